What follows belongs to an exercise in optimizing a design on an open flow for small area, a short achievable clock period and few clock cycles per item; a production flow would make more cautious choices. At most, simulation tests tie the RTL to the original design; equivalence was not proved. Runs are listed by start time; runs that overlapped did not see each other's results, and the first one shown may already differ from the original design. Not every run is shown, and edits may drop behaviour that the tests do not exercise. Only the layout flow was run in runs 3 to 6 and 17; the RTL was not checked for function there. The flow treats the clock pin as an ideal source, which a real chip does not have.

`design/flow/config.mk`:
```
export PLATFORM = sky130hd
export DESIGN_NAME = ofdm_frame_sched
export DESIGN_NICKNAME = ofdm_frame_sched
export VERILOG_FILES = /design/flow/design.v
export SDC_FILE = /design/flow/constraint.sdc
export NUM_CORES = 4
export LEC_CHECK = 0
export CAP_MARGIN = 20
export CORE_MARGIN = 2
export CORE_UTILIZATION = 30
export PLACE_DENSITY = 0.5
export SLEW_MARGIN = 20
```
`design/flow/constraint.sdc`:
```
create_clock -name core_clock -period 6.5 [get_ports {clk}]
set_input_delay 1.3000 -clock core_clock [delete_from_list [all_inputs] [get_ports {clk}]]
set_output_delay 1.3000 -clock core_clock [all_outputs]
set_load 0.01 [all_outputs]
```
`design/flow/design.v`:
```
module ofdm_frame_sched #(
    parameter int DW   = 8,
    parameter int NFFT = 128
) (
    input  logic          clk,
    input  logic          reset,
    input  logic          sym_valid,
    output logic          sym_ready,
    input  logic [DW-1:0] sym_i,
    input  logic [DW-1:0] sym_q,
    input  logic          sink_ready,
    output logic          sink_valid,
    output logic          sink_sop,
    output logic          sink_eop,
    output logic [DW-1:0] sink_real,
    output logic [DW-1:0] sink_imag,
    output logic          frame_done
);
    localparam int H  = NFFT / 2;
    localparam int AW = $clog2(H);
    localparam int KW = $clog2(NFFT);
    localparam logic [AW-1:0] WR_FIRST = AW'(0);
    localparam logic [AW-1:0] WR_LAST  = AW'(H - 1);
    localparam logic [DW-1:0] MIN_VAL  = {1'b1, {(DW-1){1'b0}}};
    localparam logic [DW-1:0] MAX_VAL  = {1'b0, {(DW-1){1'b1}}};
    typedef enum logic [1:0] {S_IDLE, S_LOAD, S_STREAM} state_t;
    logic [DW-1:0] mem_i [2][H];
    logic [DW-1:0] mem_q [2][H];
    logic [1:0]    full;
    logic          wr_bank;
    logic [AW-1:0] wr_idx;
    logic          run;       
    logic          accept;
    logic          fill;
    logic          free;
    logic          rd_bank;
    assign sym_ready = run && !full[wr_bank];
    assign accept    = sym_valid && sym_ready;
    assign fill      = accept && (wr_idx == WR_LAST);
    always_ff @(posedge clk) begin
        if (reset) begin
            full    <= 2'b00;
            wr_bank <= 1'b0;
            wr_idx  <= WR_FIRST;
            run     <= 1'b0;
        end else begin
            run <= 1'b1;
            if (accept) begin
                if (fill) begin
                    wr_idx  <= WR_FIRST;
                    wr_bank <= ~wr_bank;
                end else begin
                    wr_idx <= wr_idx + 1'b1;
                end
            end
            if (fill) full[wr_bank] <= 1'b1;
            if (free) full[rd_bank] <= 1'b0;
        end
    end
    always_ff @(posedge clk) begin
        if (accept) begin
            mem_i[wr_bank][wr_idx] <= sym_i;
            mem_q[wr_bank][wr_idx] <= sym_q;
        end
    end
    state_t        state, state_n;
    logic [KW-1:0] k, k_n;
    logic [KW-1:0] smp_k;
    logic [KW-1:0] mirror;
    logic [AW-1:0] addr;
    logic [DW-1:0] rd_i, rd_q;
    logic [DW-1:0] smp_re, smp_im;
    assign smp_k  = (state == S_STREAM) ? k + 1'b1 : '0;
    assign mirror = -smp_k;
    assign addr   = smp_k[KW-1] ? mirror[AW-1:0] : smp_k[AW-1:0];
    assign rd_i   = mem_i[rd_bank][addr];
    assign rd_q   = mem_q[rd_bank][addr];
    always_comb begin
        smp_re = rd_i;
        smp_im = rd_q;
        if (smp_k == '0) begin
            smp_re = rd_i;
            smp_im = '0;
        end else if (smp_k == KW'(H)) begin
            smp_re = rd_q;
            smp_im = '0;
        end else if (smp_k[KW-1]) begin
            smp_im = (rd_q == MIN_VAL) ? MAX_VAL : -rd_q;
        end
    end
    logic          rd_bank_n;
    logic          valid_n, sop_n, eop_n;
    logic [DW-1:0] real_n, imag_n;
    logic          other_full;
    assign other_full = full[~rd_bank] || (fill && (wr_bank != rd_bank));
    always_comb begin
        state_n   = state;
        k_n       = k;
        rd_bank_n = rd_bank;
        valid_n   = sink_valid;
        sop_n     = sink_sop;
        eop_n     = sink_eop;
        real_n    = sink_real;
        imag_n    = sink_imag;
        free      = 1'b0;
        case (state)
            S_IDLE: begin
                if (full[rd_bank]) state_n = S_LOAD;
            end
            S_LOAD: begin
                state_n = S_STREAM;
                k_n     = '0;
                valid_n = 1'b1;
                sop_n   = 1'b1;
                eop_n   = 1'b0;
                real_n  = smp_re;
                imag_n  = smp_im;
            end
            S_STREAM: begin
                if (sink_ready) begin
                    if (k == KW'(NFFT - 1)) begin
                        free      = 1'b1;
                        rd_bank_n = ~rd_bank;
                        state_n   = other_full ? S_LOAD : S_IDLE;
                        valid_n   = 1'b0;
                        sop_n     = 1'b0;
                        eop_n     = 1'b0;
                        real_n    = '0;
                        imag_n    = '0;
                    end else begin
                        k_n    = k + 1'b1;
                        sop_n  = 1'b0;
                        eop_n  = (k == KW'(NFFT - 2));
                        real_n = smp_re;
                        imag_n = smp_im;
                    end
                end
            end
            default: state_n = S_IDLE;
        endcase
    end
    always_ff @(posedge clk) begin
        if (reset) begin
            state      <= S_IDLE;
            k          <= '0;
            rd_bank    <= 1'b0;
            sink_valid <= 1'b0;
            sink_sop   <= 1'b0;
            sink_eop   <= 1'b0;
            sink_real  <= '0;
            sink_imag  <= '0;
        end else begin
            state      <= state_n;
            k          <= k_n;
            rd_bank    <= rd_bank_n;
            sink_valid <= valid_n;
            sink_sop   <= sop_n;
            sink_eop   <= eop_n;
            sink_real  <= real_n;
            sink_imag  <= imag_n;
        end
    end
    assign frame_done = sink_valid && sink_ready && sink_eop;
endmodule
```
`design/flow/run.sh`:
```
#!/bin/bash
# synth_recipe.tcl (not shown) runs the flow's synth.tcl, then flattens the netlist and writes it again
# the make line also repeats each setting of config.mk as NAME=value (left out here)
make -C /OpenROAD-flow-scripts/flow DESIGN_CONFIG=/design/flow/config.mk WORK_HOME=/design/flow/orfs CLKGATE_MAP_FILE= SYNTH_SCRIPT=/design/flow/synth_recipe.tcl finish
```
==> results of run 1 <==
## flip-flops by register name, indices dropped and copies added (netlist names)
signal and cells:
mem_i 1024, sink_real 8, rd_bank 1, state 2
sink_imag 8, wr_idx 6, sink_eop 1, sink_valid 1
mem_q 1024, full 2, wr_bank 1, sink_sop 1
run 1, k 7
## cell families after synthesis
group           after synthesis
simple gates               2324
buf+inv                     470
compound gates              991
flops                      2087
fa+ha+maj                     5
mux                         179
xor+xnor                     11
## synthesized netlist by cell type (13+ instances only)
cell	instances	area, sq um
a2111oi_0	19	166
a211oi_1	215	1610
a21oi_1	147	736
a221oi_1	26	228
a311oi_1	224	1960
a31oi_1	89	557
a32oi_1	24	210
and2_1	13	81.3
and3_1	199	1240
buf_1	40	150
buf_2	154	771
buf_4	32	240
clkbuf_1	217	815
dfxtp_1	39	781
edfxtp_1	2048	61500
inv_1	13	48.8
mux2i_1	153	1530
mux4_2	20	450
nand2_1	1319	4950
nand3_1	471	2360
nand4_1	24	150
nor2_1	186	698
nor3_1	51	255
nor4_1	13	81.3
o21ai_0	56	280
o22ai_1	31	194
## cell type report
cell class,instances,share of cell area (%)
sequential,2087,64.2
multi-input combinational,3511,20.7
clock buffer,278,5.93
tap,3724,4.80
timing repair buffer,383,3.40
clock inverter,114,0.898
inverter,14,0.0619
antenna,5,0.0129
## worst max path at each step
stage / from / end
6_report: k[0] / sink_imag[5]
5_1_grt: k[0] / sink_imag[4]
4_1_cts: k[0] / sink_imag[4]
3_5_place_dp: k[0] / sink_imag[4]
3_3_place_gp: k[0] / sink_real[0]
2_1_floorplan: state[0] / sink_imag[4]
## stage by stage
| stage | hold WS (ps) | instances | cell area (sq um) | worst slack, ps |
|---|---|---|---|---|
| after detailed placement | 531 | 9718 | 90300 | 97.3 |
| final | 529 | 10100 | 97000 | 285 |
| after global placement | 500 | 9718 | 90300 | 83.5 |
| after global routing | 571 | 10100 | 97000 | 58.4 |
| after floorplan | 483 | 6067 | 84300 | 38.0 |
| after CTS | 541 | 10100 | 97000 | 36.4 |
## what timing repair did
action | CTS | global route
gates resized for setup | 0 | 5
setup endpoints to repair | 0 | 7
setup buffers | 0 | 0
## metal layers
metal | share of wire, % | GRT usage, %
met4 | 4.0 | 7.36
met3 | 7.4 | 3.28
met5 | 0.013 | 0
met1 | 43 | 26.8
met2 | 46 | 30.6
## worst max-delay path: cells and delay by family, from the launching register on
| kind | cells | cell delay [ps] |
|---|---|---|
| buffers and inverters | 3 | 600 |
| AND/OR/NAND/NOR | 4 | 970 |
| flip-flops | 1 | 430 |
| AO/OA/AOI/OAI | 9 | 3140 |
| adder cells (fa/ha/maj) | 2 | 800 |
==> results.json, run 1 <==
{
  "synth_fa_ha_area_share_pct": 0.0742,
  "grt_max_degree": 126,
  "ys_ff_latch": 2087,
  "die_x_microns": 534,
  "yosysUniqueCellTypes": 99,
  "avgSynthCellArea_sq_um": 13.9,
  "layout-drive-gt1-share_pct": 11.5,
  "r2r_slack_ps": 290,
  "routed_wirelength_microns": 285000,
  "async_flop_share_pct": 0,
  "dpl.hpwl_microns": 168000,
  "r2r-start": "k[0]",
  "hp-start": "sink_sop",
  "cts_sinks": 2087,
  "nNetsFinal": 6238,
  "path_cells": "inv_1 > ha_1 > nand2b_1 > ha_1 > nand2b_1 > a2111o_2 > buf_12 > buf_12 > and3_1 > a211oi_1 > a311oi_1 > o21ai_1 > o221ai_1 > o22a_1 > a21oi_1 > and3_1 > a2111oi_0 > a2111oi_0",
  "ctsHoldBuffers": 0,
  "max-slew-margin-rel_pct": 22.8,
  "muxShareOfSynthArea_pct": 2.43,
  "regArea_sq_um": 62300,
  "drt_iter0_drc": 6666,
  "critPathMaxStageDelay_ps": 650,
  "syn2layout_area_growth_pct": 15.0,
  "worstPathArrival_ps": 6950,
  "synth_compound_area_share_pct": 8.85,
  "r2r_end": "sink_imag[5]",
  "setup_viol": 0,
  "drv_slew": 0,
  "hp-class": "reg2reg",
  "grt_antenna_before_repair": 16,
  "drc": 0,
  "cts_inserted_buffers": 216,
  "syn-cell-area_sq_um": 84300,
  "via_per_inst": 5.39,
  "final_cell_mix": "edfxtp_1 (2048), nand2_1 (1319), nand3_1 (471)",
  "num_vias": 54600,
  "mostFrequentLayoutCell": "edfxtp_1",
  "wl_per_cell_microns": 28.1,
  "synth_top_flop_cell": "edfxtp_1",
  "n_fill_cell": 26800,
  "clock_skew_ps": 37.7,
  "critPathCaptureType": "flip-flop",
  "portBuffers": 40,
  "synth_edf_count": 2048,
  "synth_comb_area_leader": "simple AND/OR/NAND/NOR gates",
  "required_ps": 7230,
  "die-area_sq_um": 285000,
  "place_congestion": 0.895,
  "grt_pass1_vias": 52100,
  "rsz0062_at_grt": "no",
  "grt_pass1_wl_microns": 403000,
  "track_usage_pct": 19.4,
  "crit_path_start_kind": "flip-flop",
  "min_period_over_period_pct": 95.6,
  "insertion_delay_ps": 880,
  "htreeDepth": 4,
  "grt_overflow_total": 0,
  "whs_path_depth": 2,
  "min_period_ps": 6210,
  "ff2ff_path_depth": 18,
  "clock_path_buffers": 3,
  "io_pins": 41,
  "path_max_fanout": 89,
  "ys_warn_count": 1,
  "cts_tree": "built",
  "path_class": "reg2reg",
  "clkTransAtPathRegs_ps": 70,
  "die_y_microns": 534,
  "syn_inst": 6067,
  "multi_input_area_sq_um": 20100,
  "outcome": "no timing/DRC/antenna violations",
  "synth_fp_nets": 6092,
  "row_count": 194,
  "hold_end": "sink_sop",
  "yosysSeqAreaShare_pct": 73.8,
  "coreArea_sq_um": 279000,
  "worstMarginPinSlew_ps": 1150,
  "crit_slowest_cell": "a2111o_2",
  "drtAntennaViolNets": 0,
  "fmax_ghz": 0.161,
  "start_util_pct": 30.2,
  "drt_first_pass_iters": 6,
  "yosys.area_share.simple_pct": 12.1,
  "utilization_pct": 34.7,
  "finalHoldViolCount": 0,
  "cap_violations": 0,
  "tns_ps": 0,
  "yosys.area_share.xor_xnor_pct": 0.114,
  "cts-root-buf": "clkbuf_16"
}
Testbench counts, summed over its fixed seeds: cycles 17,040, frames 128.
Power of run 1 is not shown: the default activity estimate is doubtful for this run.
==> inputs of run 2 (changes only) <==
==> design/flow/design.v (replaced) <==
module ofdm_frame_sched #(
    parameter int DW   = 8,
    parameter int NFFT = 128
) (
    input  logic          clk,
    input  logic          reset,
    input  logic          sym_valid,
    output logic          sym_ready,
    input  logic [DW-1:0] sym_i,
    input  logic [DW-1:0] sym_q,
    input  logic          sink_ready,
    output logic          sink_valid,
    output logic          sink_sop,
    output logic          sink_eop,
    output logic [DW-1:0] sink_real,
    output logic [DW-1:0] sink_imag,
    output logic          frame_done
);
    localparam int H  = NFFT / 2;
    localparam int AW = $clog2(H);
    localparam int KW = $clog2(NFFT);
    localparam logic [DW-1:0] MIN_VAL = {1'b1, {(DW-1){1'b0}}};
    localparam logic [DW-1:0] MAX_VAL = {1'b0, {(DW-1){1'b1}}};
    logic [2*DW-1:0] ring [H];
    logic [AW-1:0] wmis;      
    logic [AW-1:0] wr_j;      
    logic          wf;        
    logic          rf;        
    logic [KW-1:0] rd_k;      
    logic          ahead;
    logic          accept;
    assign ahead     = wf ^ rf;
    assign sym_ready = (wmis == '0) &&
                       (!ahead || (wr_j == '0 && rd_k[KW-1] && rd_k[KW-2:0] != '0));
    assign accept    = sym_valid && sym_ready;
    always_ff @(posedge clk) begin
        ring[0] <= accept ? {sym_i, sym_q} : ring[H-1];
        for (int p = 1; p < H; p++) ring[p] <= ring[p-1];
    end
    always_ff @(posedge clk) begin
        if (reset) begin
            wmis <= '0;
            wr_j <= '0;
            wf   <= 1'b0;
        end else begin
            wmis <= accept ? '0 : wmis + 1'b1;
            if (accept) begin
                wr_j <= wr_j + 1'b1;
                if (wr_j == AW'(H - 1)) wf <= ~wf;
            end
        end
    end
    logic [AW-1:0]   pos;     
    logic            avail;
    logic            r_load, o_load;
    logic            r_valid;
    logic [2*DW-1:0] r_data;
    logic            r_sop, r_mid, r_neg, r_eop;
    assign avail  = ahead || (rd_k[AW-1:0] != wr_j);
    assign o_load = r_valid && (!sink_valid || sink_ready);
    assign r_load = avail && !pos[0] && (!r_valid || o_load);
    always_ff @(posedge clk) begin
        if (reset) begin
            rd_k    <= '0;
            rf      <= 1'b0;
            pos     <= '1;
            r_valid <= 1'b0;
        end else begin
            if (r_load) begin
                rd_k <= rd_k + 1'b1;
                if (rd_k == KW'(NFFT - 1)) rf <= ~rf;
                pos  <= rd_k[KW-1] ? pos + AW'(2) : pos;
            end else begin
                pos  <= pos + 1'b1;
            end
            r_valid <= r_load || (r_valid && !o_load);
        end
    end
    always_ff @(posedge clk) begin
        if (r_load) begin
            r_data <= ring[{pos[AW-1:1], 1'b0}];
            r_sop  <= (rd_k == '0);
            r_mid  <= (rd_k == KW'(H));
            r_neg  <= rd_k[KW-1] && (rd_k[KW-2:0] != '0);
            r_eop  <= (rd_k == KW'(NFFT - 1));
        end
    end
    logic [DW-1:0] ri, rq, re_n, im_n;
    assign ri = r_data[2*DW-1:DW];
    assign rq = r_data[DW-1:0];
    always_comb begin
        re_n = ri;
        im_n = rq;
        if (r_sop) begin
            im_n = '0;
        end else if (r_mid) begin
            re_n = rq;
            im_n = '0;
        end else if (r_neg) begin
            im_n = (rq == MIN_VAL) ? MAX_VAL : -rq;
        end
    end
    always_ff @(posedge clk) begin
        if (reset) begin
            sink_valid <= 1'b0;
        end else begin
            sink_valid <= o_load || (sink_valid && !sink_ready);
        end
    end
    always_ff @(posedge clk) begin
        if (o_load) begin
            sink_sop  <= r_sop;
            sink_eop  <= r_eop;
            sink_real <= re_n;
            sink_imag <= im_n;
        end
    end
    assign frame_done = sink_valid && sink_ready && sink_eop;
endmodule
==> run 2 against run 1 <==
  * Synthesized area shrank 66%
  * Count of clock-buffer cells in the layout fell by 126
  * Sequential share of layout area is 1.9 points higher
  * Cell area shrank 65%
  * Routed wire length is 74% lower
  * First-iteration DRC count shrank 79%
  * Via count is 71% lower
  * Worst setup slack better by 2100 ps
  * Flip-flop and latch count fell by 996
  * Critical path depth shrank 11
  * Hold slack got worse by 230 ps
==> results.json, run 2 <==
{
  "outcome": "no timing/DRC/antenna violations",
  "layout-drive-gt1-share_pct": 13.6,
  "yosysSeqAreaShare_pct": 78.5,
  "yosysUniqueCellTypes": 76,
  "row_count": 112,
  "insertion_delay_ps": 670,
  "io_pins": 41,
  "synth_fa_ha_area_share_pct": 0.619,
  "max-slew-margin-rel_pct": 20.0,
  "num_vias": 15800,
  "async_flop_share_pct": 0,
  "hp-class": "reg2reg",
  "critPathMaxStageDelay_ps": 850,
  "die-area_sq_um": 96800,
  "dpl.hpwl_microns": 48900,
  "nNetsFinal": 2080,
  "cts_resized": 0,
  "cts-root-buf": "clkbuf_16",
  "drc": 0,
  "crit_path_start_kind": "flip-flop",
  "grt_pass1_vias": 16000,
  "muxShareOfSynthArea_pct": 3.72,
  "mostFrequentLayoutCell": "dfxtp_1",
  "finalHoldViolCount": 0,
  "ctsHoldBuffers": 0,
  "synth_edf_count": 38,
  "syn2layout_area_growth_pct": 18.9,
  "portBuffers": 40,
  "largest_reg_flops": 1024,
  "coreArea_sq_um": 93300,
  "path_cells": "inv_1 > ha_2 > nand2_1 > a21oi_1 > o32a_1 > or2_1 > mux2_4",
  "grt_overflow_total": 0,
  "min_period_over_period_pct": 62.8,
  "routed_wirelength_microns": 75400,
  "yosys.area_share.xor_xnor_pct": 0.557,
  "required_ps": 6900,
  "cts_setup_buffers": 0,
  "avgSynthCellArea_sq_um": 14.3,
  "yosysMostFrequentCell": "dfxtp_1",
  "cts_inserted_buffers": 104,
  "syn-cell-area_sq_um": 28300,
  "cap_violations": 0,
  "synth_comb_area_leader": "compound AO/OA/AOI/OAI gates",
  "cts_tree": "built",
  "syn_inst": 1975,
  "ys_warn_count": 2,
  "drv_slew": 0,
  "yosys.area_share.simple_pct": 5.86,
  "grt_max_degree": 54,
  "synth_top_flop_cell": "dfxtp_1",
  "critPathCaptureType": "flip-flop",
  "place_congestion": 0.822,
  "yosysTopAreaCell": "dfxtp_1",
  "grt_antenna_before_repair": 3,
  "drt_iter0_drc": 1410,
  "crit_slowest_cell": "or2_1",
  "synth_commonest_cells": "dfxtp_1 (1053), clkbuf_1 (70), nand3_1 (69)",
  "synth_area_leaders": "dfxtp_1 (75%), edfxtp_1 (4.0%), mux2_2 (2.5%)",
  "grt_pass1_wl_microns": 109000,
  "worstPathArrival_ps": 4480,
  "min_period_ps": 4080,
  "hold_slack_ps": 298,
  "drt_first_pass_iters": 8,
  "tns_ps": 0,
  "htreeDepth": 3,
  "cts_sinks": 1091,
  "rsz0062_at_grt": "no",
  "clock_skew_ps": 28.4,
  "fmax_ghz": 0.245,
  "largest_registers": "ring (1024), r_data (16)",
  "final_cell_mix": "dfxtp_1 (1050), clkbuf_16 (111), nand3_1 (68)",
  "die_x_microns": 311,
  "die_y_microns": 311,
  "wl_per_cell_microns": 22.3,
  "setup_viol": 0,
  "via_per_inst": 4.67,
  "netlist.area_leader.share_pct": 74.5,
  "ys_ff_latch": 1091,
  "start_util_pct": 30.3,
  "path_max_fanout": 25,
  "worstMarginPinSlew_ps": 1200,
  "synth_fp_nets": 2009,
  "path_class": "reg2reg",
  "registers.top_by_ff_count": "ring",
  "synth_compound_area_share_pct": 8.79,
  "track_usage_pct": 15.3,
  "clock_path_buffers": 3,
  "drtAntennaViolNets": 0,
  "clkTransAtPathRegs_ps": 60
}
[run 2: worst max-delay path, delay by kind of cell (launching register included)]
kind,cells,cell delay [ps]
compound gates,2,1060
mux,1,350
simple gates,2,1220
flops,1,390
fa+ha+maj,1,670
buf+inv,1,120
[run 2: path summary, 6_finish.rpt]
check	from	endpoint	slack (ps)	cells past startpoint
worst max-delay path	pos[2]	r_data[11]	2420	7
worst min-delay path	ring[19][8]	ring[20][8]	300	0
worst max register to register	pos[2]	r_data[11]	2420	7
worst min register to register	ring[19][8]	ring[20][8]	300	0
[run 2: logic make-up (layout without fill, tap and decap cells)]
group	after synthesis	in the layout
compound gates	331	331
xor+xnor	18	18
fa+ha+maj	14	14
buf+inv	125	275
flops	1091	1091
mux	95	95
other cells	0	1
simple gates	301	301
[run 2: per-layer routing]
| metal | track usage, % | routed length [microns] |
|---|---|---|
| met5 | 0 | 0 |
| met4 | 6.88 | 3410 |
| met3 | 3.78 | 5660 |
| met2 | 23.4 | 32900 |
| met1 | 20.4 | 33400 |
[run 2: layout make-up]
cell class	count	area, sq um
fill	8972	59700
antenna	1	2.50
clock buffer	152	3100
multi-input combinational	759	5640
clock inverter	33	365
inverter	19	71.3
timing repair buffer	71	646
sequential	1091	22200
tap	1254	1570
[run 2: per-stage QoR]
stage	utilization, %	area (sq um)	worst slack [ps]	cells
2_1_floorplan	-	28300	3040	1975
3_3_place_gp	32.3	30100	2380	3194
3_5_place_dp	32.3	30100	2350	3194
4_1_cts	36.0	33600	2320	3379
5_1_grt	36.0	33600	2270	3379
6_report	36.0	33600	2420	3380
Testbench counts for the RTL of run 2, summed over its fixed seeds: cycles 16,408, frames 128.
Power of run 2 is not shown: the default activity estimate is doubtful for this run.
==> inputs of run 3 (changes only) <==
--- a/design/flow/design.v
+++ b/design/flow/design.v
@@ -29,25 +29,32 @@
     logic [KW-1:0] rd_k;      
     logic          ahead;
     logic          accept;
-    assign ahead     = wf ^ rf;
-    assign sym_ready = (wmis == '0) &&
-                       (!ahead || (wr_j == '0 && rd_k[KW-1] && rd_k[KW-2:0] != '0));
-    assign accept    = sym_valid && sym_ready;
+    assign ahead  = wf ^ rf;
+    assign accept = sym_valid && sym_ready;
     always_ff @(posedge clk) begin
         ring[0] <= accept ? {sym_i, sym_q} : ring[H-1];
         for (int p = 1; p < H; p++) ring[p] <= ring[p-1];
     end
+    logic [AW-1:0] wmis_n, wr_j_n;
+    logic          wf_n, ahead_n;
+    always_comb begin
+        wmis_n = accept ? '0 : wmis + 1'b1;
+        wr_j_n = accept ? wr_j + 1'b1 : wr_j;
+        wf_n   = (accept && wr_j == AW'(H - 1)) ? ~wf : wf;
+        ahead_n = wf_n ^ rf_n;
+    end
     always_ff @(posedge clk) begin
         if (reset) begin
-            wmis <= '0;
-            wr_j <= '0;
-            wf   <= 1'b0;
+            wmis      <= '0;
+            wr_j      <= '0;
+            wf        <= 1'b0;
+            sym_ready <= 1'b1;
         end else begin
-            wmis <= accept ? '0 : wmis + 1'b1;
-            if (accept) begin
-                wr_j <= wr_j + 1'b1;
-                if (wr_j == AW'(H - 1)) wf <= ~wf;
-            end
+            wmis      <= wmis_n;
+            wr_j      <= wr_j_n;
+            wf        <= wf_n;
+            sym_ready <= (wmis_n == '0) &&
+                         (!ahead_n || (wr_j_n == '0 && rd_k_n[KW-1] && rd_k_n[KW-2:0] != '0));
         end
     end
     logic [AW-1:0]   pos;     
@@ -59,6 +66,10 @@
     assign avail  = ahead || (rd_k[AW-1:0] != wr_j);
     assign o_load = r_valid && (!sink_valid || sink_ready);
     assign r_load = avail && !pos[0] && (!r_valid || o_load);
+    logic [KW-1:0] rd_k_n;
+    logic          rf_n;
+    assign rd_k_n = r_load ? rd_k + 1'b1 : rd_k;
+    assign rf_n   = (r_load && rd_k == KW'(NFFT - 1)) ? ~rf : rf;
     always_ff @(posedge clk) begin
         if (reset) begin
             rd_k    <= '0;
@@ -66,19 +77,25 @@
             pos     <= '1;
             r_valid <= 1'b0;
         end else begin
-            if (r_load) begin
-                rd_k <= rd_k + 1'b1;
-                if (rd_k == KW'(NFFT - 1)) rf <= ~rf;
-                pos  <= rd_k[KW-1] ? pos + AW'(2) : pos;
-            end else begin
-                pos  <= pos + 1'b1;
-            end
+            rd_k <= rd_k_n;
+            rf   <= rf_n;
+            if (r_load) pos <= rd_k[KW-1] ? pos + AW'(2) : pos;
+            else        pos <= pos + 1'b1;
             r_valid <= r_load || (r_valid && !o_load);
         end
     end
+    logic [H/2-1:0]  rsel;
+    logic [2*DW-1:0] rd_word;
+    always_comb begin
+        rsel = '0;
+        rsel[pos[AW-1:1]] = 1'b1;
+        rd_word = '0;
+        for (int e = 0; e < H/2; e++)
+            rd_word = rd_word | ({(2*DW){rsel[e]}} & ring[2*e]);
+    end
     always_ff @(posedge clk) begin
         if (r_load) begin
-            r_data <= ring[{pos[AW-1:1], 1'b0}];
+            r_data <= rd_word;
             r_sop  <= (rd_k == '0);
             r_mid  <= (rd_k == KW'(H));
             r_neg  <= rd_k[KW-1] && (rd_k[KW-2:0] != '0);
--- a/design/flow/config.mk
+++ b/design/flow/config.mk
@@ -7,6 +7,8 @@
 export LEC_CHECK = 0
 export CAP_MARGIN = 20
 export CORE_MARGIN = 2
-export CORE_UTILIZATION = 30
-export PLACE_DENSITY = 0.5
+export CORE_UTILIZATION = 50
+export CTS_BUF_LIST = sky130_fd_sc_hd__clkbuf_4 sky130_fd_sc_hd__clkbuf_8
+export PLACE_DENSITY = 0.65
+export SETUP_SLACK_MARGIN = 3.4
 export SLEW_MARGIN = 20
==> run 3 against run 2 <==
  * Worst setup slack improved by 1000 ps
  * Via count rose by 4.1%
  * Cell area down 1.4%
  * Core utilization grew 24 points
  * Critical path depth fell by 4
  * Synthesized area decreased by 0.84%
  * First-iteration DRC count is 31% higher
  * Routed wire length decreased by 8.0%
  * Critical path type is now in2out
  * Highest routed layer is now met5
==> results.json, run 3 <==
{
  "worstPathArrival_ps": 1780,
  "place_congestion": 0.902,
  "critPathCapture": "frame_done",
  "hp-class": "reg2reg",
  "max-slew-margin-rel_pct": 38.0,
  "clock_path_buffers": 3,
  "row_count": 86,
  "yosysSeqAreaShare_pct": 79.3,
  "stdcell_area_sq_um": 33100,
  "synth_compound_area_share_pct": 10.4,
  "registers.top_by_ff_count": "ring",
  "layout-drive-gt1-share_pct": 17.9,
  "drc": 0,
  "fmax_ghz": 0.325,
  "ff2ff_path_depth": 10,
  "synth_top_flop_cell": "dfxtp_1",
  "coreArea_sq_um": 55300,
  "ys_ff_latch": 1092,
  "grt_overflow_total": 0,
  "r2r_slack_ps": 3420,
  "path_max_fanout": 3,
  "min_period_ps": 3080,
  "min_period_over_period_pct": 47.4,
  "crit_slowest_cell": "clkdlybuf4s15_1",
  "dpl.hpwl_microns": 41600,
  "drv_slew": 0,
  "synth_edf_count": 38,
  "path_class": "in2out",
  "path_delay_family": "buffers and inverters",
  "drt_iter0_drc": 1852,
  "ys_warn_count": 2,
  "portBuffers": 40,
  "async_flop_share_pct": 0,
  "path_cells": "clkdlybuf4s15_1 > and3_1 > buf_2",
  "yosys.area_share.simple_pct": 5.67,
  "fin_ws_ps": 3420,
  "drt_first_pass_iters": 6,
  "clkTransAtPathRegs_ps": 70,
  "wl_per_cell_microns": 22.8,
  "syn-cell-area_sq_um": 28100,
  "critPathMaxStageDelay_ps": 190,
  "io_pins": 41,
  "worstMarginPinSlew_ps": 927,
  "place_ws_ps": 2300,
  "cts_tree": "built",
  "cts-root-buf": "clkbuf_8",
  "cp_num_cells": 3,
  "placed_cell_area_sq_um": 29300,
  "largest_reg_flops": 1024,
  "synth_fa_ha_area_share_pct": 0.446,
  "routed_wirelength_microns": 69400,
  "die_y_microns": 241,
  "track_usage_pct": 24.0,
  "hold_slack_ps": 304,
  "synth_fp_nets": 2033,
  "r2r-start": "pos[2]",
  "synth_comb_area_leader": "compound AO/OA/AOI/OAI gates",
  "r2r_end": "r_data[9]",
  "grt_pass1_vias": 16600,
  "ctsHoldBuffers": 0,
  "finalHoldViolCount": 0,
  "die-area_sq_um": 58000,
  "yosysMostFrequentCell": "dfxtp_1",
  "muxShareOfSynthArea_pct": 1.32,
  "synth_area_leaders": "dfxtp_1 (75%), edfxtp_1 (4.1%), a22oi_1 (2.2%)",
  "grt_antenna_before_repair": 5,
  "cap_violations": 0,
  "clock_skew_ps": 27.5,
  "crit_buf_inv": 2,
  "die_x_microns": 241,
  "grt_pass1_wl_microns": 101000,
  "required_ps": 5200,
  "outcome": "no timing/DRC/antenna violations",
  "htreeDepth": 4,
  "nNetsFinal": 2202,
  "setup_viol": 0,
  "syn_inst": 2003,
  "n_fill_cell": 4239,
  "start_util_pct": 50.7,
  "yosys.area_share.xor_xnor_pct": 1.22,
  "cts_sinks": 1092,
  "crit_path_start_kind": "input port",
  "drtAntennaViolNets": 0,
  "num_vias": 16400,
  "final_cell_mix": "dfxtp_1 (1049), clkbuf_8 (194), nand2_1 (111)",
  "tns_ps": 0,
  "cts_inserted_buffers": 157,
  "via_per_inst": 5.41,
  "syn2layout_area_growth_pct": 18.1,
  "netlist.area_leader.share_pct": 75.2,
  "worstSetupStartpoint": "sink_ready",
  "synth_commonest_cells": "dfxtp_1 (1054), nand2_1 (113), a22oi_1 (83)",
  "largest_registers": "ring (1024), r_data (16)",
  "yosysTopAreaCell": "dfxtp_1",
  "yosysUniqueCellTypes": 77,
  "avgSynthCellArea_sq_um": 14.0,
  "insertion_delay_ps": 820,
  "grt_max_degree": 56,
  "rsz0062_at_grt": "yes",
  "mostFrequentLayoutCell": "dfxtp_1",
  "critPathCaptureType": "primary output"
}
[run 3: changes by cell type after synthesis, moves of 11 or more]
cell	before	now
a21oi_1	33	53
xnor2_1	12	27
a32oi_1	33	19
nor2_1	27	69
a22o_1	27	50
a222oi_1	16	27
mux2_2	64	15
nor4_1	16	4
nand2_1	59	113
a22oi_1	67	83
nand3_1	69	37
nor2b_1	18	4
clkbuf_1	70	52
[run 3: worst min path at each step]
stage | end | depth (start not counted) | slack (ps) | from
CTS | ring[32][14] | 0 | 300 | ring[31][14]
detailed placement | ring[34][0] | 0 | 310 | ring[33][0]
global route | ring[50][15] | 0 | 300 | ring[49][15]
finish | ring[32][14] | 0 | 300 | ring[31][14]
floorplan | ring[10][0] | 0 | 310 | ring[9][0]
global placement | ring[8][5] | 0 | 310 | ring[7][5]
[run 3: layer usage]
layer / wire length (microns) / vias up / global-route usage, %
met1: 30900 / 8018 / 32.6
met4: 2360 / 6 / 10.3
li1: - / 7453 / -
met2: 30500 / 789 / 36.3
met5: 35 / - / 0
met3: 5610 / 157 / 6.33
[run 3: area by class of cell]
class | count | area (sq um) | area share, %
Inverter | 16 | 65.1 | 0.196
Clock inverter | 33 | 278 | 0.838
Sequential cell | 1092 | 22300 | 67.2
Tap cell | 748 | 936 | 2.82
Multi-Input combinational cell | 801 | 5570 | 16.8
Antenna cell | 2 | 5.00 | 0.0151
Timing Repair Buffer | 104 | 998 | 3.01
Clock buffer | 242 | 3030 | 9.14
[run 3: worst register-to-register path: stages, from the launching register on]
cell        delay, ps
dfxtp_4           400
clkinvlp_4        170
ha_4              220
or2_2             340
o32a_2            470
nor2_2            360
buf_4             410
a22oi_1           180
o22ai_1           180
nor4_1             70
o2111ai_1         100
[run 3: stage by stage]
step / cells / utilization (%)
final: 3038 / 59.9
after global routing: 3038 / 59.9
after CTS: 3014 / 59.3
after detailed placement: 2725 / 52.9
after global placement: 2725 / 52.9
after floorplan: 2003 / -
[run 3: what timing repair did]
action / 4_1_cts / 5_1_grt
setup endpoints to repair: 18 / 17
setup buffers: 14 / 20
cloned: 0 / 2
pin swaps: 3 / 9
endpoints found under the hold margin: 0 / 0
gates resized for setup: 48 / 31
[run 3: kinds of logic after synthesis]
kind of cell / count (synthesis)
AND/OR/NAND/NOR: 329
XOR/XNOR: 39
multiplexers: 35
flip-flops: 1092
adder cells (fa/ha/maj): 10
buffers and inverters: 110
AO/OA/AOI/OAI: 388
Power of run 3 is not shown: the default activity estimate is doubtful for this run.
==> inputs of run 4 (changes only) <==
--- a/design/flow/config.mk
+++ b/design/flow/config.mk
@@ -10,5 +10,4 @@
 export CORE_UTILIZATION = 50
 export CTS_BUF_LIST = sky130_fd_sc_hd__clkbuf_4 sky130_fd_sc_hd__clkbuf_8
 export PLACE_DENSITY = 0.65
-export SETUP_SLACK_MARGIN = 3.4
 export SLEW_MARGIN = 20
==> run 4 against run 3 <==
  * Critical path depth rose by 6
  * Clock skew grew 13 ps
  * Count of clock-buffer cells in the layout up 7
  * Register-to-register slack got worse by 1200 ps
  * Non-clock buffer count shrank 35
  * Critical path type is now reg2reg
  * Largest cell class unchanged
  * Highest routed layer unchanged
==> results.json, run 4 <==
{
  "start_util_pct": 50.7,
  "grt_pass1_vias": 16500,
  "drv_slew": 0,
  "outcome": "no timing/DRC/antenna violations",
  "routed_wirelength_microns": 68300,
  "worstMarginPinSlew_ps": 1040,
  "largest_registers": "ring (1024), r_data (16)",
  "registers.top_by_ff_count": "ring",
  "via_per_inst": 5.45,
  "portBuffers": 40,
  "synth_area_leaders": "dfxtp_1 (75%), edfxtp_1 (4.1%), a22oi_1 (2.2%)",
  "r2r-start": "pos[1]",
  "drt_iter0_drc": 1576,
  "yosysMostFrequentCell": "dfxtp_1",
  "synth_top_flop_cell": "dfxtp_1",
  "multi_input_area_sq_um": 5410,
  "setup_viol": 0,
  "synth_fp_nets": 2033,
  "wl_per_cell_microns": 22.7,
  "place_congestion": 0.884,
  "num_vias": 16400,
  "avgSynthCellArea_sq_um": 14.0,
  "worstSetupStartpoint": "pos[1]",
  "row_count": 86,
  "largest_reg_flops": 1024,
  "required_ps": 7040,
  "final_cell_mix": "dfxtp_1 (1053), clkbuf_8 (191), nand2_1 (113)",
  "cts_sinks": 1092,
  "n_fill_cell": 4336,
  "drtAntennaViolNets": 0,
  "ys_ff_latch": 1092,
  "cts_setup_buffers": 0,
  "io_pins": 41,
  "cts-root-buf": "clkbuf_8",
  "stdcell_area_sq_um": 32700,
  "clkTransAtPathRegs_ps": 70,
  "hp-class": "reg2reg",
  "cts_inserted_buffers": 157,
  "cts_resized": 0,
  "clock_path_buffers": 3,
  "die-area_sq_um": 58000,
  "syn-cell-area_sq_um": 28100,
  "dpl.hpwl_microns": 42200,
  "finalHoldViolCount": 0,
  "ctsHoldBuffers": 0,
  "coreArea_sq_um": 55300,
  "regArea_sq_um": 22200,
  "fmax_ghz": 0.232,
  "min_period_over_period_pct": 66.2,
  "rsz0062_at_grt": "no",
  "hp-start": "ring[53][9]",
  "mostFrequentLayoutCell": "dfxtp_1",
  "worstPathArrival_ps": 4840,
  "crit_path_start_kind": "flip-flop",
  "cap_violations": 0,
  "nNetsFinal": 2167,
  "grt_pass1_wl_microns": 102000,
  "ys_warn_count": 2,
  "grt_overflow_total": 0,
  "syn_inst": 2003,
  "grt_max_degree": 51,
  "max-slew-margin-rel_pct": 30.6,
  "critPathCaptureType": "flip-flop",
  "syn2layout_area_growth_pct": 16.6,
  "drt_first_pass_iters": 6,
  "netlist.area_leader.share_pct": 75.2,
  "placed_cell_area_sq_um": 29300,
  "yosysSeqAreaShare_pct": 79.3,
  "die_y_microns": 241,
  "grt_antenna_before_repair": 3,
  "yosysTopAreaCell": "dfxtp_1",
  "drc": 0,
  "tns_ps": 0,
  "layout-drive-gt1-share_pct": 15.7,
  "synth_edf_count": 38,
  "synth_commonest_cells": "dfxtp_1 (1054), nand2_1 (113), a22oi_1 (83)",
  "track_usage_pct": 24.0,
  "yosysUniqueCellTypes": 77,
  "path_max_fanout": 19,
  "async_flop_share_pct": 0,
  "die_x_microns": 241,
  "min_period_ps": 4300,
  "path_class": "reg2reg",
  "htreeDepth": 4,
  "cts_tree": "built",
  "clock_skew_ps": 40.2,
  "insertion_delay_ps": 800
}
[run 4: cells by family (layout without fill, tap and decap cells)]
logic type,count (synthesis),in the layout,synth area share [%]
and+or+nand+nor,329,329,5.67
muxes,35,35,1.32
other,0,1,0
adders and majority gates,10,10,0.446
AOI/OAI and AO/OA,388,388,10.4
DFF,1092,1092,79.3
buffers and inverters,110,369,1.72
xor gates and xnor gates,39,39,1.22
[run 4: cell type report]
| class | count | area share (%) |
|---|---|---|
| multi-input cells | 801 | 16.6 |
| clock buffers | 249 | 9.37 |
| inverters | 16 | 0.184 |
| diodes | 1 | 0.00765 |
| well taps | 748 | 2.86 |
| repair buffers | 69 | 1.89 |
| clock inverters | 35 | 1.11 |
| flip-flops and latches | 1092 | 68.0 |
[run 4: through the flow]
| stage | std cells | util, % | setup slack, ps | hold slack, ps |
|---|---|---|---|---|
| floorplan | 2003 | - | 3370 | 310 |
| global placement | 2726 | 52.9 | 2270 | 310 |
| detailed placement | 2726 | 52.9 | 2260 | 312 |
| CTS | 3010 | 59.1 | 2300 | 300 |
| global route | 3010 | 59.1 | 2060 | 314 |
| finish | 3011 | 59.1 | 2200 | 299 |
[run 4: worst paths after layout]
| kind | endpoint | slack (ps) | cells past startpoint |
|---|---|---|---|
| max | r_data[10] | 2200 | 9 |
| min reg2reg | ring[54][9] | 300 | 0 |
| max reg2reg | r_data[10] | 2200 | 9 |
| min | ring[54][9] | 300 | 0 |
[run 4: layer usage]
layer,vias to the layer above,share of wire [%],global-route usage [%],wire length (microns)
met2,756,44,36.1,30000
li1,7387,-,-,-
met4,2,3.3,11.0,2240
met1,8087,45,32.9,30600
met5,-,0.019,0,13
met3,170,8.1,5.88,5500
[run 4: critical path, stage by stage, from the launching register on]
cell     delay [ps]
dfxtp_1         940
inv_1           170
ha_1            580
nor2_1          250
and3_1          510
buf_4           300
a32oi_1         160
nand3_1         100
or4_1           490
or4_1           530
Power of run 4 is not shown: the default activity estimate is doubtful for this run.
==> inputs of run 5 (changes only) <==
--- a/design/flow/design.v
+++ b/design/flow/design.v
@@ -84,14 +84,14 @@
             r_valid <= r_load || (r_valid && !o_load);
         end
     end
-    logic [H/2-1:0]  rsel;
     logic [2*DW-1:0] rd_word;
+    logic [2*DW-1:0] l1 [16], l2 [8], l3 [4], l4 [2];
     always_comb begin
-        rsel = '0;
-        rsel[pos[AW-1:1]] = 1'b1;
-        rd_word = '0;
-        for (int e = 0; e < H/2; e++)
-            rd_word = rd_word | ({(2*DW){rsel[e]}} & ring[2*e]);
+        for (int e = 0; e < 16; e++) l1[e] = pos[1] ? ring[4*e+2] : ring[4*e];
+        for (int e = 0; e < 8; e++)  l2[e] = pos[2] ? l1[2*e+1] : l1[2*e];
+        for (int e = 0; e < 4; e++)  l3[e] = pos[3] ? l2[2*e+1] : l2[2*e];
+        for (int e = 0; e < 2; e++)  l4[e] = pos[4] ? l3[2*e+1] : l3[2*e];
+        rd_word = pos[5] ? l4[1] : l4[0];
     end
     always_ff @(posedge clk) begin
         if (r_load) begin
--- a/design/flow/config.mk
+++ b/design/flow/config.mk
@@ -8,6 +8,9 @@
 export CAP_MARGIN = 20
 export CORE_MARGIN = 2
 export CORE_UTILIZATION = 50
-export CTS_BUF_LIST = sky130_fd_sc_hd__clkbuf_4 sky130_fd_sc_hd__clkbuf_8
+export CTS_BUF_LIST = sky130_fd_sc_hd__clkbuf_16
+export CTS_CLUSTER_DIAMETER = 45
+export CTS_CLUSTER_SIZE = 24
 export PLACE_DENSITY = 0.65
+export SETUP_SLACK_MARGIN = 3.4
 export SLEW_MARGIN = 20
==> run 5 against run 4 <==
  * Routed wire length down 38%
  * Worst setup slack gained 1300 ps
  * Global-route usage shrank 8.9 points
  * Hold slack improved by 7.1 ps
==> results.json, run 5 <==
{
  "stdcell_area_sq_um": 32000,
  "yosysMostFrequentCell": "dfxtp_1",
  "hp-start": "ring[3][10]",
  "syn2layout_area_growth_pct": 15.1,
  "path_class": "in2out",
  "fmax_ghz": 0.337,
  "max-slew-margin-rel_pct": 39.9,
  "hold_slack_ps": 306,
  "hp-class": "reg2reg",
  "min_period_over_period_pct": 45.7,
  "dpl.hpwl_microns": 23200,
  "syn_inst": 1573,
  "clock_path_buffers": 3,
  "grt_pass1_wl_microns": 67400,
  "drc": 0,
  "ff2ff_path_depth": 4,
  "r2r_end": "r_data[10]",
  "placed_cell_area_sq_um": 29000,
  "cts_inserted_buffers": 83,
  "avgSynthCellArea_sq_um": 17.7,
  "start_util_pct": 50.5,
  "final_cell_mix": "dfxtp_1 (1049), mux4_2 (160), clkbuf_16 (85)",
  "syn-cell-area_sq_um": 27800,
  "largest_reg_flops": 1024,
  "cap_violations": 0,
  "die_x_microns": 240,
  "num_vias": 11600,
  "rsz0062_at_grt": "no",
  "drv_slew": 0,
  "outcome": "no timing/DRC/antenna violations",
  "r2r_slack_ps": 3610,
  "via_per_inst": 4.71,
  "coreArea_sq_um": 55100,
  "largest_registers": "ring (1024), r_data (16)",
  "path_max_fanout": 3,
  "synth_edf_count": 38,
  "worstPathArrival_ps": 1670,
  "insertedDiodeCount": 0,
  "r2r-start": "pos[1]",
  "die_y_microns": 240,
  "whs_path_depth": 0,
  "drtAntennaViolNets": 0,
  "cts-root-buf": "clkbuf_16",
  "ys_ff_latch": 1092,
  "synth_commonest_cells": "dfxtp_1 (1054), mux4_2 (160), nand2_1 (65)",
  "yosysTopAreaCell": "dfxtp_1",
  "async_flop_share_pct": 0,
  "synth_fp_nets": 1600,
  "finalHoldViolCount": 0,
  "tns_ps": 0,
  "yosysUniqueCellTypes": 52,
  "portBuffers": 40,
  "io_pins": 41,
  "row_count": 86,
  "setup_viol": 0,
  "layout-drive-gt1-share_pct": 20.7,
  "grt_antenna_before_repair": 0,
  "netlist.area_leader.share_pct": 75.8,
  "routed-wl-met3_microns": 1590,
  "grt_overflow_total": 0,
  "routed_wirelength_microns": 42200,
  "registers.top_by_ff_count": "ring",
  "cts_sinks": 1092,
  "clkTransAtPathRegs_ps": 70,
  "drt_iter0_drc": 669,
  "htreeDepth": 3,
  "hold_end": "ring[4][10]",
  "insertion_delay_ps": 640,
  "mostFrequentLayoutCell": "dfxtp_1",
  "clock_skew_ps": 21.6,
  "ys_warn_count": 6,
  "required_ps": 5200,
  "worstMarginPinSlew_ps": 895,
  "synth_top_flop_cell": "dfxtp_1",
  "crit_path_start_kind": "input port",
  "yosysSeqAreaShare_pct": 79.9,
  "min_period_ps": 2970,
  "synth_area_leaders": "dfxtp_1 (76%), mux4_2 (13%), edfxtp_1 (4.1%)",
  "routed.top_layer": "met4",
  "track_usage_pct": 15.1,
  "grt_max_degree": 77,
  "cts_tree": "built",
  "grt_pass1_vias": 12200,
  "wl_per_cell_microns": 17.1,
  "critPathCaptureType": "primary output",
  "die-area_sq_um": 57600,
  "wl_met2_microns": 18300,
  "nNetsFinal": 1680,
  "drt_first_pass_iters": 5,
  "place_congestion": 0.756,
  "met1_length_microns": 21500
}
-- run 5: what timing repair did --
item,CTS,global route
gates resized for setup,7,3
hold buffers,0,0
setup buffers,1,1
endpoints found under the setup margin,17,12
cloned,0,1
pin swaps,0,0
-- run 5: final cells by class --
cell class	instances	area, sq um
clock inverters	71	873
well taps	748	936
fillers	4139	23100
inverters	11	43.8
clock buffers	84	2100
flip-flops and latches	1092	22300
repair buffers	52	556
multi-input cells	413	5270
-- run 5: through the flow --
stage | setup WS [ps] | utilization [%] | std cells
6_report | 3530 | 58.1 | 2471
5_1_grt | 3440 | 58.1 | 2471
4_1_cts | 3420 | 58.1 | 2469
3_5_place_dp | 2570 | 52.6 | 2313
3_3_place_gp | 2640 | 52.6 | 2313
2_1_floorplan | 3640 | - | 1573
-- run 5: kinds of logic after synthesis --
logic type / synth area share, %
muxes: 14.1
adders and majority gates: 0.315
AOI/OAI and AO/OA: 1.06
and+or+nand+nor: 2.38
buffers and inverters: 1.20
DFF: 79.9
xor gates and xnor gates: 1.09
-- run 5: critical path, stage by stage --
cell,delay [ps]
clkbuf_2,90
and3_1,140
buf_2,140
-- run 5: worst max-delay path by stage --
stage / start / end / slack (ps) / depth (start not counted)
final: sink_ready / frame_done / 3530 / 3
after global routing: sym_valid / sym_ready / 3440 / 8
after CTS: pos[1] / r_data[3] / 3420 / 4
after detailed placement: sink_ready / sym_ready / 2570 / 8
after global placement: sink_ready / sym_ready / 2640 / 8
after floorplan: sink_ready / sym_ready / 3640 / 8
-- run 5: metal layers --
layer	vias up	GRT usage, %
li1	5624	-
met1	5796	22.1
met2	165	22.4
met3	60	3.07
met4	0	5.44
met5	-	0
Power of run 5 is not shown: the default activity estimate is doubtful for this run.
==> inputs of run 6 (changes only) <==
--- a/design/flow/config.mk
+++ b/design/flow/config.mk
@@ -9,8 +9,8 @@
 export CORE_MARGIN = 2
 export CORE_UTILIZATION = 50
 export CTS_BUF_LIST = sky130_fd_sc_hd__clkbuf_16
-export CTS_CLUSTER_DIAMETER = 45
-export CTS_CLUSTER_SIZE = 24
+export CTS_CLUSTER_DIAMETER = 60
+export CTS_CLUSTER_SIZE = 30
 export PLACE_DENSITY = 0.65
 export SETUP_SLACK_MARGIN = 3.4
 export SLEW_MARGIN = 20
==> run 6 against run 5 <==
  * Via count fell by 2.0%
  * Count of clock-buffer cells in the layout fell by 32
  * Global-route usage fell by 0.43 points
  * Register-to-register slack barely moved
  * Final cell count fell by 3.0%
  * Synthesized area did not move
  * Flip-flop and latch count did not move
  * Hold slack got worse by 8.9 ps
  * Cell area fell by 4.0%
  * Critical endpoint unchanged
==> results.json, run 6 <==
{
  "drt_first_pass_iters": 5,
  "final_cell_mix": "dfxtp_1 (1049), mux4_2 (160), nand2_1 (65)",
  "grt_pass1_vias": 11900,
  "worstPathArrival_ps": 1670,
  "crit_path_start_kind": "input port",
  "n_fill_cell": 4271,
  "cts_inserted_buffers": 50,
  "grt_max_degree": 77,
  "netlist.area_leader.share_pct": 75.8,
  "track_usage_pct": 14.7,
  "regArea_sq_um": 22300,
  "ctsHoldBuffers": 0,
  "cap_violations": 0,
  "grt_antenna_before_repair": 0,
  "max-slew-margin-rel_pct": 41.0,
  "async_flop_share_pct": 0,
  "critPathCaptureType": "primary output",
  "layout-drive-gt1-share_pct": 17.4,
  "yosysTopAreaCell": "dfxtp_1",
  "clkTransAtPathRegs_ps": 100,
  "outcome": "no timing/DRC/antenna violations",
  "yosysUniqueCellTypes": 52,
  "die-area_sq_um": 57600,
  "drc": 0,
  "path_max_fanout": 3,
  "num_vias": 11400,
  "syn-cell-area_sq_um": 27800,
  "syn_inst": 1573,
  "fmax_ghz": 0.337,
  "htreeDepth": 2,
  "path_delay_family": "buffers and inverters",
  "clock_skew_ps": 43.2,
  "r2r_slack_ps": 3620,
  "grt_pass1_wl_microns": 65900,
  "path_cells": "clkbuf_2 > and3_1 > buf_2",
  "synth_fp_nets": 1600,
  "portBuffers": 40,
  "via_per_inst": 4.76,
  "worstMarginPinSlew_ps": 879,
  "largest_registers": "ring (1024), r_data (16)",
  "synth_commonest_cells": "dfxtp_1 (1054), mux4_2 (160), nand2_1 (65)",
  "die_y_microns": 240,
  "die_x_microns": 240,
  "ys_ff_latch": 1092,
  "final_cells": 2397,
  "row_count": 86,
  "routed_wirelength_microns": 41200,
  "min_period_ps": 2970,
  "critPathMaxStageDelay_ps": 140,
  "dpl.hpwl_microns": 23200,
  "avgSynthCellArea_sq_um": 17.7,
  "cts-root-buf": "clkbuf_16",
  "cts_tree": "built",
  "min_period_over_period_pct": 45.7,
  "path_class": "in2out",
  "multi_input_area_sq_um": 5270,
  "insertion_delay_ps": 610,
  "crit_slowest_cell": "and3_1",
  "synth_top_flop_cell": "dfxtp_1",
  "place_congestion": 0.756,
  "rsz0062_at_grt": "no",
  "setup_viol": 0,
  "drtAntennaViolNets": 0,
  "crit_buf_inv": 2,
  "io_pins": 41,
  "drv_slew": 0,
  "yosysSeqAreaShare_pct": 79.9,
  "nNetsFinal": 1647,
  "finalHoldViolCount": 0,
  "start_util_pct": 50.5,
  "yosysMostFrequentCell": "dfxtp_1",
  "dp.cells": 2313,
  "registers.top_by_ff_count": "ring",
  "drt_iter0_drc": 740,
  "mostFrequentLayoutCell": "dfxtp_1",
  "clock_path_buffers": 3,
  "syn2layout_area_growth_pct": 10.5,
  "synth_edf_count": 38,
  "hp-class": "reg2reg",
  "required_ps": 5200,
  "cts_sinks": 1092,
  "synth_area_leaders": "dfxtp_1 (76%), mux4_2 (13%), edfxtp_1 (4.1%)",
  "wl_per_cell_microns": 17.2,
  "grt_overflow_total": 0,
  "largest_reg_flops": 1024,
  "ys_warn_count": 6,
  "coreArea_sq_um": 55100,
  "tns_ps": 0
}
## run 6: cell counts after synthesis
No cell type changed its count.
## run 6: area by class of cell
cell class                      count  share of cell area (%)
Timing Repair Buffer               52                    1.81
Antenna cell                        1                 0.00813
Multi-Input combinational cell    413                    17.1
Inverter                           11                   0.142
Clock buffer                       52                    4.23
Sequential cell                  1092                    72.3
Clock inverter                     28                    1.32
Tap cell                          748                    3.04
## run 6: worst paths after layout
path | cells past startpoint | from | endpoint
min reg2reg | 0 | ring[17][9] | ring[18][9]
min | 0 | ring[17][9] | ring[18][9]
max reg2reg | 4 | pos[1] | r_data[10]
max | 3 | sink_ready | frame_done
## run 6: metrics by stage
stage	util (%)	instance area, sq um	hold WS (ps)	setup slack (ps)
floorplan	-	27800	310	3640
global placement	52.6	29000	310	2640
detailed placement	52.6	29000	312	2570
CTS	55.8	30700	292	3420
global route	55.8	30800	304	3440
finish	55.8	30800	298	3530
## run 6: cell families (layout without fill, tap and decap cells)
group / Yosys count / count (layout) / share of synthesized area [%]
other: 0 / 1 / 0
buffers and inverters: 68 / 143 / 1.20
flip-flops: 1092 / 1092 / 79.9
XOR/XNOR: 33 / 33 / 1.09
AO/OA/AOI/OAI: 44 / 44 / 1.06
adder cells (fa/ha/maj): 7 / 7 / 0.315
multiplexers: 188 / 188 / 14.1
AND/OR/NAND/NOR: 141 / 141 / 2.38
## run 6: repair_timing
item,in CTS,in global routing
cloned,0,1
pin swaps,0,0
setup buffers,1,1
resized for setup,7,3
setup endpoints to repair,16,12
## run 6: worst register-to-register path, cell delays in order (launching register included)
cell and delay [ps]:
dfxtp_4 750, buf_4 490, mux4_2 560, mux4_2 490, mux2_2 350
## run 6: layer usage
metal / routed length (microns) / GRT usage [%]
met5: 0 / 0
met2: 17700 / 22.0
met4: 903 / 4.27
met3: 1320 / 2.64
met1: 21200 / 21.8
Power of run 6 is not shown: the default activity estimate is doubtful for this run.
==> inputs of run 7 (changes only) <==
==> design/flow/design.v (replaced) <==
module ofdm_frame_sched #(
    parameter int DW   = 8,
    parameter int NFFT = 128
) (
    input  logic          clk,
    input  logic          reset,
    input  logic          sym_valid,
    output logic          sym_ready,
    input  logic [DW-1:0] sym_i,
    input  logic [DW-1:0] sym_q,
    input  logic          sink_ready,
    output logic          sink_valid,
    output logic          sink_sop,
    output logic          sink_eop,
    output logic [DW-1:0] sink_real,
    output logic [DW-1:0] sink_imag,
    output logic          frame_done
);
    localparam int H  = NFFT / 2;
    localparam int AW = $clog2(H);
    localparam int KW = $clog2(NFFT);
    localparam logic [DW-1:0] MIN_VAL = {1'b1, {(DW-1){1'b0}}};
    localparam logic [DW-1:0] MAX_VAL = {1'b0, {(DW-1){1'b1}}};
    logic [2*DW-1:0] ring [H];
    logic [2*DW-1:0] din;
    assign din = {sym_i, sym_q};
    logic [AW-1:0] wpos;      
    logic [AW-1:0] wr_j;      
    logic          wf;        
    logic [KW-1:0] rd_k;      
    logic          rf;        
    logic [AW-1:0] rpos;      
    logic          ahead;
    logic          accept;
    logic          avail;
    logic          r_valid, r_load, o_load, r_tap;
    assign ahead  = wf ^ rf;
    assign accept = sym_valid && sym_ready;
    assign avail  = ahead || (rd_k[AW-1:0] != wr_j);
    assign r_tap  = (rpos[2:0] == 3'd0);
    assign o_load = r_valid && (!sink_valid || sink_ready);
    assign r_load = (!r_valid || o_load) && (avail ? r_tap : accept);
    always_ff @(posedge clk) begin
        ring[0] <= ring[H-1];
        for (int p = 1; p < H; p++) begin
            if (p < 8 && p[0] && accept && wpos == AW'(p)) ring[p] <= din;
            else                                          ring[p] <= ring[p-1];
        end
    end
    logic [AW-1:0] wpos_n, wr_j_n, rpos_n;
    logic [KW-1:0] rd_k_n;
    logic          wf_n, rf_n, ahead_n;
    always_comb begin
        wr_j_n = accept ? wr_j + 1'b1 : wr_j;
        wf_n   = (accept && wr_j == AW'(H - 1)) ? ~wf : wf;
        if (accept) wpos_n = (wr_j[1:0] == 2'd3) ? wpos - AW'(6) : wpos + AW'(2);
        else        wpos_n = wpos + 1'b1;
        rd_k_n = r_load ? rd_k + 1'b1 : rd_k;
        rf_n   = (r_load && rd_k == KW'(NFFT - 1)) ? ~rf : rf;
        if (!r_load)              rpos_n = rpos + 1'b1;
        else if (!rd_k[KW-1])     rpos_n = (rd_k[1:0] == 2'd3) ? rpos - AW'(6) : rpos + AW'(2);
        else                      rpos_n = (rd_k[1:0] == 2'd0) ? rpos + AW'(8) : rpos;
        ahead_n = wf_n ^ rf_n;
    end
    always_ff @(posedge clk) begin
        if (reset) begin
            wpos      <= AW'(1);
            wr_j      <= '0;
            wf        <= 1'b0;
            rd_k      <= '0;
            rf        <= 1'b0;
            rpos      <= '0;
            r_valid   <= 1'b0;
            sym_ready <= 1'b1;
        end else begin
            wpos      <= wpos_n;
            wr_j      <= wr_j_n;
            wf        <= wf_n;
            rd_k      <= rd_k_n;
            rf        <= rf_n;
            rpos      <= rpos_n;
            r_valid   <= r_load || (r_valid && !o_load);
            sym_ready <= (wpos_n[AW-1:3] == '0) && wpos_n[0] &&
                         (!ahead_n || (wr_j_n == '0 && rd_k_n[KW-1] && rd_k_n[KW-2:0] != '0));
        end
    end
    logic [2*DW-1:0] r_data;
    logic            r_sop, r_mid, r_neg, r_eop;
    logic [2*DW-1:0] tap [H/8];
    always_comb for (int e = 0; e < H/8; e++) tap[e] = ring[8*e];
    always_ff @(posedge clk) begin
        if (r_load) begin
            r_data <= avail ? tap[rpos[AW-1:3]] : din;
            r_sop  <= (rd_k == '0);
            r_mid  <= (rd_k == KW'(H));
            r_neg  <= rd_k[KW-1] && (rd_k[KW-2:0] != '0);
            r_eop  <= (rd_k == KW'(NFFT - 1));
        end
    end
    logic [DW-1:0] ri, rq, re_n, im_n;
    assign ri = r_data[2*DW-1:DW];
    assign rq = r_data[DW-1:0];
    always_comb begin
        re_n = ri;
        im_n = rq;
        if (r_sop) begin
            im_n = '0;
        end else if (r_mid) begin
            re_n = rq;
            im_n = '0;
        end else if (r_neg) begin
            im_n = (rq == MIN_VAL) ? MAX_VAL : -rq;
        end
    end
    always_ff @(posedge clk) begin
        if (reset) begin
            sink_valid <= 1'b0;
        end else begin
            sink_valid <= o_load || (sink_valid && !sink_ready);
        end
    end
    always_ff @(posedge clk) begin
        if (o_load) begin
            sink_sop  <= r_sop;
            sink_eop  <= r_eop;
            sink_real <= re_n;
            sink_imag <= im_n;
        end
    end
    assign frame_done = sink_valid && sink_ready && sink_eop;
endmodule
==> run 7 against run 6 <==
  * Synthesized cell count rose by 1.6%
  * Clock skew decreased by 13 ps
  * Critical path depth unchanged
  * Fmax is 1.3% lower
  * Critical path type unchanged
  * Critical endpoint unchanged
==> results.json, run 7 <==
{
  "largest_reg_flops": 1024,
  "crit_path_start_kind": "input port",
  "synth_top_flop_cell": "dfxtp_1",
  "n_fill_cell": 3952,
  "ys_ff_latch": 1092,
  "path_max_fanout": 3,
  "mostFrequentLayoutCell": "dfxtp_1",
  "ys_warn_count": 3,
  "setup_viol": 0,
  "drt_iter0_drc": 656,
  "grt_antenna_before_repair": 0,
  "ff2ff_path_depth": 8,
  "async_flop_share_pct": 0,
  "coreArea_sq_um": 51200,
  "worstMarginPinSlew_ps": 748,
  "cp_num_cells": 3,
  "rsz0062_at_grt": "no",
  "synth_commonest_cells": "dfxtp_1 (1054), mux2_2 (104), nand2_1 (55)",
  "finalHoldViolCount": 0,
  "critPathMaxStageDelay_ps": 140,
  "cts-root-buf": "clkbuf_16",
  "path_delay_family": "buffers and inverters",
  "registers.top_by_ff_count": "ring",
  "tns_ps": 0,
  "nNetsFinal": 1695,
  "drv_slew": 0,
  "final_cell_mix": "dfxtp_1 (1053), mux2_2 (104), nand2_1 (55)",
  "die-area_sq_um": 53600,
  "outcome": "no timing/DRC/antenna violations",
  "row_count": 83,
  "netlist.area_leader.share_pct": 81.5,
  "cts_tree": "built",
  "portBuffers": 40,
  "syn2layout_area_growth_pct": 10.8,
  "layout-drive-gt1-share_pct": 12.2,
  "cap_violations": 0,
  "max-slew-margin-rel_pct": 50.0,
  "htreeDepth": 2,
  "largest_registers": "ring (1024), r_data (16)",
  "yosysTopAreaCell": "dfxtp_1",
  "drt_first_pass_iters": 5,
  "grt_pass1_wl_microns": 58700,
  "synth_edf_count": 38,
  "syn-cell-area_sq_um": 25900,
  "insertion_delay_ps": 620,
  "drc": 0,
  "track_usage_pct": 14.3,
  "yosysMostFrequentCell": "dfxtp_1",
  "start_util_pct": 50.6,
  "path_cells": "dlymetal6s2s_1 > and3_1 > buf_2",
  "syn_inst": 1598,
  "grt_pass1_vias": 10600,
  "crit_buf_inv": 2,
  "wl_per_cell_microns": 16.0,
  "synth_area_leaders": "dfxtp_1 (82%), mux2_2 (4.5%), edfxtp_1 (4.4%)",
  "die_x_microns": 232,
  "cts_inserted_buffers": 48,
  "drtAntennaViolNets": 0,
  "worstPathArrival_ps": 1710,
  "synth_fp_nets": 1638,
  "num_vias": 10700,
  "ctsHoldBuffers": 0,
  "clkTransAtPathRegs_ps": 100,
  "grt_overflow_total": 0,
  "crit_slowest_cell": "and3_1",
  "io_pins": 41,
  "yosysUniqueCellTypes": 54,
  "required_ps": 5200,
  "insertedDiodeCount": 0,
  "die_y_microns": 232,
  "path_class": "in2out",
  "via_per_inst": 4.52,
  "clock_skew_ps": 30.1,
  "hp-class": "reg2reg",
  "routed_wirelength_microns": 37800,
  "yosysSeqAreaShare_pct": 85.9,
  "cts_sinks": 1092,
  "min_period_over_period_pct": 46.3,
  "clock_path_buffers": 3,
  "whs_path_depth": 0,
  "fmax_ghz": 0.333,
  "avgSynthCellArea_sq_um": 16.2,
  "place_congestion": 0.775,
  "grt_max_degree": 39,
  "critPathCaptureType": "primary output",
  "min_period_ps": 3010,
  "dpl.hpwl_microns": 22900
}
==> run 7: final timing paths <==
| check | end | from | slack [ps] |
|---|---|---|---|
| setup / recovery | frame_done | sink_ready | 3490 |
| hold / removal | ring[28][8] | ring[27][8] | 300 |
| setup reg to reg | r_data[6] | rpos[5] | 3570 |
| hold reg to reg | ring[28][8] | ring[27][8] | 300 |
==> run 7: logic make-up (layout without fill, tap and decap cells) <==
| family | count (synthesis) | count (layout) | share of synthesized area, % |
|---|---|---|---|
| AOI/OAI and AO/OA | 105 | 105 | 2.63 |
| xor gates and xnor gates | 38 | 38 | 1.34 |
| adders and majority gates | 20 | 20 | 0.967 |
| buffers and inverters | 57 | 143 | 0.952 |
| DFF | 1092 | 1092 | 85.9 |
| muxes | 111 | 111 | 4.86 |
| and+or+nand+nor | 175 | 175 | 3.31 |
==> run 7: layout make-up <==
class                   count  area [sq um]  area share, %
flip-flops and latches   1092         22200           77.6
multi-input cells         449          3430           11.9
clock buffers              52          1300           4.54
well taps                 680           851           2.97
repair buffers             51           475           1.66
clock inverters            27           322           1.12
inverters                  13          53.8          0.188
==> run 7: stage by stage <==
step | hold slack (ps) | instances | worst slack (ps) | util, % | cell area [sq um]
2_1_floorplan | 310 | 1598 | 3620 | - | 25900
6_report | 298 | 2364 | 3490 | 56.0 | 28700
3_3_place_gp | 310 | 2281 | 2550 | 52.7 | 27000
4_1_cts | 306 | 2362 | 3140 | 55.9 | 28600
3_5_place_dp | 312 | 2281 | 2490 | 52.7 | 27000
5_1_grt | 301 | 2364 | 3420 | 56.0 | 28700
==> run 7: worst reg2reg max path, cell delays in order, from the launching register on <==
cell      delay (ps)
dfxtp_2          720
buf_4            460
inv_1             90
ha_1             200
buf_4            240
a222oi_1         330
nand4_1          220
o21ai_0          150
a21oi_1          210
==> run 7: layer usage <==
layer  vias up  GRT usage, %  routed length [microns]
met1      5109          21.2                    19800
li1       5357             -                        -
met4         0          4.76                      845
met2       147          21.2                    15800
met3        63          2.40                     1320
met5         -             0                        0
==> run 7: repair_timing <==
item,in CTS,in global routing
setup buffers,2,2
resized for setup,7,5
cloned,0,0
endpoints found under the setup margin,67,35
pin swaps,2,0
hold endpoints to repair,0,0
Testbench counts for the RTL of run 7, summed over its fixed seeds: cycles 16,400, frames 128.
Power of run 7 is not shown: the default activity estimate is doubtful for this run.
==> inputs of run 8 (changes only) <==
--- a/design/flow/config.mk
+++ b/design/flow/config.mk
@@ -12,5 +12,5 @@
 export CTS_CLUSTER_DIAMETER = 60
 export CTS_CLUSTER_SIZE = 30
 export PLACE_DENSITY = 0.65
-export SETUP_SLACK_MARGIN = 3.4
+export SETUP_SLACK_MARGIN = 3.65
 export SLEW_MARGIN = 20
==> run 8 against run 7 <==
  * Via count up 0.46%
  * Synthesized area unchanged
  * Core utilization down 0.16 points
==> results.json, run 8 <==
{
  "outcome": "no timing/DRC/antenna violations",
  "row_count": 83,
  "io_pins": 41,
  "regArea_sq_um": 22200,
  "grt_antenna_before_repair": 0,
  "setup_viol": 0,
  "min_period_over_period_pct": 45.2,
  "synth_compound_area_share_pct": 2.63,
  "drt_iter0_drc": 623,
  "cts_inserted_buffers": 46,
  "layout-drive-gt1-share_pct": 12.4,
  "crit_path_start_kind": "input port",
  "finalHoldViolCount": 0,
  "synth_commonest_cells": "dfxtp_1 (1054), mux2_2 (104), nand2_1 (55)",
  "grt_max_degree": 39,
  "avgSynthCellArea_sq_um": 16.2,
  "rsz0062_at_grt": "yes",
  "insertedDiodeCount": 0,
  "fmax_ghz": 0.340,
  "drv_slew": 0,
  "yosys.area_share.xor_xnor_pct": 1.34,
  "ys_warn_count": 3,
  "final_cells": 2363,
  "path_class": "in2out",
  "synth_comb_area_leader": "multiplexers",
  "syn2layout_area_growth_pct": 10.5,
  "ctsHoldBuffers": 0,
  "path_max_fanout": 2,
  "n_fill_cell": 3998,
  "grt_pass1_vias": 10500,
  "crit_buf_inv": 2,
  "worstMarginPinSlew_ps": 737,
  "start_util_pct": 50.6,
  "multi_input_area_sq_um": 3490,
  "ys_ff_latch": 1092,
  "drc": 0,
  "netlist.area_leader.share_pct": 81.5,
  "largest_registers": "ring (1024), r_data (16)",
  "critPathMaxStageDelay_ps": 140,
  "tns_ps": 0,
  "die-area_sq_um": 53600,
  "worstPathArrival_ps": 1640,
  "drtAntennaViolNets": 0,
  "routed_wirelength_microns": 38100,
  "dp.cells": 2280,
  "yosysMostFrequentCell": "dfxtp_1",
  "drt_first_pass_iters": 7,
  "mostFrequentLayoutCell": "dfxtp_1",
  "synth_fp_nets": 1638,
  "yosysTopAreaCell": "dfxtp_1",
  "coreArea_sq_um": 51200,
  "synth_fa_ha_area_share_pct": 0.967,
  "wl_per_cell_microns": 16.1,
  "die_x_microns": 232,
  "stdcell_area_sq_um": 28600,
  "track_usage_pct": 14.3,
  "final_cell_mix": "dfxtp_1 (1051), mux2_2 (104), nand2_1 (55)",
  "clkTransAtPathRegs_ps": 100,
  "cts_tree": "built",
  "largest_reg_flops": 1024,
  "hold_slack_ps": 323,
  "htreeDepth": 2,
  "muxShareOfSynthArea_pct": 4.86,
  "critPathCaptureType": "primary output",
  "grt_pass1_wl_microns": 58700,
  "syn-cell-area_sq_um": 25900,
  "num_vias": 10700,
  "insertion_delay_ps": 620,
  "placed_cell_area_sq_um": 27000,
  "path_delay_family": "buffers and inverters",
  "yosys.area_share.simple_pct": 3.31,
  "synth_top_flop_cell": "dfxtp_1",
  "cts-root-buf": "clkbuf_16",
  "dpl.hpwl_microns": 23400,
  "min_period_ps": 2940,
  "grt_overflow_total": 0,
  "cap_violations": 0,
  "place_congestion": 0.832,
  "via_per_inst": 4.54,
  "crit_slowest_cell": "and3_4",
  "synth_area_leaders": "dfxtp_1 (82%), mux2_2 (4.5%), edfxtp_1 (4.4%)",
  "cts_sinks": 1092,
  "nNetsFinal": 1695,
  "cp_common_cell": "buf_6",
  "portBuffers": 40,
  "registers.top_by_ff_count": "ring",
  "clock_skew_ps": 23.7,
  "path_cells": "buf_6 > and3_4 > buf_6",
  "die_y_microns": 232,
  "yosysUniqueCellTypes": 54,
  "required_ps": 5200,
  "clock_path_buffers": 3,
  "hp-class": "reg2reg",
  "synth_edf_count": 38,
  "max-slew-margin-rel_pct": 50.8,
  "async_flop_share_pct": 0,
  "yosysSeqAreaShare_pct": 85.9,
  "syn_inst": 1598
}
==> run 8: cell counts after synthesis <==
No cell type changed its count.
==> run 8: cell type report <==
cell class | instances | area share [%]
timing repair buffer | 52 | 1.73
tap | 680 | 2.98
clock buffer | 46 | 4.03
clock inverter | 30 | 1.05
inverter | 13 | 0.197
multi-input combinational | 450 | 12.2
sequential | 1092 | 77.8
==> run 8: kinds of logic (layout without fill, tap and decap cells) <==
kind of cell,after synthesis,count (layout)
buf+inv,57,141
fa+ha+maj,20,20
mux,111,111
xor+xnor,38,38
simple gates,175,176
compound gates,105,105
flops,1092,1092
==> run 8: worst reg2reg max path, cell delays in order (launching register included) <==
cell and delay (ps):
dfxtp_1 550, xor2_1 130, nor3_2 440, nand2_4 310, mux2i_4 330, or3_1 380, a2111oi_2 390, a211o_1 170
==> run 8: metrics by stage <==
stage | util (%) | setup slack [ps]
floorplan | - | 3730
global placement | 52.7 | 2700
detailed placement | 52.7 | 2650
CTS | 55.6 | 3320
global route | 55.8 | 3560
finish | 55.8 | 3560
==> run 8: worst paths after layout <==
kind                   to  cells past startpoint         start  slack, ps
min reg2reg  ring[50][12]                      0  ring[49][12]        320
max            frame_done                      3    sink_ready       3560
min          ring[50][12]                      0  ring[49][12]        320
max reg2reg     sym_ready                      7       rd_k[4]       3760
==> run 8: metal layers <==
metal / GRT usage, % / up-vias / wire, microns
met3: 2.93 / 65 / 1490
met1: 21.0 / 5137 / 19700
met2: 21.2 / 171 / 15900
met4: 4.74 / 0 / 980
li1: - / 5352 / -
met5: 0 / - / 0
==> run 8: timing repair <==
action	CTS	global route
resized for setup	22	24
pin swaps	0	1
cloned	0	1
setup buffers	4	2
endpoints found under the setup margin	91	50
Power of run 8 is not shown: the default activity estimate is doubtful for this run.
==> inputs of run 9 (changes only) <==
==> design/flow/flow/run.sh (new file) <==
#!/bin/bash
set -euo pipefail
export BUFFER_PORTS_ARGS="-buffer_cell sky130_fd_sc_hd__buf_2"
export CTS_ARGS="-sink_clustering_enable -repair_clock_nets -buf_list sky130_fd_sc_hd__clkbuf_16 -sink_clustering_size 40 -sink_clustering_max_diameter 40 -dont_use_dummy_load"
bash standard.sh > standard_flow.log 2>&1
==> design/flow/standard.sh (new file) <==
#!/bin/bash
# synth_recipe.tcl (not shown) runs the flow's synth.tcl, then flattens the netlist and writes it again
# the make line also repeats each setting of config.mk as NAME=value (left out here)
make -C /OpenROAD-flow-scripts/flow DESIGN_CONFIG=/design/flow/config.mk WORK_HOME=/design/flow/orfs CLKGATE_MAP_FILE= SYNTH_SCRIPT=/design/flow/synth_recipe.tcl "${@:-finish}"
removed: design/flow/run.sh
==> run 9 against run 8 <==
  * Worst setup slack got worse by 4.5 ps
  * Largest cell class unchanged
  * Still clean
  * Clock skew rose by 68 ps
  * Non-clock buffer count is 2 lower
  * Die area is the same
==> results.json, run 9 <==
{
  "dpl.hpwl_microns": 23100,
  "start_util_pct": 50.6,
  "routed_wirelength_microns": 38600,
  "min_period_ps": 2940,
  "die-area_sq_um": 53600,
  "cts_sinks": 1092,
  "placed_cell_area_sq_um": 26800,
  "crit_buf_inv": 2,
  "tns_ps": 0,
  "synth_area_leaders": "dfxtp_1 (82%), mux2_2 (4.5%), edfxtp_1 (4.4%)",
  "yosysSeqAreaShare_pct": 85.9,
  "path_max_fanout": 2,
  "die_y_microns": 232,
  "via_per_inst": 4.63,
  "ff2ff_path_depth": 9,
  "drtAntennaViolNets": 0,
  "crit_slowest_cell": "and3_4",
  "fin_ws_ps": 3560,
  "syn_inst": 1598,
  "place_ws_ps": 3060,
  "critPathCaptureType": "primary output",
  "max-slew-margin-rel_pct": 33.9,
  "registers.top_by_ff_count": "ring",
  "grt_max_degree": 39,
  "drc": 0,
  "grt_overflow_total": 0,
  "synth_commonest_cells": "dfxtp_1 (1054), mux2_2 (104), nand2_1 (55)",
  "clkTransAtPathRegs_ps": 60,
  "htreeDepth": 3,
  "cap_violations": 0,
  "grt_pass1_vias": 11200,
  "r2r_end": "sym_ready",
  "drv_slew": 0,
  "cts-root-buf": "clkbuf_16",
  "min_period_over_period_pct": 45.3,
  "largest_registers": "ring (1024), r_data (16)",
  "portBuffers": 40,
  "r2r-start": "wr_j[1]",
  "path_delay_family": "buffers and inverters",
  "hold_end": "ring[55][12]",
  "path_class": "in2out",
  "async_flop_share_pct": 0,
  "path_cells": "buf_6 > and3_4 > buf_6",
  "outcome": "no timing/DRC/antenna violations",
  "die_x_microns": 232,
  "netlist.area_leader.share_pct": 81.5,
  "largest_reg_flops": 1024,
  "critPathMaxStageDelay_ps": 140,
  "num_vias": 11000,
  "stdcell_area_sq_um": 29400,
  "ys_warn_count": 3,
  "clock_path_buffers": 3,
  "layout-drive-gt1-share_pct": 16.1,
  "synth_fp_nets": 1638,
  "yosysUniqueCellTypes": 54,
  "grt_pass1_wl_microns": 60500,
  "io_pins": 41,
  "worstPathArrival_ps": 1640,
  "ys_ff_latch": 1092,
  "cts_inserted_buffers": 99,
  "rsz0062_at_grt": "yes",
  "yosysTopAreaCell": "dfxtp_1",
  "worstMarginPinSlew_ps": 991,
  "nNetsFinal": 1746,
  "grt_antenna_before_repair": 4,
  "finalHoldViolCount": 0,
  "row_count": 83,
  "whs_path_depth": 0,
  "clock_skew_ps": 91.9,
  "hp-class": "reg2reg",
  "hp-start": "ring[54][12]",
  "crit_path_start_kind": "input port",
  "wl_per_cell_microns": 16.2,
  "required_ps": 5200,
  "syn-cell-area_sq_um": 25900,
  "cts_tree": "built",
  "drt_first_pass_iters": 5,
  "insertion_delay_ps": 660,
  "track_usage_pct": 14.7,
  "drt_iter0_drc": 525,
  "r2r_slack_ps": 3830,
  "cp_common_cell": "buf_6",
  "synth_edf_count": 38,
  "syn2layout_area_growth_pct": 13.6,
  "cp_num_cells": 3,
  "synth_top_flop_cell": "dfxtp_1",
  "yosysMostFrequentCell": "dfxtp_1",
  "place_congestion": 0.799,
  "coreArea_sq_um": 51200,
  "mostFrequentLayoutCell": "dfxtp_1",
  "fmax_ghz": 0.340,
  "final_cells": 2386,
  "avgSynthCellArea_sq_um": 16.2,
  "final_cell_mix": "dfxtp_1 (1052), mux2_2 (104), clkbuf_16 (99)",
  "dp.cells": 2279,
  "setup_viol": 0
}
run 9: cell count changes in the layout (fill, tap and decap cells not counted), sizes merged, moves of 8 or more:
cell / before / now
buf: 15 / 50
dlygate4sd2: 10 / 0
inv: 30 / 13
clkbuf: 46 / 99
clkinv: 10 / 0
dlymetal6s2s: 8 / 0
clkdlybuf4s50: 19 / 0
run 9: worst reg2reg max path, cell delays in order (launching register included):
cell and delay (ps):
dfxtp_1 440, ha_4 210, ha_1 260, and3_1 190, or3_1 350, a31oi_1 210, xor2_1 230, o21ai_1 170
a2111oi_2 400, a211o_1 170
run 9: logic make-up (layout without fill, tap and decap cells):
group                      Yosys count  count (layout)  synth area share, %
other                                0               2                    0
AOI/OAI and AO/OA                  105             105                 2.63
buffers and inverters               57             162                0.952
adders and majority gates           20              20                0.967
xor gates and xnor gates            38              38                 1.34
muxes                              111             111                 4.86
DFF                               1092            1092                 85.9
and+or+nand+nor                    175             176                 3.31
run 9: how the worst max path moves through the flow:
stage / from / to / slack, ps
final: sink_ready / frame_done / 3560
after CTS: sink_ready / frame_done / 3560
after detailed placement: sym_valid / ring[1][5] / 3060
after global placement: sym_valid / ring[1][8] / 3110
after floorplan: sink_ready / frame_done / 3730
after global routing: sink_ready / frame_done / 3550
run 9: what timing repair did:
item | in CTS | in global routing
setup buffers | 1 | 4
gates cloned | 0 | 1
resized for setup | 9 | 12
hold buffers | 0 | 0
pin swaps | 1 | 4
setup endpoints to repair | 16 | 75
run 9: through the flow:
step | utilization (%) | hold slack, ps
3_5_place_dp | 52.3 | 312
4_1_cts | 57.2 | 248
3_3_place_gp | 52.3 | 310
5_1_grt | 57.4 | 252
2_1_floorplan | - | 310
6_report | 57.4 | 249
run 9: area by class of cell:
type	count	area (sq um)
antenna	2	5.00
tap	680	851
timing repair buffer	50	292
fill	3903	21800
multi-input combinational	450	3480
inverter	13	56.3
sequential	1092	22200
clock buffer	99	2480
run 9: per-layer routing:
metal	GRT usage (%)	vias to the layer above	wire [microns]
met5	0	-	23
met4	5.71	4	1100
met3	3.78	86	1890
met2	21.8	203	16600
met1	20.7	5287	19000
li1	-	5460	-
Power of run 9 is not shown: the default activity estimate is doubtful for this run.
==> inputs of run 10 (changes only) <==
==> design/flow/flow/run.sh (replaced) <==
#!/bin/bash
set -euo pipefail
export BUFFER_PORTS_ARGS="-buffer_cell sky130_fd_sc_hd__buf_2"
export CTS_ARGS="-sink_clustering_enable -repair_clock_nets -buf_list sky130_fd_sc_hd__clkbuf_16 -sink_clustering_size 30 -sink_clustering_max_diameter 60 -dont_use_dummy_load"
bash standard.sh > standard_flow.log 2>&1
--- a/design/flow/config.mk
+++ b/design/flow/config.mk
@@ -7,10 +7,10 @@
 export LEC_CHECK = 0
 export CAP_MARGIN = 20
 export CORE_MARGIN = 2
-export CORE_UTILIZATION = 50
+export CORE_UTILIZATION = 70
 export CTS_BUF_LIST = sky130_fd_sc_hd__clkbuf_16
 export CTS_CLUSTER_DIAMETER = 60
 export CTS_CLUSTER_SIZE = 30
-export PLACE_DENSITY = 0.65
+export PLACE_DENSITY = 0.85
 export SETUP_SLACK_MARGIN = 3.65
 export SLEW_MARGIN = 20
==> run 10 against run 9 <==
  * Synthesized cell count is the same
  * Routed wire length grew 9.5%
  * Final cell count shrank 11%
  * Hold slack gained 36 ps
  * Cell area shrank 5.6%
  * Synthesized area is the same
  * Flip-flop and latch count is the same
  * Worst setup slack lost 10 ps
  * Die area shrank 28%
  * Critical path type unchanged
  * Largest cell class unchanged
==> results.json, run 10 <==
{
  "min_period_over_period_pct": 45.4,
  "mostFrequentLayoutCell": "dfxtp_1",
  "grt_pass1_vias": 11400,
  "wl_per_cell_microns": 20.0,
  "hp-class": "reg2reg",
  "cap_violations": 0,
  "yosysUniqueCellTypes": 54,
  "synth_commonest_cells": "dfxtp_1 (1054), mux2_2 (104), nand2_1 (55)",
  "hold_end": "ring[23][0]",
  "cts_tree": "built",
  "coreArea_sq_um": 36500,
  "largest_reg_flops": 1024,
  "setup_viol": 0,
  "hp-start": "ring[22][0]",
  "io_pins": 41,
  "synth_edf_count": 38,
  "finalHoldViolCount": 0,
  "rsz0062_at_grt": "yes",
  "yosysSeqAreaShare_pct": 85.9,
  "drv_slew": 0,
  "syn_inst": 1598,
  "largest_registers": "ring (1024), r_data (16)",
  "grt_max_degree": 35,
  "tns_ps": 0,
  "synth_comb_area_leader": "multiplexers",
  "drc": 0,
  "drt_iter0_drc": 785,
  "dpl.hpwl_microns": 25100,
  "portBuffers": 40,
  "registers.top_by_ff_count": "ring",
  "path_delay_family": "buffers and inverters",
  "synth_compound_area_share_pct": 2.63,
  "regArea_sq_um": 22200,
  "yosys.area_share.xor_xnor_pct": 1.34,
  "yosys.area_share.simple_pct": 3.31,
  "ctsHoldBuffers": 0,
  "crit_buf_inv": 2,
  "whs_path_depth": 0,
  "drt_first_pass_iters": 7,
  "global_route.peak_usage_layer": "met2",
  "drtAntennaViolNets": 0,
  "synth_area_leaders": "dfxtp_1 (82%), mux2_2 (4.5%), edfxtp_1 (4.4%)",
  "crit_slowest_cell": "and3_4",
  "use_met3_pct": 3.18,
  "nNetsFinal": 1691,
  "yosysMostFrequentCell": "dfxtp_1",
  "clkTransAtPathRegs_ps": 100,
  "worstMarginPinSlew_ps": 1030,
  "start_util_pct": 70.9,
  "critPathCaptureType": "primary output",
  "clock_skew_ps": 59.1,
  "muxShareOfSynthArea_pct": 4.86,
  "critPathMaxStageDelay_ps": 140,
  "synth_top_flop_cell": "dfxtp_1",
  "layout-drive-gt1-share_pct": 13.3,
  "via_per_inst": 5.21,
  "die_y_microns": 196,
  "row_count": 70,
  "r2r-start": "wr_j[1]",
  "grt_antenna_before_repair": 1,
  "path_cells": "buf_6 > and3_4 > buf_6",
  "synth_fp_nets": 1638,
  "min_period_ps": 2950,
  "r2r_end": "sym_ready",
  "final_cell_mix": "dfxtp_1 (1052), mux2_2 (104), nand2_1 (55)",
  "required_ps": 5200,
  "syn2layout_area_growth_pct": 7.29,
  "syn-cell-area_sq_um": 25900,
  "die-area_sq_um": 38500,
  "grt_pass1_wl_microns": 64500,
  "grtUsageMet2_pct": 37.9,
  "yosysTopAreaCell": "dfxtp_1",
  "insertion_delay_ps": 610,
  "n_fill_cell": 1998,
  "ys_ff_latch": 1092,
  "die_x_microns": 196,
  "cts-root-buf": "clkbuf_16",
  "fmax_ghz": 0.339,
  "cts_sinks": 1092,
  "path_class": "in2out",
  "clock_path_buffers": 3,
  "cts_inserted_buffers": 45,
  "ff2ff_path_depth": 9,
  "async_flop_share_pct": 0,
  "place_congestion": 0.838,
  "netlist.area_leader.share_pct": 81.5,
  "grt_overflow_total": 0,
  "path_max_fanout": 3,
  "outcome": "no timing/DRC/antenna violations",
  "avgSynthCellArea_sq_um": 16.2,
  "cp_common_cell": "buf_6",
  "crit_path_start_kind": "input port",
  "worstPathArrival_ps": 1650,
  "ys_warn_count": 3,
  "grt_util_met1_pct": 30.0,
  "track_usage_pct": 22.4,
  "htreeDepth": 2,
  "num_vias": 11000,
  "routed_wirelength_microns": 42300,
  "synth_fa_ha_area_share_pct": 0.967,
  "r2r_slack_ps": 3710,
  "max-slew-margin-rel_pct": 31.1,
  "multi_input_area_sq_um": 3470
}
-- run 10: cell counts after synthesis --
Identical to the previous run, type by type.
-- run 10: final cells by class --
type,count,share of cell area [%]
clock buffer,45,4.06
inverter,13,0.194
tap,468,2.11
sequential,1092,80.1
timing repair buffer,49,1.01
antenna,1,0.00901
multi-input combinational,450,12.5
-- run 10: cell families after synthesis --
family                     count (synthesis)
DFF                                     1092
and+or+nand+nor                          175
muxes                                    111
AOI/OAI and AO/OA                        105
buffers and inverters                     57
xor gates and xnor gates                  38
adders and majority gates                 20
-- run 10: what timing repair did --
action	4_1_cts	5_1_grt
endpoints found under the setup margin	40	51
pin swaps	2	1
setup buffers	3	1
resized for setup	13	5
cloned	1	0
-- run 10: per-stage QoR --
stage | setup slack (ps) | instances | util, % | hold WS (ps) | instance area [sq um]
6_report | 3550 | 2118 | 76.0 | 286 | 27800
4_1_cts | 3560 | 2116 | 75.9 | 287 | 27700
5_1_grt | 3540 | 2117 | 76.0 | 288 | 27800
3_3_place_gp | 3130 | 2067 | 72.6 | 310 | 26500
2_1_floorplan | 3730 | 1598 | - | 310 | 25900
3_5_place_dp | 2980 | 2067 | 72.6 | 312 | 26500
-- run 10: worst max path at each step --
| stage | cells past startpoint | slack [ps] | endpoint | from |
|---|---|---|---|---|
| 2_1_floorplan | 1 | 3730 | frame_done | sink_ready |
| 3_3_place_gp | 8 | 3130 | rpos[3] | sym_valid |
| 3_5_place_dp | 5 | 2980 | ring[1][11] | sym_valid |
| 4_1_cts | 3 | 3560 | frame_done | sink_ready |
| 5_1_grt | 3 | 3540 | frame_done | sink_ready |
| 6_report | 3 | 3550 | frame_done | sink_ready |
-- run 10: routing by layer --
layer	share of wire (%)	up-vias
met3	3.9	74
met2	49	220
met1	45	5412
li1	-	5327
met4	2.3	0
met5	0	-
Power of run 10 is not shown: the default activity estimate is doubtful for this run.
==> inputs of run 11 (changes only) <==
--- a/design/flow/config.mk
+++ b/design/flow/config.mk
@@ -7,10 +7,10 @@
 export LEC_CHECK = 0
 export CAP_MARGIN = 20
 export CORE_MARGIN = 2
-export CORE_UTILIZATION = 70
+export CORE_UTILIZATION = 50
 export CTS_BUF_LIST = sky130_fd_sc_hd__clkbuf_16
 export CTS_CLUSTER_DIAMETER = 60
 export CTS_CLUSTER_SIZE = 30
-export PLACE_DENSITY = 0.85
+export PLACE_DENSITY = 0.65
 export SETUP_SLACK_MARGIN = 3.65
 export SLEW_MARGIN = 20
==> run 11 against run 10 <==
  * Via count down 3.3%
  * Fmax up 0.41%
  * Count of clock-buffer cells in the layout up 2
  * Sequential share of layout area shrank 0.97 points
  * First-iteration DRC count down 25%
  * Cell area increased by 1.2%
  * Core utilization is 21 points lower
  * Synthesized cell count unchanged
  * Worst setup slack improved by 12 ps
  * Register-to-register slack improved by 130 ps
  * Largest cell class unchanged
  * Highest routed layer is now met5
==> results.json, run 11 <==
{
  "synth_comb_area_leader": "multiplexers",
  "die_y_microns": 232,
  "grt_pass1_wl_microns": 57700,
  "grt_pass1_vias": 10500,
  "registers.top_by_ff_count": "ring",
  "portBuffers": 40,
  "path_max_fanout": 2,
  "cts-root-buf": "clkbuf_16",
  "synth_area_leaders": "dfxtp_1 (82%), mux2_2 (4.5%), edfxtp_1 (4.4%)",
  "utilization_pct": 54.9,
  "clkTransAtPathRegs_ps": 100,
  "clock_skew_ps": 67.7,
  "wl_per_cell_microns": 16.0,
  "min_period_ps": 2940,
  "async_flop_share_pct": 0,
  "whs_path_depth": 0,
  "cp_common_cell": "buf_6",
  "yosysTopAreaCell": "dfxtp_1",
  "finalHoldViolCount": 0,
  "hp-class": "reg2reg",
  "start_util_pct": 50.6,
  "fmax_ghz": 0.340,
  "cts_tree": "built",
  "grt_overflow_total": 0,
  "crit_path_start_kind": "input port",
  "yosys.area_share.xor_xnor_pct": 1.34,
  "required_ps": 5200,
  "worstPathArrival_ps": 1640,
  "min_period_over_period_pct": 45.2,
  "path_cells": "buf_6 > and3_4 > buf_6",
  "nNetsFinal": 1695,
  "place_ws_ps": 3060,
  "rsz0062_at_grt": "yes",
  "drt_iter0_drc": 585,
  "place_congestion": 0.799,
  "avgSynthCellArea_sq_um": 16.2,
  "drt_first_pass_iters": 5,
  "cp_num_cells": 3,
  "row_count": 83,
  "track_usage_pct": 14.0,
  "critPathCaptureType": "primary output",
  "syn_inst": 1598,
  "die_x_microns": 232,
  "tns_ps": 0,
  "crit_buf_inv": 2,
  "largest_registers": "ring (1024), r_data (16)",
  "syn2layout_area_growth_pct": 8.60,
  "drv_slew": 0,
  "fin_ws_ps": 3560,
  "yosysUniqueCellTypes": 54,
  "yosysMostFrequentCell": "dfxtp_1",
  "netlist.area_leader.share_pct": 81.5,
  "path_delay_family": "buffers and inverters",
  "final_cell_mix": "dfxtp_1 (1052), mux2_2 (104), nand2_1 (55)",
  "synth_fp_nets": 1638,
  "syn-cell-area_sq_um": 25900,
  "num_vias": 10700,
  "crit_slowest_cell": "and3_4",
  "synth_edf_count": 38,
  "critPathMaxStageDelay_ps": 140,
  "largest_reg_flops": 1024,
  "r2r_slack_ps": 3840,
  "htreeDepth": 2,
  "grt_antenna_before_repair": 5,
  "coreArea_sq_um": 51200,
  "muxShareOfSynthArea_pct": 4.86,
  "synth_fa_ha_area_share_pct": 0.967,
  "io_pins": 41,
  "synth_top_flop_cell": "dfxtp_1",
  "yosys.area_share.simple_pct": 3.31,
  "final_cells": 2334,
  "ys_warn_count": 3,
  "ys_ff_latch": 1092,
  "outcome": "no timing/DRC/antenna violations",
  "yosysSeqAreaShare_pct": 85.9,
  "dpl.hpwl_microns": 23100,
  "setup_viol": 0,
  "via_per_inst": 4.57,
  "cap_violations": 0,
  "ff2ff_path_depth": 9,
  "routed_wirelength_microns": 37300,
  "cts_inserted_buffers": 47,
  "die-area_sq_um": 53600,
  "path_class": "in2out",
  "drtAntennaViolNets": 0,
  "layout-drive-gt1-share_pct": 13.6,
  "drc": 0,
  "grt_max_degree": 39,
  "dp.cells": 2279,
  "clock_path_buffers": 3,
  "cts_sinks": 1092,
  "max-slew-margin-rel_pct": 31.3,
  "insertion_delay_ps": 610,
  "mostFrequentLayoutCell": "dfxtp_1",
  "synth_compound_area_share_pct": 2.63,
  "synth_commonest_cells": "dfxtp_1 (1054), mux2_2 (104), nand2_1 (55)",
  "worstMarginPinSlew_ps": 1030
}
[run 11: changes by cell type in the layout (fill, tap and decap cells not counted), sizes merged]
cell / previous run / this run
buf: 49 / 51
clkbuf: 45 / 47
[run 11: worst register-to-register path, stage by stage (launching register included)]
cell and delay (ps):
dfxtp_1 450, ha_4 210, ha_1 260, and3_1 190
or3_1 350, a31oi_1 210, xor2_1 230, o21ai_1 160
a2111oi_2 390, a211o_1 170
[run 11: per-layer routing]
layer / GRT usage [%] / up-vias / routed length (microns)
li1: - / 5338 / -
met1: 20.3 / 5119 / 18900
met2: 20.8 / 145 / 15700
met3: 2.72 / 65 / 1640
met4: 5.26 / 6 / 1050
met5: 0 / - / 41
[run 11: path summary, 6_finish.rpt]
path | endpoint | startpoint
min | ring[20][9] | ring[19][9]
max | frame_done | sink_ready
min reg2reg | ring[20][9] | ring[19][9]
max reg2reg | sym_ready | wr_j[1]
[run 11: kinds of logic (layout without fill, tap and decap cells)]
group	Yosys count	after routing
DFF	1092	1092
and+or+nand+nor	175	176
muxes	111	111
AOI/OAI and AO/OA	105	105
buffers and inverters	57	111
xor gates and xnor gates	38	38
adders and majority gates	20	20
other	0	1
[run 11: cell type report]
| type | count | area [sq um] |
|---|---|---|
| Fill cell | 4031 | 23100 |
| Sequential cell | 1092 | 22200 |
| Multi-Input combinational cell | 450 | 3480 |
| Clock buffer | 47 | 1180 |
| Tap cell | 680 | 851 |
| Timing Repair Buffer | 51 | 299 |
| Inverter | 13 | 56.3 |
| Antenna cell | 1 | 2.50 |
[run 11: through the flow]
| stage | hold slack (ps) | area (sq um) |
|---|---|---|
| floorplan | 310 | 25900 |
| global placement | 310 | 26800 |
| detailed placement | 312 | 26800 |
| CTS | 249 | 28000 |
| global route | 242 | 28100 |
| finish | 253 | 28100 |
[run 11: timing repair]
action / CTS / global route
pin swaps: 1 / 4
endpoints found under the setup margin: 17 / 79
gates resized for setup: 8 / 13
setup buffers: 1 / 5
hold buffers: 0 / 0
gates cloned: 0 / 1
Power of run 11 is not shown: the default activity estimate is doubtful for this run.
==> inputs of run 12 (changes only) <==
==> design/flow/flow/run.sh (replaced) <==
#!/bin/bash
set -euo pipefail
export BUFFER_PORTS_ARGS="-buffer_cell sky130_fd_sc_hd__buf_2"
export CTS_ARGS="-sink_clustering_enable -repair_clock_nets -buf_list sky130_fd_sc_hd__clkbuf_16 -sink_clustering_size 36 -sink_clustering_max_diameter 60 -dont_use_dummy_load"
bash standard.sh > standard_flow.log 2>&1
--- a/design/flow/config.mk
+++ b/design/flow/config.mk
@@ -7,10 +7,10 @@
 export LEC_CHECK = 0
 export CAP_MARGIN = 20
 export CORE_MARGIN = 2
-export CORE_UTILIZATION = 50
+export CORE_UTILIZATION = 70
 export CTS_BUF_LIST = sky130_fd_sc_hd__clkbuf_16
 export CTS_CLUSTER_DIAMETER = 60
 export CTS_CLUSTER_SIZE = 30
-export PLACE_DENSITY = 0.65
+export PLACE_DENSITY = 0.85
 export SETUP_SLACK_MARGIN = 3.65
 export SLEW_MARGIN = 20
==> run 12 against run 11 <==
  * Via count rose by 3.0%
  * Non-clock buffer count is the same
  * Synthesized cell count unchanged
  * Clock skew up 13 ps
  * Cell area shrank 1.5%
  * Largest cell class unchanged
==> results.json, run 12 <==
{
  "outcome": "no timing/DRC/antenna violations",
  "portBuffers": 40,
  "cts_sinks": 1092,
  "insertion_delay_ps": 610,
  "routed.top_layer": "met4",
  "syn_inst": 1598,
  "coreArea_sq_um": 36500,
  "syn2layout_area_growth_pct": 6.94,
  "nNetsFinal": 1689,
  "largest_registers": "ring (1024), r_data (16)",
  "track_usage_pct": 22.1,
  "cap_violations": 0,
  "routed-wl-met3_microns": 1530,
  "synth_area_leaders": "dfxtp_1 (82%), mux2_2 (4.5%), edfxtp_1 (4.4%)",
  "place_congestion": 0.838,
  "mostFrequentLayoutCell": "dfxtp_1",
  "num_vias": 11000,
  "htreeDepth": 2,
  "die_x_microns": 196,
  "synth_edf_count": 38,
  "multi_input_area_sq_um": 3470,
  "drv_slew": 0,
  "regArea_sq_um": 22200,
  "netlist.area_leader.share_pct": 81.5,
  "clock_path_buffers": 3,
  "synth_commonest_cells": "dfxtp_1 (1054), mux2_2 (104), nand2_1 (55)",
  "cp_common_cell": "buf_6",
  "cts_tree": "built",
  "largest_reg_flops": 1024,
  "r2r-start": "rd_k[2]",
  "n_fill_cell": 2000,
  "wl_met2_microns": 20300,
  "grt_pass1_vias": 11500,
  "required_ps": 5200,
  "hold_slack_ps": 274,
  "drtAntennaViolNets": 0,
  "path_max_fanout": 3,
  "cts-root-buf": "clkbuf_16",
  "drc": 0,
  "synth_fp_nets": 1638,
  "crit_buf_inv": 2,
  "grt_antenna_before_repair": 1,
  "r2r_slack_ps": 3750,
  "yosysSeqAreaShare_pct": 85.9,
  "async_flop_share_pct": 0,
  "met1_length_microns": 18900,
  "setup_viol": 0,
  "path_cells": "buf_6 > and3_4 > buf_6",
  "fmax_ghz": 0.339,
  "path_delay_family": "buffers and inverters",
  "grt_max_degree": 37,
  "ys_warn_count": 3,
  "critPathCaptureType": "primary output",
  "syn-cell-area_sq_um": 25900,
  "die-area_sq_um": 38500,
  "hold_end": "ring[23][0]",
  "crit_slowest_cell": "and3_4",
  "io_pins": 41,
  "layout-drive-gt1-share_pct": 13.2,
  "whs_path_depth": 0,
  "max-slew-margin-rel_pct": 25.7,
  "grt_overflow_total": 0,
  "crit_path_start_kind": "input port",
  "finalHoldViolCount": 0,
  "row_count": 70,
  "hp-start": "ring[22][0]",
  "worstMarginPinSlew_ps": 1110,
  "dpl.hpwl_microns": 25100,
  "rsz0062_at_grt": "yes",
  "yosysTopAreaCell": "dfxtp_1",
  "hp-class": "reg2reg",
  "die_y_microns": 196,
  "r2r_end": "sym_ready",
  "yosysMostFrequentCell": "dfxtp_1",
  "clock_skew_ps": 80.8,
  "grt_pass1_wl_microns": 64100,
  "drt_iter0_drc": 722,
  "min_period_over_period_pct": 45.4,
  "via_per_inst": 5.20,
  "synth_top_flop_cell": "dfxtp_1",
  "ys_ff_latch": 1092,
  "tns_ps": 0,
  "start_util_pct": 70.9,
  "ff2ff_path_depth": 8,
  "min_period_ps": 2950,
  "critPathMaxStageDelay_ps": 140,
  "registers.top_by_ff_count": "ring",
  "routed_wirelength_microns": 41700,
  "worstPathArrival_ps": 1650,
  "drt_first_pass_iters": 5,
  "avgSynthCellArea_sq_um": 16.2,
  "path_class": "in2out",
  "cts_inserted_buffers": 41,
  "final_cell_mix": "dfxtp_1 (1052), mux2_2 (104), nand2_1 (55)",
  "wl_per_cell_microns": 19.7,
  "yosysUniqueCellTypes": 54,
  "clkTransAtPathRegs_ps": 110
}
[run 12: cell types whose count changed in the layout (fill, tap and decap cells not counted), sizes merged]
cell,previous run,this run
clkbuf,47,41
[run 12: metrics by stage]
step	area (sq um)	utilization (%)	std cells	setup WS, ps
finish	27700	75.8	2116	3550
global route	27700	75.8	2115	3540
CTS	27600	75.7	2112	3560
detailed placement	26500	72.6	2067	2980
global placement	26500	72.6	2067	3130
floorplan	25900	-	1598	3730
[run 12: layout make-up]
cell class	instances	share of cell area, %
Clock buffer	41	3.71
Antenna cell	1	0.00904
Sequential cell	1092	80.4
Inverter	13	0.203
Multi-Input combinational cell	450	12.5
Timing Repair Buffer	51	1.07
Tap cell	468	2.12
[run 12: per-layer routing]
metal  track usage (%)  vias up
met2              37.4      204
met3              3.06       78
li1                  -     5335
met5                 0        -
met4              8.02        0
met1              29.5     5377
[run 12: what timing repair did]
item / in CTS / in global routing
pin swaps: 2 / 0
cloned: 1 / 0
endpoints found under the setup margin: 40 / 52
hold buffers: 0 / 0
setup buffers: 3 / 3
gates resized for setup: 12 / 7
[run 12: how the worst max path moves through the flow]
stage,startpoint,cells after the start,slack [ps],to
floorplan,sink_ready,1,3730,frame_done
finish,sink_ready,3,3550,frame_done
CTS,sink_ready,3,3560,frame_done
global placement,sym_valid,8,3130,rpos[3]
global route,sink_ready,3,3540,frame_done
detailed placement,sym_valid,5,2980,ring[1][11]
[run 12: cell families (layout without fill, tap and decap cells)]
kind of cell    after synthesis  after routing  synth area share [%]
compound gates              105            105                  2.63
xor+xnor                     38             38                  1.34
other cells                   0              1                     0
simple gates                175            176                  3.31
fa+ha+maj                    20             20                 0.967
mux                         111            111                  4.86
buf+inv                      57            105                 0.952
flops                      1092           1092                  85.9
Power of run 12 is not shown: the default activity estimate is doubtful for this run.
==> inputs of run 13 (changes only) <==
--- a/design/flow/design.v
+++ b/design/flow/design.v
@@ -33,13 +33,12 @@
     logic          ahead;
     logic          accept;
     logic          avail;
-    logic          r_valid, r_load, o_load, r_tap;
+    logic          o_load, r_tap;
     assign ahead  = wf ^ rf;
     assign accept = sym_valid && sym_ready;
     assign avail  = ahead || (rd_k[AW-1:0] != wr_j);
     assign r_tap  = (rpos[2:0] == 3'd0);
-    assign o_load = r_valid && (!sink_valid || sink_ready);
-    assign r_load = (!r_valid || o_load) && (avail ? r_tap : accept);
+    assign o_load = (!sink_valid || sink_ready) && (avail ? r_tap : accept);
     always_ff @(posedge clk) begin
         ring[0] <= ring[H-1];
         for (int p = 1; p < H; p++) begin
@@ -55,9 +54,9 @@
         wf_n   = (accept && wr_j == AW'(H - 1)) ? ~wf : wf;
         if (accept) wpos_n = (wr_j[1:0] == 2'd3) ? wpos - AW'(6) : wpos + AW'(2);
         else        wpos_n = wpos + 1'b1;
-        rd_k_n = r_load ? rd_k + 1'b1 : rd_k;
-        rf_n   = (r_load && rd_k == KW'(NFFT - 1)) ? ~rf : rf;
-        if (!r_load)              rpos_n = rpos + 1'b1;
+        rd_k_n = o_load ? rd_k + 1'b1 : rd_k;
+        rf_n   = (o_load && rd_k == KW'(NFFT - 1)) ? ~rf : rf;
+        if (!o_load)              rpos_n = rpos + 1'b1;
         else if (!rd_k[KW-1])     rpos_n = (rd_k[1:0] == 2'd3) ? rpos - AW'(6) : rpos + AW'(2);
         else                      rpos_n = (rd_k[1:0] == 2'd0) ? rpos + AW'(8) : rpos;
         ahead_n = wf_n ^ rf_n;
@@ -70,7 +69,6 @@
             rd_k      <= '0;
             rf        <= 1'b0;
             rpos      <= '0;
-            r_valid   <= 1'b0;
             sym_ready <= 1'b1;
         end else begin
             wpos      <= wpos_n;
@@ -79,37 +77,27 @@
             rd_k      <= rd_k_n;
             rf        <= rf_n;
             rpos      <= rpos_n;
-            r_valid   <= r_load || (r_valid && !o_load);
             sym_ready <= (wpos_n[AW-1:3] == '0) && wpos_n[0] &&
                          (!ahead_n || (wr_j_n == '0 && rd_k_n[KW-1] && rd_k_n[KW-2:0] != '0));
         end
     end
-    logic [2*DW-1:0] r_data;
-    logic            r_sop, r_mid, r_neg, r_eop;
     logic [2*DW-1:0] tap [H/8];
+    logic [2*DW-1:0] smp;
+    logic [DW-1:0]   si, sq, re_n, im_n;
     always_comb for (int e = 0; e < H/8; e++) tap[e] = ring[8*e];
-    always_ff @(posedge clk) begin
-        if (r_load) begin
-            r_data <= avail ? tap[rpos[AW-1:3]] : din;
-            r_sop  <= (rd_k == '0);
-            r_mid  <= (rd_k == KW'(H));
-            r_neg  <= rd_k[KW-1] && (rd_k[KW-2:0] != '0);
-            r_eop  <= (rd_k == KW'(NFFT - 1));
-        end
-    end
-    logic [DW-1:0] ri, rq, re_n, im_n;
-    assign ri = r_data[2*DW-1:DW];
-    assign rq = r_data[DW-1:0];
+    assign smp = avail ? tap[rpos[AW-1:3]] : din;
+    assign si  = smp[2*DW-1:DW];
+    assign sq  = smp[DW-1:0];
     always_comb begin
-        re_n = ri;
-        im_n = rq;
-        if (r_sop) begin
+        re_n = si;
+        im_n = sq;
+        if (rd_k == '0) begin
             im_n = '0;
-        end else if (r_mid) begin
-            re_n = rq;
+        end else if (rd_k == KW'(H)) begin
+            re_n = sq;
             im_n = '0;
-        end else if (r_neg) begin
-            im_n = (rq == MIN_VAL) ? MAX_VAL : -rq;
+        end else if (rd_k[KW-1]) begin
+            im_n = (sq == MIN_VAL) ? MAX_VAL : -sq;
         end
     end
     always_ff @(posedge clk) begin
@@ -121,8 +109,8 @@
     end
     always_ff @(posedge clk) begin
         if (o_load) begin
-            sink_sop  <= r_sop;
-            sink_eop  <= r_eop;
+            sink_sop  <= (rd_k == '0);
+            sink_eop  <= (rd_k == KW'(NFFT - 1));
             sink_real <= re_n;
             sink_imag <= im_n;
         end
==> design/flow/flow/run.sh (replaced) <==
#!/bin/bash
set -euo pipefail
export BUFFER_PORTS_ARGS="-buffer_cell sky130_fd_sc_hd__buf_2"
export CTS_ARGS="-sink_clustering_enable -repair_clock_nets -buf_list sky130_fd_sc_hd__clkbuf_16 -sink_clustering_size 30 -sink_clustering_max_diameter 60 -dont_use_dummy_load"
bash standard.sh > standard_flow.log 2>&1
==> run 13 against run 12 <==
  * Still clean
  * Final cell count decreased by 0.47%
  * Clock skew down 17 ps
  * Synthesized area fell by 2.8%
  * Fmax shrank 0.99%
  * Register-to-register slack worse by 210 ps
  * Flip-flop and latch count decreased by 21
  * Die area is 2.8% lower
  * Via count increased by 5.3%
  * First-iteration DRC count grew 50%
  * Sequential share of layout area shrank 2.0 points
  * Critical path type is now in2reg
==> results.json, run 13 <==
{
  "r2r_slack_ps": 3540,
  "clock_skew_ps": 63.3,
  "drtAntennaViolNets": 0,
  "crit_path_start_kind": "input port",
  "yosysUniqueCellTypes": 55,
  "yosysTopAreaCell": "dfxtp_1",
  "min_period_ps": 2980,
  "layout-drive-gt1-share_pct": 16.6,
  "crit_slowest_cell": "nand3_2",
  "final_cell_mix": "dfxtp_1 (1047), mux2_2 (82), nand2_1 (52)",
  "die_x_microns": 194,
  "ys_warn_count": 3,
  "via_per_inst": 5.50,
  "netlist.area_leader.share_pct": 83.8,
  "place_congestion": 0.797,
  "avgSynthCellArea_sq_um": 16.2,
  "drv_slew": 0,
  "setup_viol": 0,
  "rsz0062_at_grt": "yes",
  "cp_num_cells": 5,
  "grt_max_degree": 43,
  "hp-start": "ring[44][12]",
  "path_cells": "buf_2 > nand2_1 > nor3_2 > nand3_2 > mux2_2",
  "clkTransAtPathRegs_ps": 100,
  "whs_path_depth": 0,
  "async_flop_share_pct": 0,
  "yosysMostFrequentCell": "dfxtp_1",
  "registers.top_by_ff_count": "ring",
  "synth_edf_count": 18,
  "path_class": "in2reg",
  "grt_antenna_before_repair": 4,
  "track_usage_pct": 23.6,
  "syn_inst": 1549,
  "required_ps": 6930,
  "drt_iter0_drc": 1085,
  "htreeDepth": 2,
  "r2r-start": "rpos[4]",
  "worstMarginPinSlew_ps": 752,
  "synth_commonest_cells": "dfxtp_1 (1053), mux2_2 (82), nand2_1 (53)",
  "cts-root-buf": "clkbuf_16",
  "r2r_end": "sink_imag[7]",
  "grt_pass1_wl_microns": 67200,
  "cts_inserted_buffers": 44,
  "num_vias": 11600,
  "hp-class": "reg2reg",
  "nNetsFinal": 1683,
  "fmax_ghz": 0.335,
  "grt_pass1_vias": 11600,
  "finalHoldViolCount": 0,
  "cap_violations": 0,
  "dpl.hpwl_microns": 25900,
  "wl_per_cell_microns": 23.4,
  "syn-cell-area_sq_um": 25100,
  "insertion_delay_ps": 590,
  "coreArea_sq_um": 35500,
  "io_pins": 41,
  "drt_first_pass_iters": 8,
  "largest_registers": "ring (1024), sink_imag (8), sink_real (8)",
  "hold_end": "ring[45][12]",
  "mostFrequentLayoutCell": "dfxtp_1",
  "cts_sinks": 1071,
  "yosysSeqAreaShare_pct": 86.0,
  "synth_area_leaders": "dfxtp_1 (84%), mux2_2 (3.7%), edfxtp_1 (2.1%)",
  "portBuffers": 40,
  "syn2layout_area_growth_pct": 9.81,
  "path_max_fanout": 16,
  "die-area_sq_um": 37500,
  "grt_overflow_total": 0,
  "ys_ff_latch": 1071,
  "outcome": "no timing/DRC/antenna violations",
  "max-slew-margin-rel_pct": 49.8,
  "critPathMaxStageDelay_ps": 660,
  "die_y_microns": 194,
  "min_period_over_period_pct": 45.9,
  "synth_top_flop_cell": "dfxtp_1",
  "routed_wirelength_microns": 49400,
  "cts_tree": "built",
  "ff2ff_path_depth": 12,
  "drc": 0,
  "row_count": 69,
  "synth_fp_nets": 1589,
  "clock_path_buffers": 3,
  "crit_buf_inv": 1,
  "worstPathArrival_ps": 3420,
  "critPathCaptureType": "flip-flop",
  "path_delay_family": "simple AND/OR/NAND/NOR gates",
  "tns_ps": 0,
  "largest_reg_flops": 1024,
  "start_util_pct": 70.9
}
[run 13: cell types whose count changed after synthesis, moves of 7 or more]
| cell | before | now |
|---|---|---|
| xnor2_1 | 12 | 26 |
| edfxtp_1 | 38 | 18 |
| mux2_2 | 104 | 82 |
| a21oi_1 | 37 | 23 |
| nand4_1 | 21 | 7 |
| xor2_1 | 25 | 18 |
| clkbuf_1 | 28 | 21 |
| or3_1 | 9 | 2 |
[run 13: logic make-up (layout without fill, tap and decap cells)]
logic type	after synthesis	in the layout	synth area share, %
other	0	4	0
AND/OR/NAND/NOR	157	159	3.11
AO/OA/AOI/OAI	108	108	2.98
multiplexers	99	99	4.54
XOR/XNOR	44	44	1.53
buffers and inverters	50	140	0.871
adder cells (fa/ha/maj)	20	20	0.995
flip-flops	1071	1071	86.0
[run 13: per-stage QoR]
stage               cell area, sq um  util [%]  setup WS, ps  cells  hold slack, ps
global placement               25800      72.7          2870   2016             310
global route                   27600      77.8          3430   2105             270
finish                         27600      77.8          3520   2106             275
detailed placement             25800      72.7          2740   2016             312
CTS                            27100      76.4          3260   2069             279
floorplan                      25200         -          3720   1549             310
[run 13: worst max-delay path by stage]
stage                     slack [ps]           end        from
after global routing            3430  sink_imag[0]     rpos[3]
after floorplan                 3720    frame_done  sink_ready
after global placement          2870   ring[7][14]   sym_valid
after detailed placement        2740   ring[5][14]   sym_valid
after CTS                       3260   ring[1][13]   sym_valid
final                           3520    ring[7][4]   sym_valid
[run 13: final cells by class]
cell class | instances | area, sq um
timing repair buffer | 86 | 687
multi-input combinational | 430 | 3570
fill | 1740 | 7870
antenna | 4 | 10.0
inverter | 10 | 41.3
sequential | 1071 | 21600
clock buffer | 44 | 1100
tap | 461 | 577
[run 13: what timing repair did]
action,4_1_cts,5_1_grt
cloned,2,3
pin swaps,5,24
setup buffers,7,30
setup endpoints to repair,82,75
gates resized for setup,30,48
hold buffers,0,0
[run 13: routing by layer]
metal / vias up / global-route usage [%] / share of wire (%)
li1: 5259 / - / -
met1: 5624 / 32.4 / 42
met2: 547 / 38.9 / 48
met3: 148 / 3.16 / 6.4
met4: 0 / 9.02 / 4.2
met5: - / 0 / 0
Testbench counts for the RTL of run 13, summed over its fixed seeds: cycles 16,392, frames 128.
Power of run 13 is not shown: the default activity estimate is doubtful for this run.
==> inputs of run 14 (changes only) <==
--- a/design/flow/config.mk
+++ b/design/flow/config.mk
@@ -7,10 +7,10 @@
 export LEC_CHECK = 0
 export CAP_MARGIN = 20
 export CORE_MARGIN = 2
-export CORE_UTILIZATION = 70
+export CORE_UTILIZATION = 50
 export CTS_BUF_LIST = sky130_fd_sc_hd__clkbuf_16
 export CTS_CLUSTER_DIAMETER = 60
 export CTS_CLUSTER_SIZE = 30
-export PLACE_DENSITY = 0.85
-export SETUP_SLACK_MARGIN = 3.65
+export PLACE_DENSITY = 0.65
+export SETUP_SLACK_MARGIN = 3.55
 export SLEW_MARGIN = 20
==> run 14 against run 13 <==
  * Still clean on timing, DRC and antenna
  * Register-to-register slack gained 30 ps
  * First-iteration DRC count shrank 33%
  * Clock skew shrank 9.6 ps
  * Critical path depth is the same
  * Die area grew 39%
  * Count of clock-buffer cells in the layout grew 2
==> results.json, run 14 <==
{
  "critPathCaptureType": "flip-flop",
  "drv_slew": 0,
  "synth_fp_nets": 1589,
  "grt_antenna_before_repair": 6,
  "portBuffers": 40,
  "mostFrequentLayoutCell": "dfxtp_1",
  "path_max_fanout": 16,
  "syn-cell-area_sq_um": 25100,
  "drt_iter0_drc": 728,
  "path_class": "in2reg",
  "fin_ws_ps": 3430,
  "dpl.hpwl_microns": 24000,
  "place_ws_ps": 2810,
  "worstMarginPinSlew_ps": 1110,
  "largest_reg_flops": 1024,
  "synth_top_flop_cell": "dfxtp_1",
  "synth_edf_count": 18,
  "clock_skew_ps": 53.7,
  "max-slew-margin-rel_pct": 25.7,
  "routed_wirelength_microns": 38800,
  "cts_inserted_buffers": 46,
  "htreeDepth": 2,
  "num_vias": 10500,
  "required_ps": 6960,
  "ys_warn_count": 3,
  "largest_registers": "ring (1024), sink_imag (8), sink_real (8)",
  "final_cells": 2292,
  "yosysSeqAreaShare_pct": 86.0,
  "worstPathArrival_ps": 3540,
  "cts_sinks": 1071,
  "via_per_inst": 4.58,
  "path_cells": "buf_2 > nand2_1 > nor3_1 > nand3_1 > mux2_2",
  "syn_inst": 1549,
  "drtAntennaViolNets": 0,
  "min_period_ps": 3070,
  "insertion_delay_ps": 610,
  "fmax_ghz": 0.326,
  "path_delay_family": "simple AND/OR/NAND/NOR gates",
  "critPathMaxStageDelay_ps": 880,
  "place_congestion": 0.822,
  "drc": 0,
  "dp.cells": 2230,
  "wl_per_cell_microns": 16.9,
  "global_route.peak_usage_layer": "met1",
  "syn2layout_area_growth_pct": 9.44,
  "nNetsFinal": 1657,
  "avgSynthCellArea_sq_um": 16.2,
  "setup_viol": 0,
  "yosysUniqueCellTypes": 55,
  "cap_violations": 0,
  "row_count": 82,
  "layout-drive-gt1-share_pct": 14.2,
  "die_x_microns": 228,
  "netlist.area_leader.share_pct": 83.8,
  "yosysTopAreaCell": "dfxtp_1",
  "grtUsageMet2_pct": 21.3,
  "ys_ff_latch": 1071,
  "registers.top_by_ff_count": "ring",
  "finalHoldViolCount": 0,
  "io_pins": 41,
  "die_y_microns": 228,
  "start_util_pct": 50.4,
  "final_cell_mix": "dfxtp_1 (1048), mux2_2 (82), nand2_1 (52)",
  "track_usage_pct": 14.9,
  "cts-root-buf": "clkbuf_16",
  "min_period_over_period_pct": 47.3,
  "rsz0062_at_grt": "yes",
  "use_met3_pct": 3.46,
  "synth_area_leaders": "dfxtp_1 (84%), mux2_2 (3.7%), edfxtp_1 (2.1%)",
  "coreArea_sq_um": 49900,
  "die-area_sq_um": 52100,
  "hp-class": "reg2reg",
  "async_flop_share_pct": 0,
  "crit_slowest_cell": "nand3_1",
  "r2r_slack_ps": 3570,
  "synth_commonest_cells": "dfxtp_1 (1053), mux2_2 (82), nand2_1 (53)",
  "clock_path_buffers": 3,
  "outcome": "no timing/DRC/antenna violations",
  "grt_pass1_vias": 10300,
  "drt_first_pass_iters": 5,
  "grt_util_met1_pct": 22.4,
  "grt_overflow_total": 0,
  "crit_path_start_kind": "input port",
  "cts_tree": "built",
  "yosysMostFrequentCell": "dfxtp_1",
  "clkTransAtPathRegs_ps": 100,
  "crit_buf_inv": 1,
  "grt_pass1_wl_microns": 59200,
  "grt_max_degree": 43,
  "tns_ps": 0
}
[run 14: cell families after synthesis]
family,count (synthesis),synth area share [%]
DFF,1071,86.0
and+or+nand+nor,157,3.11
AOI/OAI and AO/OA,108,2.98
muxes,99,4.54
buffers and inverters,50,0.871
xor gates and xnor gates,44,1.53
adders and majority gates,20,0.995
[run 14: final timing paths]
kind	end	from	cells past startpoint
setup reg to reg	sink_imag[6]	rpos[3]	10
hold / removal	ring[37][15]	ring[36][15]	0
hold reg to reg	ring[37][15]	ring[36][15]	0
setup / recovery	ring[7][9]	sym_valid	5
[run 14: timing repair]
item	4_1_cts	5_1_grt
gates cloned	0	1
resized for setup	15	34
endpoints found under the hold margin	0	0
pin swaps	2	6
endpoints found under the setup margin	55	74
setup buffers	4	6
hold buffers	0	0
[run 14: area by class of cell]
type / instances / area (sq um)
antenna: 5 / 12.5
clock buffer: 46 / 1150
sequential: 1071 / 21600
multi-input combinational: 428 / 3420
inverter: 10 / 37.5
tap: 672 / 841
fill: 3908 / 22300
timing repair buffer: 60 / 432
[run 14: per-layer routing]
| metal | wire [microns] | up-vias |
|---|---|---|
| li1 | - | 5189 |
| met1 | 20100 | 5039 |
| met2 | 15900 | 191 |
| met3 | 1960 | 67 |
| met4 | 860 | 0 |
| met5 | 0 | - |
[run 14: stage by stage]
stage	instance area, sq um	util (%)	hold slack, ps
detailed placement	26100	52.3	312
global placement	26100	52.3	310
global route	27500	55.2	281
finish	27500	55.2	277
CTS	27300	54.8	276
floorplan	25100	-	310
Power of run 14 is not shown: the default activity estimate is doubtful for this run.
==> inputs of run 15 (changes only) <==
==> design/flow/flow/run.sh (replaced) <==
#!/bin/bash
set -euo pipefail
export BUFFER_PORTS_ARGS="-buffer_cell sky130_fd_sc_hd__buf_2"
export CTS_ARGS="-sink_clustering_enable -repair_clock_nets -buf_list sky130_fd_sc_hd__clkbuf_16 -sink_clustering_size 32 -sink_clustering_max_diameter 80 -dont_use_dummy_load"
bash standard.sh > standard_flow.log 2>&1
--- a/design/flow/config.mk
+++ b/design/flow/config.mk
@@ -12,5 +12,5 @@
 export CTS_CLUSTER_DIAMETER = 60
 export CTS_CLUSTER_SIZE = 30
 export PLACE_DENSITY = 0.65
-export SETUP_SLACK_MARGIN = 3.55
+export SETUP_SLACK_MARGIN = 3.65
 export SLEW_MARGIN = 20
==> run 15 against run 14 <==
  * Still clean on timing, DRC and antenna
  * Critical path depth shrank 2
  * Non-clock buffer count grew 21
  * Synthesized area is the same
  * Final cell count grew 0.52%
  * Sequential share of layout area shrank 0.44 points
  * Core utilization grew 0.32 points
  * Critical path type is now in2out
==> results.json, run 15 <==
{
  "min_period_over_period_pct": 45.4,
  "crit_buf_inv": 2,
  "min_period_ps": 2950,
  "die_y_microns": 228,
  "drt_first_pass_iters": 8,
  "setup_viol": 0,
  "yosysTopAreaCell": "dfxtp_1",
  "max-slew-margin-rel_pct": 59.5,
  "whs_path_depth": 0,
  "final_cell_mix": "dfxtp_1 (1046), mux2_2 (82), nand2_1 (52)",
  "grt_overflow_total": 0,
  "path_class": "in2out",
  "cp_common_cell": "buf_6",
  "place_congestion": 0.800,
  "registers.top_by_ff_count": "ring",
  "io_pins": 41,
  "nNetsFinal": 1672,
  "layout-drive-gt1-share_pct": 15.6,
  "largest_reg_flops": 1024,
  "grt_antenna_before_repair": 3,
  "ys_ff_latch": 1071,
  "clkTransAtPathRegs_ps": 110,
  "syn-cell-area_sq_um": 25100,
  "cts_tree": "built",
  "routed_wirelength_microns": 38600,
  "drc": 0,
  "r2r_end": "sink_imag[3]",
  "hold_end": "ring[34][2]",
  "cts-root-buf": "clkbuf_16",
  "drtAntennaViolNets": 0,
  "synth_edf_count": 18,
  "num_vias": 10600,
  "synth_area_leaders": "dfxtp_1 (84%), mux2_2 (3.7%), edfxtp_1 (2.1%)",
  "tns_ps": 0,
  "track_usage_pct": 14.6,
  "dpl.hpwl_microns": 23600,
  "row_count": 82,
  "mostFrequentLayoutCell": "dfxtp_1",
  "fmax_ghz": 0.339,
  "utilization_pct": 55.5,
  "synth_commonest_cells": "dfxtp_1 (1053), mux2_2 (82), nand2_1 (53)",
  "path_delay_family": "buffers and inverters",
  "critPathMaxStageDelay_ps": 140,
  "rsz0062_at_grt": "yes",
  "insertion_delay_ps": 610,
  "largest_registers": "ring (1024), sink_imag (8), sink_real (8)",
  "crit_slowest_cell": "and3_4",
  "portBuffers": 40,
  "coreArea_sq_um": 49900,
  "r2r_slack_ps": 3760,
  "async_flop_share_pct": 0,
  "hp-start": "ring[33][2]",
  "final_cells": 2304,
  "avgSynthCellArea_sq_um": 16.2,
  "die_x_microns": 228,
  "cts_sinks": 1071,
  "syn_inst": 1549,
  "path_max_fanout": 2,
  "worstMarginPinSlew_ps": 607,
  "path_cells": "buf_6 > and3_4 > buf_6",
  "grt_max_degree": 39,
  "crit_path_start_kind": "input port",
  "synth_fp_nets": 1589,
  "cts_inserted_buffers": 40,
  "r2r-start": "rpos[3]",
  "synth_top_flop_cell": "dfxtp_1",
  "via_per_inst": 4.59,
  "hold_slack_ps": 291,
  "wl_per_cell_microns": 16.7,
  "ff2ff_path_depth": 10,
  "die-area_sq_um": 52100,
  "syn2layout_area_growth_pct": 10.1,
  "yosysUniqueCellTypes": 55,
  "clock_path_buffers": 3,
  "grt_pass1_vias": 10300,
  "dp.cells": 2230,
  "drv_slew": 0,
  "n_fill_cell": 3963,
  "clock_skew_ps": 74.8,
  "finalHoldViolCount": 0,
  "worstPathArrival_ps": 1650,
  "ys_warn_count": 3,
  "grt_pass1_wl_microns": 58500,
  "critPathCaptureType": "primary output",
  "start_util_pct": 50.4,
  "yosysMostFrequentCell": "dfxtp_1",
  "yosysSeqAreaShare_pct": 86.0,
  "drt_iter0_drc": 743,
  "netlist.area_leader.share_pct": 83.8,
  "htreeDepth": 2,
  "hp-class": "reg2reg",
  "required_ps": 5200,
  "cap_violations": 0,
  "outcome": "no timing/DRC/antenna violations"
}
[run 15: how the worst max path moves through the flow]
stage / slack (ps) / depth (start not counted) / startpoint / end
2_1_floorplan: 3720 / 1 / sink_ready / frame_done
6_report: 3550 / 3 / sink_ready / frame_done
3_3_place_gp: 2950 / 5 / sym_valid / ring[7][14]
3_5_place_dp: 2820 / 5 / sym_valid / ring[7][14]
4_1_cts: 3450 / 5 / sym_valid / ring[7][2]
5_1_grt: 3540 / 3 / sink_ready / frame_done
[run 15: cell type report]
class / instances / area, sq um / share of cell area (%)
Sequential cell: 1071 / 21600 / 78.2
Multi-Input combinational cell: 428 / 3460 / 12.5
Clock buffer: 40 / 1000 / 3.62
Tap cell: 672 / 841 / 3.04
Timing Repair Buffer: 81 / 694 / 2.51
Inverter: 10 / 41.3 / 0.149
Antenna cell: 2 / 5.00 / 0.0181
[run 15: kinds of logic (layout without fill, tap and decap cells)]
family / after synthesis / after routing / synth area share (%)
flip-flops: 1071 / 1071 / 86.0
AND/OR/NAND/NOR: 157 / 157 / 3.11
AO/OA/AOI/OAI: 108 / 108 / 2.98
multiplexers: 99 / 99 / 4.54
buffers and inverters: 50 / 131 / 0.871
XOR/XNOR: 44 / 44 / 1.53
adder cells (fa/ha/maj): 20 / 20 / 0.995
other: 0 / 2 / 0
[run 15: routing by layer]
layer / GRT usage (%) / vias up / wire length [microns]
met1: 22.2 / 5108 / 20200
met5: 0 / - / 16
met2: 21.2 / 181 / 15900
met3: 2.38 / 66 / 1490
met4: 4.72 / 2 / 940
li1: - / 5218 / -
[run 15: metrics by stage]
| step | instance area [sq um] | setup slack, ps |
|---|---|---|
| 2_1_floorplan | 25200 | 3720 |
| 5_1_grt | 27700 | 3540 |
| 3_5_place_dp | 26100 | 2820 |
| 6_report | 27700 | 3550 |
| 3_3_place_gp | 26100 | 2950 |
| 4_1_cts | 27200 | 3450 |
[run 15: timing repair]
| item | CTS | global route |
|---|---|---|
| pin swaps | 3 | 16 |
| setup buffers | 7 | 22 |
| hold buffers | 0 | 0 |
| setup endpoints to repair | 79 | 75 |
| cloned | 0 | 3 |
| gates resized for setup | 25 | 40 |
[run 15: worst reg2reg max path: cells and delay by family, from the launching register on]
kind                       cells  cell delay [ps]
AOI/OAI and AO/OA              3              940
DFF                            1              420
buffers and inverters          3              370
and+or+nand+nor                2              360
muxes                          1              250
adders and majority gates      1              230
Power of run 15 is not shown: the default activity estimate is doubtful for this run.
==> inputs of run 16 (changes only) <==
==> design/flow/flow/run.sh (replaced) <==
#!/bin/bash
set -euo pipefail
export BUFFER_PORTS_ARGS="-buffer_cell sky130_fd_sc_hd__buf_2"
export CTS_ARGS="-sink_clustering_enable -repair_clock_nets -buf_list sky130_fd_sc_hd__clkbuf_16 -sink_clustering_size 30 -sink_clustering_max_diameter 60 -dont_use_dummy_load"
bash standard.sh > standard_flow.log 2>&1
==> run 16 against run 15 <==
  * Die area unchanged
  * Fmax increased by 0.22%
  * Critical path type unchanged
  * Critical endpoint unchanged
  * Still clean
  * First-iteration DRC count decreased by 7.3%
==> results.json, run 16 <==
{
  "tns_ps": 0,
  "place_congestion": 0.800,
  "met1_length_microns": 20000,
  "n_fill_cell": 3928,
  "insertion_delay_ps": 600,
  "hold_slack_ps": 286,
  "ctsHoldBuffers": 0,
  "start_util_pct": 50.4,
  "yosysTopAreaCell": "dfxtp_1",
  "cts-root-buf": "clkbuf_16",
  "syn2layout_area_growth_pct": 10.8,
  "cts_sinks": 1071,
  "yosysUniqueCellTypes": 55,
  "setup_viol": 0,
  "wl_met2_microns": 15900,
  "synth_area_leaders": "dfxtp_1 (84%), mux2_2 (3.7%), edfxtp_1 (2.1%)",
  "drtAntennaViolNets": 0,
  "min_period_over_period_pct": 45.3,
  "fmax_ghz": 0.339,
  "grt_max_degree": 39,
  "cap_violations": 0,
  "row_count": 82,
  "ys_ff_latch": 1071,
  "routed.top_layer": "met5",
  "cp_common_cell": "buf_6",
  "worstPathArrival_ps": 1650,
  "via_per_inst": 4.60,
  "placed_cell_area_sq_um": 26100,
  "yosysSeqAreaShare_pct": 86.0,
  "drt_iter0_drc": 689,
  "largest_reg_flops": 1024,
  "layout-drive-gt1-share_pct": 15.9,
  "hp-class": "reg2reg",
  "yosysMostFrequentCell": "dfxtp_1",
  "num_vias": 10600,
  "cts_tree": "built",
  "syn-cell-area_sq_um": 25100,
  "track_usage_pct": 14.8,
  "critPathMaxStageDelay_ps": 140,
  "final_cell_mix": "dfxtp_1 (1047), mux2_2 (82), nand2_1 (52)",
  "synth_fp_nets": 1589,
  "outcome": "no timing/DRC/antenna violations",
  "path_max_fanout": 2,
  "crit_slowest_cell": "and3_4",
  "routed_wirelength_microns": 38600,
  "async_flop_share_pct": 0,
  "avgSynthCellArea_sq_um": 16.2,
  "coreArea_sq_um": 49900,
  "cts_inserted_buffers": 47,
  "synth_top_flop_cell": "dfxtp_1",
  "grt_antenna_before_repair": 3,
  "largest_registers": "ring (1024), sink_imag (8), sink_real (8)",
  "final_cells": 2313,
  "die_y_microns": 228,
  "stdcell_area_sq_um": 27900,
  "die-area_sq_um": 52100,
  "drv_slew": 0,
  "wl_per_cell_microns": 16.7,
  "dp.cells": 2230,
  "worstMarginPinSlew_ps": 606,
  "ys_warn_count": 3,
  "synth_commonest_cells": "dfxtp_1 (1053), mux2_2 (82), nand2_1 (53)",
  "netlist.area_leader.share_pct": 83.8,
  "mostFrequentLayoutCell": "dfxtp_1",
  "registers.top_by_ff_count": "ring",
  "drc": 0,
  "portBuffers": 40,
  "grt_pass1_wl_microns": 59300,
  "path_class": "in2out",
  "clkTransAtPathRegs_ps": 100,
  "critPathCaptureType": "primary output",
  "grt_pass1_vias": 10300,
  "max-slew-margin-rel_pct": 59.6,
  "io_pins": 41,
  "clock_skew_ps": 82.4,
  "required_ps": 5200,
  "min_period_ps": 2950,
  "grt_overflow_total": 0,
  "dpl.hpwl_microns": 23600,
  "rsz0062_at_grt": "yes",
  "finalHoldViolCount": 0,
  "nNetsFinal": 1681,
  "crit_path_start_kind": "input port",
  "syn_inst": 1549,
  "die_x_microns": 228,
  "htreeDepth": 2,
  "path_cells": "buf_6 > and3_4 > buf_6",
  "synth_edf_count": 18,
  "clock_path_buffers": 3,
  "drt_first_pass_iters": 7,
  "routed-wl-met3_microns": 1930
}
[run 16: kinds of logic after synthesis]
logic type	Yosys count	synth area share, %
mux	99	4.54
buf+inv	50	0.871
simple gates	157	3.11
flops	1071	86.0
fa+ha+maj	20	0.995
compound gates	108	2.98
xor+xnor	44	1.53
[run 16: worst max-delay path: cells and delay by family]
| family | cells | cell delay, ps |
|---|---|---|
| buffers and inverters | 2 | 200 |
| and+or+nand+nor | 1 | 140 |
[run 16: what timing repair did]
action | in CTS | in global routing
resized for setup | 25 | 40
setup buffers | 9 | 22
pin swaps | 4 | 13
hold endpoints to repair | 0 | 0
cloned | 1 | 2
endpoints found under the setup margin | 78 | 74
[run 16: metal layers]
layer / global-route usage, % / vias up
met5: 0 / -
met4: 3.90 / 2
met3: 3.11 / 67
met2: 21.4 / 195
met1: 22.5 / 5139
li1: - / 5244
[run 16: area by class of cell]
cell class	count	area (sq um)	share of cell area, %
diodes	2	5.00	0.0180
clock buffers	47	1180	4.22
inverters	10	41.3	0.148
multi-input cells	428	3480	12.5
flip-flops and latches	1071	21600	77.6
well taps	672	841	3.02
repair buffers	83	697	2.50
[run 16: path summary, 6_finish.rpt]
path,start,to,slack [ps],cells after the start
worst max-delay path,sink_ready,frame_done,3550,3
worst min-delay path,ring[33][2],ring[34][2],290,0
worst min register to register,ring[33][2],ring[34][2],290,0
worst max register to register,rpos[3],sink_imag[1],3720,10
[run 16: metrics by stage]
stage / utilization (%) / worst slack (ps)
finish: 55.9 / 3550
detailed placement: 52.3 / 2820
floorplan: - / 3720
global route: 55.9 / 3550
global placement: 52.3 / 2950
CTS: 55.1 / 3480
Power of run 16 is not shown: the default activity estimate is doubtful for this run.
==> inputs of run 17 (changes only) <==
--- a/design/flow/design.v
+++ b/design/flow/design.v
@@ -32,17 +32,18 @@
     logic [AW-1:0] rpos;      
     logic          ahead;
     logic          accept;
-    logic          avail;
-    logic          o_load, r_tap;
+    logic          avail;     
+    logic          tap_ok;    
+    logic          byp_ok;    
+    logic [3:0]    wen;       
+    logic          o_load;
     assign ahead  = wf ^ rf;
     assign accept = sym_valid && sym_ready;
-    assign avail  = ahead || (rd_k[AW-1:0] != wr_j);
-    assign r_tap  = (rpos[2:0] == 3'd0);
-    assign o_load = (!sink_valid || sink_ready) && (avail ? r_tap : accept);
+    assign o_load = (!sink_valid || sink_ready) && (tap_ok || (byp_ok && sym_valid));
     always_ff @(posedge clk) begin
         ring[0] <= ring[H-1];
         for (int p = 1; p < H; p++) begin
-            if (p < 8 && p[0] && accept && wpos == AW'(p)) ring[p] <= din;
+            if (p < 8 && p[0] && sym_valid && wen[p/2]) ring[p] <= din;
             else                                          ring[p] <= ring[p-1];
         end
     end
@@ -61,6 +62,12 @@
         else                      rpos_n = (rd_k[1:0] == 2'd0) ? rpos + AW'(8) : rpos;
         ahead_n = wf_n ^ rf_n;
     end
+    logic sym_ready_n, avail_n;
+    always_comb begin
+        sym_ready_n = (wpos_n[AW-1:3] == '0) && wpos_n[0] &&
+                      (!ahead_n || (wr_j_n == '0 && rd_k_n[KW-1] && rd_k_n[KW-2:0] != '0));
+        avail_n     = ahead_n || (rd_k_n[AW-1:0] != wr_j_n);
+    end
     always_ff @(posedge clk) begin
         if (reset) begin
             wpos      <= AW'(1);
@@ -70,6 +77,10 @@
             rf        <= 1'b0;
             rpos      <= '0;
             sym_ready <= 1'b1;
+            wen       <= 4'b0001;
+            avail     <= 1'b0;
+            tap_ok    <= 1'b0;
+            byp_ok    <= 1'b1;
         end else begin
             wpos      <= wpos_n;
             wr_j      <= wr_j_n;
@@ -77,8 +88,12 @@
             rd_k      <= rd_k_n;
             rf        <= rf_n;
             rpos      <= rpos_n;
-            sym_ready <= (wpos_n[AW-1:3] == '0) && wpos_n[0] &&
-                         (!ahead_n || (wr_j_n == '0 && rd_k_n[KW-1] && rd_k_n[KW-2:0] != '0));
+            sym_ready <= sym_ready_n;
+            for (int i = 0; i < 4; i++)
+                wen[i] <= sym_ready_n && (wpos_n[2:0] == 3'(2*i+1));
+            avail     <= avail_n;
+            tap_ok    <= avail_n && (rpos_n[2:0] == 3'd0);
+            byp_ok    <= !avail_n && sym_ready_n;
         end
     end
     logic [2*DW-1:0] tap [H/8];
==> design/flow/flow/run.sh (replaced) <==
#!/bin/bash
set -euo pipefail
export BUFFER_PORTS_ARGS="-buffer_cell sky130_fd_sc_hd__buf_2"
export CTS_ARGS="-sink_clustering_enable -repair_clock_nets -buf_list sky130_fd_sc_hd__clkbuf_16 -sink_clustering_size 32 -sink_clustering_max_diameter 80 -dont_use_dummy_load"
bash standard.sh > standard_flow.log 2>&1
==> run 17 against run 16 <==
  * Synthesized area is 0.44% higher
  * Fmax is 7.6% lower
  * Sequential share of layout area is 0.81 points higher
  * Worst setup slack worse by 240 ps
  * Critical endpoint is now sink_imag[7]
  * Still clean
  * Flip-flop and latch count is 7 higher
  * First-iteration DRC count is 0.15% lower
==> results.json, run 17 <==
{
  "yosysMostFrequentCell": "dfxtp_1",
  "min_period_ps": 3190,
  "syn2layout_area_growth_pct": 9.89,
  "grt_pass1_wl_microns": 61200,
  "clock_path_buffers": 3,
  "synth_edf_count": 18,
  "largest_registers": "ring (1024), sink_imag (8), sink_real (8)",
  "fmax_ghz": 0.314,
  "path_max_fanout": 6,
  "dpl.hpwl_microns": 24000,
  "ys_ff_latch": 1078,
  "final_cell_mix": "dfxtp_1 (1057), mux2_2 (91), nand2_1 (52)",
  "row_count": 82,
  "path_cells": "inv_4 > ha_4 > buf_12 > or3_4 > buf_4 > o21ai_1 > a31oi_1 > a21oi_2 > or4b_4 > o311a_1 > mux2_4",
  "crit_buf_inv": 3,
  "layout-drive-gt1-share_pct": 16.1,
  "tns_ps": 0,
  "ctsHoldBuffers": 0,
  "registers.top_by_ff_count": "ring",
  "cts_sinks": 1078,
  "io_pins": 41,
  "yosysTopAreaCell": "dfxtp_1",
  "critPathMaxStageDelay_ps": 520,
  "clkTransAtPathRegs_ps": 120,
  "cts_tree": "built",
  "drc": 0,
  "htreeDepth": 2,
  "nNetsFinal": 1691,
  "path_class": "reg2reg",
  "synth_top_flop_cell": "dfxtp_1",
  "netlist.area_leader.share_pct": 84.0,
  "synth_fp_nets": 1607,
  "grt_max_degree": 33,
  "insertion_delay_ps": 600,
  "outcome": "no timing/DRC/antenna violations",
  "coreArea_sq_um": 50000,
  "required_ps": 6830,
  "die-area_sq_um": 52300,
  "routed_wirelength_microns": 39600,
  "crit_slowest_cell": "or4b_4",
  "num_vias": 10800,
  "synth_area_leaders": "dfxtp_1 (84%), mux2_2 (4.1%), edfxtp_1 (2.1%)",
  "grt_overflow_total": 0,
  "clock_skew_ps": 72.9,
  "via_per_inst": 4.63,
  "critPathCaptureType": "flip-flop",
  "drv_slew": 0,
  "max-slew-margin-rel_pct": 21.8,
  "yosysSeqAreaShare_pct": 86.1,
  "die_y_microns": 229,
  "finalHoldViolCount": 0,
  "cts-root-buf": "clkbuf_16",
  "track_usage_pct": 15.2,
  "syn-cell-area_sq_um": 25300,
  "async_flop_share_pct": 0,
  "cts_inserted_buffers": 40,
  "yosysUniqueCellTypes": 56,
  "avgSynthCellArea_sq_um": 16.1,
  "path_delay_family": "simple AND/OR/NAND/NOR gates",
  "mostFrequentLayoutCell": "dfxtp_1",
  "crit_path_start_kind": "flip-flop",
  "worstPathArrival_ps": 3520,
  "portBuffers": 40,
  "worstMarginPinSlew_ps": 1170,
  "start_util_pct": 50.6,
  "setup_viol": 0,
  "synth_commonest_cells": "dfxtp_1 (1060), mux2_2 (92), nand2_1 (54)",
  "rsz0062_at_grt": "yes",
  "die_x_microns": 229,
  "drt_iter0_drc": 688,
  "wl_per_cell_microns": 17.0,
  "grt_pass1_vias": 10700,
  "syn_inst": 1569,
  "drt_first_pass_iters": 7,
  "ys_warn_count": 59,
  "n_fill_cell": 3943,
  "place_congestion": 0.831,
  "cap_violations": 0,
  "largest_reg_flops": 1024,
  "grt_antenna_before_repair": 1,
  "hp-class": "reg2reg",
  "drtAntennaViolNets": 0,
  "min_period_over_period_pct": 49.0
}
==> run 17: cell types whose count changed in the layout (fill, tap and decap cells not counted), sizes merged, moves of 5 or more <==
cell    before   now
clkbuf      50    40
a22oi        2     7
nand3       16    10
inv          9    14
mux2        82    92
o211ai       2     8
dfxtp     1053  1060
mux2i       17     0
a222oi      20    14
a31oi        9    20
o21ai       25    19
==> run 17: final timing paths <==
check	start	endpoint	cells past startpoint	slack (ps)
max	rpos[4]	sink_imag[7]	11	3310
max reg2reg	rpos[4]	sink_imag[7]	11	3310
min reg2reg	ring[54][0]	ring[55][0]	0	310
min	ring[54][0]	ring[55][0]	0	310
==> run 17: layer usage <==
metal	vias up	GRT usage [%]	routed length (microns)
met1	5180	22.3	20000
li1	5310	-	-
met4	0	5.97	1310
met3	75	2.66	1670
met5	-	0	0
met2	206	22.5	16600
==> run 17: area by class of cell <==
| cell class | count | area [sq um] | share of cell area [%] |
|---|---|---|---|
| Antenna cell | 1 | 2.50 | 0.00901 |
| Clock buffer | 40 | 1000 | 3.61 |
| Inverter | 15 | 65.1 | 0.234 |
| Multi-Input combinational cell | 439 | 3510 | 12.7 |
| Sequential cell | 1078 | 21800 | 78.4 |
| Tap cell | 672 | 841 | 3.03 |
| Timing Repair Buffer | 79 | 563 | 2.03 |
==> run 17: cell families (layout without fill, tap and decap cells) <==
group                      Yosys count  after routing  synth area share (%)
AOI/OAI and AO/OA                  126            126                  3.50
and+or+nand+nor                    161            162                  3.01
adders and majority gates           18             18                 0.892
xor gates and xnor gates            41             41                  1.48
muxes                               92             92                  4.10
buffers and inverters               53            134                 0.882
DFF                               1078           1078                  86.1
other                                0              1                     0
==> run 17: repair_timing <==
item	4_1_cts	5_1_grt
pin swaps	10	13
cloned	2	0
gates resized for setup	33	25
setup buffers	25	6
setup endpoints to repair	23	16
==> run 17: per-stage QoR <==
step	instances	util, %	setup WS [ps]	area, sq um	hold WS (ps)
final	2324	55.6	3310	27800	309
after global placement	2250	52.5	2470	26200	310
after floorplan	1569	-	3010	25400	310
after global routing	2324	55.6	3210	27800	315
after detailed placement	2250	52.5	2390	26200	312
after CTS	2317	55.2	3330	27600	309
Power of run 17 is not shown: the default activity estimate is doubtful for this run.
==> inputs of run 18 (changes only) <==
--- a/design/flow/design.v
+++ b/design/flow/design.v
@@ -36,6 +36,7 @@
     logic          tap_ok;    
     logic          byp_ok;    
     logic [3:0]    wen;       
+    logic [H/8-1:0] tsel;     
     logic          o_load;
     assign ahead  = wf ^ rf;
     assign accept = sym_valid && sym_ready;
@@ -81,6 +82,7 @@
             avail     <= 1'b0;
             tap_ok    <= 1'b0;
             byp_ok    <= 1'b1;
+            tsel      <= '0;
         end else begin
             wpos      <= wpos_n;
             wr_j      <= wr_j_n;
@@ -94,15 +96,28 @@
             avail     <= avail_n;
             tap_ok    <= avail_n && (rpos_n[2:0] == 3'd0);
             byp_ok    <= !avail_n && sym_ready_n;
+            for (int e = 0; e < H/8; e++)
+                tsel[e] <= avail_n && (rpos_n[AW-1:3] == (AW-3)'(e));
         end
     end
-    logic [2*DW-1:0] tap [H/8];
     logic [2*DW-1:0] smp;
-    logic [DW-1:0]   si, sq, re_n, im_n;
-    always_comb for (int e = 0; e < H/8; e++) tap[e] = ring[8*e];
-    assign smp = avail ? tap[rpos[AW-1:3]] : din;
+    logic [DW-1:0]   si, sq, re_n, im_n, nq;
+    always_comb begin
+        smp = avail ? '0 : din;
+        for (int e = 0; e < H/8; e++)
+            smp = smp | ({(2*DW){tsel[e]}} & ring[8*e]);
+    end
     assign si  = smp[2*DW-1:DW];
     assign sq  = smp[DW-1:0];
+    always_comb begin
+        logic seen;
+        seen = 1'b0;
+        for (int i = 0; i < DW; i++) begin
+            nq[i] = sq[i] ^ seen;
+            seen  = seen | sq[i];
+        end
+        if (sq == MIN_VAL) nq = MAX_VAL;
+    end
     always_comb begin
         re_n = si;
         im_n = sq;
@@ -112,7 +127,7 @@
             re_n = sq;
             im_n = '0;
         end else if (rd_k[KW-1]) begin
-            im_n = (sq == MIN_VAL) ? MAX_VAL : -sq;
+            im_n = nq;
         end
     end
     always_ff @(posedge clk) begin
==> design/flow/flow/run.sh (replaced) <==
#!/bin/bash
set -euo pipefail
export BUFFER_PORTS_ARGS="-buffer_cell sky130_fd_sc_hd__buf_2"
export CTS_ARGS="-sink_clustering_enable -repair_clock_nets -buf_list sky130_fd_sc_hd__clkbuf_16 -sink_clustering_size 30 -sink_clustering_max_diameter 60 -dont_use_dummy_load"
bash standard.sh > standard_flow.log 2>&1
==> run 18 against run 17 <==
  * Hold slack lost 46 ps
  * Sequential share of layout area grew 0.84 points
  * Core utilization shrank 0.074 points
  * Synthesized area shrank 0.43%
  * Flip-flop and latch count grew 8
  * Global-route usage shrank 0.25 points
  * Critical path depth shrank 8
  * Non-clock buffer count shrank 16
  * Count of clock-buffer cells in the layout grew 8
  * Highest routed layer is now met5
==> results.json, run 18 <==
{
  "via_per_inst": 4.59,
  "largest_reg_flops": 1024,
  "finalHoldViolCount": 0,
  "insertion_delay_ps": 600,
  "synth_area_leaders": "dfxtp_1 (85%), edfxtp_1 (2.1%), mux2_2 (1.9%)",
  "row_count": 82,
  "yosysUniqueCellTypes": 55,
  "final_cell_mix": "dfxtp_1 (1064), clkbuf_16 (48), nor2_1 (45)",
  "drt_first_pass_iters": 5,
  "hp-start": "ring[42][9]",
  "hold_end": "ring[43][9]",
  "r2r_slack_ps": 3700,
  "cap_violations": 0,
  "critPathCaptureType": "primary output",
  "drt_iter0_drc": 642,
  "yosysTopAreaCell": "dfxtp_1",
  "async_flop_share_pct": 0,
  "outcome": "no timing/DRC/antenna violations",
  "registers.top_by_ff_count": "ring",
  "yosysMostFrequentCell": "dfxtp_1",
  "clkTransAtPathRegs_ps": 100,
  "start_util_pct": 50.4,
  "cts_tree": "built",
  "max-slew-margin-rel_pct": 55.8,
  "multi_input_area_sq_um": 3240,
  "die_x_microns": 228,
  "hp-class": "reg2reg",
  "die_y_microns": 228,
  "synth_edf_count": 18,
  "drv_slew": 0,
  "rsz0062_at_grt": "yes",
  "worstPathArrival_ps": 1640,
  "whs_path_depth": 0,
  "ctsHoldBuffers": 0,
  "worstMarginPinSlew_ps": 663,
  "drtAntennaViolNets": 0,
  "wl_per_cell_microns": 17.1,
  "mostFrequentLayoutCell": "dfxtp_1",
  "setup_viol": 0,
  "yosysSeqAreaShare_pct": 87.2,
  "syn2layout_area_growth_pct": 9.99,
  "avgSynthCellArea_sq_um": 16.4,
  "path_class": "in2out",
  "critPathMaxStageDelay_ps": 140,
  "grt_pass1_vias": 10300,
  "place_congestion": 0.809,
  "cts-root-buf": "clkbuf_16",
  "clock_path_buffers": 3,
  "n_fill_cell": 3929,
  "synth_fp_nets": 1568,
  "r2r_end": "sink_imag[7]",
  "syn_inst": 1530,
  "crit_path_start_kind": "input port",
  "ys_ff_latch": 1086,
  "grt_antenna_before_repair": 4,
  "portBuffers": 40,
  "clock_skew_ps": 57.3,
  "synth_top_flop_cell": "dfxtp_1",
  "drc": 0,
  "io_pins": 41,
  "die-area_sq_um": 52100,
  "grt_overflow_total": 0,
  "num_vias": 10500,
  "layout-drive-gt1-share_pct": 12.0,
  "grt_pass1_wl_microns": 59800,
  "netlist.area_leader.share_pct": 85.0,
  "required_ps": 5200,
  "synth_commonest_cells": "dfxtp_1 (1068), nor2_1 (45), mux2_2 (42)",
  "routed_wirelength_microns": 39000,
  "path_max_fanout": 2,
  "grt_max_degree": 34,
  "crit_slowest_cell": "and3_4",
  "cp_common_cell": "buf_6",
  "track_usage_pct": 15.0,
  "regArea_sq_um": 21900,
  "cts_inserted_buffers": 48,
  "coreArea_sq_um": 49900,
  "ys_warn_count": 58,
  "min_period_ps": 2940,
  "tns_ps": 0,
  "syn-cell-area_sq_um": 25200,
  "htreeDepth": 2,
  "dpl.hpwl_microns": 23300,
  "nNetsFinal": 1645,
  "path_cells": "buf_6 > and3_4 > buf_6",
  "r2r-start": "tsel[7]",
  "fmax_ghz": 0.340,
  "cts_sinks": 1086,
  "ff2ff_path_depth": 12,
  "min_period_over_period_pct": 45.2
}
run 18: changes by cell type after synthesis, moves of 6 or more:
cell | before | now
o21ai_0 | 17 | 3
nand4_1 | 13 | 7
a31oi_1 | 20 | 5
dfxtp_1 | 1060 | 1068
mux2_1 | 0 | 22
mux2_2 | 92 | 42
mux2i_1 | 0 | 9
a22o_1 | 1 | 9
nand3_1 | 10 | 25
a221oi_1 | 2 | 10
a22oi_1 | 7 | 24
nand2_1 | 54 | 27
buf_2 | 1 | 8
run 18: worst max-delay path, delay by kind of cell:
kind | cells | cell delay, ps
and+or+nand+nor | 1 | 140
buffers and inverters | 2 | 200
run 18: repair_timing:
action | in CTS | in global routing
setup buffers | 3 | 7
endpoints found under the setup margin | 14 | 22
gates resized for setup | 14 | 29
cloned | 0 | 0
pin swaps | 2 | 12
run 18: final cells by class:
| type | instances | area share (%) |
|---|---|---|
| Antenna cell | 1 | 0.00905 |
| Clock buffer | 48 | 4.34 |
| Inverter | 12 | 0.208 |
| Multi-Input combinational cell | 396 | 11.7 |
| Sequential cell | 1086 | 79.3 |
| Tap cell | 672 | 3.04 |
| Timing Repair Buffer | 63 | 1.43 |
run 18: cell families after synthesis:
kind of cell,count (synthesis),synth area share [%]
DFF,1086,87.2
and+or+nand+nor,148,2.97
AOI/OAI and AO/OA,119,3.66
muxes,73,3.22
buffers and inverters,48,0.771
xor gates and xnor gates,38,1.32
adders and majority gates,18,0.895
run 18: layer usage:
layer	GRT usage (%)	part of all wire [%]
met1	21.1	49
met2	23.6	45
met5	0	0.064
met3	2.63	3.8
met4	4.74	2.3
run 18: worst max-delay path by stage:
stage | startpoint | to | slack, ps | cells after the start
floorplan | sym_q[2] | sink_imag[7] | 3260 | 11
global placement | sym_q[1] | sink_imag[7] | 2860 | 11
detailed placement | sym_q[1] | sink_imag[7] | 2810 | 11
CTS | sink_ready | frame_done | 3560 | 3
global route | sink_ready | frame_done | 3550 | 3
finish | sink_ready | frame_done | 3560 | 3
run 18: stage by stage:
step                cells  cell area (sq um)  utilization [%]  hold slack, ps  setup WS, ps
finish               2278              27700             55.5             262          3560
global route         2278              27700             55.5             262          3550
CTS                  2270              27500             55.1             263          3560
detailed placement   2219              26200             52.5             312          2810
global placement     2219              26200             52.5             310          2860
floorplan            1530              25200                -             310          3260
Testbench counts for the RTL of run 18, summed over its fixed seeds: cycles 16,392, frames 128.
Power of run 18 is not shown: the default activity estimate is doubtful for this run.
==> inputs of run 19 (changes only) <==
==> design/flow/flow/run.sh (replaced) <==
#!/bin/bash
set -euo pipefail
export BUFFER_PORTS_ARGS="-buffer_cell sky130_fd_sc_hd__buf_2"
export CTS_ARGS="-sink_clustering_enable -repair_clock_nets -buf_list sky130_fd_sc_hd__clkbuf_16 -sink_clustering_size 32 -sink_clustering_max_diameter 80 -dont_use_dummy_load"
bash standard.sh > standard_flow.log 2>&1
==> run 19 against run 18 <==
  * Count of clock-buffer cells in the layout down 7
  * Final cell count down 0.31%
  * Register-to-register slack worse by 60 ps
  * Largest cell class unchanged
  * Synthesized area unchanged
  * Core utilization down 0.37 points
  * Hold slack better by 31 ps
  * Via count down 1.3%
  * Flip-flop and latch count unchanged
  * Still clean on timing, DRC and antenna
==> results.json, run 19 <==
{
  "outcome": "no timing/DRC/antenna violations",
  "fmax_ghz": 0.340,
  "largest_reg_flops": 1024,
  "dpl.hpwl_microns": 23300,
  "grt_antenna_before_repair": 3,
  "ys_ff_latch": 1086,
  "muxShareOfSynthArea_pct": 3.22,
  "cap_violations": 0,
  "path_max_fanout": 2,
  "crit_buf_inv": 2,
  "ff2ff_path_depth": 12,
  "hp-class": "reg2reg",
  "cts_inserted_buffers": 41,
  "r2r-start": "tsel[7]",
  "syn_inst": 1530,
  "num_vias": 10300,
  "yosys.area_share.simple_pct": 2.97,
  "wl_per_cell_microns": 17.0,
  "grt_pass1_wl_microns": 59400,
  "yosysSeqAreaShare_pct": 87.2,
  "critPathMaxStageDelay_ps": 130,
  "whs_path_depth": 0,
  "drc": 0,
  "worstPathArrival_ps": 1640,
  "path_delay_family": "buffers and inverters",
  "synth_fa_ha_area_share_pct": 0.895,
  "clock_skew_ps": 44.5,
  "synth_commonest_cells": "dfxtp_1 (1068), nor2_1 (45), mux2_2 (42)",
  "crit_path_start_kind": "input port",
  "row_count": 82,
  "final_cell_mix": "dfxtp_1 (1064), nor2_1 (45), mux2_2 (42)",
  "place_congestion": 0.809,
  "grt_util_met1_pct": 21.2,
  "yosys.area_share.xor_xnor_pct": 1.32,
  "clock_path_buffers": 3,
  "synth_area_leaders": "dfxtp_1 (85%), edfxtp_1 (2.1%), mux2_2 (1.9%)",
  "drt_iter0_drc": 636,
  "async_flop_share_pct": 0,
  "via_per_inst": 4.55,
  "synth_comb_area_leader": "compound AO/OA/AOI/OAI gates",
  "synth_top_flop_cell": "dfxtp_1",
  "grt_overflow_total": 0,
  "drt_first_pass_iters": 5,
  "cts-root-buf": "clkbuf_16",
  "yosysTopAreaCell": "dfxtp_1",
  "layout-drive-gt1-share_pct": 11.5,
  "min_period_over_period_pct": 45.2,
  "grt_max_degree": 34,
  "fin_ws_ps": 3560,
  "syn2layout_area_growth_pct": 9.25,
  "registers.top_by_ff_count": "ring",
  "use_met3_pct": 2.52,
  "drv_slew": 0,
  "drtAntennaViolNets": 0,
  "global_route.peak_usage_layer": "met2",
  "avgSynthCellArea_sq_um": 16.4,
  "die_x_microns": 228,
  "place_ws_ps": 2810,
  "path_cells": "buf_6 > and3_4 > buf_6",
  "crit_slowest_cell": "and3_4",
  "syn-cell-area_sq_um": 25200,
  "mostFrequentLayoutCell": "dfxtp_1",
  "synth_edf_count": 18,
  "die-area_sq_um": 52100,
  "hold_end": "ring[34][2]",
  "path_class": "in2out",
  "insertion_delay_ps": 590,
  "track_usage_pct": 14.9,
  "clkTransAtPathRegs_ps": 110,
  "max-slew-margin-rel_pct": 55.8,
  "finalHoldViolCount": 0,
  "cts_sinks": 1086,
  "hp-start": "ring[33][2]",
  "tns_ps": 0,
  "setup_viol": 0,
  "n_fill_cell": 3948,
  "cp_common_cell": "buf_6",
  "cts_tree": "built",
  "rsz0062_at_grt": "yes",
  "yosysMostFrequentCell": "dfxtp_1",
  "r2r_end": "sink_imag[7]",
  "grt_pass1_vias": 10300,
  "nNetsFinal": 1638,
  "worstMarginPinSlew_ps": 663,
  "required_ps": 5200,
  "ys_warn_count": 58,
  "netlist.area_leader.share_pct": 85.0,
  "htreeDepth": 2,
  "die_y_microns": 228,
  "synth_fp_nets": 1568,
  "portBuffers": 40,
  "synth_compound_area_share_pct": 3.66,
  "critPathCaptureType": "primary output",
  "multi_input_area_sq_um": 3230,
  "regArea_sq_um": 21900,
  "io_pins": 41,
  "grtUsageMet2_pct": 23.1,
  "r2r_slack_ps": 3640,
  "routed_wirelength_microns": 38600,
  "coreArea_sq_um": 49900,
  "start_util_pct": 50.4,
  "min_period_ps": 2940,
  "yosysUniqueCellTypes": 55
}
-- run 19: cell counts after synthesis --
No cell type changed its count.
-- run 19: cell type report --
type | instances | area share, %
Sequential cell | 1086 | 79.8
Multi-Input combinational cell | 396 | 11.8
Clock buffer | 41 | 3.73
Tap cell | 672 | 3.06
Timing Repair Buffer | 63 | 1.43
Inverter | 12 | 0.209
Antenna cell | 1 | 0.00911
-- run 19: repair_timing --
| action | 4_1_cts | 5_1_grt |
|---|---|---|
| resized for setup | 27 | 12 |
| hold buffers | 0 | 0 |
| setup buffers | 3 | 7 |
| pin swaps | 5 | 10 |
| setup endpoints to repair | 14 | 22 |
-- run 19: logic make-up after synthesis --
kind of cell,after synthesis
fa+ha+maj,18
simple gates,148
flops,1086
buf+inv,48
xor+xnor,38
compound gates,119
mux,73
-- run 19: through the flow --
step / utilization (%) / area (sq um) / instances / hold slack [ps]
6_report: 55.1 / 27500 / 2271 / 293
5_1_grt: 55.1 / 27500 / 2271 / 302
4_1_cts: 54.9 / 27400 / 2263 / 298
3_5_place_dp: 52.5 / 26200 / 2219 / 312
3_3_place_gp: 52.5 / 26200 / 2219 / 310
2_1_floorplan: - / 25200 / 1530 / 310
-- run 19: worst max path at each step --
stage	start	end	depth (start not counted)
6_report	sink_ready	frame_done	3
5_1_grt	sym_q[3]	sink_imag[7]	7
4_1_cts	sink_ready	frame_done	3
3_5_place_dp	sym_q[1]	sink_imag[7]	11
3_3_place_gp	sym_q[1]	sink_imag[7]	11
2_1_floorplan	sym_q[2]	sink_imag[7]	11
-- run 19: routing by layer --
layer	wire length (microns)	up-vias
met1	19500	4951
met2	16700	143
li1	-	5167
met5	30	-
met3	1290	65
met4	1070	4
Power of run 19 is not shown: the default activity estimate is doubtful for this run.
==> inputs of run 20 (changes only) <==
==> design/flow/flow/run.sh (replaced) <==
#!/bin/bash
set -euo pipefail
export BUFFER_PORTS_ARGS="-buffer_cell sky130_fd_sc_hd__buf_2"
export CTS_ARGS="-sink_clustering_enable -repair_clock_nets -buf_list sky130_fd_sc_hd__clkbuf_16 -sink_clustering_size 32 -sink_clustering_max_diameter 100 -dont_use_dummy_load"
bash standard.sh > standard_flow.log 2>&1
==> run 20 against run 19 <==
  * Register-to-register slack better by 50 ps
  * Routed wire length rose by 0.70%
  * Flip-flop and latch count did not move
  * Sequential share of layout area grew 0.24 points
  * Critical path depth did not move
  * Via count up 0.36%
  * Worst setup slack about the same
  * Die area unchanged
  * Synthesized area stayed put
  * Fmax hardly changed
  * Hold slack improved by 31 ps
  * Critical endpoint unchanged
  * Largest cell class unchanged
==> results.json, run 20 <==
{
  "dp.cells": 2219,
  "hp-class": "reg2reg",
  "finalHoldViolCount": 0,
  "worstMarginPinSlew_ps": 673,
  "rsz0062_at_grt": "yes",
  "yosysTopAreaCell": "dfxtp_1",
  "cts_inserted_buffers": 39,
  "final_cells": 2266,
  "path_cells": "buf_6 > and3_4 > buf_6",
  "yosysUniqueCellTypes": 55,
  "utilization_pct": 55.0,
  "coreArea_sq_um": 49900,
  "mostFrequentLayoutCell": "dfxtp_1",
  "place_congestion": 0.809,
  "crit_path_start_kind": "input port",
  "min_period_over_period_pct": 45.2,
  "drtAntennaViolNets": 0,
  "syn-cell-area_sq_um": 25200,
  "cts_sinks": 1086,
  "drt_first_pass_iters": 7,
  "cap_violations": 0,
  "die-area_sq_um": 52100,
  "hp-start": "ring[37][0]",
  "yosysMostFrequentCell": "dfxtp_1",
  "clock_skew_ps": 21.0,
  "r2r_slack_ps": 3690,
  "cp_common_cell": "buf_6",
  "max-slew-margin-rel_pct": 55.1,
  "ys_warn_count": 58,
  "netlist.area_leader.share_pct": 85.0,
  "outcome": "no timing/DRC/antenna violations",
  "layout-drive-gt1-share_pct": 11.3,
  "synth_area_leaders": "dfxtp_1 (85%), edfxtp_1 (2.1%), mux2_2 (1.9%)",
  "min_period_ps": 2940,
  "final_cell_mix": "dfxtp_1 (1063), nor2_1 (45), mux2_2 (42)",
  "nNetsFinal": 1633,
  "ys_ff_latch": 1086,
  "start_util_pct": 50.4,
  "critPathMaxStageDelay_ps": 130,
  "syn2layout_area_growth_pct": 8.93,
  "registers.top_by_ff_count": "ring",
  "syn_inst": 1530,
  "tns_ps": 0,
  "crit_slowest_cell": "and3_4",
  "routed_wirelength_microns": 38900,
  "io_pins": 41,
  "largest_reg_flops": 1024,
  "worstPathArrival_ps": 1640,
  "clock_path_buffers": 3,
  "path_class": "in2out",
  "path_delay_family": "buffers and inverters",
  "portBuffers": 40,
  "cts-root-buf": "clkbuf_16",
  "async_flop_share_pct": 0,
  "drt_iter0_drc": 689,
  "drv_slew": 0,
  "crit_buf_inv": 2,
  "row_count": 82,
  "yosysSeqAreaShare_pct": 87.2,
  "grt_pass1_wl_microns": 59600,
  "clkTransAtPathRegs_ps": 120,
  "via_per_inst": 4.58,
  "cts_tree": "built",
  "ctsHoldBuffers": 0,
  "track_usage_pct": 14.9,
  "required_ps": 5200,
  "insertion_delay_ps": 590,
  "avgSynthCellArea_sq_um": 16.4,
  "die_y_microns": 228,
  "critPathCaptureType": "primary output",
  "die_x_microns": 228,
  "path_max_fanout": 2,
  "worstSetupStartpoint": "sink_ready",
  "r2r-start": "tsel[7]",
  "grt_overflow_total": 0,
  "dpl.hpwl_microns": 23300,
  "synth_top_flop_cell": "dfxtp_1",
  "drc": 0,
  "synth_fp_nets": 1568,
  "fmax_ghz": 0.340,
  "n_fill_cell": 3950,
  "wl_per_cell_microns": 17.1,
  "htreeDepth": 2,
  "synth_commonest_cells": "dfxtp_1 (1068), nor2_1 (45), mux2_2 (42)",
  "synth_edf_count": 18,
  "num_vias": 10400,
  "setup_viol": 0,
  "grt_max_degree": 34,
  "grt_pass1_vias": 10200,
  "grt_antenna_before_repair": 3
}
run 20: cell counts after synthesis:
Identical to the previous run, type by type.
run 20: cells by family after synthesis:
logic type | after synthesis | synth area share, %
flip-flops | 1086 | 87.2
AND/OR/NAND/NOR | 148 | 2.97
AO/OA/AOI/OAI | 119 | 3.66
buffers and inverters | 48 | 0.771
multiplexers | 73 | 3.22
adder cells (fa/ha/maj) | 18 | 0.895
XOR/XNOR | 38 | 1.32
run 20: final cells by class:
cell class / count / area, sq um / share of cell area [%]
multi-input cells: 396 / 3220 / 11.8
well taps: 672 / 841 / 3.07
inverters: 12 / 52.6 / 0.192
flip-flops and latches: 1086 / 21900 / 80.0
clock buffers: 39 / 976 / 3.56
diodes: 1 / 2.50 / 0.00913
repair buffers: 60 / 373 / 1.36
run 20: per-layer routing:
metal	vias up	GRT usage, %	part of all wire (%)
met3	55	3.11	3.8
met4	4	4.21	2.1
met5	-	0	0.059
met2	113	23.4	44
li1	5159	-	-
met1	5036	21.2	50
run 20: final timing paths:
kind                                     end  cells after the start
worst min-delay path             ring[38][0]                      0
worst max-delay path              frame_done                      3
worst min register to register   ring[38][0]                      0
worst max register to register  sink_imag[7]                     12
run 20: through the flow:
stage	hold slack [ps]	area, sq um	setup WS [ps]
finish	325	27400	3560
global route	333	27400	3560
CTS	326	27200	3560
detailed placement	312	26200	2810
global placement	310	26200	2860
floorplan	310	25200	3260
run 20: repair_timing:
item                       CTS  global route
gates cloned                 0             0
setup buffers                3             4
pin swaps                    2            10
setup endpoints to repair   14            22
resized for setup           16            25
Power of run 20 is not shown: the default activity estimate is doubtful for this run.
==> inputs of run 21 (changes only) <==
==> design/flow/flow/run.sh (replaced) <==
#!/bin/bash
set -euo pipefail
export BUFFER_PORTS_ARGS="-buffer_cell sky130_fd_sc_hd__buf_2"
export CTS_ARGS="-sink_clustering_enable -repair_clock_nets -buf_list sky130_fd_sc_hd__clkbuf_16 -sink_clustering_size 32 -sink_clustering_max_diameter 80 -dont_use_dummy_load"
bash standard.sh > standard_flow.log 2>&1
--- a/design/flow/config.mk
+++ b/design/flow/config.mk
@@ -7,10 +7,10 @@
 export LEC_CHECK = 0
 export CAP_MARGIN = 20
 export CORE_MARGIN = 2
-export CORE_UTILIZATION = 50
+export CORE_UTILIZATION = 60
 export CTS_BUF_LIST = sky130_fd_sc_hd__clkbuf_16
 export CTS_CLUSTER_DIAMETER = 60
 export CTS_CLUSTER_SIZE = 30
-export PLACE_DENSITY = 0.65
+export PLACE_DENSITY = 0.75
 export SETUP_SLACK_MARGIN = 3.65
 export SLEW_MARGIN = 20
==> run 21 against run 20 <==
  * Still clean
  * Synthesized cell count is the same
  * Global-route usage is 3.1 points higher
  * Fmax is essentially flat
  * Via count rose by 0.61%
  * Die area is 16% lower
  * Largest cell class unchanged
==> results.json, run 21 <==
{
  "outcome": "no timing/DRC/antenna violations",
  "crit_slowest_cell": "and3_4",
  "drv_slew": 0,
  "yosysTopAreaCell": "dfxtp_1",
  "worstPathArrival_ps": 1640,
  "row_count": 75,
  "cts_tree": "built",
  "die_y_microns": 209,
  "die_x_microns": 209,
  "met1_length_microns": 19100,
  "die-area_sq_um": 43600,
  "finalHoldViolCount": 0,
  "cts_inserted_buffers": 40,
  "critPathMaxStageDelay_ps": 140,
  "required_ps": 5200,
  "htreeDepth": 2,
  "routed-wl-met3_microns": 1620,
  "ys_ff_latch": 1086,
  "drtAntennaViolNets": 0,
  "yosysMostFrequentCell": "dfxtp_1",
  "drt_first_pass_iters": 5,
  "syn-cell-area_sq_um": 25200,
  "crit_buf_inv": 2,
  "grt_overflow_total": 0,
  "cts_sinks": 1086,
  "synth_fp_nets": 1568,
  "rsz0062_at_grt": "yes",
  "grt_max_degree": 34,
  "dp.cells": 2085,
  "syn_inst": 1530,
  "final_cell_mix": "dfxtp_1 (1061), nor2_1 (45), mux2_2 (42)",
  "track_usage_pct": 18.1,
  "synth_top_flop_cell": "dfxtp_1",
  "ff2ff_path_depth": 12,
  "coreArea_sq_um": 41700,
  "drc": 0,
  "worstMarginPinSlew_ps": 712,
  "wl_per_cell_microns": 18.3,
  "routed_wirelength_microns": 39100,
  "cp_num_cells": 3,
  "place_congestion": 0.846,
  "netlist.area_leader.share_pct": 85.0,
  "portBuffers": 40,
  "whs_path_depth": 0,
  "synth_commonest_cells": "dfxtp_1 (1068), nor2_1 (45), mux2_2 (42)",
  "tns_ps": 0,
  "n_fill_cell": 2831,
  "fmax_ghz": 0.340,
  "via_per_inst": 4.88,
  "grt_pass1_wl_microns": 59900,
  "largest_reg_flops": 1024,
  "path_delay_family": "buffers and inverters",
  "hp-class": "reg2reg",
  "yosysUniqueCellTypes": 55,
  "multi_input_area_sq_um": 3240,
  "yosysSeqAreaShare_pct": 87.2,
  "ys_warn_count": 58,
  "setup_viol": 0,
  "async_flop_share_pct": 0,
  "clock_skew_ps": 38.9,
  "registers.top_by_ff_count": "ring",
  "min_period_ps": 2940,
  "wl_met2_microns": 17200,
  "cts-root-buf": "clkbuf_16",
  "dpl.hpwl_microns": 23300,
  "cp_common_cell": "buf_6",
  "path_cells": "buf_6 > and3_4 > buf_6",
  "num_vias": 10400,
  "min_period_over_period_pct": 45.2,
  "avgSynthCellArea_sq_um": 16.4,
  "max-slew-margin-rel_pct": 52.5,
  "path_max_fanout": 2,
  "insertion_delay_ps": 600,
  "path_class": "in2out",
  "regArea_sq_um": 21900,
  "crit_path_start_kind": "input port",
  "clock_path_buffers": 3,
  "io_pins": 41,
  "mostFrequentLayoutCell": "dfxtp_1",
  "grt_antenna_before_repair": 3,
  "synth_area_leaders": "dfxtp_1 (85%), edfxtp_1 (2.1%), mux2_2 (1.9%)",
  "routed.top_layer": "met5",
  "utilization_pct": 65.5,
  "synth_edf_count": 18,
  "cap_violations": 0,
  "drt_iter0_drc": 696,
  "syn2layout_area_growth_pct": 8.56,
  "layout-drive-gt1-share_pct": 11.7,
  "final_cells": 2136,
  "nNetsFinal": 1635,
  "ctsHoldBuffers": 0,
  "grt_pass1_vias": 10400,
  "clkTransAtPathRegs_ps": 110,
  "start_util_pct": 60.4,
  "critPathCaptureType": "primary output"
}
==> run 21: cell counts after synthesis <==
Identical to the previous run, type by type.
==> run 21: per-layer routing <==
layer / vias up / GRT usage (%)
met5: - / 0
met4: 2 / 6.23
met3: 55 / 3.53
met2: 163 / 27.7
met1: 5034 / 26.0
li1: 5176 / -
==> run 21: final cells by class <==
cell class                 count  area share (%)
inverter                      12           0.183
timing repair buffer          61            1.48
tap                          539            2.47
clock buffer                  40            3.67
antenna                        2          0.0183
sequential                  1086            80.3
multi-input combinational    396            11.9
==> run 21: worst paths after layout <==
| path | start | endpoint | slack (ps) |
|---|---|---|---|
| max | sink_ready | frame_done | 3560 |
| min | ring[49][3] | ring[50][3] | 310 |
| max reg2reg | tsel[7] | sink_imag[6] | 3610 |
| min reg2reg | ring[49][3] | ring[50][3] | 310 |
==> run 21: through the flow <==
stage / setup WS (ps) / cell area (sq um) / hold WS [ps]
floorplan: 3260 / 25200 / 310
global placement: 2910 / 26000 / 310
detailed placement: 2840 / 26000 / 312
CTS: 3560 / 27200 / 306
global route: 3500 / 27300 / 308
finish: 3560 / 27300 / 307
==> run 21: worst reg2reg max path, delay by kind of cell (launching register included) <==
kind | cells | cell delay [ps]
simple gates | 1 | 200
compound gates | 3 | 690
fa+ha+maj | 6 | 1040
mux | 1 | 160
flops | 1 | 380
buf+inv | 1 | 160
==> run 21: logic make-up (layout without fill, tap and decap cells) <==
group | Yosys count | in the layout | synth area share [%]
xor gates and xnor gates | 38 | 38 | 1.32
and+or+nand+nor | 148 | 148 | 2.97
DFF | 1086 | 1086 | 87.2
muxes | 73 | 73 | 3.22
AOI/OAI and AO/OA | 119 | 119 | 3.66
buffers and inverters | 48 | 113 | 0.771
adders and majority gates | 18 | 18 | 0.895
other | 0 | 2 | 0
==> run 21: repair_timing <==
item,CTS,global route
gates resized for setup,40,10
setup buffers,5,4
pin swaps,10,8
endpoints found under the setup margin,14,20
endpoints found under the hold margin,0,0
Power of run 21 is not shown: the default activity estimate is doubtful for this run.
==> inputs of run 22 (changes only) <==
--- a/design/flow/config.mk
+++ b/design/flow/config.mk
@@ -7,10 +7,10 @@
 export LEC_CHECK = 0
 export CAP_MARGIN = 20
 export CORE_MARGIN = 2
-export CORE_UTILIZATION = 60
+export CORE_UTILIZATION = 50
 export CTS_BUF_LIST = sky130_fd_sc_hd__clkbuf_16
 export CTS_CLUSTER_DIAMETER = 60
 export CTS_CLUSTER_SIZE = 30
-export PLACE_DENSITY = 0.75
-export SETUP_SLACK_MARGIN = 3.65
+export PLACE_DENSITY = 0.65
+export SETUP_SLACK_MARGIN = 3.6
 export SLEW_MARGIN = 20
==> run 22 against run 21 <==
  * First-iteration DRC count decreased by 17%
  * Core utilization decreased by 11 points
  * Routed wire length decreased by 1.8%
  * Still clean
==> results.json, run 22 <==
{
  "outcome": "no timing/DRC/antenna violations",
  "cap_violations": 0,
  "crit_slowest_cell": "and3_4",
  "wl_per_cell_microns": 16.9,
  "io_pins": 41,
  "grt_pass1_wl_microns": 58100,
  "path_cells": "buf_6 > and3_4 > buf_6",
  "grt_pass1_vias": 10100,
  "placed_cell_area_sq_um": 26100,
  "dpl.hpwl_microns": 23900,
  "row_count": 82,
  "path_max_fanout": 2,
  "cts_sinks": 1086,
  "via_per_inst": 4.59,
  "clock_skew_ps": 52.8,
  "stdcell_area_sq_um": 27400,
  "final_cell_mix": "dfxtp_1 (1061), nor2_1 (45), mux2_2 (42)",
  "drv_slew": 0,
  "muxShareOfSynthArea_pct": 3.22,
  "syn_inst": 1530,
  "synth_fa_ha_area_share_pct": 0.895,
  "ys_ff_latch": 1086,
  "avgSynthCellArea_sq_um": 16.4,
  "die_x_microns": 228,
  "worstPathArrival_ps": 1640,
  "worstMarginPinSlew_ps": 754,
  "routed_wirelength_microns": 38400,
  "synth_fp_nets": 1568,
  "mostFrequentLayoutCell": "dfxtp_1",
  "synth_commonest_cells": "dfxtp_1 (1068), nor2_1 (45), mux2_2 (42)",
  "clkTransAtPathRegs_ps": 110,
  "syn2layout_area_growth_pct": 9.04,
  "path_class": "in2out",
  "synth_comb_area_leader": "compound AO/OA/AOI/OAI gates",
  "drt_iter0_drc": 576,
  "cts-root-buf": "clkbuf_16",
  "ys_warn_count": 58,
  "critPathMaxStageDelay_ps": 140,
  "coreArea_sq_um": 49900,
  "place_congestion": 0.769,
  "portBuffers": 40,
  "start_util_pct": 50.4,
  "fmax_ghz": 0.340,
  "nNetsFinal": 1631,
  "path_delay_family": "buffers and inverters",
  "min_period_over_period_pct": 45.3,
  "grtUsageMet2_pct": 22.2,
  "yosysUniqueCellTypes": 55,
  "drc": 0,
  "yosysMostFrequentCell": "dfxtp_1",
  "cp_common_cell": "buf_6",
  "max-slew-margin-rel_pct": 49.6,
  "global_route.peak_usage_layer": "met2",
  "min_period_ps": 2940,
  "yosys.area_share.simple_pct": 2.97,
  "insertion_delay_ps": 570,
  "clock_path_buffers": 3,
  "netlist.area_leader.share_pct": 85.0,
  "crit_path_start_kind": "input port",
  "use_met3_pct": 3.21,
  "yosysTopAreaCell": "dfxtp_1",
  "crit_buf_inv": 2,
  "synth_top_flop_cell": "dfxtp_1",
  "track_usage_pct": 14.6,
  "yosysSeqAreaShare_pct": 87.2,
  "die_y_microns": 228,
  "synth_edf_count": 18,
  "synth_area_leaders": "dfxtp_1 (85%), edfxtp_1 (2.1%), mux2_2 (1.9%)",
  "cts_tree": "built",
  "num_vias": 10400,
  "yosys.area_share.xor_xnor_pct": 1.32,
  "finalHoldViolCount": 0,
  "cts_inserted_buffers": 41,
  "required_ps": 5200,
  "tns_ps": 0,
  "largest_reg_flops": 1024,
  "drt_first_pass_iters": 5,
  "htreeDepth": 2,
  "async_flop_share_pct": 0,
  "setup_viol": 0,
  "grt_overflow_total": 0,
  "critPathCaptureType": "primary output",
  "hp-class": "reg2reg",
  "grt_max_degree": 34,
  "drtAntennaViolNets": 0,
  "registers.top_by_ff_count": "ring",
  "die-area_sq_um": 52100,
  "n_fill_cell": 3988,
  "synth_compound_area_share_pct": 3.66,
  "rsz0062_at_grt": "yes",
  "layout-drive-gt1-share_pct": 11.3,
  "grt_util_met1_pct": 20.8,
  "syn-cell-area_sq_um": 25200,
  "grt_antenna_before_repair": 5
}
-- run 22: timing repair --
item	in CTS	in global routing
setup buffers	3	3
pin swaps	2	6
setup endpoints to repair	14	17
resized for setup	15	27
hold buffers	0	0
cloned	0	0
-- run 22: cell type report --
type,count,area (sq um),share of cell area (%)
antenna,2,5.00,0.0182
clock buffer,41,1030,3.74
inverter,12,57.6,0.210
multi-input combinational,396,3230,11.8
sequential,1086,21900,80.0
tap,672,841,3.07
timing repair buffer,56,339,1.24
-- run 22: kinds of logic (layout without fill, tap and decap cells) --
kind of cell	count (synthesis)	count (layout)
compound gates	119	119
flops	1086	1086
fa+ha+maj	18	18
other cells	0	2
mux	73	73
buf+inv	48	109
simple gates	148	148
xor+xnor	38	38
-- run 22: worst paths after layout --
check                    from      endpoint  depth (start not counted)  slack, ps
setup / recovery   sink_ready    frame_done                          3       3560
hold / removal    ring[27][0]   ring[28][0]                          0        270
setup reg to reg      tsel[1]  sink_imag[7]                         12       3670
hold reg to reg   ring[27][0]   ring[28][0]                          0        270
-- run 22: routing by layer --
layer | up-vias | wire (microns)
li1 | 5161 | -
met1 | 5011 | 19100
met5 | - | 24
met3 | 60 | 1680
met2 | 154 | 16500
met4 | 4 | 1020
-- run 22: through the flow --
| step | std cells | worst slack [ps] | hold slack (ps) | util, % |
|---|---|---|---|---|
| final | 2265 | 3560 | 271 | 55.0 |
| after global routing | 2264 | 3500 | 271 | 55.0 |
| after CTS | 2260 | 3560 | 276 | 54.7 |
| after detailed placement | 2216 | 2810 | 312 | 52.4 |
| after global placement | 2216 | 2870 | 310 | 52.4 |
| after floorplan | 1530 | 3260 | 310 | - |
Power of run 22 is not shown: the default activity estimate is doubtful for this run.
==> inputs of run 23 (changes only) <==
--- a/design/flow/config.mk
+++ b/design/flow/config.mk
@@ -12,5 +12,5 @@
 export CTS_CLUSTER_DIAMETER = 60
 export CTS_CLUSTER_SIZE = 30
 export PLACE_DENSITY = 0.65
-export SETUP_SLACK_MARGIN = 3.6
+export SETUP_SLACK_MARGIN = 3.75
 export SLEW_MARGIN = 20
==> run 23 against run 22 <==
  * Hold slack better by 16 ps
  * Fmax fell by 0.63%
  * Sequential share of layout area shrank 0.31 points
  * Global-route usage rose by 0.070 points
  * Non-clock buffer count increased by 6
  * Synthesized cell count stayed put
  * Worst setup slack got worse by 19 ps
  * Routed wire length shrank 1.3%
  * Register-to-register slack barely moved
  * Synthesized area unchanged
  * Core utilization increased by 0.22 points
  * Count of clock-buffer cells in the layout shrank 1
  * Critical path type unchanged
==> results.json, run 23 <==
{
  "cts_inserted_buffers": 40,
  "ys_ff_latch": 1086,
  "drtAntennaViolNets": 0,
  "drv_slew": 0,
  "final_cell_mix": "dfxtp_1 (1061), nor2_1 (45), mux2_2 (42)",
  "die-area_sq_um": 52100,
  "track_usage_pct": 14.6,
  "die_x_microns": 228,
  "synth_commonest_cells": "dfxtp_1 (1068), nor2_1 (45), mux2_2 (42)",
  "rsz0062_at_grt": "yes",
  "min_period_over_period_pct": 45.5,
  "wl_per_cell_microns": 16.7,
  "portBuffers": 40,
  "mostFrequentLayoutCell": "dfxtp_1",
  "routed_wirelength_microns": 37800,
  "async_flop_share_pct": 0,
  "worstSetupStartpoint": "sink_ready",
  "critPathCaptureType": "primary output",
  "worstMarginPinSlew_ps": 625,
  "place_congestion": 0.755,
  "ctsHoldBuffers": 0,
  "io_pins": 41,
  "dpl.hpwl_microns": 23300,
  "synth_area_leaders": "dfxtp_1 (85%), edfxtp_1 (2.1%), mux2_2 (1.9%)",
  "registers.top_by_ff_count": "ring",
  "yosysUniqueCellTypes": 55,
  "ys_warn_count": 58,
  "r2r-start": "tsel[1]",
  "syn2layout_area_growth_pct": 9.47,
  "cts_sinks": 1086,
  "setup_viol": 0,
  "cts-root-buf": "clkbuf_16",
  "drt_iter0_drc": 547,
  "outcome": "no timing/DRC/antenna violations",
  "coreArea_sq_um": 49900,
  "grt_pass1_vias": 10300,
  "via_per_inst": 4.61,
  "yosysMostFrequentCell": "dfxtp_1",
  "insertion_delay_ps": 570,
  "clock_skew_ps": 36.6,
  "clkTransAtPathRegs_ps": 100,
  "cap_violations": 0,
  "start_util_pct": 50.4,
  "syn_inst": 1530,
  "path_max_fanout": 2,
  "avgSynthCellArea_sq_um": 16.4,
  "nNetsFinal": 1636,
  "hp-class": "reg2reg",
  "fmax_ghz": 0.338,
  "synth_edf_count": 18,
  "grt_antenna_before_repair": 2,
  "synth_top_flop_cell": "dfxtp_1",
  "tns_ps": 0,
  "crit_path_start_kind": "input port",
  "grt_overflow_total": 0,
  "drt_first_pass_iters": 4,
  "grt_pass1_wl_microns": 58800,
  "drc": 0,
  "yosysSeqAreaShare_pct": 87.2,
  "grt_max_degree": 34,
  "path_class": "in2out",
  "clock_path_buffers": 3,
  "htreeDepth": 2,
  "largest_reg_flops": 1024,
  "finalHoldViolCount": 0,
  "netlist.area_leader.share_pct": 85.0,
  "required_ps": 5200,
  "hp-start": "ring[53][9]",
  "layout-drive-gt1-share_pct": 12.0,
  "syn-cell-area_sq_um": 25200,
  "synth_fp_nets": 1568,
  "die_y_microns": 228,
  "max-slew-margin-rel_pct": 58.3,
  "row_count": 82,
  "num_vias": 10500,
  "min_period_ps": 2960,
  "yosysTopAreaCell": "dfxtp_1",
  "worstPathArrival_ps": 1660,
  "cts_tree": "built"
}
-- run 23: kinds of logic after synthesis --
| logic type | after synthesis | synth area share (%) |
|---|---|---|
| and+or+nand+nor | 148 | 2.97 |
| adders and majority gates | 18 | 0.895 |
| AOI/OAI and AO/OA | 119 | 3.66 |
| DFF | 1086 | 87.2 |
| muxes | 73 | 3.22 |
| buffers and inverters | 48 | 0.771 |
| xor gates and xnor gates | 38 | 1.32 |
-- run 23: per-layer routing --
metal	routed length (microns)	track usage (%)	up-vias
li1	-	-	5174
met1	19100	20.8	5096
met2	16400	22.6	129
met3	1500	3.27	57
met4	895	4.17	4
met5	27	0	-
-- run 23: path summary, 6_finish.rpt --
path | end | slack, ps | cells past startpoint
worst max-delay path | frame_done | 3540 | 3
worst min-delay path | ring[54][9] | 290 | 0
worst max register to register | sink_imag[7] | 3660 | 12
worst min register to register | ring[54][9] | 290 | 0
-- run 23: final cells by class --
| cell class | count | area (sq um) |
|---|---|---|
| Multi-Input combinational cell | 396 | 3300 |
| Sequential cell | 1086 | 21900 |
| Timing Repair Buffer | 62 | 402 |
| Fill cell | 3992 | 22300 |
| Tap cell | 672 | 841 |
| Inverter | 12 | 57.6 |
| Clock buffer | 40 | 1000 |
| Antenna cell | 1 | 2.50 |
-- run 23: through the flow --
stage / util (%) / cell area [sq um] / cells / setup WS, ps / hold slack, ps
after floorplan: - / 25200 / 1530 / 3260 / 310
after global placement: 52.5 / 26200 / 2216 / 2860 / 310
after detailed placement: 52.5 / 26200 / 2216 / 2810 / 312
after CTS: 54.8 / 27300 / 2260 / 3540 / 285
after global routing: 55.2 / 27500 / 2268 / 3530 / 284
final: 55.2 / 27500 / 2269 / 3540 / 287
-- run 23: what timing repair did --
item	in CTS	in global routing
resized for setup	29	26
pin swaps	6	12
setup buffers	4	8
setup endpoints to repair	15	25
-- run 23: critical path: stages --
cell and delay, ps:
buf_6 90, and3_4 160, buf_6 110
Power of run 23 is not shown: the default activity estimate is doubtful for this run.
==> inputs of run 24 (changes only) <==
==> design/flow/run.sh (new file) <==
#!/bin/bash
# synth_recipe.tcl (not shown) runs the flow's synth.tcl, then flattens the netlist and writes it again
# the make line also repeats each setting of config.mk as NAME=value (left out here)
make -C /OpenROAD-flow-scripts/flow DESIGN_CONFIG=/design/flow/config.mk WORK_HOME=/design/flow/orfs CLKGATE_MAP_FILE= SYNTH_SCRIPT=/design/flow/synth_recipe.tcl finish
--- a/design/flow/config.mk
+++ b/design/flow/config.mk
@@ -12,5 +12,5 @@
 export CTS_CLUSTER_DIAMETER = 60
 export CTS_CLUSTER_SIZE = 30
 export PLACE_DENSITY = 0.65
-export SETUP_SLACK_MARGIN = 3.75
+export SETUP_SLACK_MARGIN = 3.65
 export SLEW_MARGIN = 20
removed: design/flow/flow/run.sh
removed: design/flow/standard.sh
==> run 24 against run 23 <==
  * Still clean on timing, DRC and antenna
  * Synthesized cell count stayed put
  * First-iteration DRC count is 23% higher
  * Via count is 0.93% higher
  * Sequential share of layout area is 2.3 points lower
  * Synthesized area stayed put
  * Global-route usage is 0.76 points higher
  * Hold slack better by 33 ps
  * Cell area is 2.9% higher
  * Non-clock buffer count is 17 higher
  * Critical path type unchanged
==> results.json, run 24 <==
{
  "outcome": "no timing/DRC/antenna violations",
  "crit_path_start_kind": "input port",
  "mostFrequentLayoutCell": "dfxtp_1",
  "grt_antenna_before_repair": 4,
  "nNetsFinal": 1660,
  "dpl.hpwl_microns": 23200,
  "drt_first_pass_iters": 5,
  "grt_pass1_wl_microns": 61200,
  "path_class": "in2out",
  "cts_tree": "built",
  "clock_skew_ps": 20.8,
  "portBuffers": 40,
  "min_period_over_period_pct": 45.5,
  "avgSynthCellArea_sq_um": 16.4,
  "fmax_ghz": 0.338,
  "setup_viol": 0,
  "drv_slew": 0,
  "row_count": 82,
  "die-area_sq_um": 52100,
  "path_cells": "buf_6 > and3_4 > buf_6",
  "worstPathArrival_ps": 1660,
  "yosysUniqueCellTypes": 55,
  "crit_slowest_cell": "and3_4",
  "insertion_delay_ps": 620,
  "yosysMostFrequentCell": "dfxtp_1",
  "worstMarginPinSlew_ps": 770,
  "die_y_microns": 228,
  "cts-root-buf": "clkbuf_16",
  "rsz0062_at_grt": "yes",
  "syn-cell-area_sq_um": 25200,
  "cap_violations": 0,
  "synth_fp_nets": 1568,
  "via_per_inst": 4.55,
  "yosysTopAreaCell": "dfxtp_1",
  "cp_common_cell": "buf_6",
  "track_usage_pct": 15.4,
  "drtAntennaViolNets": 0,
  "netlist.area_leader.share_pct": 85.0,
  "drc": 0,
  "syn_inst": 1530,
  "tns_ps": 0,
  "start_util_pct": 50.4,
  "synth_top_flop_cell": "dfxtp_1",
  "final_cell_mix": "dfxtp_1 (1065), clkbuf_16 (49), nor2_1 (45)",
  "critPathCaptureType": "primary output",
  "max-slew-margin-rel_pct": 48.5,
  "io_pins": 41,
  "synth_area_leaders": "dfxtp_1 (85%), edfxtp_1 (2.1%), mux2_2 (1.9%)",
  "clkTransAtPathRegs_ps": 100,
  "hp-class": "reg2reg",
  "registers.top_by_ff_count": "ring",
  "routed_wirelength_microns": 40200,
  "n_fill_cell": 3917,
  "syn2layout_area_growth_pct": 12.7,
  "die_x_microns": 228,
  "grt_overflow_total": 0,
  "place_congestion": 0.842,
  "critPathMaxStageDelay_ps": 150,
  "synth_edf_count": 18,
  "yosysSeqAreaShare_pct": 87.2,
  "largest_reg_flops": 1024,
  "cts_inserted_buffers": 46,
  "num_vias": 10600,
  "clock_path_buffers": 3,
  "synth_commonest_cells": "dfxtp_1 (1068), nor2_1 (45), mux2_2 (42)",
  "finalHoldViolCount": 0,
  "layout-drive-gt1-share_pct": 12.0,
  "utilization_pct": 56.8,
  "required_ps": 5200,
  "drt_iter0_drc": 671,
  "grt_pass1_vias": 10500,
  "cts_sinks": 1086,
  "path_max_fanout": 2,
  "async_flop_share_pct": 0,
  "htreeDepth": 2,
  "ys_ff_latch": 1086,
  "ys_warn_count": 58,
  "coreArea_sq_um": 49900,
  "grt_max_degree": 32,
  "min_period_ps": 2960,
  "wl_per_cell_microns": 17.3
}
[run 24: cell counts after synthesis]
Identical to the previous run, type by type.
[run 24: final timing paths]
kind,startpoint,end,slack (ps),cells past startpoint
worst max-delay path,sink_ready,frame_done,3540,3
worst min-delay path,ring[14][9],ring[15][9],320,0
worst max register to register,tsel[1],sink_imag[7],3650,13
worst min register to register,ring[14][9],ring[15][9],320,0
[run 24: logic make-up after synthesis]
group | after synthesis | synth area share (%)
buffers and inverters | 48 | 0.771
DFF | 1086 | 87.2
muxes | 73 | 3.22
adders and majority gates | 18 | 0.895
AOI/OAI and AO/OA | 119 | 3.66
xor gates and xnor gates | 38 | 1.32
and+or+nand+nor | 148 | 2.97
[run 24: layout make-up]
cell class | instances | area (sq um) | area share, %
Inverter | 12 | 52.6 | 0.185
Sequential cell | 1086 | 21900 | 77.4
Timing Repair Buffer | 79 | 728 | 2.57
Clock buffer | 49 | 1230 | 4.33
Tap cell | 672 | 841 | 2.97
Multi-Input combinational cell | 396 | 3300 | 11.6
Antenna cell | 1 | 2.50 | 0.00883
Timing Repair inverter | 1 | 6.26 | 0.0221
Clock inverter | 24 | 250 | 0.883
[run 24: what timing repair did]
action | CTS | global route
cloned | 1 | 0
setup buffers | 15 | 11
pin swaps | 24 | 20
hold buffers | 0 | 0
resized for setup | 90 | 23
endpoints found under the setup margin | 47 | 23
[run 24: through the flow]
step                      setup WS [ps]  cells  area, sq um  hold WS [ps]
after detailed placement           2350   2219        26400           312
final                              3540   2320        28300           320
after CTS                          3510   2308        28200           322
after global placement             2460   2219        26400           310
after floorplan                    3260   1530        25200           310
after global routing               3530   2319        28300           314
[run 24: per-layer routing]
layer | vias up | share of wire, % | global-route usage (%)
li1 | 5258 | - | -
met1 | 5058 | 50 | 21.7
met2 | 161 | 43 | 23.4
met3 | 74 | 4.5 | 3.53
met4 | 6 | 3.1 | 5.41
met5 | - | 0.092 | 0
[run 24: worst max-delay path: cells and delay by family]
family,cells,cell delay [ps]
buffers and inverters,2,200
and+or+nand+nor,1,150
Power of run 24 is not shown: the default activity estimate is doubtful for this run.

## port drivers added, routing unchanged
No port has a modelled driver above. Below, the same layouts with a new extraction and two added sets of constraints. Step 1, drivers: a clkbuf_16 drives clk and a buf_2 each remaining input, both assumed. Step 2, shift: input delay + t, output delay - t, t = (earliest + latest rising clock arrival at the registers) / 2. This alone moves slack from input paths to output paths. Three values: ideal ports, drivers, drivers and shift; two values: the first two.
run	t, ns	slack for setup (ns)	worst hold slack (ns)
run 1	0.951	0.285 / 0.285 / 0.285	0.529 / 0.529 / 0.529
run 2	0.716	2.415 / 2.415 / 2.391	0.298 / 0.298 / 0.298
run 3	0.855	3.420 / 3.391 / 2.783	0.304 / 0.304 / 0.304
run 4	0.837	2.196 / 2.196 / 2.152	0.299 / 0.299 / 0.299
run 5	0.685	3.531 / 3.507 / 2.935	0.306 / 0.306 / 0.306
run 6	0.656	3.531 / 3.507 / 2.961	0.298 / 0.298 / 0.298
run 7	0.657	3.493 / 3.467 / 2.925	0.298 / 0.298 / 0.298
run 8	0.667	3.562 / 3.527 / 2.984	0.323 / 0.323 / 0.323
run 9	0.670	3.557 / 3.523 / 3.139	0.249 / 0.249 / 0.249
run 10	0.633	3.547 / 3.511 / 3.228	0.286 / 0.286 / 0.286
run 11	0.633	3.559 / 3.525 / 3.311	0.253 / 0.253 / 0.253
run 12	0.620	3.547 / 3.511 / 3.245	0.274 / 0.274 / 0.274
run 13	0.603	3.517 / 3.489 / 2.949	0.275 / 0.275 / 0.275
run 14	0.641	3.428 / 3.462 / 2.822	0.277 / 0.277 / 0.277
run 15	0.629	3.548 / 3.513 / 3.212	0.291 / 0.291 / 0.291
run 16	0.631	3.554 / 3.519 / 3.216	0.286 / 0.286 / 0.286
run 17	0.625	3.312 / 3.312 / 3.049	0.309 / 0.309 / 0.309
run 18	0.629	3.560 / 3.527 / 3.026	0.262 / 0.262 / 0.262
run 19	0.619	3.562 / 3.528 / 3.043	0.293 / 0.293 / 0.293
run 20	0.639	3.562 / 3.528 / 3.030	0.325 / 0.325 / 0.325
run 21	0.631	3.561 / 3.530 / 2.985	0.307 / 0.307 / 0.307
run 22	0.617	3.558 / 3.526 / 2.997	0.271 / 0.271 / 0.271
run 23	0.621	3.540 / 3.506 / 3.052	0.287 / 0.287 / 0.287
run 24	0.662	3.541 / 3.508 / 2.965	0.320 / 0.320 / 0.320
After both steps setup and hold are still met in every run listed. For run 3, which loses most, drivers alone change the setup slack by -0.029 ns; drivers and shift together by -0.637 ns.
